From an optimization exercise on the open Yosys and OpenROAD flow, aimed at small area; shortcuts taken in it are not production practice.
At most, simulation tests tie the RTL to the original design; equivalence was not proved.
Runs are listed by start time; runs that overlapped did not see each other's results, and the first one shown may already differ from the original design.
Some runs may be left out. An edit can pass the tests and still lose a function that they never use.
Function not checked in runs 5 to 7: the RTL went through the layout flow alone.
Power figures rest on the tool's default switching activity, not on a simulated workload.

[design.v]
`timescale 1ns / 1ps
package uer_pkg;
    localparam int COUNT_BITS_DEF = 16;
    localparam int QUEUE_DEPTH    = 4;
    localparam int CFG_IDX_W      = 2;
    localparam int CFG_DATA_W     = 16;
    localparam int SAMPLE_W       = 16;
    localparam int SCALE_W        = 19;
    localparam logic [SCALE_W-1:0] DIST_SCALE = 19'd287733;
    localparam logic [CFG_IDX_W-1:0] REG_TIMEOUT = 2'd0;
    localparam logic [CFG_IDX_W-1:0] REG_TRIGGER = 2'd1;
    localparam logic [15:0] TIMEOUT_RST = 16'd13200;
    localparam logic [7:0]  TRIGGER_RST = 8'd10;
    typedef enum logic [3:0] {
        PH_IDLE = 4'b0001,
        PH_TRIG = 4'b0010,
        PH_WAIT = 4'b0100,
        PH_HIGH = 4'b1000
    } t_phase;
    typedef struct packed {
        logic                trig;
        logic                busy;
        logic                done;
        logic [SAMPLE_W-1:0] s0;
        logic [SAMPLE_W-1:0] s1;
        logic [SAMPLE_W-1:0] s2;
    } t_item;
endpackage
`timescale 1ns / 1ps
module uer_front #(
    parameter int COUNT_BITS = uer_pkg::COUNT_BITS_DEF
) (
    input  logic           i_clk,
    input  logic           i_rst_n,
    input  logic           i_tick_valid,
    output logic           o_tick_ready,
    input  logic           i_tick_echo,
    input  logic           i_tick_start,
    input  logic           i_cfg_valid,
    output logic           o_cfg_ready,
    input  logic [uer_pkg::CFG_IDX_W-1:0]  i_cfg_index,
    input  logic [uer_pkg::CFG_DATA_W-1:0] i_cfg_data,
    input  logic           i_q_full,
    output logic           o_push,
    output uer_pkg::t_item o_item
);
    localparam int W = (COUNT_BITS > 16) ? COUNT_BITS : 16;
    localparam logic [COUNT_BITS-1:0] CNT_MAX = {COUNT_BITS{1'b1}};
    uer_pkg::t_phase        r_phase, n_phase, ph;
    logic [COUNT_BITS-1:0]  r_elapsed, n_elapsed, el, el1;
    logic [COUNT_BITS-1:0]  r_width, n_width, wc, wc1;
    logic [1:0]             r_idx, n_idx, ix, fidx;
    logic [15:0]            r_timeout;
    logic [7:0]             r_trig_len;
    logic [7:0]             len;
    logic [15:0]            r_store [2];
    logic                   fin;
    logic [COUNT_BITS-1:0]  fin_w;
    logic [15:0]            fin_clamp;
    logic                   tmo;
    logic                   trig, busy, done;
    assign o_tick_ready = !i_q_full;
    assign o_cfg_ready  = 1'b1;
    assign o_push       = i_tick_valid && !i_q_full;
    always_comb begin
        ph = r_phase;
        el = r_elapsed;
        wc = r_width;
        ix = r_idx;
        if (r_phase == uer_pkg::PH_IDLE && i_tick_start) begin
            ph = uer_pkg::PH_TRIG;
            el = '0;
            wc = '0;
            ix = '0;
        end
        el1 = (el == CNT_MAX) ? el : el + 1'b1;
        wc1 = (wc == CNT_MAX) ? wc : wc + 1'b1;
        len = (r_trig_len == 8'd0) ? 8'd1 : r_trig_len;
        tmo = (W'(el1) > W'(r_timeout)) || (el1 == CNT_MAX);
        n_phase   = ph;
        n_elapsed = el;
        n_width   = wc;
        n_idx     = ix;
        trig      = 1'b0;
        busy      = 1'b0;
        done      = 1'b0;
        fin       = 1'b0;
        fin_w     = '0;
        unique case (ph)
            uer_pkg::PH_TRIG: begin
                trig = 1'b1;
                busy = 1'b1;
                if (el1 >= COUNT_BITS'(len)) begin
                    n_elapsed = '0;
                    n_phase   = uer_pkg::PH_WAIT;
                end else begin
                    n_elapsed = el1;
                end
            end
            uer_pkg::PH_WAIT: begin
                busy = 1'b1;
                if (i_tick_echo) begin
                    n_width   = COUNT_BITS'(1);
                    n_elapsed = el1;
                    n_phase   = uer_pkg::PH_HIGH;
                end else if (tmo) begin
                    fin = 1'b1;
                end else begin
                    n_elapsed = el1;
                end
            end
            uer_pkg::PH_HIGH: begin
                busy = 1'b1;
                if (i_tick_echo) begin
                    if (tmo) begin
                        fin = 1'b1;
                    end else begin
                        n_width   = wc1;
                        n_elapsed = el1;
                    end
                end else begin
                    fin   = 1'b1;
                    fin_w = wc;
                end
            end
            default: begin
                n_phase = uer_pkg::PH_IDLE;
            end
        endcase
        fidx = (ix == 2'd3) ? 2'd2 : ix;
        if (fin) begin
            n_elapsed = '0;
            n_width   = '0;
            if (fidx == 2'd2) begin
                n_idx   = 2'd0;
                n_phase = uer_pkg::PH_IDLE;
                done    = 1'b1;
            end else begin
                n_idx   = fidx + 2'd1;
                n_phase = uer_pkg::PH_TRIG;
            end
        end
        fin_clamp = (W'(fin_w) > W'(16'hFFFF)) ? 16'hFFFF : 16'(fin_w);
        o_item.trig = trig;
        o_item.busy = busy;
        o_item.done = done;
        o_item.s0   = r_store[0];
        o_item.s1   = r_store[1];
        o_item.s2   = fin_clamp;
    end
    always_ff @(posedge i_clk) begin
        if (!i_rst_n) begin
            r_phase    <= uer_pkg::PH_IDLE;
            r_elapsed  <= '0;
            r_width    <= '0;
            r_idx      <= '0;
            r_timeout  <= uer_pkg::TIMEOUT_RST;
            r_trig_len <= uer_pkg::TRIGGER_RST;
        end else begin
            if (o_push) begin
                r_phase   <= n_phase;
                r_elapsed <= n_elapsed;
                r_width   <= n_width;
                r_idx     <= n_idx;
            end
            if (i_cfg_valid) begin
                unique case (i_cfg_index)
                    uer_pkg::REG_TIMEOUT: r_timeout  <= i_cfg_data;
                    uer_pkg::REG_TRIGGER: r_trig_len <= i_cfg_data[7:0];
                    default: ;
                endcase
            end
        end
    end
    always_ff @(posedge i_clk) begin
        if (o_push && fin && fidx != 2'd2) begin
            r_store[fidx[0]] <= fin_clamp;
        end
    end
endmodule
`timescale 1ns / 1ps
module uer_fifo (
    input  logic           i_clk,
    input  logic           i_rst_n,
    input  logic           i_push,
    input  uer_pkg::t_item i_item,
    input  logic           i_pop,
    output logic           o_full,
    output logic           o_vld,
    output uer_pkg::t_item o_item
);
    localparam int PW = $clog2(uer_pkg::QUEUE_DEPTH);
    localparam int IW = 3 + 3 * uer_pkg::SAMPLE_W;
    logic [IW-1:0]  r_mem [uer_pkg::QUEUE_DEPTH];
    logic [PW-1:0]  r_wr, r_rd;
    logic [PW:0]    r_cnt;
    assign o_full = (r_cnt == (PW+1)'(uer_pkg::QUEUE_DEPTH));
    assign o_vld  = (r_cnt != '0);
    assign o_item = r_mem[r_rd];
    always_ff @(posedge i_clk) begin
        if (!i_rst_n) begin
            r_wr  <= '0;
            r_rd  <= '0;
            r_cnt <= '0;
        end else begin
            if (i_push) begin
                r_wr <= r_wr + 1'b1;
            end
            if (i_pop) begin
                r_rd <= r_rd + 1'b1;
            end
            if (i_push && !i_pop) begin
                r_cnt <= r_cnt + 1'b1;
            end else if (!i_push && i_pop) begin
                r_cnt <= r_cnt - 1'b1;
            end
        end
    end
    always_ff @(posedge i_clk) begin
        if (i_push) begin
            r_mem[r_wr] <= i_item;
        end
    end
endmodule
`timescale 1ns / 1ps
module uer_back (
    input  logic           i_clk,
    input  logic           i_rst_n,
    input  logic           i_q_vld,
    input  uer_pkg::t_item i_item,
    output logic           o_pop,
    output logic           o_res_valid,
    input  logic           i_res_ready,
    output logic           o_res_trigger,
    output logic           o_res_busy,
    output logic           o_res_result_valid,
    output logic [15:0]    o_res_median,
    output logic [15:0]    o_res_distance
);
    logic        r_a_vld, r_a_trig, r_a_busy, r_a_done;
    logic [15:0] r_a_med;
    logic        r_b_vld, r_b_trig, r_b_busy, r_b_done;
    logic [15:0] r_b_med, r_b_dist;
    logic        b_free, a_free;
    logic [15:0] lo, hi, mid;
    logic [34:0] prod;
    logic [18:0] scaled;
    logic [15:0] dist_sat;
    assign b_free = !r_b_vld || i_res_ready;
    assign a_free = !r_a_vld || b_free;
    assign o_pop  = i_q_vld && a_free;
    always_comb begin
        lo       = (i_item.s0 < i_item.s1) ? i_item.s0 : i_item.s1;
        hi       = (i_item.s0 < i_item.s1) ? i_item.s1 : i_item.s0;
        mid      = (hi < i_item.s2) ? hi : i_item.s2;
        mid      = (lo > mid) ? lo : mid;
        prod     = 35'(r_a_med) * 35'(uer_pkg::DIST_SCALE);
        scaled   = prod[34:16];
        dist_sat = (scaled[18:16] != 3'd0) ? 16'hFFFF : scaled[15:0];
    end
    always_ff @(posedge i_clk) begin
        if (!i_rst_n) begin
            r_a_vld <= 1'b0;
            r_b_vld <= 1'b0;
        end else begin
            if (a_free) begin
                r_a_vld <= i_q_vld;
            end
            if (b_free) begin
                r_b_vld <= r_a_vld;
            end
        end
    end
    always_ff @(posedge i_clk) begin
        if (a_free) begin
            r_a_trig <= i_item.trig;
            r_a_busy <= i_item.busy;
            r_a_done <= i_item.done;
            r_a_med  <= i_item.done ? mid : 16'd0;
        end
        if (b_free) begin
            r_b_trig <= r_a_trig;
            r_b_busy <= r_a_busy;
            r_b_done <= r_a_done;
            r_b_med  <= r_a_med;
            r_b_dist <= r_a_done ? dist_sat : 16'd0;
        end
    end
    assign o_res_valid = r_b_vld;
    assign o_res_trigger = r_b_trig;
    assign o_res_busy = r_b_busy;
    assign o_res_result_valid = r_b_done;
    assign o_res_median = r_b_med;
    assign o_res_distance = r_b_dist;
endmodule
`timescale 1ns / 1ps
module ultrasonic_echo_ranger_median3 #(
    parameter int COUNT_BITS = uer_pkg::COUNT_BITS_DEF
) (
    input  logic        i_clk,
    input  logic        i_rst_n,
    input  logic        i_tick_valid,
    output logic        o_tick_ready,
    input  logic        i_tick_echo,
    input  logic        i_tick_start,
    input  logic        i_cfg_valid,
    output logic        o_cfg_ready,
    input  logic [1:0]  i_cfg_index,
    input  logic [15:0] i_cfg_data,
    output logic        o_res_valid,
    input  logic        i_res_ready,
    output logic        o_res_trigger,
    output logic        o_res_busy,
    output logic        o_res_result_valid,
    output logic [15:0] o_res_median,
    output logic [15:0] o_res_distance
);
    logic           push, pop, q_full, q_vld;
    uer_pkg::t_item f_item, q_item;
    uer_front #(
        .COUNT_BITS (COUNT_BITS)
    ) u_front (
        .i_clk        (i_clk),
        .i_rst_n      (i_rst_n),
        .i_tick_valid (i_tick_valid),
        .o_tick_ready (o_tick_ready),
        .i_tick_echo  (i_tick_echo),
        .i_tick_start (i_tick_start),
        .i_cfg_valid  (i_cfg_valid),
        .o_cfg_ready  (o_cfg_ready),
        .i_cfg_index  (i_cfg_index),
        .i_cfg_data   (i_cfg_data),
        .i_q_full     (q_full),
        .o_push       (push),
        .o_item       (f_item)
    );
    uer_fifo u_fifo (
        .i_clk   (i_clk),
        .i_rst_n (i_rst_n),
        .i_push  (push),
        .i_item  (f_item),
        .i_pop   (pop),
        .o_full  (q_full),
        .o_vld   (q_vld),
        .o_item  (q_item)
    );
    uer_back u_back (
        .i_clk              (i_clk),
        .i_rst_n            (i_rst_n),
        .i_q_vld            (q_vld),
        .i_item             (q_item),
        .o_pop              (pop),
        .o_res_valid        (o_res_valid),
        .i_res_ready        (i_res_ready),
        .o_res_trigger      (o_res_trigger),
        .o_res_busy         (o_res_busy),
        .o_res_result_valid (o_res_result_valid),
        .o_res_median       (o_res_median),
        .o_res_distance     (o_res_distance)
    );
endmodule
[run.sh]
#!/bin/bash
# synth_recipe.tcl (not shown) runs the flow's synth.tcl, then flattens the netlist and writes it again
# the make line also repeats each setting of config.mk as NAME=value (left out here)
make -C /OpenROAD-flow-scripts/flow DESIGN_CONFIG=/design/flow/config.mk WORK_HOME=/design/flow/orfs CLKGATE_MAP_FILE= SYNTH_SCRIPT=/design/flow/synth_recipe.tcl finish
[config.mk]
export PLATFORM = sky130hd
export DESIGN_NAME = ultrasonic_echo_ranger_median3
export DESIGN_NICKNAME = ultrasonic_echo_ranger_median3
export VERILOG_FILES = /design/flow/design.v
export SDC_FILE = /design/flow/constraint.sdc
export NUM_CORES = 4
export LEC_CHECK = 0
export CAP_MARGIN = 20
export CORE_MARGIN = 2
export CORE_UTILIZATION = 40
export SLEW_MARGIN = 20
[constraint.sdc]
create_clock -name core_clock -period 9.0 [get_ports {i_clk}]
set_input_delay 1.8000 -clock core_clock [delete_from_list [all_inputs] [get_ports {i_clk}]]
set_output_delay 1.8000 -clock core_clock [all_outputs]
set_load 0.01 [all_outputs]
==> impl_results.md, run 1 <==
* CTS Buf Count at 42
* Hold Path Depth at 0
* Top cell by count, worst path: o21a_1
* CTS resizes at 0
* CP delay by family, top: compound AO/OA/AOI/OAI gates
* Total congestion overflow at 0
* Top Ports at 63
* Die Ht at 236 um
* Highest clock rate at 131 MHz
* Post-CTS setup buffer count at 0
* Crit Path Max Fanout at 34
* Worst-Skew Late Latency at 0.58 ns
* Xor and xnor area share after synthesis at 1.10%
* Multiplexer share of the synthesized area at 7.39%
* Post-synthesis compound-gate area fraction at 9.37%
* Yosys reg bits at 363
* Status: timing/DRC/antenna clean
* Die Area at 55700 um2
* Count of cell types in the netlist at 89
* Number of synthesized flops with an enable pin at 290
* R2R Path End: u_back.r_a_med[9]
* Simple-Gate Fraction of Synth Area at 8.97%
* Largest net degree at the start of global routing at 52
* Area of the mapped netlist at 21500 um2
* Via density at 5.31
* Worst EP required at 9.41 ns
* Residual DRC at 0
* Post-layout min period at 7.66 ns
* Root Buffer: clkbuf_16
* Post-synth top flop: edfxtp_1
* Area Growth Syn to Fin at 13.2%
* Via count of the first global-routing pass at 13700
* Arrival time worst endpoint at 8.08 ns
* Starting density of the core at 40.3%
* Sink Count at 363
* Hpwl dp at 34100 um
* Worst path slowest cell: dfxtp_4
* Sum Neg Setup Slack at 0 ns
* Fin crit share at 85.1%
* Wire length per cell at 18.3 um
* CP bufs+invs at 3
* Via count at 13400
* Worst clock skew at 0.0309 ns
* Startpoint types: flop
* Port Buf Inserts at 61
* Clock Path Buffers at 3
* Worst Hold End: u_back.r_b_busy
* DR pass1 iterations at 5
* Share of layout cells above drive strength 1 at 11.0%
* Post-CTS Hold Buffers at 0
* Cells after Synth at 1724
* Syn_area_per_cell at 12.5 um2
* Synth top area share at 40.4%
* ANT nets after route at 0
* Top cells by instance count after synthesis: 290 x edfxtp_1, 208 x ha_1, 204 x inv_1
* Gr usage total at 16.9%
* Final Non-Filler Cells at 2524
* RSZ-0062 raised after global routing: no
* Slowest cell delay on critical path at 0.68 ns
* Slew @ Worst Pin at 1.09 ns
* Global-route wire length before repair at 74600 um
* Number of antenna violations at the first check in global routing at 0
* Largest family of logic cells by synthesized area: adder cells
* Hold Path Origin: u_back.r_a_busy
* Max-Slew Margin vs Limit at 25.6%
* Ys async rst share at 0%
* R2R cell count at 30
* Count leader, synth: edfxtp_1
* Total Wirelength at 46300 um
* Worst hold path class: flop to flop
* Post-synth top area cell: edfxtp_1
* H-Tree Depth at 2
* Post-synthesis adder-cell area fraction at 21.1%
* Crit end category: flop
* DRT iter0 DRCs at 873
* TritonCTS clock tree: built
* Max_cap viols at 0
* DIE WIDTH at 236 um
* Critical path class: flop to flop
* Filler cells at 4786
* Fin. Hold Viols at 0
* Gp weighted congestion at 0.865
* Core area at 53500 um2
* Slew Limit Fails at 0
* Seq/Total Area, Yosys at 47.2%
* Final setup viols at 0
* Placed Cells at 2446
* Synth warnings at 3
* Row Count at 85
* R2R Setup Slk at 1.34 ns
* Final #Nets at 2123
* Syn nets at 2053
* Antenna cell count at 0
* CTS clk-pin slew, worst paths at 0.05 ns
* Top post-synthesis cells by area: edfxtp_1 40%, ha_1 12%, fa_1 8.9%, dfxtp_1 6.8%, mux4_2 5.2%
[worst reg2reg max path: cells and delay by family (launching register included)]
| kind | cells | cell delay (ns) |
|---|---|---|
| AOI/OAI and AO/OA | 17 | 3.16 |
| buffers and inverters | 3 | 0.79 |
| muxes | 3 | 1.31 |
| DFF | 1 | 0.68 |
| adders and majority gates | 3 | 0.94 |
| and+or+nand+nor | 4 | 0.62 |
[state kept, by name (all words and copies together) (netlist names), 2 cells and up, named ones only]
name	count
u_back.r_b_dist	16
u_front.r_timeout	16
u_back.r_a_med	16
u_front.r_trig_len	8
u_fifo.r_rd	2
u_fifo.r_mem	204
u_front.r_width	16
u_front.r_idx	2
u_fifo.r_cnt	3
u_front.r_phase	4
u_front.r_store	32
u_back.r_b_med	16
u_fifo.r_wr	2
u_front.r_elapsed	16
[worst max path at each step]
stage            startpoint               endpoint  slack (ns)  cells after the start
2_1_floorplan          flop      u_back.r_a_med[9]         1.0                     39
3_3_place_gp   i_tick_start  u_front.r_store[0][9]        1.14                     19
3_5_place_dp   i_tick_start  u_front.r_store[0][9]        1.18                     19
4_1_cts                flop      u_back.r_a_med[8]        1.27                     32
5_1_grt                flop     u_back.r_a_med[12]        0.77                     31
6_report               flop      u_back.r_a_med[9]        1.34                     30
[layout by cell type (no fill, tap or decap), types with 6 or more instances in the layout]
master           instances
dfxtp_1                 71
buf_4                   25
nor4_1                   6
fa_1                    96
and2_1                  13
a31oi_1                  9
clkbuf_16               43
nand2b_1                 9
or2_2                   12
nand2_1                129
a22o_1                  18
o21ai_1                 10
inv_1                  204
o21a_1                  15
xor2_1                   8
o21ai_0                 54
mux2_2                  19
a211oi_1                12
and3_1                  26
edfxtp_1               290
nor3_1                  13
or2_1                    8
clkdlybuf4s50_1         61
a21boi_0                16
xnor2_1                 19
mux2i_1                 24
a21o_1                  34
clkbuf_1                 9
clkinv_2                 9
o211ai_1                15
nand4_1                 22
and4_1                   6
nand3_1                 27
nor2_1                  47
mux4_2                  50
nor2b_1                 17
ha_1                   208
a21oi_1                 62
[layer usage]
layer  vias up  GRT usage (%)  routed length [um]
li1       6420              -                   -
met1      6626           22.2               20300
met2       290           29.0               22700
met3        69           2.33                2110
met4         0           5.29                1140
met5         -              0                   0
[kinds of logic (layout without fill, tap and decap cells)]
kind of cell             count (synthesis)  in the layout
buffers and inverters                  265            369
other                                    1              1
flip-flops                             363            363
XOR/XNOR                                27             27
multiplexers                            94             94
adder cells (fa/ha/maj)                306            306
AO/OA/AOI/OAI                          297            297
AND/OR/NAND/NOR                        371            371
[per-stage QoR]
step           hold WS, ns  instance area, um2  utilization, %  worst slack (ns)
2_1_floorplan        0.400               21500               -             0.996
3_3_place_gp         0.407               23000            42.9              1.14
3_5_place_dp         0.412               23000            42.9              1.18
4_1_cts              0.426               24400            45.6              1.27
5_1_grt              0.435               24400            45.6             0.767
6_report             0.431               24400            45.6              1.34
[layout make-up]
class / instances / area [um2] / area share, %
flip-flops and latches: 363 / 10200 / 41.7
clock inverters: 26 / 309 / 1.27
well taps: 696 / 871 / 3.57
repair buffers: 86 / 798 / 3.27
clock buffers: 52 / 1110 / 4.55
inverters: 205 / 769 / 3.15
multi-input cells: 1096 / 10400 / 42.5
Power of run 1 is not shown: the default activity estimate is doubtful for this run.
==> run 2, diff against run 1 <==
==> design.v (replaced) <==
`timescale 1ns / 1ps
module ultrasonic_echo_ranger_median3 (
    input  logic        i_clk,
    input  logic        i_rst_n,
    input  logic        i_tick_valid,
    output logic        o_tick_ready,
    input  logic        i_tick_echo,
    input  logic        i_tick_start,
    input  logic        i_cfg_valid,
    output logic        o_cfg_ready,
    input  logic [1:0]  i_cfg_index,
    input  logic [15:0] i_cfg_data,
    output logic        o_res_valid,
    input  logic        i_res_ready,
    output logic        o_res_trigger,
    output logic        o_res_busy,
    output logic        o_res_result_valid,
    output logic [15:0] o_res_median,
    output logic [15:0] o_res_distance
);
    localparam logic [1:0]  P_IDLE = 2'd0;
    localparam logic [1:0]  P_TRIG = 2'd1;
    localparam logic [1:0]  P_WAIT = 2'd2;
    localparam logic [1:0]  P_HIGH = 2'd3;
    localparam logic [18:0] DIST_SCALE = 19'd287733;
    localparam logic [15:0] SAT_MED = 16'd14927;
    logic [1:0]  r_ph, r_idx;
    logic [15:0] r_el, r_wd, r_s0, r_s1;
    logic        r_c01;
    logic [15:0] r_tmo;
    logic [7:0]  r_trg;
    logic [1:0]  r_q0, r_q1, r_q2, r_q3;
    logic [1:0]  r_rp;
    logic [2:0]  r_qn;
    logic [16:0] r_acc;
    logic [4:0]  r_dc;
    logic        acc, st, texit, tmo, fin, done, last;
    logic        is_trig, is_busy, lt0, lt1, a_lt, b_lt, sel_a, sel_c;
    logic [1:0]  p;
    logic [15:0] el1, w;
    logic [1:0]  kind;
    assign o_tick_ready = !r_qn[2];
    assign o_cfg_ready  = 1'b1;
    assign acc          = i_tick_valid && !r_qn[2];
    always_comb begin
        st      = (r_ph == P_IDLE) && i_tick_start;
        p       = st ? P_TRIG : r_ph;
        is_trig = (p == P_TRIG);
        is_busy = p[1];
        el1     = r_el + 16'd1;
        texit   = (el1[7:0] >= r_trg);
        tmo     = (r_el >= r_tmo) || (&r_el[15:1]);
        fin     = (p == P_WAIT && !i_tick_echo && tmo) || (p == P_HIGH && (!i_tick_echo || tmo));
        last    = r_idx[1];
        done    = fin && last;
        w       = i_tick_echo ? 16'd0 : r_wd;
        lt0     = (r_s0 < r_wd);
        lt1     = (r_s1 < r_wd);
        a_lt    = lt0 && !i_tick_echo;
        b_lt    = lt1 && !i_tick_echo;
        sel_a   = r_c01 ? !a_lt : (a_lt && b_lt);
        sel_c   = r_c01 ? (a_lt && !b_lt) : (b_lt && !a_lt);
        kind    = {is_busy, is_trig || done};
    end
    always_ff @(posedge i_clk) begin
        if (!i_rst_n) begin
            r_ph  <= P_IDLE;
            r_idx <= 2'd0;
        end else if (acc) begin
            if (fin) begin
                r_ph  <= last ? P_IDLE : P_TRIG;
                r_idx <= last ? 2'd0 : r_idx + 2'd1;
            end else if (is_trig) begin
                r_ph <= texit ? P_WAIT : P_TRIG;
            end else if (p == P_WAIT) begin
                r_ph <= i_tick_echo ? P_HIGH : P_WAIT;
            end
        end
    end
    always_ff @(posedge i_clk) begin
        if (!i_rst_n || (acc && (fin || (is_trig && texit)))) begin
            r_el <= 16'd0;
        end else if (acc && p != P_IDLE) begin
            r_el <= el1;
        end
        if (!i_rst_n || (acc && fin)) begin
            r_wd <= 16'd0;
        end else if (acc && is_busy && i_tick_echo) begin
            r_wd <= r_wd + 16'd1;
        end
    end
    always_ff @(posedge i_clk) begin
        if (acc && fin && r_idx == 2'd0) begin
            r_s0 <= w;
        end
        if (acc && fin && r_idx == 2'd1) begin
            r_s1  <= w;
            r_c01 <= a_lt;
        end else if (acc && done) begin
            if (sel_a) begin
                r_s1 <= r_s0;
            end else if (sel_c) begin
                r_s1 <= r_wd;
            end
        end
    end
    always_ff @(posedge i_clk) begin
        if (!i_rst_n) begin
            r_tmo <= 16'd13200;
            r_trg <= 8'd10;
        end else if (i_cfg_valid) begin
            if (i_cfg_index == 2'd0) begin
                r_tmo <= i_cfg_data;
            end
            if (i_cfg_index == 2'd1) begin
                r_trg <= i_cfg_data[7:0];
            end
        end
    end
    logic [1:0] wp, head;
    logic       hd, dfin, valid, pop, run, cbit, sat;
    logic [14:0] sum;
    always_comb begin
        wp = r_rp + r_qn[1:0];
        unique case (r_rp)
            2'd0: head = r_q0;
            2'd1: head = r_q1;
            2'd2: head = r_q2;
            default: head = r_q3;
        endcase
        hd    = head[1] && head[0];
        dfin  = (r_dc == 5'd19);
        valid = (r_qn != 3'd0) && (!hd || dfin);
        pop   = valid && i_res_ready;
        run   = (r_qn != 3'd0) && hd && !dfin;
    end
    always_ff @(posedge i_clk) begin
        if (acc) begin
            unique case (wp)
                2'd0: r_q0 <= kind;
                2'd1: r_q1 <= kind;
                2'd2: r_q2 <= kind;
                default: r_q3 <= kind;
            endcase
        end
        if (pop) begin
            r_rp <= r_rp + 2'd1;
        end
        if (!i_rst_n) begin
            r_qn <= 3'd0;
        end else if (acc && !pop) begin
            r_qn <= r_qn + 3'd1;
        end else if (!acc && pop) begin
            r_qn <= r_qn - 3'd1;
        end
    end
    always_comb begin
        cbit = DIST_SCALE[r_dc];
        sat  = (r_s1 >= SAT_MED);
        sum  = {1'b0, r_acc[16:3]} + (cbit ? {1'b0, r_s1[13:0]} : 15'd0);
    end
    always_ff @(posedge i_clk) begin
        if (!i_rst_n || pop) begin
            r_dc  <= 5'd0;
            r_acc <= 17'd0;
        end else if (run) begin
            r_dc  <= r_dc + 5'd1;
            r_acc <= sat ? {17{1'b1}} : {sum, r_acc[2:1]};
        end
    end
    assign o_res_valid        = valid;
    assign o_res_trigger      = !head[1] && head[0];
    assign o_res_busy         = head[1] || head[0];
    assign o_res_result_valid = hd;
    assign o_res_median       = hd ? r_s1 : 16'd0;
    assign o_res_distance     = r_acc[15:0];
endmodule
==> run 2 against run 1 <==
Against the previous run: still clean; core utilization grew 1.8 points; worst hold slack improved by 0.032 ns; via count down 58%; die area down 64%.
==> impl_results.md, run 2 <==
* R2R Setup Slk at 5.03 ns
* Gp weighted congestion at 0.828
* Most frequent cells in the layout: 85 x dfxtp_1, 78 x nor2_1, 78 x ha_1, 62 x nand2_1, 61 x clkdlybuf4s50_1
* Post-CTS Hold Buffers at 0
* Final #Nets at 953
* Number of synthesized flops with an enable pin at 43
* Final Non-Filler Cells at 1094
* Post-CTS setup buffer count at 0
* GRT Max-Usage Layer: met2
* Count leader, synth: dfxtp_1
* Most common cell after layout, fill and taps aside: dfxtp_1
* Max-Slew Margin vs Limit at 41.3%
* Yosys reg bits at 128
* Post-synth top area cell: dfxtp_1
* Global-route wire length before repair at 27300 um
* Slew Limit Fails at 0
* Area Growth Syn to Fin at 16.8%
* Area of the mapped netlist at 7560 um2
* Worst clock skew at 0.0106 ns
* Pwr Density at 200 nW/um2
* CTS Buf Count at 17
* Clock Path Buffers at 2
* Gr usage total at 17.3%
* Worst hold path class: flop to flop
* Synth warnings at 1
* Share of layout cells above drive strength 1 at 6.16%
* Final setup viols at 0
* Via density at 5.13
* M2 GR Usage at 25.7%
* Status: timing/DRC/antenna clean
* TritonCTS clock tree: built
* Cells after Synth at 805
* Grt met3 use at 3.91%
* CTS resizes at 0
* Die Ht at 141 um
* Post-synth top flop: dfxtp_1
* Fin. Hold Viols at 0
* Worst EP required at 9.28 ns
* Largest net degree at the start of global routing at 35
* Root Buffer: clkbuf_16
* Sum Neg Setup Slack at 0 ns
* Crit Path Max Fanout at 21
* Max reg flops at 17
* Wire length per cell at 14.8 um
* Sink Count at 128
* Starting density of the core at 40.6%
* Port Buf Inserts at 61
* Placed cell area at 8270 um2
* Ys async rst share at 0%
* Row Count at 50
* Slew @ Worst Pin at 0.878 ns
* Final Cell Area at 8830 um2
* Seq/Total Area, Yosys at 39.6%
* CTS clk-pin slew, worst paths at 0.05 ns
* Crit end category: flop
* Hold slack at 0.462 ns
* Syn_area_per_cell at 9.39 um2
* Residual DRC at 0
* Leakage at 3.50 nW
* Placed Cells at 1063
* Arrival time worst endpoint at 5.07 ns
* Max_cap viols at 0
* Top cells by instance count after synthesis: 85 x dfxtp_1, 78 x ha_1, 78 x nor2_1
* Highest clock rate at 209 MHz
* Core area at 18600 um2
* Top post-synthesis cells by area: dfxtp_1 23%, edfxtp_1 17%, ha_1 13%, xnor2_1 3.9%, nor2_1 3.9%
* Syn nets at 910
* ANT nets after route at 0
* H-Tree Depth at 4
* Count of cell types in the netlist at 66
* Hpwl dp at 12100 um
* Via count at 5610
* Via count of the first global-routing pass at 5341
* Top Ports at 63
* Peak supply drop at 0.136 mV
* Largest register by flop count: r_acc
* Setup Slack @ Placement at 3.80 ns
* Fin util at 47.4%
* Fin crit share at 53.2%
* RSZ-0062 raised after global routing: no
* Number of antenna violations at the first check in global routing at 0
* Total power at 1.77 mW
* Total congestion overflow at 0
* Synth top area share at 22.5%
* Startpoint types: primary input
* Met1 usage at 24.9%
* Die Area at 20000 um2
* DR pass1 iterations at 4
* DRT iter0 DRCs at 202
* Total Wirelength at 16200 um
* Post-layout min period at 4.78 ns
* Setup ws final at 4.22 ns
* Critical path class: primary input to flop
* DIE WIDTH at 141 um
* Worst-Skew Late Latency at 0.42 ns
* Antenna cell count at 0
run 2: cell types whose count changed in the layout (fill, tap and decap cells not counted), moves of 24 or more:
cell / previous run / this run
a21o_1: 34 / 9
ha_1: 208 / 78
o21ai_0: 54 / 30
clkbuf_16: 43 / 17
inv_1: 204 / 50
mux4_2: 50 / 0
fa_1: 96 / 2
nand2_1: 129 / 62
nor2_1: 47 / 78
edfxtp_1: 290 / 43
a21oi_1: 62 / 38
run 2: kinds of logic (layout without fill, tap and decap cells):
logic type,Yosys count,in the layout,synth area share (%)
xor gates and xnor gates,56,56,6.49
DFF,128,128,39.6
AOI/OAI and AO/OA,158,158,14.6
and+or+nand+nor,278,278,18.4
other,1,1,0.0496
buffers and inverters,93,148,5.87
muxes,11,11,1.62
adders and majority gates,80,80,13.4
run 2: layer usage:
layer / up-vias / wire (um)
met1: 2603 / 8630
met4: 0 / 183
met3: 16 / 662
li1: 2903 / -
met2: 88 / 6720
met5: - / 0
run 2: where the power goes:
| group | switching [mW] | internal [mW] |
|---|---|---|
| Sequential | 0.0383 | 0.643 |
| Combinational | 0.223 | 0.207 |
| Clock | 0.249 | 0.406 |
run 2: cell type report:
class | instances | area [um2]
Sequential cell | 128 | 2990
Clock buffer | 25 | 495
Inverter | 50 | 188
Clock inverter | 6 | 56.3
Timing Repair Buffer | 67 | 656
Multi-Input combinational cell | 584 | 4150
Tap cell | 234 | 293
Fill cell | 1831 | 9810
run 2: worst max-delay path, cell delays in order:
cell and delay (ns):
clkdlybuf4s50_1 1.04, inv_1 0.17, a221o_1 0.39, a31oi_1 0.20, nand4_2 0.16, o211ai_4 0.38
nor2_8 0.09, nor2b_2 0.56, a22o_1 0.26
run 2: worst paths after layout:
| path | from | endpoint | cells past startpoint |
|---|---|---|---|
| setup / recovery | i_tick_echo | r_s1[8] | 9 |
| hold / removal | r_tmo[1] | r_tmo[1] | 2 |
| setup reg to reg | r_dc[0] | r_acc[16] | 17 |
| hold reg to reg | r_tmo[1] | r_tmo[1] | 2 |
==> run 3, diff against run 2 <==
--- a/config.mk
+++ b/config.mk
@@ -9,3 +9,6 @@
 export CORE_MARGIN = 2
 export CORE_UTILIZATION = 40
+export CTS_BUF_LIST = sky130_fd_sc_hd__clkbuf_4
+export CTS_CLUSTER_DIAMETER = 100
+export CTS_CLUSTER_SIZE = 30
 export SLEW_MARGIN = 20
==> run 3 against run 2 <==
Against the previous run: cell count hardly changed; clock skew is 0.0086 ns higher; sequential power hardly changed; still clean; register-to-register slack hardly changed; routed wire length is 0.70% lower; combinational power hardly changed; via count hardly changed; critical endpoint is now o_res_valid; synthesized cell count stayed put; sequential cell count stayed put; fmax is 0.81% lower.
==> impl_results.md, run 3 <==
* Reg area at 2990 um2
* Total Wirelength at 16100 um
* Worst clock skew at 0.0192 ns
* H-Tree Depth at 4
* Max_cap viols at 0
* Count leader, synth: dfxtp_1
* Total congestion overflow at 0
* Syn nets at 910
* Yosys reg bits at 128
* Via density at 5.12
* Cells after Synth at 805
* Final setup viols at 0
* Leakage at 3.36 nW
* Worst-Skew Late Latency at 0.57 ns
* CTS Buf Count at 17
* CTS resizes at 0
* Number of synthesized flops with an enable pin at 43
* Slowest cell delay on critical path at 0.66 ns
* Most common cell after layout, fill and taps aside: dfxtp_1
* Wire length per cell at 14.7 um
* Synth top area share at 22.5%
* Starting density of the core at 40.6%
* Residual DRC at 0
* Startpoint types: flop
* Slew @ Worst Pin at 0.841 ns
* Clock Path Buffers at 2
* Syn_area_per_cell at 9.39 um2
* Post-CTS Hold Buffers at 0
* Post-synth top area cell: dfxtp_1
* DR pass1 iterations at 4
* DIE WIDTH at 141 um
* Crit end category: primary output
* Slew Limit Fails at 0
* Root Buffer: clkbuf_4
* Share of layout cells above drive strength 1 at 6.28%
* CTS clk-pin slew, worst paths at 0.11 ns
* Area of the mapped netlist at 7560 um2
* Number of antenna violations at the first check in global routing at 1
* R2R Setup Slk at 5.04 ns
* Hpwl dp at 12100 um
* Top cells by instance count after synthesis: 85 x dfxtp_1, 78 x ha_1, 78 x nor2_1
* Fin util at 45.7%
* Fin. Hold Viols at 0
* Crit Path Max Fanout at 19
* Row Count at 50
* Area of the multi-input gates at 4150 um2
* TritonCTS clock tree: built
* CP delay by family, top: compound AO/OA/AOI/OAI gates
* Via count of the first global-routing pass at 5273
* Post-synth top flop: dfxtp_1
* DRT iter0 DRCs at 259
* Worst hold path class: flop to flop
* ANT nets after route at 0
* Max reg flops at 17
* Port Buf Inserts at 61
* Arrival time worst endpoint at 3.02 ns
* Worst path slowest cell: a222oi_1
* Pwr Density at 172 nW/um2
* Top post-synthesis cells by area: dfxtp_1 23%, edfxtp_1 17%, ha_1 13%, xnor2_1 3.9%, nor2_1 3.9%
* Core area at 18600 um2
* Seq/Total Area, Yosys at 39.6%
* Sum Neg Setup Slack at 0 ns
* Fin crit share at 53.6%
* Global-route wire length before repair at 27000 um
* Largest net degree at the start of global routing at 35
* Post-CTS setup buffer count at 0
* Highest clock rate at 207 MHz
* Largest register by flop count: r_acc
* Crit path depth at 6
* Hold Path Depth at 2
* Critical path cell sequence: inv_1 -> ha_1 -> a222oi_1 -> o31ai_4 -> a21oi_1 -> clkdlybuf4s50_1
* Synth warnings at 1
* Die Ht at 141 um
* Gr usage total at 17.0%
* Die Area at 20000 um2
* CP bufs+invs at 2
* Max-Slew Margin vs Limit at 43.8%
* Critical path class: flop to primary output
* Top Ports at 63
* Via count at 5609
* Post-layout min period at 4.82 ns
* Peak supply drop at 0.0718 mV
* Filler cells at 1879
* Area Growth Syn to Fin at 12.6%
* Hold slack at 0.469 ns
* Most frequent cells in the layout: 85 x dfxtp_1, 78 x nor2_1, 78 x ha_1, 62 x nand2_1, 61 x clkdlybuf4s50_1
* Sink Count at 128
* Ys async rst share at 0%
* Worst EP required at 7.20 ns
* Final #Nets at 953
* Gp weighted congestion at 0.828
* Count of cell types in the netlist at 66
* RSZ-0062 raised after global routing: no
* R2R cell count at 17
* Status: timing/DRC/antenna clean
-- run 3: cell types whose count changed in the layout (fill, tap and decap cells not counted), sizes merged --
cell,change
inv,+1
diode,+1
clkbuf,-4
clkinv,+3
-- run 3: area by class of cell --
class                           instances  share of cell area (%)
Antenna cell                            1                  0.0294
Clock buffer                           21                    1.85
Clock inverter                         10                   0.838
Inverter                               50                    2.20
Multi-Input combinational cell        584                    48.8
Sequential cell                       128                    35.2
Tap cell                              234                    3.44
Timing Repair Buffer                   67                    7.70
-- run 3: cells by family after synthesis --
kind of cell,Yosys count,synth area share (%)
AND/OR/NAND/NOR,278,18.4
multiplexers,11,1.62
AO/OA/AOI/OAI,158,14.6
other,1,0.0496
adder cells (fa/ha/maj),80,13.4
buffers and inverters,93,5.87
XOR/XNOR,56,6.49
flip-flops,128,39.6
-- run 3: layer usage --
layer / up-vias / wire, um / global-route usage (%)
met5: - / 0 / 0
met3: 12 / 616 / 4.02
met1: 2589 / 8550 / 25.0
met2: 102 / 6770 / 25.1
met4: 0 / 155 / 4.21
li1: 2906 / - / -
-- run 3: stage by stage --
step	setup WS, ns	total power [mW]	cells	area, um2
after global placement	3.91	1.12	1063	8270
final	4.18	1.47	1095	8510
after CTS	4.11	1.48	1094	8500
after detailed placement	3.80	1.12	1063	8270
after global routing	3.91	1.56	1095	8510
after floorplan	5.08	0.984	805	7560
-- run 3: worst paths after layout --
kind	endpoint	startpoint
max	o_res_valid	r_rp[0]
max reg2reg	r_acc[16]	r_dc[0]
min reg2reg	r_tmo[1]	r_tmo[1]
min	r_tmo[1]	r_tmo[1]
-- run 3: report_power, final --
| part | total (mW) | leakage, nW | internal (mW) | switching [mW] |
|---|---|---|---|---|
| clock network | 0.356 | 0.140 | 0.142 | 0.214 |
| registers | 0.680 | 1.08 | 0.641 | 0.0384 |
| logic | 0.430 | 2.14 | 0.207 | 0.223 |
| total | 1.47 | 3.36 | 0.991 | 0.476 |
-- run 3: worst reg2reg max path: cells and delay by family, from the launching register on --
family	cells	cell delay (ns)
muxes	1	0.07
buffers and inverters	2	0.26
DFF	1	0.44
and+or+nand+nor	3	0.34
AOI/OAI and AO/OA	8	1.85
adders and majority gates	3	0.90
==> run 4, diff against run 3 <==
--- a/config.mk
+++ b/config.mk
@@ -8,7 +8,5 @@
 export CAP_MARGIN = 20
 export CORE_MARGIN = 2
-export CORE_UTILIZATION = 40
-export CTS_BUF_LIST = sky130_fd_sc_hd__clkbuf_4
-export CTS_CLUSTER_DIAMETER = 100
-export CTS_CLUSTER_SIZE = 30
+export CORE_UTILIZATION = 60
+export CTS_BUF_LIST = sky130_fd_sc_hd__clkbuf_4 sky130_fd_sc_hd__clkbuf_8
 export SLEW_MARGIN = 20
==> run 4 against run 3 <==
Against the previous run: critical path depth unchanged; via count is 3.4% higher; fmax is 2.5% higher; core utilization grew 24 points; design area grew 1.3%; highest routed layer unchanged; combinational power barely moved.
==> impl_results.md, run 4 <==
* Critical path endpoint: o_res_valid
* Critical Path Start: r_rp[0]
* Die Ht at 116 um
* DIE WIDTH at 116 um
* Setup ws final at 4.29 ns
* Max reg flops at 17
* Number of synthesized flops with an enable pin at 43
* Synth top area share at 22.5%
* Worst R2R Start: r_dc[0]
* Post-synth top area cell: dfxtp_1
* Via count at 5799
* R2R cell count at 16
* Count leader, synth: dfxtp_1
* Most frequent cells in the layout: 85 x dfxtp_1, 78 x nor2_1, 78 x ha_1, 62 x nand2_1, 60 x clkdlybuf4s50_1
* RSZ-0062 raised after global routing: no
* Critical path class: flop to primary output
* H-Tree Depth at 4
* DR pass1 iterations at 5
* Startpoint types: flop
* Worst hold path class: flop to flop
* R2R Setup Slk at 4.94 ns
* Seq/Total Area, Yosys at 39.6%
* Placed Cells at 1000
* Root Buffer: clkbuf_8
* Antenna cell count at 0
* Number of antenna violations at the first check in global routing at 0
* Total Wirelength at 16300 um
* Count of cell types in the netlist at 66
* Syn nets at 910
* Top Ports at 63
* Crit end category: primary output
* CTS clk-pin slew, worst paths at 0.08 ns
* Clock Path Buffers at 2
* Via count of the first global-routing pass at 5484
* Sink Count at 128
* Most common cell after layout, fill and taps aside: dfxtp_1
* Placed cell area at 8180 um2
* Slew Limit Fails at 0
* CTS Buf Count at 17
* Area of the mapped netlist at 7560 um2
* Worst clock skew at 0.0130 ns
* CTS resizes at 0
* Fin crit share at 52.3%
* R2R Path End: r_acc[16]
* Wire length per cell at 15.8 um
* Fin. Hold Viols at 0
* Yosys reg bits at 128
* Pwr Density at 194 nW/um2
* Area Growth Syn to Fin at 14.0%
* Gp weighted congestion at 0.867
* Total congestion overflow at 0
* Hpwl dp at 12200 um
* Setup Slack @ Placement at 4.26 ns
* Starting density of the core at 60.7%
* Post-synth top flop: dfxtp_1
* Arrival time worst endpoint at 2.91 ns
* Worst EP required at 7.20 ns
* Slew @ Worst Pin at 0.729 ns
* ANT nets after route at 0
* Synth warnings at 1
* Max-Slew Margin vs Limit at 51.1%
* Share of layout cells above drive strength 1 at 6.63%
* Final #Nets at 952
* Status: timing/DRC/antenna clean
* Crit Path Max Fanout at 19
* Peak supply drop at 0.193 mV
* Residual DRC at 0
* Leakage at 3.42 nW
* Row Count at 41
* Highest clock rate at 213 MHz
* Largest net degree at the start of global routing at 35
* Largest register by flop count: r_acc
* Post-layout min period at 4.71 ns
* Top cells by instance count after synthesis: 85 x dfxtp_1, 78 x ha_1, 78 x nor2_1
* Max_cap viols at 0
* Final Cell Area at 8620 um2
* Post-CTS setup buffer count at 0
* Gr usage total at 25.4%
* TritonCTS clock tree: built
* Final Non-Filler Cells at 1032
* Port Buf Inserts at 61
* Die Area at 13500 um2
* Sum Neg Setup Slack at 0 ns
* DRT iter0 DRCs at 456
* Cells after Synth at 805
* Worst-Skew Late Latency at 0.47 ns
* Filler cells at 995
* Post-CTS Hold Buffers at 0
* Core area at 12500 um2
* Ys async rst share at 0%
* Final setup viols at 0
* Global-route wire length before repair at 26600 um
* Top post-synthesis cells by area: dfxtp_1 23%, edfxtp_1 17%, ha_1 13%, xnor2_1 3.9%, nor2_1 3.9%
* Via density at 5.62
* Syn_area_per_cell at 9.39 um2
## run 4: cells by family after synthesis
family                   share of synthesized area (%)
AND/OR/NAND/NOR                                   18.4
AO/OA/AOI/OAI                                     14.6
buffers and inverters                             5.87
other                                           0.0496
XOR/XNOR                                          6.49
adder cells (fa/ha/maj)                           13.4
flip-flops                                        39.6
multiplexers                                      1.62
## run 4: area by class of cell
| type | instances | area, um2 | share of cell area [%] |
|---|---|---|---|
| Clock inverter | 14 | 203 | 2.35 |
| Tap cell | 172 | 215 | 2.50 |
| Inverter | 50 | 188 | 2.18 |
| Sequential cell | 128 | 2990 | 34.7 |
| Multi-Input combinational cell | 584 | 4140 | 48.0 |
| Clock buffer | 18 | 241 | 2.80 |
| Timing Repair Buffer | 66 | 643 | 7.46 |
## run 4: report_power, final
group	switching, mW	leakage (nW)	internal (mW)
sequential	0.0393	1.08	0.642
clock	0.248	0.224	0.310
combinational	0.224	2.12	0.206
total	0.511	3.42	1.16
## run 4: worst min path at each step
stage,start,endpoint,slack [ns],cells past startpoint
final,r_tmo[10],r_tmo[10],0.47,2
after global routing,r_tmo[15],r_tmo[15],0.49,2
after CTS,r_tmo[10],r_tmo[10],0.48,2
after detailed placement,r_tmo[10],r_tmo[10],0.47,2
after global placement,r_tmo[1],r_tmo[1],0.46,2
after floorplan,r_tmo[10],r_tmo[10],0.44,2
## run 4: through the flow
stage          hold slack, ns  total power [mW]  utilization [%]
3_5_place_dp            0.466              1.12             65.6
3_3_place_gp            0.458              1.11             65.6
4_1_cts                 0.478              1.68             69.2
6_report                0.473              1.67             69.2
2_1_floorplan           0.443             0.984                -
5_1_grt                 0.491              1.76             69.2
## run 4: worst max-delay path: stages (launching register included)
cell and delay, ns:
edfxtp_1 0.42, inv_1 0.10, ha_1 0.22, a222oi_1 0.65, o31ai_4 0.27, a21oi_1 0.23, clkdlybuf4s50_1 0.56
## run 4: routing by layer
layer	vias to the layer above	part of all wire, %	track usage [%]
li1	2903	-	-
met4	0	1.7	9.05
met1	2714	48	36.2
met5	-	0	0
met2	160	45	38.4
met3	22	5.5	5.35
==> run 5, diff against run 4 <==
--- a/design.v
+++ b/design.v
@@ -38,5 +38,27 @@
     logic        is_trig, is_busy, lt0, lt1, a_lt, b_lt, sel_a, sel_c;
     logic [1:0]  p;
-    logic [15:0] el1, w;
+    logic [15:0] w;
+    logic        inc_el, inc_wd, clr_el, clr_wd;
+    logic [16:0] ec, wc, ge_tmo, gt0, gt1;
+    logic [15:0] es, ws;
+    logic [8:0]  ge_trg;
+    assign ec[0]     = inc_el;
+    assign wc[0]     = inc_wd;
+    assign ge_tmo[0] = 1'b1;
+    assign gt0[0]    = 1'b0;
+    assign gt1[0]    = 1'b0;
+    assign ge_trg[0] = 1'b1;
+    for (genvar i = 0; i < 16; i++) begin : g_rip
+        assign es[i]       = r_el[i] ^ ec[i];
+        assign ec[i+1]     = r_el[i] & ec[i];
+        assign ws[i]       = r_wd[i] ^ wc[i];
+        assign wc[i+1]     = r_wd[i] & wc[i];
+        assign ge_tmo[i+1] = (r_el[i] & ~r_tmo[i]) | (r_el[i] & ge_tmo[i]) | (~r_tmo[i] & ge_tmo[i]);
+        assign gt0[i+1]    = (r_wd[i] & ~r_s0[i]) | (r_wd[i] & gt0[i]) | (~r_s0[i] & gt0[i]);
+        assign gt1[i+1]    = (r_wd[i] & ~r_s1[i]) | (r_wd[i] & gt1[i]) | (~r_s1[i] & gt1[i]);
+    end
+    for (genvar i = 0; i < 8; i++) begin : g_trg
+        assign ge_trg[i+1] = (es[i] & ~r_trg[i]) | (es[i] & ge_trg[i]) | (~r_trg[i] & ge_trg[i]);
+    end
     logic [1:0]  kind;
     assign o_tick_ready = !r_qn[2];
@@ -48,13 +70,12 @@
         is_trig = (p == P_TRIG);
         is_busy = p[1];
-        el1     = r_el + 16'd1;
-        texit   = (el1[7:0] >= r_trg);
-        tmo     = (r_el >= r_tmo) || (&r_el[15:1]);
+        texit   = ge_trg[8];
+        tmo     = ge_tmo[16] || (&r_el[15:1]);
         fin     = (p == P_WAIT && !i_tick_echo && tmo) || (p == P_HIGH && (!i_tick_echo || tmo));
         last    = r_idx[1];
         done    = fin && last;
         w       = i_tick_echo ? 16'd0 : r_wd;
-        lt0     = (r_s0 < r_wd);
-        lt1     = (r_s1 < r_wd);
+        lt0     = gt0[16];
+        lt1     = gt1[16];
         a_lt    = lt0 && !i_tick_echo;
         b_lt    = lt1 && !i_tick_echo;
@@ -78,15 +99,11 @@
         end
     end
-    always_ff @(posedge i_clk) begin
-        if (!i_rst_n || (acc && (fin || (is_trig && texit)))) begin
-            r_el <= 16'd0;
-        end else if (acc && p != P_IDLE) begin
-            r_el <= el1;
-        end
-        if (!i_rst_n || (acc && fin)) begin
-            r_wd <= 16'd0;
-        end else if (acc && is_busy && i_tick_echo) begin
-            r_wd <= r_wd + 16'd1;
-        end
+    assign inc_el = acc && p != P_IDLE;
+    assign inc_wd = acc && is_busy && i_tick_echo;
+    assign clr_el = !i_rst_n || (acc && (fin || (is_trig && texit)));
+    assign clr_wd = !i_rst_n || (acc && fin);
+    always_ff @(posedge i_clk) begin
+        r_el <= clr_el ? 16'd0 : es;
+        r_wd <= clr_wd ? 16'd0 : ws;
     end
     always_ff @(posedge i_clk) begin
@@ -121,4 +138,13 @@
     logic       hd, dfin, valid, pop, run, cbit, sat;
     logic [14:0] sum;
+    logic [13:0] addend;
+    logic [14:0] sc;
+    assign sc[0] = 1'b0;
+    for (genvar i = 0; i < 14; i++) begin : g_add
+        assign addend[i] = cbit & r_s1[i];
+        assign sum[i]    = r_acc[i+3] ^ addend[i] ^ sc[i];
+        assign sc[i+1]   = (r_acc[i+3] & addend[i]) | (sc[i] & (r_acc[i+3] ^ addend[i]));
+    end
+    assign sum[14] = sc[14];
     always_comb begin
         wp = r_rp + r_qn[1:0];
@@ -158,5 +184,4 @@
         cbit = DIST_SCALE[r_dc];
         sat  = (r_s1 >= SAT_MED);
-        sum  = {1'b0, r_acc[16:3]} + (cbit ? {1'b0, r_s1[13:0]} : 15'd0);
     end
     always_ff @(posedge i_clk) begin
--- a/config.mk
+++ b/config.mk
@@ -8,5 +8,7 @@
 export CAP_MARGIN = 20
 export CORE_MARGIN = 2
-export CORE_UTILIZATION = 60
-export CTS_BUF_LIST = sky130_fd_sc_hd__clkbuf_4 sky130_fd_sc_hd__clkbuf_8
+export CORE_UTILIZATION = 40
+export CTS_BUF_LIST = sky130_fd_sc_hd__clkbuf_4
+export CTS_CLUSTER_DIAMETER = 100
+export CTS_CLUSTER_SIZE = 30
 export SLEW_MARGIN = 20
==> run 5 against run 4 <==
Against the previous run: still clean on timing, DRC and antenna; non-clock buffer count up 3; clock-buffer cell count up 2; sequential power about the same; total power down 12%; largest cell class unchanged; highest routed layer unchanged.
==> impl_results.md, run 5 <==
* Area of the multi-input gates at 3470 um2
* Final #Nets at 813
* Core area at 17100 um2
* DR pass1 iterations at 4
* Sink Count at 128
* Total congestion overflow at 0
* Setup ws final at 1.96 ns
* Post-synth top area cell: dfxtp_1
* Highest clock rate at 142 MHz
* Final setup viols at 0
* Max reg flops at 17
* Via density at 5.18
* Area Growth Syn to Fin at 14.5%
* Wire length per cell at 14.4 um
* Post-CTS Hold Buffers at 0
* Syn_area_per_cell at 10.1 um2
* Number of synthesized flops with an enable pin at 43
* Max-Slew Margin vs Limit at 48.0%
* Area of the mapped netlist at 6950 um2
* Top cells by instance count after synthesis: 85 x dfxtp_1, 66 x inv_1, 48 x nand2_1
* Count of cell types in the netlist at 72
* Post-layout min period at 7.04 ns
* Worst clock skew at 0.0243 ns
* Worst Hold End: r_tmo[3]
* Top post-synthesis cells by area: dfxtp_1 24%, edfxtp_1 19%, ha_1 7.0%, fa_1 4.0%, inv_1 3.6%
* Row Count at 48
* Synth top area share at 24.5%
* Synth warnings at 1
* Via count of the first global-routing pass at 5131
* Die Area at 18500 um2
* Startpoint types: flop
* Die Ht at 136 um
* Port Buf Inserts at 61
* Max_cap viols at 0
* Fin util at 46.5%
* RSZ-0062 raised after global routing: no
* Worst hold path class: flop to flop
* Clock Path Buffers at 2
* R2R cell count at 25
* H-Tree Depth at 4
* Ys async rst share at 0%
* CTS resizes at 0
* DIE WIDTH at 136 um
* Worst EP required at 9.49 ns
* Via count at 5044
* Status: timing/DRC/antenna clean
* Post-synth top flop: dfxtp_1
* R2R Setup Slk at 1.96 ns
* Seq/Total Area, Yosys at 43.0%
* DRT iter0 DRCs at 188
* Critical path class: flop to flop
* Hold Path Origin: r_tmo[3]
* Syn nets at 767
* Worst-Skew Late Latency at 0.55 ns
* CTS Buf Count at 17
* Gp weighted congestion at 0.761
* ANT nets after route at 0
* Hold Path Depth at 2
* Starting density of the core at 40.6%
* Slew Limit Fails at 0
* Total Wirelength at 14000 um
* Number of antenna violations at the first check in global routing at 1
* Arrival time worst endpoint at 7.53 ns
* TritonCTS clock tree: built
* Most frequent cells in the layout: 85 x dfxtp_1, 66 x inv_1, 61 x clkdlybuf4s50_1, 48 x nand2_1, 47 x nor2_1
* Reg area at 2990 um2
* Fin crit share at 78.3%
* Share of layout cells above drive strength 1 at 11.9%
* Crit Path Max Fanout at 14
* Cells after Synth at 689
* Fin. Hold Viols at 0
* Crit end category: flop
* Pwr Density at 185 nW/um2
* Count leader, synth: dfxtp_1
* Sum Neg Setup Slack at 0 ns
* CTS clk-pin slew, worst paths at 0.11 ns
* Most common cell after layout, fill and taps aside: dfxtp_1
* Top Ports at 63
* Largest net degree at the start of global routing at 51
* Gr usage total at 16.6%
* Root Buffer: clkbuf_4
* Global-route wire length before repair at 24300 um
* Residual DRC at 0
* Hpwl dp at 10700 um
* Slew @ Worst Pin at 0.779 ns
* Leakage at 3.24 nW
* Filler cells at 1633
* Setup Slack @ Placement at 1.79 ns
* Post-CTS setup buffer count at 0
* R2R Path End: r_acc[15]
* Yosys reg bits at 128
* Critical Path Start: r_dc[0]
* Worst R2R Start: r_dc[0]
* Peak supply drop at 0.0824 mV
* Largest register by flop count: r_acc
-- run 5: cell count changes after synthesis, moves of 14 or more --
cell	change
nor2_1	-31
o221a_2	+14
a22o_2	+16
a21oi_1	-24
nand2_1	-14
xor2_1	-17
a22o_1	-17
o21ai_0	-17
ha_1	-39
xnor2_1	-28
nand3_1	-18
inv_1	+16
-- run 5: logic make-up (layout without fill, tap and decap cells) --
kind of cell	after synthesis	after routing	synth area share (%)
simple gates	230	230	17.5
compound gates	139	139	17.1
flops	128	128	43.0
buf+inv	109	168	7.21
fa+ha+maj	62	62	12.3
xor+xnor	11	11	1.39
mux	9	9	1.31
other cells	1	2	0.0539
-- run 5: critical path, cell delays in order (launching register included) --
cell and delay, ns:
dfxtp_1 0.43, inv_1 0.07, ha_1 0.30, mux2_2 0.14, or3_1 0.09, o21ai_1 0.25, and2_1 0.27, ha_1 0.17
inv_1 0.06, fa_1 0.15, inv_1 0.05, fa_1 0.38, fa_1 0.40, fa_1 0.40, fa_1 0.39, fa_1 0.40
fa_1 0.40, fa_1 0.39, fa_1 0.39, fa_1 0.39, fa_1 0.39, fa_1 0.36, inv_1 0.07, fa_1 0.41
inv_1 0.07, o221a_2 0.17
-- run 5: stage by stage --
step                      hold slack, ns  instance area [um2]  instances  power [mW]
after floorplan                    0.443                 6950        689       0.949
after global placement             0.459                 7670        941        1.07
after detailed placement           0.468                 7670        941        1.08
after CTS                          0.484                 7960        973        1.50
after global routing               0.513                 7960        974        1.57
final                              0.480                 7960        974        1.47
-- run 5: routing by layer --
| metal | vias up | global-route usage (%) | routed length (um) |
|---|---|---|---|
| met5 | - | 0 | 0 |
| met1 | 2413 | 20.5 | 6380 |
| met4 | 0 | 5.90 | 166 |
| met2 | 105 | 28.3 | 6880 |
| met3 | 11 | 4.06 | 597 |
| li1 | 2515 | - | - |
-- run 5: area by class of cell --
| type | instances | area share (%) |
|---|---|---|
| inverter | 67 | 3.16 |
| antenna | 1 | 0.0314 |
| clock inverter | 12 | 1.79 |
| tap | 225 | 3.54 |
| timing repair buffer | 69 | 8.42 |
| clock buffer | 20 | 1.89 |
| sequential | 128 | 37.6 |
| multi-input combinational | 452 | 43.6 |
-- run 5: power by group --
group          internal [mW]  switching [mW]  leakage [nW]  total [mW]
Combinational          0.193           0.193          2.01       0.385
Clock                  0.199           0.210         0.162       0.409
Sequential             0.642          0.0381          1.07       0.680
-- run 5: worst max-delay path by stage --
stage / to / cells after the start
after floorplan: r_acc[15] / 25
after global placement: r_acc[15] / 25
after detailed placement: r_acc[15] / 25
after CTS: r_acc[15] / 25
after global routing: r_acc[15] / 25
final: r_acc[15] / 25
==> run 6, diff against run 5 <==
--- a/design.v
+++ b/design.v
@@ -107,18 +107,14 @@
         r_wd <= clr_wd ? 16'd0 : ws;
     end
+    logic wr0, wr1, ld1_w, ld1_s0, hold1;
+    assign wr0    = acc && fin && r_idx == 2'd0;
+    assign wr1    = acc && fin && r_idx == 2'd1;
+    assign ld1_w  = wr1 || (acc && done && !sel_a && sel_c);
+    assign ld1_s0 = acc && done && sel_a;
+    assign hold1  = !(ld1_w || ld1_s0);
     always_ff @(posedge i_clk) begin
-        if (acc && fin && r_idx == 2'd0) begin
-            r_s0 <= w;
-        end
-        if (acc && fin && r_idx == 2'd1) begin
-            r_s1  <= w;
-            r_c01 <= a_lt;
-        end else if (acc && done) begin
-            if (sel_a) begin
-                r_s1 <= r_s0;
-            end else if (sel_c) begin
-                r_s1 <= r_wd;
-            end
-        end
+        r_s0  <= ({16{wr0}} & w) | ({16{!wr0}} & r_s0);
+        r_s1  <= ({16{ld1_w}} & w) | ({16{ld1_s0}} & r_s0) | ({16{hold1}} & r_s1);
+        r_c01 <= (wr1 & a_lt) | (!wr1 & r_c01);
     end
     always_ff @(posedge i_clk) begin
@@ -136,4 +132,5 @@
     end
     logic [1:0] wp, head;
+    logic [3:0] wq;
     logic       hd, dfin, valid, pop, run, cbit, sat;
     logic [14:0] sum;
@@ -149,4 +146,5 @@
     always_comb begin
         wp = r_rp + r_qn[1:0];
+        wq = {4{acc}} & (4'd1 << wp);
         unique case (r_rp)
             2'd0: head = r_q0;
@@ -162,15 +160,9 @@
     end
     always_ff @(posedge i_clk) begin
-        if (acc) begin
-            unique case (wp)
-                2'd0: r_q0 <= kind;
-                2'd1: r_q1 <= kind;
-                2'd2: r_q2 <= kind;
-                default: r_q3 <= kind;
-            endcase
-        end
-        if (pop) begin
-            r_rp <= r_rp + 2'd1;
-        end
+        r_q0 <= ({2{wq[0]}} & kind) | ({2{!wq[0]}} & r_q0);
+        r_q1 <= ({2{wq[1]}} & kind) | ({2{!wq[1]}} & r_q1);
+        r_q2 <= ({2{wq[2]}} & kind) | ({2{!wq[2]}} & r_q2);
+        r_q3 <= ({2{wq[3]}} & kind) | ({2{!wq[3]}} & r_q3);
+        r_rp <= {r_rp[1] ^ (r_rp[0] & pop), r_rp[0] ^ pop};
         if (!i_rst_n) begin
             r_qn <= 3'd0;
@@ -185,12 +177,15 @@
         sat  = (r_s1 >= SAT_MED);
     end
+    logic        clr_b;
+    logic [16:0] step;
+    assign clr_b = !i_rst_n || pop;
+    assign step  = sat ? {17{1'b1}} : {sum, r_acc[2:1]};
     always_ff @(posedge i_clk) begin
-        if (!i_rst_n || pop) begin
-            r_dc  <= 5'd0;
-            r_acc <= 17'd0;
+        if (clr_b) begin
+            r_dc <= 5'd0;
         end else if (run) begin
-            r_dc  <= r_dc + 5'd1;
-            r_acc <= sat ? {17{1'b1}} : {sum, r_acc[2:1]};
+            r_dc <= r_dc + 5'd1;
         end
+        r_acc <= {17{!clr_b}} & (({17{run}} & step) | ({17{!run}} & r_acc));
     end
     assign o_res_valid        = valid;
==> flow/run.sh (new file) <==
#!/bin/bash
# Own layout flow: the standard ORFS flow (standard.sh) with three changes that only
# affect how the layout is made:
#  - synthesis maps the combinational logic with an area-oriented ABC script;
#  - port buffers are the smallest buffer (buf_1) instead of the default choice;
#  - CTS uses clkbuf_4 and inserts no dummy clock loads.
set -euo pipefail
F=$(cd "$(dirname "$0")" && pwd)
export BUFFER_PORTS_ARGS="-buffer_cell sky130_fd_sc_hd__buf_1"
export CTS_ARGS="-sink_clustering_enable -repair_clock_nets -buf_list sky130_fd_sc_hd__clkbuf_4 -sink_clustering_size 20 -sink_clustering_max_diameter 60 -dont_use_dummy_load"
cp standard.sh standard_sh.txt.log
bash standard.sh SYNTH_SCRIPT="$F/synth_area.tcl" "BUFFER_PORTS_ARGS=$BUFFER_PORTS_ARGS" "CTS_ARGS=$CTS_ARGS" finish > flow_make.log 2>&1
==> flow/abc_area.script (new file) <==
strash
dch
map -a
topo
dnsize -c
==> flow/synth_area.tcl (new file) <==
# The standard synthesis (synth_recipe.tcl), with ABC mapping the combinational logic for
# area (abc_area.script beside this file) at the real clock period in ps. Registers are
# mapped before ABC runs, so they are the standard synthesis's, with the same names and cells.
set my_abc_script [file join [file dirname [info script]] abc_area.script]
proc abc {args} {
    global my_abc_script
    set out {}
    set skip 0
    foreach a $args {
        if {$skip == 1} { lappend out $my_abc_script; set skip 0; continue }
        if {$skip == 2} { lappend out 9000; set skip 0; continue }
        if {$a eq "-script"} { set skip 1 } elseif {$a eq "-D"} { set skip 2 }
        lappend out $a
    }
    if {[lsearch -exact $out -D] < 0} { lappend out -D 9000 }
    yosys abc {*}$out
}
proc synth {args} { yosys synth -nofsm -noshare {*}$args }
source $::env(SCRIPTS_DIR)/synth.tcl
# left out here: clear keep_hierarchy, flatten, clean up, hide names made inside functions, write 1_2_yosys.v
==> standard.sh (new file) <==
#!/bin/bash
# synth_recipe.tcl (not shown) runs the flow's synth.tcl, then flattens the netlist and writes it again
# the make line also repeats each setting of config.mk as NAME=value (left out here)
make -C /OpenROAD-flow-scripts/flow DESIGN_CONFIG=/design/flow/config.mk WORK_HOME=/design/flow/orfs CLKGATE_MAP_FILE= SYNTH_SCRIPT=/design/flow/synth_recipe.tcl "${@:-finish}"
--- a/config.mk
+++ b/config.mk
@@ -9,6 +9,3 @@
 export CORE_MARGIN = 2
 export CORE_UTILIZATION = 40
-export CTS_BUF_LIST = sky130_fd_sc_hd__clkbuf_4
-export CTS_CLUSTER_DIAMETER = 100
-export CTS_CLUSTER_SIZE = 30
 export SLEW_MARGIN = 20
removed: run.sh
==> run 6 against run 5 <==
Against the previous run: still clean; sequential power grew 4.6%; sequential share of layout area rose by 3.7 points; clock power down 36%; global-route usage increased by 0.85 points; sequential cell count stayed put; area after synthesis shrank 9.6%; combinational power up 76%; critical path depth up 1; worst hold slack worse by 0.039 ns; non-clock buffer count is 4 lower; critical endpoint is now r_acc[15].
==> impl_results.md, run 6 <==
* Status: timing/DRC/antenna clean
* Residual DRC at 0
* Reg area at 2810 um2
* Post-synth top flop: dfxtp_1
* Syn_area_per_cell at 8.44 um2
* Leakage at 2.57 nW
* Startpoint types: flop
* Die Ht at 129 um
* Slew Limit Fails at 0
* DIE WIDTH at 129 um
* Global-route wire length before repair at 22900 um
* Max-Slew Margin vs Limit at 32.4%
* Count of cell types in the netlist at 29
* H-Tree Depth at 4
* Final setup viols at 0
* Gr usage total at 17.5%
* Slew @ Worst Pin at 1.01 ns
* Total power at 1.65 mW
* CTS Buf Count at 17
* Grt met3 use at 4.09%
* Sequential Power Share at 43.0%
* Cells after Synth at 745
* R2R Setup Slk at 2.00 ns
* Number of synthesized flops with an enable pin at 25
* Crit end category: flop
* Post-CTS Hold Buffers at 0
* Ys async rst share at 0%
* Post-CTS setup buffer count at 0
* Worst clock skew at 0.0322 ns
* RSZ-0062 raised after global routing: no
* Synth top area share at 32.8%
* Die Area at 16700 um2
* Final Cell Area at 6820 um2
* Total Wirelength at 13600 um
* TritonCTS clock tree: built
* Most frequent cells in the layout: 134 x clkinv_1, 133 x nor2_1, 103 x dfxtp_1, 69 x nand2_1, 61 x buf_1
* Met1 usage at 21.9%
* Count leader, synth: clkinv_1
* Number of antenna violations at the first check in global routing at 1
* Switch share at 39.8%
* Yosys reg bits at 128
* Top post-synthesis cells by area: dfxtp_1 33%, edfxtp_1 12%, clkinv_1 8.0%, nor2_1 7.9%, ha_1 7.4%
* Sum Neg Setup Slack at 0 ns
* Share of layout cells above drive strength 1 at 2.97%
* Int Power at 995 uW
* Seq/Total Area, Yosys at 44.7%
* Via count of the first global-routing pass at 4838
* Worst EP required at 9.43 ns
* Top cells by instance count after synthesis: 134 x clkinv_1, 133 x nor2_1, 103 x dfxtp_1
* Most common cell after layout, fill and taps aside: clkinv_1
* Synth warnings at 1
* Port Buf Inserts at 61
* M2 GR Usage at 29.0%
* DRT iter0 DRCs at 288
* Critical path class: flop to flop
* Fin. Hold Viols at 0
* Pwr Density at 242 nW/um2
* Largest net degree at the start of global routing at 27
* Via count at 5162
* Highest clock rate at 143 MHz
* Worst-Skew Late Latency at 0.52 ns
* Via density at 5.06
* Arrival time worst endpoint at 7.43 ns
* Comb power frac at 41.1%
* Final #Nets at 887
* Starting density of the core at 41.2%
* Max_cap viols at 0
* Peak supply drop at 0.132 mV
* Net switching power at 658 uW
* Area of the multi-input gates at 2850 um2
* Area Growth Syn to Fin at 8.38%
* Sink Count at 128
* Wire length per cell at 13.4 um
* CTS clk-pin slew, worst paths at 0.08 ns
* Hold slack at 0.442 ns
* Area of the mapped netlist at 6290 um2
* Core area at 15300 um2
* Clk network pwr share at 15.9%
* Total congestion overflow at 0
* Post-synth top area cell: dfxtp_1
* ANT nets after route at 0
* Placed cell area at 6690 um2
* Syn nets at 821
* Hpwl dp at 10000 um
* CTS resizes at 0
* DR pass1 iterations at 5
* Gp weighted congestion at 0.821
* Fin crit share at 77.8%
* Filler cells at 1571
* Clock Path Buffers at 2
* Root Buffer: clkbuf_4
* Top Ports at 63
* GRT Max-Usage Layer: met2
* Row Count at 45
* Crit Path Max Fanout at 12
* Worst hold path class: flop to flop
* Fin util at 44.7%
* Post-layout min period at 7.00 ns
==> run 6: power by group through the flow <==
stage | sequential [mW] | combinational, mW | clock, mW
6_report | 0.711 | 0.679 | 0.262
3_5_place_dp | 0.726 | 0.687 | 0
2_1_floorplan | 0.709 | 0.525 | 0
3_3_place_gp | 0.726 | 0.669 | 0
4_1_cts | 0.712 | 0.693 | 0.272
5_1_grt | 0.722 | 0.809 | 0.294
==> run 6: worst max-delay path, cell delays in order (launching register included) <==
cell and delay (ns):
dfxtp_1 0.39, clkinv_1 0.14, ha_1 0.33, o21ai_0 0.16, o311ai_0 0.14, nand2_1 0.08, nand2_1 0.08, clkinv_1 0.19
nor2_1 0.07, ha_1 0.18, clkinv_1 0.05, fa_1 0.16, clkinv_1 0.08, fa_1 0.39, fa_1 0.41, fa_1 0.40
fa_1 0.40, fa_1 0.39, fa_1 0.39, fa_1 0.40, fa_1 0.40, fa_1 0.39, fa_1 0.38, fa_1 0.37
clkinv_1 0.06, fa_1 0.40, a31oi_1 0.12
==> run 6: through the flow <==
| step | std cells | setup WS (ns) |
|---|---|---|
| finish | 1021 | 2.00 |
| global route | 1021 | 1.60 |
| CTS | 1020 | 2.00 |
| detailed placement | 1003 | 2.03 |
| global placement | 1003 | 2.19 |
| floorplan | 745 | 2.41 |
==> run 6: cell type report <==
type | instances | share of cell area, %
multi-input combinational | 465 | 41.8
inverter | 134 | 7.38
sequential | 128 | 41.3
clock buffer | 17 | 1.87
timing repair buffer | 65 | 3.80
antenna | 1 | 0.0367
tap | 211 | 3.87
==> run 6: metal layers <==
layer	wire length [um]	up-vias
li1	-	2660
met1	6450	2345
met2	6210	137
met3	683	20
met4	305	0
met5	0	-
==> run 6: cell families after synthesis <==
group	after synthesis	share of synthesized area [%]
AND/OR/NAND/NOR	253	16.3
AO/OA/AOI/OAI	153	16.0
buffers and inverters	152	10.1
flip-flops	128	44.7
adder cells (fa/ha/maj)	51	11.8
XOR/XNOR	7	0.975
other	1	0.0596
==> run 6: final timing paths <==
check,from,to,cells after the start
max,r_dc[0],r_acc[15],26
min,r_tmo[0],r_tmo[0],2
max reg2reg,r_dc[0],r_acc[15],26
min reg2reg,r_tmo[0],r_tmo[0],2
==> run 7, diff against run 6 <==
--- a/flow/run.sh
+++ b/flow/run.sh
@@ -8,5 +8,5 @@
 F=$(cd "$(dirname "$0")" && pwd)
 export BUFFER_PORTS_ARGS="-buffer_cell sky130_fd_sc_hd__buf_1"
-export CTS_ARGS="-sink_clustering_enable -repair_clock_nets -buf_list sky130_fd_sc_hd__clkbuf_4 -sink_clustering_size 20 -sink_clustering_max_diameter 60 -dont_use_dummy_load"
+export CTS_ARGS="-sink_clustering_enable -repair_clock_nets -buf_list {sky130_fd_sc_hd__clkbuf_4 sky130_fd_sc_hd__clkbuf_8} -sink_clustering_size 30 -sink_clustering_max_diameter 100 -dont_use_dummy_load"
 cp standard.sh standard_sh.txt.log
 bash standard.sh SYNTH_SCRIPT="$F/synth_area.tcl" "BUFFER_PORTS_ARGS=$BUFFER_PORTS_ARGS" "CTS_ARGS=$CTS_ARGS" finish > flow_make.log 2>&1
==> run 7 against run 6 <==
Against the previous run: non-clock buffer count did not move; still clean on timing, DRC and antenna; largest cell class unchanged; routed wire length barely moved; area after synthesis did not move; register-to-register slack barely moved; critical endpoint unchanged.
==> impl_results.md, run 7 <==
* ANT nets after route at 0
* Antenna cell count at 0
* Area Growth Syn to Fin at 10.0%
* Gr usage total at 17.5%
* TritonCTS clock tree: built
* Post-layout min period at 7.01 ns
* Arrival time worst endpoint at 7.35 ns
* Slowest cell delay on critical path at 0.41 ns
* Setup Slack @ Placement at 2.03 ns
* Wire length per cell at 13.4 um
* Crit end category: flop
* Slew Limit Fails at 0
* Total Wirelength at 13600 um
* Final Cell Area at 6920 um2
* Largest net degree at the start of global routing at 27
* Cells after Synth at 745
* Placed cell area at 6690 um2
* Reg area at 2810 um2
* Gp weighted congestion at 0.821
* Pwr Density at 252 nW/um2
* Number of synthesized flops with an enable pin at 25
* Most common cell after layout, fill and taps aside: clkinv_1
* Critical path class: flop to flop
* Via count of the first global-routing pass at 4833
* Fin. Hold Viols at 0
* Highest clock rate at 143 MHz
* Die Ht at 129 um
* M2 GR Usage at 29.3%
* Top cells by instance count after synthesis: 134 x clkinv_1, 133 x nor2_1, 103 x dfxtp_1
* Area of the multi-input gates at 2850 um2
* Hpwl dp at 10000 um
* Clock Path Buffers at 2
* Total congestion overflow at 0
* Seq/Total Area, Yosys at 44.7%
* Max-Slew Margin vs Limit at 33.4%
* Syn nets at 821
* Fin crit share at 77.9%
* Worst clock skew at 0.0210 ns
* Yosys reg bits at 128
* DIE WIDTH at 129 um
* Leakage at 2.61 nW
* Status: timing/DRC/antenna clean
* Root Buffer: clkbuf_8
* Worst R2R Start: r_dc[0]
* Post-synth top flop: dfxtp_1
* Met1 usage at 21.9%
* Via density at 5.05
* Slew @ Worst Pin at 0.995 ns
* Core area at 15300 um2
* DRT iter0 DRCs at 288
* RSZ-0062 raised after global routing: no
* Startpoint types: flop
* Worst hold path class: flop to flop
* Crit Path Max Fanout at 12
* Number of antenna violations at the first check in global routing at 0
* CTS resizes at 0
* Final setup viols at 0
* R2R Setup Slk at 1.99 ns
* DR pass1 iterations at 5
* Fin util at 45.3%
* Area of the mapped netlist at 6290 um2
* Critical path endpoint: r_acc[15]
* Peak supply drop at 0.117 mV
* Post-CTS Hold Buffers at 0
* Post-CTS setup buffer count at 0
* Setup ws final at 1.99 ns
* Residual DRC at 0
* CTS Buf Count at 17
* Via count at 5148
* Most frequent cells in the layout: 134 x clkinv_1, 133 x nor2_1, 103 x dfxtp_1, 69 x nand2_1, 61 x buf_1
* Grt met3 use at 4.25%
* Max_cap viols at 0
* Syn_area_per_cell at 8.44 um2
* Sink Count at 128
* Worst-Skew Late Latency at 0.43 ns
* Share of layout cells above drive strength 1 at 2.97%
* Synth top area share at 32.8%
* Count leader, synth: clkinv_1
* R2R Path End: r_acc[15]
* Port Buf Inserts at 61
* Row Count at 45
* Sum Neg Setup Slack at 0 ns
* Final #Nets at 887
* Ys async rst share at 0%
* CTS clk-pin slew, worst paths at 0.06 ns
* H-Tree Depth at 4
* Post-synth top area cell: dfxtp_1
* Die Area at 16700 um2
* Worst EP required at 9.34 ns
* Worst path slowest cell: fa_1
* Critical Path Start: r_dc[0]
* Top post-synthesis cells by area: dfxtp_1 33%, edfxtp_1 12%, clkinv_1 8.0%, nor2_1 7.9%, ha_1 7.4%
* Count of cell types in the netlist at 29
* Global-route wire length before repair at 23000 um
* Top Ports at 63
* GRT Max-Usage Layer: met2
* Top cell by count, worst path: fa_1
* Filler cells at 1559
* R2R cell count at 26
* Synth warnings at 1
* Starting density of the core at 41.2%
## run 7: cell counts after synthesis
No cell type changed its count.
## run 7: layout make-up
type,instances,share of cell area [%]
clock buffers,17,3.38
inverters,134,7.27
multi-input cells,465,41.1
flip-flops and latches,128,40.7
well taps,211,3.82
repair buffers,65,3.74
## run 7: how the worst min path moves through the flow
stage                     startpoint       end  slack [ns]  depth (start not counted)
after floorplan             r_tmo[0]  r_tmo[0]        0.42                          2
after global placement      r_tmo[0]  r_tmo[0]        0.43                          2
after detailed placement    r_tmo[0]  r_tmo[0]        0.43                          2
after CTS                   r_tmo[0]  r_tmo[0]        0.44                          2
after global routing        r_tmo[0]  r_tmo[0]        0.47                          2
final                       r_tmo[0]  r_tmo[0]        0.44                          2
## run 7: per-stage QoR
stage | hold slack [ns] | power, mW | cells
2_1_floorplan | 0.418 | 1.23 | 745
3_3_place_gp | 0.429 | 1.39 | 1003
3_5_place_dp | 0.432 | 1.41 | 1003
4_1_cts | 0.441 | 1.77 | 1020
5_1_grt | 0.471 | 1.92 | 1020
6_report | 0.439 | 1.75 | 1020
## run 7: where the power goes
| part | internal [mW] | total [mW] | switching [mW] |
|---|---|---|---|
| Sequential | 0.655 | 0.712 | 0.0574 |
| Combinational | 0.256 | 0.681 | 0.426 |
| Clock | 0.166 | 0.353 | 0.187 |
| Total | 1.08 | 1.75 | 0.670 |
## run 7: cells by family after synthesis
kind of cell    share of synthesized area [%]
compound gates                           16.0
other cells                            0.0596
flops                                    44.7
simple gates                             16.3
fa+ha+maj                                11.8
buf+inv                                  10.1
xor+xnor                                0.975
## run 7: critical path, delay by kind of cell, from the launching register on
kind	cells	cell delay (ns)
flops	1	0.38
buf+inv	5	0.52
fa+ha+maj	15	5.40
compound gates	3	0.42
simple gates	3	0.23
## run 7: per-layer routing
metal / wire [um] / share of wire [%]
met5: 0 / 0
met1: 6410 / 47
met3: 725 / 5.3
met2: 6270 / 46
met4: 243 / 1.8
==> run 8, diff against run 7 <==
--- a/design.v
+++ b/design.v
@@ -27,14 +27,12 @@
     logic [1:0]  r_ph, r_idx;
     logic [15:0] r_el, r_wd, r_s0, r_s1;
-    logic        r_c01;
     logic [15:0] r_tmo;
     logic [7:0]  r_trg;
     logic [1:0]  r_q0, r_q1, r_q2, r_q3;
-    logic [1:0]  r_rp;
     logic [2:0]  r_qn;
     logic [16:0] r_acc;
     logic [4:0]  r_dc;
     logic        acc, st, texit, tmo, fin, done, last;
-    logic        is_trig, is_busy, lt0, lt1, a_lt, b_lt, sel_a, sel_c;
+    logic        is_trig, is_busy, lt0, lt1, a_lt, b_lt;
     logic [1:0]  p;
     logic [15:0] w;
@@ -80,6 +78,4 @@
         a_lt    = lt0 && !i_tick_echo;
         b_lt    = lt1 && !i_tick_echo;
-        sel_a   = r_c01 ? !a_lt : (a_lt && b_lt);
-        sel_c   = r_c01 ? (a_lt && !b_lt) : (b_lt && !a_lt);
         kind    = {is_busy, is_trig || done};
     end
@@ -107,14 +103,12 @@
         r_wd <= clr_wd ? 16'd0 : ws;
     end
-    logic wr0, wr1, ld1_w, ld1_s0, hold1;
-    assign wr0    = acc && fin && r_idx == 2'd0;
-    assign wr1    = acc && fin && r_idx == 2'd1;
-    assign ld1_w  = wr1 || (acc && done && !sel_a && sel_c);
-    assign ld1_s0 = acc && done && sel_a;
+    logic ld0, ld1_w, ld1_s0, hold1;
+    assign ld0    = acc && fin && (r_idx == 2'd0 || (r_idx == 2'd1 && !a_lt));
+    assign ld1_w  = acc && fin && a_lt && (r_idx == 2'd1 || !b_lt);
+    assign ld1_s0 = acc && fin && r_idx != 2'd0 && !a_lt;
     assign hold1  = !(ld1_w || ld1_s0);
     always_ff @(posedge i_clk) begin
-        r_s0  <= ({16{wr0}} & w) | ({16{!wr0}} & r_s0);
+        r_s0  <= ({16{ld0}} & w) | ({16{!ld0}} & r_s0);
         r_s1  <= ({16{ld1_w}} & w) | ({16{ld1_s0}} & r_s0) | ({16{hold1}} & r_s1);
-        r_c01 <= (wr1 & a_lt) | (!wr1 & r_c01);
     end
     always_ff @(posedge i_clk) begin
@@ -131,5 +125,5 @@
         end
     end
-    logic [1:0] wp, head;
+    logic [1:0] head, wi;
     logic [3:0] wq;
     logic       hd, dfin, valid, pop, run, cbit, sat;
@@ -137,20 +131,6 @@
     logic [13:0] addend;
     logic [14:0] sc;
-    assign sc[0] = 1'b0;
-    for (genvar i = 0; i < 14; i++) begin : g_add
-        assign addend[i] = cbit & r_s1[i];
-        assign sum[i]    = r_acc[i+3] ^ addend[i] ^ sc[i];
-        assign sc[i+1]   = (r_acc[i+3] & addend[i]) | (sc[i] & (r_acc[i+3] ^ addend[i]));
-    end
-    assign sum[14] = sc[14];
     always_comb begin
-        wp = r_rp + r_qn[1:0];
-        wq = {4{acc}} & (4'd1 << wp);
-        unique case (r_rp)
-            2'd0: head = r_q0;
-            2'd1: head = r_q1;
-            2'd2: head = r_q2;
-            default: head = r_q3;
-        endcase
+        head  = r_q0;
         hd    = head[1] && head[0];
         dfin  = (r_dc == 5'd19);
@@ -158,11 +138,12 @@
         pop   = valid && i_res_ready;
         run   = (r_qn != 3'd0) && hd && !dfin;
+        wi    = r_qn[1:0] - {1'b0, pop};
+        wq    = {4{acc}} & (4'd1 << wi);
     end
     always_ff @(posedge i_clk) begin
-        r_q0 <= ({2{wq[0]}} & kind) | ({2{!wq[0]}} & r_q0);
-        r_q1 <= ({2{wq[1]}} & kind) | ({2{!wq[1]}} & r_q1);
-        r_q2 <= ({2{wq[2]}} & kind) | ({2{!wq[2]}} & r_q2);
-        r_q3 <= ({2{wq[3]}} & kind) | ({2{!wq[3]}} & r_q3);
-        r_rp <= {r_rp[1] ^ (r_rp[0] & pop), r_rp[0] ^ pop};
+        r_q0 <= wq[0] ? kind : (pop ? r_q1 : r_q0);
+        r_q1 <= wq[1] ? kind : (pop ? r_q2 : r_q1);
+        r_q2 <= wq[2] ? kind : (pop ? r_q3 : r_q2);
+        r_q3 <= wq[3] ? kind : r_q3;
         if (!i_rst_n) begin
             r_qn <= 3'd0;
@@ -180,5 +161,12 @@
     logic [16:0] step;
     assign clr_b = !i_rst_n || pop;
-    assign step  = sat ? {17{1'b1}} : {sum, r_acc[2:1]};
+    assign step  = {sum, r_acc[2:1]};
+    assign sc[0] = 1'b0;
+    for (genvar i = 0; i < 14; i++) begin : g_add
+        assign addend[i] = cbit & r_s1[i];
+        assign sum[i]    = r_acc[i+3] ^ addend[i] ^ sc[i];
+        assign sc[i+1]   = (r_acc[i+3] & addend[i]) | (sc[i] & (r_acc[i+3] ^ addend[i]));
+    end
+    assign sum[14] = sc[14];
     always_ff @(posedge i_clk) begin
         if (clr_b) begin
@@ -194,4 +182,4 @@
     assign o_res_result_valid = hd;
     assign o_res_median       = hd ? r_s1 : 16'd0;
-    assign o_res_distance     = r_acc[15:0];
+    assign o_res_distance     = r_acc[15:0] | {16{hd && sat}};
 endmodule
--- a/flow/run.sh
+++ b/flow/run.sh
@@ -8,5 +8,5 @@
 F=$(cd "$(dirname "$0")" && pwd)
 export BUFFER_PORTS_ARGS="-buffer_cell sky130_fd_sc_hd__buf_1"
-export CTS_ARGS="-sink_clustering_enable -repair_clock_nets -buf_list {sky130_fd_sc_hd__clkbuf_4 sky130_fd_sc_hd__clkbuf_8} -sink_clustering_size 30 -sink_clustering_max_diameter 100 -dont_use_dummy_load"
+export CTS_ARGS="-sink_clustering_enable -repair_clock_nets -buf_list sky130_fd_sc_hd__clkbuf_4 -sink_clustering_size 20 -sink_clustering_max_diameter 60 -dont_use_dummy_load"
 cp standard.sh standard_sh.txt.log
 bash standard.sh SYNTH_SCRIPT="$F/synth_area.tcl" "BUFFER_PORTS_ARGS=$BUFFER_PORTS_ARGS" "CTS_ARGS=$CTS_ARGS" finish > flow_make.log 2>&1
==> run 8 against run 7 <==
Against the previous run: largest cell class unchanged; die area fell by 2.9%; critical path depth fell by 2; critical path type unchanged; clock skew up 0.015 ns; area after synthesis shrank 2.9%; total power down 10%; core utilization fell by 0.67 points; setup slack better by 0.093 ns; via count up 0.16%; fmax rose by 1.3%; clock-buffer cell count unchanged.
==> impl_results.md, run 8 <==
* Final setup viols at 0
* Setup ws final at 2.08 ns
* Count of cell types in the netlist at 27
* Wire length per cell at 13.3 um
* Total Wirelength at 13400 um
* Share of layout cells above drive strength 1 at 2.93%
* Arrival time worst endpoint at 7.31 ns
* Pwr Density at 233 nW/um2
* Die Ht at 128 um
* Filler cells at 1515
* Post-synthesis adder-cell area fraction at 11.8%
* DR pass1 iterations at 4
* Placed Cells at 990
* Final #Nets at 895
* H-Tree Depth at 4
* Root Buffer: clkbuf_4
* Synth top area share at 33.1%
* Count leader, synth: clkinv_1
* Top cell by count, worst path: fa_1
* Seq/Total Area, Yosys at 44.9%
* Final Non-Filler Cells at 1008
* Worst-Skew Late Latency at 0.55 ns
* Leakage at 2.59 nW
* Worst hold path class: flop to flop
* Worst EP required at 9.40 ns
* Starting density of the core at 40.6%
* Critical path class: flop to flop
* Sum Neg Setup Slack at 0 ns
* Most frequent cells in the layout: 141 x clkinv_1, 137 x nor2_1, 101 x dfxtp_1, 93 x nand2_1, 61 x buf_1
* Hold slack at 0.453 ns
* CP bufs+invs at 3
* Yosys reg bits at 125
* Global-route wire length before repair at 23000 um
* Post-layout min period at 6.92 ns
* Gr usage total at 17.8%
* CTS clk-pin slew, worst paths at 0.10 ns
* Gp weighted congestion at 0.866
* Ys async rst share at 0%
* Synth warnings at 1
* Slowest cell delay on critical path at 0.42 ns
* Number of antenna violations at the first check in global routing at 1
* Critical path cell sequence: clkinv_1 -> ha_1 -> o21ai_0 -> a21oi_1 -> o21ai_0 -> nand2_1 -> clkinv_1 -> nand2_1 -> fa_1 -> fa_1 -> fa_1 -> fa_1 -> fa_1 -> fa_1 -> fa_1 -> fa_1 -> fa_1 -> fa_1 -> fa_1 -> clkinv_1 -> fa_1 -> fa_1 -> nor2_1 -> a211oi_1
* Fin crit share at 76.8%
* Area Growth Syn to Fin at 10.0%
* Multiplexer share of the synthesized area at 0%
* Number of synthesized flops with an enable pin at 24
* TritonCTS clock tree: built
* DIE WIDTH at 128 um
* Clock Path Buffers at 2
* Core area at 15000 um2
* Port Buf Inserts at 61
* Largest family of logic cells by synthesized area: compound AO/OA/AOI/OAI gates
* Total congestion overflow at 0
* Slew @ Worst Pin at 0.991 ns
* Syn nets at 814
* Row Count at 45
* Syn_area_per_cell at 8.25 um2
* Post-CTS setup buffer count at 0
* Most common cell after layout, fill and taps aside: clkinv_1
* Die Area at 16300 um2
* Setup Slack @ Placement at 2.07 ns
* Fin. Hold Viols at 0
* Via count of the first global-routing pass at 4758
* Simple-Gate Fraction of Synth Area at 16.5%
* Top post-synthesis cells by area: dfxtp_1 33%, edfxtp_1 12%, clkinv_1 8.7%, nor2_1 8.5%, ha_1 7.2%
* Peak supply drop at 0.103 mV
* Area of the mapped netlist at 6100 um2
* Via density at 5.12
* Highest clock rate at 145 MHz
* Post-synth top flop: dfxtp_1
* Fin util at 44.7%
* Largest net degree at the start of global routing at 29
* CTS Buf Count at 17
* Via count at 5156
* Hpwl dp at 9940 um
* Crit Path Max Fanout at 11
* Max_cap viols at 0
* Xor and xnor area share after synthesis at 0.287%
* Post-synth top area cell: dfxtp_1
* Top cells by instance count after synthesis: 141 x clkinv_1, 138 x nor2_1, 101 x dfxtp_1
* Post-synthesis compound-gate area fraction at 17.6%
* Residual DRC at 0
* Post-CTS Hold Buffers at 0
* Top Ports at 63
* Worst clock skew at 0.0365 ns
* Slew Limit Fails at 0
* RSZ-0062 raised after global routing: no
* ANT nets after route at 0
* Startpoint types: flop
* Worst path slowest cell: fa_1
* DRT iter0 DRCs at 274
* Status: timing/DRC/antenna clean
* CTS resizes at 0
* CP delay by family, top: adder cells
* Sink Count at 125
* Crit end category: flop
* Max-Slew Margin vs Limit at 33.8%
* Cells after Synth at 740
run 8: cell count changes in the layout (fill, tap and decap cells not counted), moves of 9 or more:
cell / before / now
clkbuf_4: 0 / 17
nand2_1: 69 / 93
a211oi_1: 2 / 18
o21ai_0: 48 / 39
clkbuf_8: 17 / 0
o221ai_1: 45 / 31
nor3_1: 25 / 9
run 8: area by class of cell:
type | count | area, um2 | share of cell area [%]
Tap cell | 188 | 235 | 3.50
Timing Repair Buffer | 64 | 251 | 3.74
Clock buffer | 17 | 128 | 1.90
Sequential cell | 125 | 2740 | 40.8
Antenna cell | 1 | 2.50 | 0.0373
Inverter | 141 | 529 | 7.88
Multi-Input combinational cell | 472 | 2830 | 42.1
run 8: worst paths after layout:
path	end	slack (ns)	from	cells after the start
worst max-delay path	r_acc[15]	2.08	r_dc[0]	24
worst max register to register	r_acc[15]	2.08	r_dc[0]	24
worst min register to register	r_tmo[0]	0.45	r_tmo[0]	2
worst min-delay path	r_tmo[0]	0.45	r_tmo[0]	2
run 8: where the power goes:
part           switching (mW)  leakage (nW)  internal [mW]
combinational           0.401          1.47          0.227
sequential             0.0372          1.04          0.640
clock                   0.174        0.0782         0.0860
run 8: cell families (layout without fill, tap and decap cells):
group,Yosys count,in the layout
AOI/OAI and AO/OA,163,163
xor gates and xnor gates,2,2
adders and majority gates,49,49
buffers and inverters,143,222
DFF,125,125
other,1,2
and+or+nand+nor,257,257
run 8: per-stage QoR:
stage	cell area, um2	total power, mW
after detailed placement	6590	1.33
after CTS	6710	1.59
after global placement	6580	1.31
after global routing	6720	1.72
after floorplan	6100	1.14
final	6720	1.57
run 8: worst register-to-register path: cells and delay by family (launching register included):
family                     cells  cell delay (ns)
and+or+nand+nor                3             0.35
AOI/OAI and AO/OA              4             0.43
adders and majority gates     14             5.24
buffers and inverters          3             0.39
DFF                            1             0.39
run 8: per-layer routing:
metal  vias up  track usage (%)  part of all wire (%)
met5         -                0                     0
met4         0             5.82                   1.1
met3        11             4.02                   4.1
met2        92             26.8                    44
met1      2387             25.4                    51
li1       2666                -                     -
==> run 9, diff against run 8 <==
==> run.sh (new file) <==
#!/bin/bash
# synth_recipe.tcl (not shown) runs the flow's synth.tcl, then flattens the netlist and writes it again
# the make line also repeats each setting of config.mk as NAME=value (left out here)
make -C /OpenROAD-flow-scripts/flow DESIGN_CONFIG=/design/flow/config.mk WORK_HOME=/design/flow/orfs CLKGATE_MAP_FILE= SYNTH_SCRIPT=/design/flow/synth_recipe.tcl finish
--- a/config.mk
+++ b/config.mk
@@ -9,3 +9,6 @@
 export CORE_MARGIN = 2
 export CORE_UTILIZATION = 40
+export CTS_BUF_LIST = sky130_fd_sc_hd__clkbuf_4
+export CTS_CLUSTER_DIAMETER = 60
+export CTS_CLUSTER_SIZE = 20
 export SLEW_MARGIN = 20
removed: flow/run.sh
removed: flow/abc_area.script
removed: flow/synth_area.tcl
removed: standard.sh
==> run 9 against run 8 <==
Against the previous run: still clean on timing, DRC and antenna; sequential cell count unchanged; cell count down 0.99%; register-to-register slack worse by 0.34 ns; design area up 14%; core utilization up 2.2 points; routed wire length up 6.7%; synthesized cell count down 4.2%; combinational power down 48%; clock power up 43%; critical path depth up 1.
==> impl_results.md, run 9 <==
* Worst path slowest cell: dfxtp_1
* Top post-synthesis cells by area: dfxtp_1 31%, edfxtp_1 11%, ha_1 6.6%, fa_1 4.2%, nor2_1 3.7%
* Area Growth Syn to Fin at 15.9%
* Worst-Skew Late Latency at 0.55 ns
* Cells after Synth at 709
* Syn nets at 783
* DR pass1 iterations at 5
* Arrival time worst endpoint at 7.68 ns
* Count of cell types in the netlist at 66
* Ys async rst share at 0%
* Most common cell after layout, fill and taps aside: dfxtp_1
* ANT nets after route at 0
* Share of layout cells above drive strength 1 at 8.49%
* Max_cap viols at 0
* Wire length per cell at 14.4 um
* Gr usage total at 17.2%
* Clock Path Buffers at 2
* Sum Neg Setup Slack at 0 ns
* Number of synthesized flops with an enable pin at 24
* Synth warnings at 1
* CP delay by family, top: adder cells
* Highest clock rate at 138 MHz
* Number of antenna violations at the first check in global routing at 1
* CTS resizes at 0
* Critical path class: flop to flop
* Port Buf Inserts at 61
* Global-route wire length before repair at 24400 um
* Slowest cell delay on critical path at 0.43 ns
* Post-synth top flop: dfxtp_1
* Fin crit share at 80.6%
* Slew @ Worst Pin at 0.913 ns
* Total Wirelength at 14300 um
* Count leader, synth: dfxtp_1
* CP bufs+invs at 4
* Worst clock skew at 0.0180 ns
* Worst EP required at 9.42 ns
* Clk network pwr share at 27.1%
* Yosys reg bits at 125
* Status: timing/DRC/antenna clean
* Max-Slew Margin vs Limit at 39.1%
* Area of the mapped netlist at 6620 um2
* Top cells by instance count after synthesis: 101 x dfxtp_1, 65 x nor2_1, 62 x inv_1
* Via count at 5106
* Via density at 5.12
* Int Power at 951 uW
* Starting density of the core at 40.5%
* Final #Nets at 838
* DIE WIDTH at 133 um
* Seq/Total Area, Yosys at 41.4%
* Total congestion overflow at 0
* Sequential Power Share at 49.1%
* Post-CTS Hold Buffers at 0
* Post-CTS setup buffer count at 0
* Net switching power at 418 uW
* Comb power frac at 23.8%
* Residual DRC at 0
* Worst hold path class: flop to flop
* Peak supply drop at 0.0710 mV
* Largest net degree at the start of global routing at 35
* Final Cell Area at 7670 um2
* Top cell by count, worst path: fa_1
* Post-layout min period at 7.25 ns
* Gp weighted congestion at 0.784
* CTS clk-pin slew, worst paths at 0.11 ns
* Sink Count at 125
* Synth top area share at 30.5%
* Post-synth top area cell: dfxtp_1
* CTS Buf Count at 17
* Core area at 16300 um2
* Fin. Hold Viols at 0
* H-Tree Depth at 4
* TritonCTS clock tree: built
* Crit end category: flop
* Hpwl dp at 10600 um
* Syn_area_per_cell at 9.34 um2
* Via count of the first global-routing pass at 5174
* Most frequent cells in the layout: 101 x dfxtp_1, 65 x nor2_1, 62 x inv_1, 61 x clkdlybuf4s50_1, 57 x nand2_1
* RSZ-0062 raised after global routing: no
* Filler cells at 1642
* Startpoint types: flop
* Top Ports at 63
* Root Buffer: clkbuf_4
* Placed cell area at 7400 um2
* Final setup viols at 0
* Total power at 1.37 mW
* Switch share at 30.5%
* Die Ht at 133 um
* Die Area at 17600 um2
* DRT iter0 DRCs at 193
* Leakage at 3.03 nW
* Pwr Density at 178 nW/um2
* Crit Path Max Fanout at 14
* Row Count at 47
* Slew Limit Fails at 0
==> run 9: metrics by stage <==
stage	utilization (%)	cells	hold WS, ns	worst slack (ns)
finish	46.9	998	0.470	1.75
global route	46.9	998	0.495	1.37
CTS	46.9	997	0.475	1.75
detailed placement	45.3	965	0.461	1.74
global placement	45.3	965	0.446	1.84
floorplan	-	709	0.436	2.08
==> run 9: power groups by stage <==
stage	combinational (mW)	sequential, mW	clock (mW)
2_1_floorplan	0.225	0.662	0
3_3_place_gp	0.317	0.683	0
3_5_place_dp	0.329	0.685	0
4_1_cts	0.332	0.672	0.387
5_1_grt	0.368	0.681	0.409
6_report	0.326	0.672	0.371
==> run 9: worst reg2reg max path, stage by stage, from the launching register on <==
cell,delay [ns]
dfxtp_1,0.43
inv_1,0.07
ha_1,0.31
mux2_2,0.26
or3_1,0.29
o21ai_0,0.09
buf_4,0.22
and2_1,0.14
ha_1,0.13
inv_1,0.04
fa_1,0.37
fa_1,0.39
fa_1,0.40
fa_1,0.40
fa_1,0.40
fa_1,0.40
fa_1,0.39
fa_1,0.39
fa_1,0.40
fa_1,0.39
fa_1,0.37
inv_1,0.07
fa_1,0.17
fa_1,0.41
mux2i_1,0.16
nor2_1,0.05
==> run 9: kinds of logic (layout without fill, tap and decap cells) <==
group	Yosys count	count (layout)	synth area share, %
AO/OA/AOI/OAI	117	117	13.3
flip-flops	125	125	41.4
AND/OR/NAND/NOR	282	282	22.1
adder cells (fa/ha/maj)	60	60	12.5
XOR/XNOR	9	9	1.19
other	1	2	0.0567
multiplexers	23	23	3.69
buffers and inverters	92	160	5.65
==> run 9: cell type report <==
type                    instances  area (um2)  share of cell area, %
clock buffers                  21         158                   2.06
repair buffers                 65         641                   8.35
diodes                          1        2.50                 0.0326
inverters                      63         236                   3.08
multi-input cells             492        3520                   45.8
well taps                     220         275                   3.59
clock inverters                11         100                   1.30
flip-flops and latches        125        2740                   35.8
==> run 9: path summary, 6_finish.rpt <==
path | slack [ns] | endpoint | start | cells past startpoint
setup / recovery | 1.75 | r_acc[15] | r_dc[0] | 25
hold / removal | 0.47 | r_tmo[3] | r_tmo[3] | 2
setup reg to reg | 1.75 | r_acc[15] | r_dc[0] | 25
hold reg to reg | 0.47 | r_tmo[3] | r_tmo[3] | 2
==> run 9: metal layers <==
layer	wire, um	GRT usage [%]	share of wire [%]
met1	6520	20.5	45
met4	219	7.47	1.5
met3	607	4.10	4.2
met2	6990	29.6	49
met5	0	0	0
==> run 10, diff against run 9 <==
==> flow/run.sh (new file) <==
#!/bin/bash
# Own layout flow: the standard ORFS flow (standard.sh) with three changes that only
# affect how the layout is made:
#  - synthesis maps the combinational logic with an area-oriented ABC script (registers are
#    the standard synthesis's, renamed to its instance names by match_regs.py);
#  - port buffers are the smallest buffer (buf_1) instead of the default choice;
#  - CTS uses clkbuf_4 and inserts no dummy clock loads.
# Each step's full output goes to a log file in this folder (and ORFS's own logs under orfs/).
set -euo pipefail
F=$(cd "$(dirname "$0")" && pwd)
R=orfs/results/sky130hd/ultrasonic_echo_ranger_median3/base
cp standard.sh standard_sh.txt.log
bash standard.sh synth > std_synth.log 2>&1
cp $R/1_2_yosys.v ref_std_synth.v
mkdir -p std_synth_logs
cp orfs/logs/sky130hd/ultrasonic_echo_ranger_median3/base/1_* std_synth_logs/ 2>/dev/null || true
rm -f $R/1_2_yosys.v $R/1_2_yosys.sdc $R/1_synth.odb $R/1_synth.sdc
# 2. the layout, from the area-mapped synthesis on
export REF_NETLIST=$PWD/ref_std_synth.v
export BUFFER_PORTS_ARGS="-buffer_cell sky130_fd_sc_hd__buf_1"
export CTS_ARGS="-sink_clustering_enable -repair_clock_nets -buf_list sky130_fd_sc_hd__clkbuf_4 -sink_clustering_size 20 -sink_clustering_max_diameter 60 -dont_use_dummy_load"
bash standard.sh SYNTH_SCRIPT="$F/synth_area.tcl" "BUFFER_PORTS_ARGS=$BUFFER_PORTS_ARGS" "CTS_ARGS=$CTS_ARGS" finish > flow_make.log 2>&1
==> flow/abc_area.script (new file) <==
strash
dch
map -a
topo
dnsize -c
==> flow/match_regs.py (new file) <==
#!/usr/bin/env python3
"""Give each register of a synthesized netlist the instance name that bench's standard
synthesis of the same RTL gave it.

usage: match_regs.py STANDARD.v NETLIST.v

Both netlists come from the same RTL through the same Yosys steps up to the register mapping;
only the combinational mapping differs, which shifts Yosys's automatic _N_ numbering.
Registers are paired by the net on their Q pin. Identifiers of NETLIST.v that would clash with
a new register name are renamed first. NETLIST.v is rewritten in place.
"""
import re
import sys

FLOP = re.compile(r'^\s*(sky130_fd_sc_hd__\w*df\w*)\s+(\S+)\s*\((.*?)\);', re.S | re.M)
IDENT = r'(?:\\\S+|[A-Za-z_][\w$]*)'


def flops(text):
    out = {}
    for m in FLOP.finditer(text):
        typ, name, body = m.group(1), m.group(2), m.group(3)
        q = re.search(r'\.Q\(\s*(' + IDENT + r')\s*\)', body)
        if q is None:
            continue
        out[q.group(1)] = (name, typ)
    return out


def ident_re(name):
    if name.startswith('\\'):
        return re.compile(re.escape(name) + r'(?=\s)')
    return re.compile(r'(?<![\w$\\])' + re.escape(name) + r'(?![\w$])')


def main():
    ref_text = open(sys.argv[1]).read()
    path = sys.argv[2]
    text = open(path).read()
    ref = flops(ref_text)
    mine = flops(text)
    if set(ref) != set(mine):
        sys.exit('match_regs: register Q nets differ: %s' % sorted(set(ref) ^ set(mine))[:10])
    renames = {}
    for q, (name, typ) in mine.items():
        rname, rtyp = ref[q]
        if rtyp != typ:
            sys.exit('match_regs: %s is %s here but %s in the standard synthesis' % (q, typ, rtyp))
        if rname != name:
            renames[name] = rname
    if not renames:
        print('match_regs: all %d registers already match' % len(mine))
        return
    used = set(re.findall(r'(?<![\w$\\])_\w+_(?![\w$])', text))
    targets = set(renames.values())
    # identifiers that would clash with a new register name (and are not being renamed)
    clash = [t for t in targets if t in used and t not in renames]
    k = 0

    def fresh(prefix):
        nonlocal k
        while True:
            k += 1
            cand = '_%s%d_' % (prefix, k)
            if cand not in used and cand not in targets:
                used.add(cand)
                return cand
    # phase 1: move every register to be renamed, and every clashing name, to a fresh name
    temp = {}
    for old in list(renames) + clash:
        temp[old] = fresh('mr')
    for old, new in temp.items():
        text = ident_re(old).sub(new, text)
    # phase 2: give the registers their standard names
    for old, target in renames.items():
        text = ident_re(temp[old]).sub(target, text)
    open(path, 'w').write(text)
    print('match_regs: renamed %d registers, moved %d clashing names' % (len(renames), len(clash)))


if __name__ == '__main__':
    main()
==> flow/synth_area.tcl (new file) <==
# The standard synthesis (synth_recipe.tcl), with ABC mapping the combinational logic for
# area (abc_area.script beside this file) at the real clock period in ps, and only full adders
# extracted as adder cells. Registers are mapped before ABC runs, so they are the standard
# synthesis's registers and cells; at the end match_regs.py gives each the instance name the
# standard synthesis ($REF_NETLIST) gave it.
set my_flow_dir [file dirname [file normalize [info script]]]
set my_abc_script [file join $my_flow_dir abc_area.script]
proc abc {args} {
    global my_abc_script
    set out {}
    set skip 0
    foreach a $args {
        if {$skip == 1} { lappend out $my_abc_script; set skip 0; continue }
        if {$skip == 2} { lappend out 9000; set skip 0; continue }
        if {$a eq "-script"} { set skip 1 } elseif {$a eq "-D"} { set skip 2 }
        lappend out $a
    }
    if {[lsearch -exact $out -D] < 0} { lappend out -D 9000 }
    yosys abc {*}$out
}
# only full adders become adder cells; half adders are left to ABC with the rest of the logic
proc extract_fa {args} { yosys extract_fa -fa }
proc synth {args} { yosys synth -nofsm -noshare {*}$args }
source $::env(SCRIPTS_DIR)/synth.tcl
# left out here: clear keep_hierarchy, flatten, clean up, hide names made inside functions, write 1_2_yosys.v
puts [exec python3 [file join $my_flow_dir match_regs.py] $::env(REF_NETLIST) $::env(RESULTS_DIR)/1_2_yosys.v]
==> standard.sh (new file) <==
#!/bin/bash
# synth_recipe.tcl (not shown) runs the flow's synth.tcl, then flattens the netlist and writes it again
# the make line also repeats each setting of config.mk as NAME=value (left out here)
make -C /OpenROAD-flow-scripts/flow DESIGN_CONFIG=/design/flow/config.mk WORK_HOME=/design/flow/orfs CLKGATE_MAP_FILE= SYNTH_SCRIPT=/design/flow/synth_recipe.tcl "${@:-finish}"
--- a/config.mk
+++ b/config.mk
@@ -9,6 +9,3 @@
 export CORE_MARGIN = 2
 export CORE_UTILIZATION = 40
-export CTS_BUF_LIST = sky130_fd_sc_hd__clkbuf_4
-export CTS_CLUSTER_DIAMETER = 60
-export CTS_CLUSTER_SIZE = 20
 export SLEW_MARGIN = 20
removed: run.sh
==> run 10 against run 9 <==
Against the previous run: still clean on timing, DRC and antenna; worst hold slack got worse by 0.0064 ns; critical path depth fell by 3; non-clock buffer count fell by 1; first-iteration DRC count rose by 61%; area after synthesis fell by 9.9%; setup slack improved by 0.58 ns; via count rose by 3.6%; fmax rose by 8.8%; synthesized cell count rose by 8.9%; cell count rose by 3.8%; critical path type unchanged; highest routed layer unchanged.
==> impl_results.md, run 10 <==
* Status: timing/DRC/antenna clean
* Count of cell types in the netlist at 29
* Syn nets at 811
* Slew @ Worst Pin at 0.982 ns
* TritonCTS clock tree: built
* Most frequent cells in the layout: 148 x nor2_1, 135 x clkinv_1, 122 x nand2_1, 101 x dfxtp_1, 61 x buf_1
* Final Cell Area at 6590 um2
* Leakage at 2.33 nW
* Setup ws final at 2.33 ns
* Slew Limit Fails at 0
* Hpwl dp at 10100 um
* Clock Path Buffers at 2
* Die Area at 15900 um2
* Area of the mapped netlist at 5960 um2
* Root Buffer: clkbuf_4
* Placed cell area at 6440 um2
* Gr usage total at 17.8%
* CTS Buf Count at 17
* ANT nets after route at 0
* Worst R2R Start: r_dc[1]
* Ys async rst share at 0%
* Critical path cell sequence: clkinv_1 -> or2_2 -> a22oi_1 -> nand2_1 -> clkinv_1 -> nand3_1 -> fa_1 -> fa_1 -> fa_1 -> fa_1 -> fa_1 -> fa_1 -> fa_1 -> fa_1 -> fa_1 -> fa_1 -> fa_1 -> clkinv_1 -> fa_1 -> fa_1 -> nor2_1 -> a211oi_1
* Worst hold path class: flop to flop
* DR pass1 iterations at 5
* Peak supply drop at 0.0955 mV
* Pwr Density at 237 nW/um2
* Post-CTS setup buffer count at 0
* Cells after Synth at 772
* Post-CTS Hold Buffers at 0
* Startpoint types: flop
* DIE WIDTH at 126 um
* Port Buf Inserts at 61
* Gp weighted congestion at 0.842
* Post-synth top area cell: dfxtp_1
* Share of layout cells above drive strength 1 at 2.94%
* Number of antenna violations at the first check in global routing at 1
* CTS resizes at 0
* Fin. Hold Viols at 0
* Global-route wire length before repair at 22900 um
* Highest clock rate at 150 MHz
* Worst clock skew at 0.0239 ns
* Fin crit share at 74.1%
* Worst Hold End: r_tmo[1]
* Number of synthesized flops with an enable pin at 24
* Sum Neg Setup Slack at 0 ns
* Via density at 5.11
* Hold Path Origin: r_tmo[1]
* Final setup viols at 0
* Final #Nets at 892
* Top cells by instance count after synthesis: 150 x nor2_1, 135 x clkinv_1, 122 x nand2_1
* Via count of the first global-routing pass at 4799
* Arrival time worst endpoint at 7.08 ns
* Total Wirelength at 13600 um
* Crit end category: flop
* Post-synth top flop: dfxtp_1
* H-Tree Depth at 4
* R2R Setup Slk at 2.33 ns
* Max_cap viols at 0
* Hold slack at 0.464 ns
* Residual DRC at 0
* R2R Path End: r_acc[15]
* Crit Path Max Fanout at 12
* Syn_area_per_cell at 7.72 um2
* Area Growth Syn to Fin at 10.5%
* RSZ-0062 raised after global routing: no
* DRT iter0 DRCs at 311
* Row Count at 44
* Total power at 1.56 mW
* Yosys reg bits at 125
* Worst path slowest cell: fa_1
* Most common cell after layout, fill and taps aside: nor2_1
* R2R cell count at 22
* Via count at 5291
* Starting density of the core at 41.0%
* Fin util at 45.3%
* Worst-Skew Late Latency at 0.53 ns
* Seq/Total Area, Yosys at 46.0%
* Filler cells at 1550
* Post-layout min period at 6.67 ns
* Critical path class: flop to flop
* Largest net degree at the start of global routing at 30
* Top Ports at 63
* Core area at 14500 um2
* Wire length per cell at 13.1 um
* CTS clk-pin slew, worst paths at 0.10 ns
* Synth warnings at 1
* Top cell by count, worst path: fa_1
* Total congestion overflow at 0
* Final Non-Filler Cells at 1036
* Top post-synthesis cells by area: dfxtp_1 34%, edfxtp_1 12%, nor2_1 9.4%, clkinv_1 8.5%, nand2_1 7.7%
* Synth top area share at 33.9%
* Count leader, synth: nor2_1
* Slowest cell delay on critical path at 0.43 ns
* Die Ht at 126 um
* Max-Slew Margin vs Limit at 32.9%
* Setup Slack @ Placement at 2.36 ns
* Hold Path Depth at 2
* Worst EP required at 9.41 ns
* Sink Count at 125
* Placed Cells at 1018
==> run 10: cell count changes after synthesis, moves of 25 or more <==
cell / change
o221ai_1: +34
and2_1: -34
nand2_1: +65
clkinv_1: +134
o21ai_0: +25
nor2b_1: -28
nor2_1: +85
ha_1: -35
inv_1: -62
==> run 10: worst max-delay path by stage <==
stage,start,end,cells past startpoint
2_1_floorplan,r_dc[1],r_acc[15],22
5_1_grt,r_dc[1],r_acc[15],22
6_report,r_dc[1],r_acc[15],22
4_1_cts,r_dc[1],r_acc[15],22
3_3_place_gp,r_dc[1],r_acc[15],22
3_5_place_dp,r_dc[1],r_acc[15],22
==> run 10: cell type report <==
class	instances	area [um2]	area share, %
diodes	1	2.50	0.0380
clock buffers	17	128	1.94
inverters	135	507	7.69
multi-input cells	510	2730	41.4
flip-flops and latches	125	2740	41.6
well taps	184	230	3.49
repair buffers	64	251	3.82
==> run 10: cells by family (layout without fill, tap and decap cells) <==
kind of cell | Yosys count | count (layout) | share of synthesized area (%)
buffers and inverters | 137 | 216 | 8.69
adder cells (fa/ha/maj) | 14 | 14 | 4.70
AND/OR/NAND/NOR | 324 | 324 | 21.7
flip-flops | 125 | 125 | 46.0
AO/OA/AOI/OAI | 168 | 168 | 18.5
other | 1 | 2 | 0.0629
XOR/XNOR | 3 | 3 | 0.441
==> run 10: critical path, delay by kind of cell (launching register included) <==
kind                     cells  cell delay [ns]
AO/OA/AOI/OAI                2             0.20
adder cells (fa/ha/maj)     13             4.98
buffers and inverters        3             0.35
flip-flops                   1             0.35
AND/OR/NAND/NOR              4             0.69
==> run 10: where the power goes <==
part / switching [mW] / total, mW / internal, mW
registers: 0.0359 / 0.673 / 0.637
logic: 0.407 / 0.633 / 0.227
clock network: 0.172 / 0.258 / 0.0860
total: 0.614 / 1.56 / 0.950
==> run 10: per-layer routing <==
layer	global-route usage [%]	part of all wire (%)	vias up
li1	-	-	2806
met3	4.97	4.5	9
met2	26.7	43	109
met1	25.6	52	2367
met4	4.20	1.1	0
met5	0	0	-
==> run 11, diff against run 10 <==
--- a/flow/run.sh
+++ b/flow/run.sh
@@ -19,4 +19,4 @@
 export REF_NETLIST=$PWD/ref_std_synth.v
 export BUFFER_PORTS_ARGS="-buffer_cell sky130_fd_sc_hd__buf_1"
-export CTS_ARGS="-sink_clustering_enable -repair_clock_nets -buf_list sky130_fd_sc_hd__clkbuf_4 -sink_clustering_size 20 -sink_clustering_max_diameter 60 -dont_use_dummy_load"
+export CTS_ARGS="-sink_clustering_enable -repair_clock_nets -buf_list sky130_fd_sc_hd__clkbuf_4 -sink_clustering_size 40 -sink_clustering_max_diameter 120 -dont_use_dummy_load"
 bash standard.sh SYNTH_SCRIPT="$F/synth_area.tcl" "BUFFER_PORTS_ARGS=$BUFFER_PORTS_ARGS" "CTS_ARGS=$CTS_ARGS" finish > flow_make.log 2>&1
==> run 11 against run 10 <==
Against the previous run: fmax increased by 0.76%; synthesized cell count stayed put; combinational power fell by 0.9%; design area is essentially flat; critical path depth unchanged.
==> impl_results.md, run 11 <==
* R2R Path End: r_acc[15]
* Final Cell Area at 6590 um2
* Final Non-Filler Cells at 1037
* Fin. Hold Viols at 0
* DIE WIDTH at 126 um
* Largest net degree at the start of global routing at 30
* Area Growth Syn to Fin at 10.6%
* Die Ht at 126 um
* Crit Path Max Fanout at 12
* Seq/Total Area, Yosys at 46.0%
* Total Wirelength at 13600 um
* Sequential Power Share at 43.1%
* Worst-Skew Late Latency at 0.53 ns
* TritonCTS clock tree: built
* Comb power frac at 40.2%
* Count leader, synth: nor2_1
* Sum Neg Setup Slack at 0 ns
* Port Buf Inserts at 61
* R2R cell count at 22
* Syn nets at 811
* Fin crit share at 73.6%
* Reg area at 2740 um2
* Setup Slack @ Placement at 2.39 ns
* Worst R2R Start: r_dc[1]
* Post-synth top flop: dfxtp_1
* CTS clk-pin slew, worst paths at 0.10 ns
* Hold slack at 0.464 ns
* Switch share at 39.2%
* Startpoint types: flop
* Worst EP required at 9.40 ns
* Ys async rst share at 0%
* Starting density of the core at 41.0%
* Hold Path Depth at 2
* Area of the multi-input gates at 2720 um2
* Crit end category: flop
* Int Power at 948 uW
* Clk network pwr share at 16.6%
* Top Ports at 63
* Pwr Density at 236 nW/um2
* Placed cell area at 6450 um2
* Worst Hold End: r_tmo[1]
* Post-layout min period at 6.62 ns
* Peak supply drop at 0.106 mV
* Filler cells at 1514
* Hpwl dp at 10100 um
* Sink Count at 125
* Core area at 14500 um2
* RSZ-0062 raised after global routing: no
* Via count of the first global-routing pass at 4860
* Cells after Synth at 772
* Count of cell types in the netlist at 29
* Slew @ Worst Pin at 0.939 ns
* Placed Cells at 1019
* Final #Nets at 893
* Share of layout cells above drive strength 1 at 2.93%
* Global-route wire length before repair at 22900 um
* Synth warnings at 1
* CTS resizes at 0
* Status: timing/DRC/antenna clean
* Final setup viols at 0
* Setup ws final at 2.38 ns
* Hold Path Origin: r_tmo[1]
* Gp weighted congestion at 0.843
* DR pass1 iterations at 5
* H-Tree Depth at 4
* Root Buffer: clkbuf_4
* Post-synth top area cell: dfxtp_1
* Synth top area share at 33.9%
* Clock Path Buffers at 2
* Total congestion overflow at 0
* Net switching power at 612 uW
* Post-CTS setup buffer count at 0
* Gr usage total at 17.7%
* Via count at 5293
* Most common cell after layout, fill and taps aside: nor2_1
* Syn_area_per_cell at 7.72 um2
* DRT iter0 DRCs at 282
* Slew Limit Fails at 0
* Arrival time worst endpoint at 7.02 ns
* Total power at 1.56 mW
* Row Count at 44
* CTS Buf Count at 17
* Fin util at 45.4%
* Top post-synthesis cells by area: dfxtp_1 34%, edfxtp_1 12%, nor2_1 9.4%, clkinv_1 8.5%, nand2_1 7.7%
* Worst hold path class: flop to flop
* Post-CTS Hold Buffers at 0
* Max-Slew Margin vs Limit at 35.8%
* Yosys reg bits at 125
* Worst clock skew at 0.0358 ns
* Via density at 5.10
* Leakage at 2.33 nW
* Residual DRC at 0
* Highest clock rate at 151 MHz
* Wire length per cell at 13.1 um
* Die Area at 15900 um2
* Top cells by instance count after synthesis: 150 x nor2_1, 135 x clkinv_1, 122 x nand2_1
* Most frequent cells in the layout: 149 x nor2_1, 135 x clkinv_1, 122 x nand2_1, 101 x dfxtp_1, 61 x buf_1
* Area of the mapped netlist at 5960 um2
* Max_cap viols at 0
* ANT nets after route at 0
* Number of antenna violations at the first check in global routing at 1
* R2R Setup Slk at 2.38 ns
* Critical path class: flop to flop
* Number of synthesized flops with an enable pin at 24
-- run 11: power groups by stage --
stage | registers [mW] | logic [mW] | clock network, mW
after floorplan | 0.678 | 0.456 | 0
after global placement | 0.685 | 0.629 | 0
after detailed placement | 0.687 | 0.633 | 0
after CTS | 0.674 | 0.635 | 0.271
after global routing | 0.682 | 0.722 | 0.290
final | 0.673 | 0.627 | 0.259
-- run 11: critical path, cell delays in order, from the launching register on --
cell and delay [ns]:
dfxtp_1 0.36, clkinv_1 0.08, or2_2 0.29, a22oi_1 0.15
nand2_1 0.13, clkinv_1 0.20, nand3_1 0.14, fa_1 0.41
fa_1 0.39, fa_1 0.39, fa_1 0.39, fa_1 0.40
fa_1 0.40, fa_1 0.40, fa_1 0.39, fa_1 0.40
fa_1 0.39, fa_1 0.37, clkinv_1 0.07, fa_1 0.17
fa_1 0.40, nor2_1 0.11, a211oi_1 0.06
-- run 11: kinds of logic (layout without fill, tap and decap cells) --
family / count (synthesis) / count (layout) / share of synthesized area [%]
xor gates and xnor gates: 3 / 3 / 0.441
and+or+nand+nor: 324 / 324 / 21.7
buffers and inverters: 137 / 217 / 8.69
AOI/OAI and AO/OA: 168 / 168 / 18.5
adders and majority gates: 14 / 14 / 4.70
DFF: 125 / 125 / 46.0
other: 1 / 2 / 0.0629
-- run 11: metal layers --
layer / track usage [%] / share of wire (%)
met4: 5.88 / 0.89
met1: 25.0 / 51
met3: 4.04 / 4.4
met2: 27.0 / 43
met5: 0 / 0
-- run 11: how the worst max path moves through the flow --
stage,to,start,cells past startpoint
final,r_acc[15],r_dc[1],22
after global routing,r_acc[15],r_dc[1],22
after CTS,r_acc[15],r_dc[1],22
after detailed placement,r_acc[15],r_dc[1],22
after global placement,r_acc[15],r_dc[1],22
after floorplan,r_acc[15],r_dc[1],22
-- run 11: area by class of cell --
type | instances | share of cell area (%)
diodes | 1 | 0.0380
clock buffers | 17 | 1.94
inverters | 135 | 7.69
multi-input cells | 510 | 41.3
flip-flops and latches | 125 | 41.6
well taps | 184 | 3.49
repair buffers | 65 | 3.93
==> run 12, diff against run 11 <==
--- a/flow/run.sh
+++ b/flow/run.sh
@@ -19,4 +19,4 @@
 export REF_NETLIST=$PWD/ref_std_synth.v
 export BUFFER_PORTS_ARGS="-buffer_cell sky130_fd_sc_hd__buf_1"
-export CTS_ARGS="-sink_clustering_enable -repair_clock_nets -buf_list sky130_fd_sc_hd__clkbuf_4 -sink_clustering_size 40 -sink_clustering_max_diameter 120 -dont_use_dummy_load"
+export CTS_ARGS="-sink_clustering_enable -repair_clock_nets -buf_list sky130_fd_sc_hd__clkbuf_4 -sink_clustering_size 30 -sink_clustering_max_diameter 100 -sink_buffer_max_cap_derate 1.0 -dont_use_dummy_load"
 bash standard.sh SYNTH_SCRIPT="$F/synth_area.tcl" "BUFFER_PORTS_ARGS=$BUFFER_PORTS_ARGS" "CTS_ARGS=$CTS_ARGS" finish > flow_make.log 2>&1
==> run 12 against run 11 <==
Against the previous run: design area barely moved; via count up 0.47%; clock power about the same; global-route usage barely moved; combinational power grew 1%; routed wire length up 0.29%; still clean; clock skew down 0.0060 ns; worst hold slack worse by 0.0011 ns; first-iteration DRC count is 7.4% lower; setup slack got worse by 0.048 ns.
==> impl_results.md, run 12 <==
* Yosys reg bits at 125
* Number of synthesized flops with an enable pin at 24
* Leakage at 2.33 nW
* Core area at 14500 um2
* Final setup viols at 0
* Number of antenna violations at the first check in global routing at 0
* DRT iter0 DRCs at 261
* Area of the mapped netlist at 5960 um2
* Worst hold path class: flop to flop
* DIE WIDTH at 126 um
* Max_cap viols at 0
* Share of layout cells above drive strength 1 at 3.05%
* Via density at 5.12
* Die Ht at 126 um
* Post-CTS setup buffer count at 0
* Startpoint types: flop
* Syn nets at 811
* Count leader, synth: nor2_1
* Clock Path Buffers at 2
* Wire length per cell at 13.2 um
* Root Buffer: clkbuf_4
* M2 GR Usage at 26.2%
* Row Count at 44
* Pwr Density at 237 nW/um2
* Hold slack at 0.463 ns
* Final Non-Filler Cells at 1038
* Most common cell after layout, fill and taps aside: nor2_1
* Hold Path Depth at 2
* CTS clk-pin slew, worst paths at 0.11 ns
* Count of cell types in the netlist at 29
* Cells after Synth at 772
* Syn_area_per_cell at 7.72 um2
* Gr usage total at 17.7%
* Most frequent cells in the layout: 148 x nor2_1, 135 x clkinv_1, 122 x nand2_1, 101 x dfxtp_1, 61 x buf_1
* Residual DRC at 0
* Crit end category: flop
* Worst-Skew Late Latency at 0.52 ns
* TritonCTS clock tree: built
* Die Area at 15900 um2
* Via count of the first global-routing pass at 4814
* Met1 usage at 25.8%
* Peak supply drop at 0.106 mV
* Global-route wire length before repair at 23000 um
* Top Ports at 63
* Port Buf Inserts at 61
* Starting density of the core at 41.0%
* Arrival time worst endpoint at 7.05 ns
* Fin. Hold Viols at 0
* ANT nets after route at 0
* Total congestion overflow at 0
* H-Tree Depth at 4
* GRT Max-Usage Layer: met2
* Max-Slew Margin vs Limit at 35.1%
* DR pass1 iterations at 5
* Post-layout min period at 6.67 ns
* Area Growth Syn to Fin at 10.6%
* Filler cells at 1538
* R2R cell count at 22
* Gp weighted congestion at 0.839
* Sum Neg Setup Slack at 0 ns
* Post-CTS Hold Buffers at 0
* Top post-synthesis cells by area: dfxtp_1 34%, edfxtp_1 12%, nor2_1 9.4%, clkinv_1 8.5%, nand2_1 7.7%
* Fin crit share at 74.1%
* CTS Buf Count at 17
* Top cells by instance count after synthesis: 150 x nor2_1, 135 x clkinv_1, 122 x nand2_1
* Worst EP required at 9.39 ns
* Largest net degree at the start of global routing at 30
* Final #Nets at 893
* Slew @ Worst Pin at 0.949 ns
* Synth warnings at 1
* CTS resizes at 0
* Status: timing/DRC/antenna clean
* Worst clock skew at 0.0298 ns
* Critical path class: flop to flop
* Synth top area share at 33.9%
* Total Wirelength at 13700 um
* Slew Limit Fails at 0
* Post-synth top flop: dfxtp_1
* Crit Path Max Fanout at 12
* Ys async rst share at 0%
* Highest clock rate at 150 MHz
* Grt met3 use at 4.50%
* Sink Count at 125
* Post-synth top area cell: dfxtp_1
* Placed Cells at 1018
* Hpwl dp at 10200 um
* Seq/Total Area, Yosys at 46.0%
* Via count at 5318
* Fin util at 45.4%
* RSZ-0062 raised after global routing: no
==> run 12: cell counts after synthesis <==
No cell type changed its count.
==> run 12: final timing paths <==
check        startpoint        end  slack [ns]
min reg2reg    r_tmo[6]   r_tmo[6]        0.46
min            r_tmo[6]   r_tmo[6]        0.46
max reg2reg     r_dc[1]  r_acc[15]        2.33
max             r_dc[1]  r_acc[15]        2.33
==> run 12: area by class of cell <==
class / instances / area [um2] / share of cell area (%)
multi-input combinational: 510 / 2720 / 41.3
antenna: 2 / 5.00 / 0.0759
timing repair buffer: 65 / 263 / 3.98
tap: 184 / 230 / 3.49
sequential: 125 / 2740 / 41.6
clock buffer: 17 / 128 / 1.93
inverter: 135 / 507 / 7.68
==> run 12: logic make-up after synthesis <==
group	Yosys count	synth area share [%]
and+or+nand+nor	324	21.7
DFF	125	46.0
buffers and inverters	137	8.69
other	1	0.0629
AOI/OAI and AO/OA	168	18.5
xor gates and xnor gates	3	0.441
adders and majority gates	14	4.70
==> run 12: per-stage QoR <==
step	worst slack, ns	cell area (um2)	total power, mW
detailed placement	2.39	6440	1.32
floorplan	2.73	5960	1.13
global placement	2.44	6440	1.31
CTS	2.36	6570	1.58
finish	2.33	6600	1.56
global route	1.97	6590	1.70
==> run 12: critical path: stages (launching register included) <==
cell and delay, ns:
dfxtp_1 0.36, clkinv_1 0.09, or2_2 0.29, a22oi_1 0.14, nand2_1 0.14, clkinv_1 0.20
nand3_1 0.15, fa_1 0.41, fa_1 0.39, fa_1 0.38, fa_1 0.39, fa_1 0.40
fa_1 0.40, fa_1 0.41, fa_1 0.40, fa_1 0.40, fa_1 0.39, fa_1 0.37
clkinv_1 0.07, fa_1 0.17, fa_1 0.40, nor2_1 0.12, a211oi_1 0.06
==> run 12: report_power, final <==
part           internal [mW]  total (mW)  switching, mW  leakage [nW]
clock network         0.0862       0.259          0.173        0.0782
logic                  0.228       0.633          0.405          1.21
registers              0.637       0.672         0.0348          1.04
total                  0.951        1.56          0.613          2.33
==> run 12: layer usage <==
| layer | wire length (um) | up-vias | share of wire (%) |
|---|---|---|---|
| li1 | - | 2789 | - |
| met1 | 7090 | 2394 | 52 |
| met2 | 5810 | 123 | 42 |
| met3 | 657 | 12 | 4.8 |
| met4 | 124 | 0 | 0.91 |
| met5 | 0 | - | 0 |
==> run 13, diff against run 12 <==
--- a/flow/run.sh
+++ b/flow/run.sh
@@ -19,4 +19,4 @@
 export REF_NETLIST=$PWD/ref_std_synth.v
 export BUFFER_PORTS_ARGS="-buffer_cell sky130_fd_sc_hd__buf_1"
-export CTS_ARGS="-sink_clustering_enable -repair_clock_nets -buf_list sky130_fd_sc_hd__clkbuf_4 -sink_clustering_size 30 -sink_clustering_max_diameter 100 -sink_buffer_max_cap_derate 1.0 -dont_use_dummy_load"
+export CTS_ARGS="-sink_clustering_enable -repair_clock_nets -buf_list sky130_fd_sc_hd__clkbuf_4 -sink_clustering_size 30 -sink_clustering_max_diameter 100 -sink_clustering_levels 1 -dont_use_dummy_load"
 bash standard.sh SYNTH_SCRIPT="$F/synth_area.tcl" "BUFFER_PORTS_ARGS=$BUFFER_PORTS_ARGS" "CTS_ARGS=$CTS_ARGS" finish > flow_make.log 2>&1
==> run 13 against run 12 <==
Against the previous run: clock power barely moved; still clean on timing, DRC and antenna; sequential share of layout area hardly changed; global-route usage barely moved; critical endpoint unchanged; setup slack worse by 0.011 ns; clock skew rose by 0.0016 ns; core utilization hardly changed; design area barely moved; fmax decreased by 0.17%; highest routed layer unchanged.
==> impl_results.md, run 13 <==
* Highest clock rate at 150 MHz
* Fin crit share at 74.2%
* Top Ports at 63
* Sum Neg Setup Slack at 0 ns
* Hold Path Origin: r_tmo[1]
* Post-synth top flop: dfxtp_1
* Clock Path Buffers at 2
* Final #Nets at 893
* DRT iter0 DRCs at 309
* Max_cap viols at 0
* Area of the mapped netlist at 5960 um2
* RSZ-0062 raised after global routing: no
* Residual DRC at 0
* Largest net degree at the start of global routing at 30
* Placed Cells at 1019
* Global-route wire length before repair at 22900 um
* Post-layout min period at 6.68 ns
* CTS resizes at 0
* Startpoint types: flop
* Die Ht at 126 um
* Via count at 5283
* Total Wirelength at 13700 um
* ANT nets after route at 0
* Crit end category: flop
* Largest family of logic cells by synthesized area: simple AND/OR/NAND/NOR gates
* Post-CTS Hold Buffers at 0
* Number of synthesized flops with an enable pin at 24
* CTS Buf Count at 17
* Top cells by instance count after synthesis: 150 x nor2_1, 135 x clkinv_1, 122 x nand2_1
* Worst hold path class: flop to flop
* Slew @ Worst Pin at 1.05 ns
* Slew Limit Fails at 0
* Post-synthesis adder-cell area fraction at 4.70%
* Antenna cell count at 0
* Area of the multi-input gates at 2720 um2
* Hpwl dp at 10300 um
* Core area at 14500 um2
* Final setup viols at 0
* Most frequent cells in the layout: 149 x nor2_1, 135 x clkinv_1, 122 x nand2_1, 101 x dfxtp_1, 61 x buf_1
* Via density at 5.10
* Critical path endpoint: r_acc[15]
* Status: timing/DRC/antenna clean
* Fin. Hold Viols at 0
* Port Buf Inserts at 61
* Seq/Total Area, Yosys at 46.0%
* Sink Count at 125
* R2R Path End: r_acc[15]
* Area Growth Syn to Fin at 10.5%
* Root Buffer: clkbuf_4
* Simple-Gate Fraction of Synth Area at 21.7%
* Syn nets at 811
* Row Count at 44
* Wire length per cell at 13.3 um
* Critical path class: flop to flop
* Hold Path Depth at 2
* Synth top area share at 33.9%
* Number of antenna violations at the first check in global routing at 0
* Worst clock skew at 0.0315 ns
* Total congestion overflow at 0
* Yosys reg bits at 125
* Worst EP required at 9.40 ns
* R2R cell count at 22
* Count leader, synth: nor2_1
* Gp weighted congestion at 0.825
* Post-synth top area cell: dfxtp_1
* Leakage at 2.33 nW
* Crit Path Max Fanout at 12
* Syn_area_per_cell at 7.72 um2
* Filler cells at 1500
* Total power at 1.57 mW
* Critical Path Start: r_dc[1]
* Peak supply drop at 0.0929 mV
* Post-synthesis compound-gate area fraction at 18.5%
* Die Area at 15900 um2
* Post-CTS setup buffer count at 0
* Synth warnings at 1
* Xor and xnor area share after synthesis at 0.441%
* DIE WIDTH at 126 um
* CTS clk-pin slew, worst paths at 0.11 ns
* Share of layout cells above drive strength 1 at 2.93%
* Reg area at 2740 um2
* Cells after Synth at 772
* Worst-Skew Late Latency at 0.53 ns
* DR pass1 iterations at 5
* R2R Setup Slk at 2.32 ns
* Worst R2R Start: r_dc[1]
* Most common cell after layout, fill and taps aside: nor2_1
* Ys async rst share at 0%
* Top post-synthesis cells by area: dfxtp_1 34%, edfxtp_1 12%, nor2_1 9.4%, clkinv_1 8.5%, nand2_1 7.7%
* Arrival time worst endpoint at 7.08 ns
* H-Tree Depth at 4
* Gr usage total at 17.7%
* Final Non-Filler Cells at 1036
* Max-Slew Margin vs Limit at 28.3%
* Via count of the first global-routing pass at 4823
* Multiplexer share of the synthesized area at 0%
* TritonCTS clock tree: built
* Count of cell types in the netlist at 29
* Pwr Density at 239 nW/um2
* Starting density of the core at 41.0%
[run 13: metrics by stage]
stage | hold WS, ns | setup slack, ns | utilization [%] | area [um2]
3_5_place_dp | 0.452 | 2.34 | 44.4 | 6450
4_1_cts | 0.466 | 2.33 | 45.2 | 6580
6_report | 0.462 | 2.32 | 45.3 | 6590
2_1_floorplan | 0.428 | 2.73 | - | 5960
3_3_place_gp | 0.445 | 2.44 | 44.4 | 6450
5_1_grt | 0.481 | 2.04 | 45.3 | 6590
[run 13: cell families (layout without fill, tap and decap cells)]
group           Yosys count  count (layout)
fa+ha+maj                14              14
other cells               1               1
flops                   125             125
compound gates          168             168
simple gates            324             324
xor+xnor                  3               3
buf+inv                 137             217
[run 13: final cells by class]
cell class | count | area share [%]
Multi-Input combinational cell | 510 | 41.3
Inverter | 135 | 7.69
Sequential cell | 125 | 41.6
Tap cell | 184 | 3.49
Timing Repair Buffer | 65 | 3.93
Clock buffer | 17 | 1.94
[run 13: worst min path at each step]
stage / endpoint / slack, ns
2_1_floorplan: r_tmo[1] / 0.43
3_3_place_gp: r_tmo[1] / 0.44
3_5_place_dp: r_tmo[1] / 0.45
4_1_cts: r_tmo[1] / 0.47
5_1_grt: r_acc[0] / 0.48
6_report: r_tmo[1] / 0.46
[run 13: per-layer routing]
| layer | wire (um) | global-route usage [%] |
|---|---|---|
| met5 | 0 | 0 |
| met4 | 117 | 4.59 |
| met3 | 708 | 4.50 |
| met2 | 5920 | 26.9 |
| met1 | 6990 | 25.3 |
[run 13: worst max-delay path, stage by stage (launching register included)]
cell and delay [ns]:
dfxtp_1 0.36, clkinv_1 0.08, or2_2 0.29, a22oi_1 0.16, nand2_1 0.14, clkinv_1 0.19
nand3_1 0.15, fa_1 0.40, fa_1 0.39, fa_1 0.39, fa_1 0.40, fa_1 0.39
fa_1 0.41, fa_1 0.40, fa_1 0.39, fa_1 0.42, fa_1 0.41, fa_1 0.37
clkinv_1 0.07, fa_1 0.18, fa_1 0.41, nor2_1 0.11, a211oi_1 0.06
[run 13: where the power goes]
group          internal [mW]  switching, mW
Sequential             0.637         0.0360
Clock                 0.0862          0.174
Combinational          0.229          0.410
Total                  0.953          0.621
==> run 14, diff against run 13 <==
--- a/flow/run.sh
+++ b/flow/run.sh
@@ -19,4 +19,4 @@
 export REF_NETLIST=$PWD/ref_std_synth.v
 export BUFFER_PORTS_ARGS="-buffer_cell sky130_fd_sc_hd__buf_1"
-export CTS_ARGS="-sink_clustering_enable -repair_clock_nets -buf_list sky130_fd_sc_hd__clkbuf_4 -sink_clustering_size 30 -sink_clustering_max_diameter 100 -sink_clustering_levels 1 -dont_use_dummy_load"
+export CTS_ARGS="-repair_clock_nets -buf_list sky130_fd_sc_hd__clkbuf_4 -dont_use_dummy_load"
 bash standard.sh SYNTH_SCRIPT="$F/synth_area.tcl" "BUFFER_PORTS_ARGS=$BUFFER_PORTS_ARGS" "CTS_ARGS=$CTS_ARGS" finish > flow_make.log 2>&1
==> run 14 against run 13 <==
Against the previous run: first-iteration DRC count rose by 16%; synthesized cell count did not move; clock-buffer cell count did not move; area after synthesis did not move; critical endpoint unchanged; non-clock buffer count did not move.
==> impl_results.md, run 14 <==
* Status: timing/DRC/antenna clean
* Clock Path Buffers at 2
* Post-CTS Hold Buffers at 0
* Seq/Total Area, Yosys at 46.0%
* Crit end category: flop
* Port Buf Inserts at 61
* H-Tree Depth at 4
* Slew Limit Fails at 0
* Worst clock skew at 0.0312 ns
* Count leader, synth: nor2_1
* Most frequent cells in the layout: 149 x nor2_1, 135 x clkinv_1, 122 x nand2_1, 101 x dfxtp_1, 61 x buf_1
* Antenna cell count at 0
* Post-CTS setup buffer count at 0
* Max_cap viols at 0
* CTS Buf Count at 17
* Post-synth top flop: dfxtp_1
* Die Area at 15900 um2
* Core area at 14500 um2
* WL met3 at 730 um
* DR pass1 iterations at 5
* Root Buffer: clkbuf_4
* Critical path class: flop to flop
* CTS resizes at 0
* Top Ports at 63
* Leakage at 2.33 nW
* Area Growth Syn to Fin at 10.5%
* DIE WIDTH at 126 um
* Net switching power at 617 uW
* Sink Count at 125
* Hpwl dp at 10100 um
* Filler cells at 1540
* Fin. Hold Viols at 0
* Fin util at 45.3%
* Worst-Skew Late Latency at 0.53 ns
* Yosys reg bits at 125
* Via count at 5324
* Total power at 1.57 mW
* Number of synthesized flops with an enable pin at 24
* WL met2 at 5840 um
* Clk network pwr share at 16.5%
* Highest clock rate at 150 MHz
* Post-synth top area cell: dfxtp_1
* Peak supply drop at 0.0813 mV
* Area of the mapped netlist at 5960 um2
* Sequential Power Share at 43.0%
* Pwr Density at 238 nW/um2
* Synth warnings at 1
* Arrival time worst endpoint at 7.08 ns
* RSZ-0062 raised after global routing: no
* Top cells by instance count after synthesis: 150 x nor2_1, 135 x clkinv_1, 122 x nand2_1
* Fin crit share at 74.2%
* Setup Slack @ Placement at 2.32 ns
* Worst hold path class: flop to flop
* Residual DRC at 0
* Uppermost routed layer: met4
* Slew @ Worst Pin at 0.949 ns
* Comb power frac at 40.5%
* Post-layout min period at 6.68 ns
* Final setup viols at 0
* Largest net degree at the start of global routing at 30
* Gp weighted congestion at 0.824
* Int Power at 950 uW
* Sum Neg Setup Slack at 0 ns
* Count of cell types in the netlist at 29
* Syn_area_per_cell at 7.72 um2
* Via density at 5.14
* Switch share at 39.4%
* Worst EP required at 9.40 ns
* Ys async rst share at 0%
* Wire length on met1 at 7040 um
* Syn nets at 811
* DRT iter0 DRCs at 359
* Via count of the first global-routing pass at 4758
* Top post-synthesis cells by area: dfxtp_1 34%, edfxtp_1 12%, nor2_1 9.4%, clkinv_1 8.5%, nand2_1 7.7%
* Cells after Synth at 772
* Setup ws final at 2.32 ns
* ANT nets after route at 0
* Wire length per cell at 13.3 um
* Most common cell after layout, fill and taps aside: nor2_1
* Gr usage total at 17.9%
* Max-Slew Margin vs Limit at 35.1%
* Crit Path Max Fanout at 12
* Total congestion overflow at 0
* Total Wirelength at 13700 um
* Final #Nets at 893
* Startpoint types: flop
* Number of antenna violations at the first check in global routing at 0
* Die Ht at 126 um
* Global-route wire length before repair at 23000 um
* Row Count at 44
* TritonCTS clock tree: built
* Share of layout cells above drive strength 1 at 2.93%
* CTS clk-pin slew, worst paths at 0.10 ns
* Starting density of the core at 41.0%
* Synth top area share at 33.9%
run 14: cell counts after synthesis:
No cell type changed its count.
run 14: power groups by stage:
| stage | Clock (mW) | Sequential (mW) | Combinational [mW] |
|---|---|---|---|
| 3_3_place_gp | 0 | 0.685 | 0.628 |
| 2_1_floorplan | 0 | 0.678 | 0.456 |
| 6_report | 0.259 | 0.673 | 0.634 |
| 5_1_grt | 0.295 | 0.682 | 0.734 |
| 4_1_cts | 0.271 | 0.674 | 0.642 |
| 3_5_place_dp | 0 | 0.687 | 0.638 |
run 14: path summary, 6_finish.rpt:
path / depth (start not counted) / startpoint / end / slack (ns)
min reg2reg: 2 / r_tmo[1] / r_tmo[1] / 0.46
min: 2 / r_tmo[1] / r_tmo[1] / 0.46
max: 22 / r_dc[1] / r_acc[15] / 2.32
max reg2reg: 22 / r_dc[1] / r_acc[15] / 2.32
run 14: final cells by class:
| cell class | instances | area, um2 | share of cell area (%) |
|---|---|---|---|
| clock buffers | 17 | 128 | 1.94 |
| repair buffers | 65 | 259 | 3.93 |
| well taps | 184 | 230 | 3.49 |
| inverters | 135 | 507 | 7.69 |
| flip-flops and latches | 125 | 2740 | 41.6 |
| multi-input cells | 510 | 2720 | 41.3 |
run 14: logic make-up after synthesis:
kind of cell	after synthesis	synth area share, %
AND/OR/NAND/NOR	324	21.7
AO/OA/AOI/OAI	168	18.5
buffers and inverters	137	8.69
flip-flops	125	46.0
adder cells (fa/ha/maj)	14	4.70
XOR/XNOR	3	0.441
other	1	0.0629
run 14: per-layer routing:
| metal | vias to the layer above | GRT usage (%) |
|---|---|---|
| met2 | 124 | 26.1 |
| met1 | 2393 | 25.9 |
| met3 | 13 | 4.97 |
| met4 | 0 | 5.04 |
| li1 | 2794 | - |
| met5 | - | 0 |
run 14: worst max-delay path, stage by stage, from the launching register on:
cell and delay [ns]:
dfxtp_1 0.36, clkinv_1 0.08, or2_2 0.28, a22oi_1 0.14, nand2_1 0.14, clkinv_1 0.20
nand3_1 0.16, fa_1 0.42, fa_1 0.40, fa_1 0.39, fa_1 0.38, fa_1 0.41
fa_1 0.40, fa_1 0.40, fa_1 0.41, fa_1 0.40, fa_1 0.39, fa_1 0.37
clkinv_1 0.07, fa_1 0.17, fa_1 0.40, nor2_1 0.12, a211oi_1 0.07
run 14: through the flow:
step | cells | hold WS (ns) | area [um2]
after CTS | 1036 | 0.460 | 6580
after global placement | 1019 | 0.444 | 6450
final | 1036 | 0.456 | 6590
after floorplan | 772 | 0.428 | 5960
after global routing | 1036 | 0.484 | 6590
after detailed placement | 1019 | 0.446 | 6450
==> run 15, diff against run 14 <==
--- a/flow/run.sh
+++ b/flow/run.sh
@@ -19,4 +19,4 @@
 export REF_NETLIST=$PWD/ref_std_synth.v
 export BUFFER_PORTS_ARGS="-buffer_cell sky130_fd_sc_hd__buf_1"
-export CTS_ARGS="-repair_clock_nets -buf_list sky130_fd_sc_hd__clkbuf_4 -dont_use_dummy_load"
+export CTS_ARGS="-sink_clustering_enable -repair_clock_nets -buf_list sky130_fd_sc_hd__clkbuf_4 -sink_clustering_size 50 -sink_clustering_max_diameter 200 -dont_use_dummy_load"
 bash standard.sh SYNTH_SCRIPT="$F/synth_area.tcl" "BUFFER_PORTS_ARGS=$BUFFER_PORTS_ARGS" "CTS_ARGS=$CTS_ARGS" finish > flow_make.log 2>&1
==> run 15 against run 14 <==
Against the previous run: core utilization decreased by 0.052 points; global-route usage decreased by 0.31 points; routed wire length decreased by 1.1%; fmax decreased by 0.29%; sequential power about the same; clock skew decreased by 0.0021 ns; largest cell class unchanged; combinational power about the same; worst hold slack improved by 0.0095 ns; critical path depth unchanged; largest power group unchanged; synthesized cell count unchanged.
==> impl_results.md, run 15 <==
* Pwr Density at 237 nW/um2
* Via density at 5.06
* Startpoint types: flop
* Via count of the first global-routing pass at 4766
* Peak supply drop at 0.106 mV
* Number of antenna violations at the first check in global routing at 0
* Share of layout cells above drive strength 1 at 2.94%
* Core area at 14500 um2
* Hpwl dp at 10200 um
* Root Buffer: clkbuf_4
* Setup ws final at 2.30 ns
* ANT nets after route at 0
* Top Ports at 63
* Global-route wire length before repair at 22700 um
* Ys async rst share at 0%
* Row Count at 44
* Number of synthesized flops with an enable pin at 24
* Max_cap viols at 0
* Port Buf Inserts at 61
* Setup Slack @ Placement at 2.37 ns
* Crit end category: flop
* Arrival time worst endpoint at 7.09 ns
* Post-CTS Hold Buffers at 0
* Fin crit share at 74.5%
* Critical path cell sequence: clkinv_1 -> or2_2 -> a22oi_1 -> nand2_1 -> clkinv_1 -> nand3_1 -> fa_1 -> fa_1 -> fa_1 -> fa_1 -> fa_1 -> fa_1 -> fa_1 -> fa_1 -> fa_1 -> fa_1 -> fa_1 -> clkinv_1 -> fa_1 -> fa_1 -> nor2_1 -> a211oi_1
* Sink Count at 125
* Max-Slew Margin vs Limit at 28.8%
* Slew Limit Fails at 0
* Syn_area_per_cell at 7.72 um2
* DR pass1 iterations at 5
* Top cells by instance count after synthesis: 150 x nor2_1, 135 x clkinv_1, 122 x nand2_1
* Slew @ Worst Pin at 1.07 ns
* Synth warnings at 1
* Post-layout min period at 6.70 ns
* Worst path slowest cell: fa_1
* Leakage at 2.33 nW
* Residual DRC at 0
* Die Ht at 126 um
* Post-synth top flop: dfxtp_1
* Starting density of the core at 41.0%
* Crit Path Max Fanout at 12
* Top post-synthesis cells by area: dfxtp_1 34%, edfxtp_1 12%, nor2_1 9.4%, clkinv_1 8.5%, nand2_1 7.7%
* DRT iter0 DRCs at 343
* Total Wirelength at 13600 um
* Die Area at 15900 um2
* Final setup viols at 0
* Total congestion overflow at 0
* Status: timing/DRC/antenna clean
* Clock Path Buffers at 2
* Most frequent cells in the layout: 148 x nor2_1, 135 x clkinv_1, 122 x nand2_1, 101 x dfxtp_1, 61 x buf_1
* Filler cells at 1539
* Wire length per cell at 13.1 um
* Highest clock rate at 149 MHz
* Area Growth Syn to Fin at 10.4%
* CTS clk-pin slew, worst paths at 0.10 ns
* Gp weighted congestion at 0.841
* Count leader, synth: nor2_1
* Area of the mapped netlist at 5960 um2
* Synth top area share at 33.9%
* Syn nets at 811
* Yosys reg bits at 125
* Cells after Synth at 772
* H-Tree Depth at 4
* Worst hold path class: flop to flop
* Count of cell types in the netlist at 29
* Gr usage total at 17.6%
* R2R Setup Slk at 2.30 ns
* Post-CTS setup buffer count at 0
* Largest net degree at the start of global routing at 30
* Worst-Skew Late Latency at 0.52 ns
* Seq/Total Area, Yosys at 46.0%
* Sum Neg Setup Slack at 0 ns
* Via count at 5241
* RSZ-0062 raised after global routing: no
* Slowest cell delay on critical path at 0.44 ns
* CTS Buf Count at 17
* Fin. Hold Viols at 0
* Most common cell after layout, fill and taps aside: nor2_1
* Final #Nets at 892
* Critical path class: flop to flop
* Worst clock skew at 0.0292 ns
* TritonCTS clock tree: built
* Post-synth top area cell: dfxtp_1
* Top cell by count, worst path: fa_1
* CTS resizes at 0
* Worst EP required at 9.39 ns
* DIE WIDTH at 126 um
-- run 15: stage by stage --
stage	hold WS [ns]	total power, mW	instance area, um2	utilization, %	instances
floorplan	0.428	1.13	5960	-	772
global placement	0.445	1.31	6440	44.3	1018
detailed placement	0.450	1.32	6440	44.3	1018
CTS	0.468	1.58	6570	45.2	1035
global route	0.475	1.70	6580	45.3	1035
finish	0.466	1.56	6580	45.3	1036
-- run 15: final timing paths --
kind,startpoint,end,cells past startpoint
worst max-delay path,r_dc[1],r_acc[15],22
worst max register to register,r_dc[1],r_acc[15],22
worst min register to register,r_tmo[1],r_tmo[1],2
worst min-delay path,r_tmo[1],r_tmo[1],2
-- run 15: metal layers --
metal | track usage (%) | part of all wire (%)
met4 | 4.07 | 0.78
met2 | 26.2 | 42
met1 | 25.4 | 52
met3 | 4.93 | 4.8
met5 | 0 | 0
-- run 15: final cells by class --
class	instances	area, um2	share of cell area, %
Sequential cell	125	2740	41.7
Multi-Input combinational cell	510	2720	41.3
Inverter	135	507	7.70
Tap cell	184	230	3.50
Timing Repair Buffer	64	251	3.82
Clock buffer	17	128	1.94
Antenna cell	1	2.50	0.0380
-- run 15: cells by family (layout without fill, tap and decap cells) --
family | count (synthesis) | after routing | synth area share, %
AOI/OAI and AO/OA | 168 | 168 | 18.5
and+or+nand+nor | 324 | 324 | 21.7
other | 1 | 2 | 0.0629
buffers and inverters | 137 | 216 | 8.69
DFF | 125 | 125 | 46.0
adders and majority gates | 14 | 14 | 4.70
xor gates and xnor gates | 3 | 3 | 0.441
-- run 15: critical path, delay by kind of cell (launching register included) --
family	cells	cell delay, ns
flip-flops	1	0.36
buffers and inverters	3	0.35
AO/OA/AOI/OAI	2	0.23
adder cells (fa/ha/maj)	13	4.95
AND/OR/NAND/NOR	4	0.69
-- run 15: report_power, final --
group / internal, mW / switching, mW / total [mW]
clock network: 0.0862 / 0.170 / 0.256
registers: 0.637 / 0.0359 / 0.673
logic: 0.226 / 0.406 / 0.632
==> run 16, diff against run 15 <==
--- a/flow/run.sh
+++ b/flow/run.sh
@@ -19,4 +19,4 @@
 export REF_NETLIST=$PWD/ref_std_synth.v
 export BUFFER_PORTS_ARGS="-buffer_cell sky130_fd_sc_hd__buf_1"
-export CTS_ARGS="-sink_clustering_enable -repair_clock_nets -buf_list sky130_fd_sc_hd__clkbuf_4 -sink_clustering_size 50 -sink_clustering_max_diameter 200 -dont_use_dummy_load"
+export CTS_ARGS="-sink_clustering_enable -repair_clock_nets -buf_list {sky130_fd_sc_hd__clkbuf_2 sky130_fd_sc_hd__clkbuf_4} -sink_clustering_size 20 -sink_clustering_max_diameter 60 -dont_use_dummy_load"
 bash standard.sh SYNTH_SCRIPT="$F/synth_area.tcl" "BUFFER_PORTS_ARGS=$BUFFER_PORTS_ARGS" "CTS_ARGS=$CTS_ARGS" finish > flow_make.log 2>&1
==> run 16 against run 15 <==
Against the previous run: first-iteration DRC count down 11%; non-clock buffer count is the same; sequential cell count unchanged; critical path type unchanged; register-to-register slack gained 0.02 ns; critical endpoint unchanged; design area about the same; area after synthesis is the same; sequential share of layout area about the same; routed wire length rose by 0.48%.
==> impl_results.md, run 16 <==
* Post-CTS Hold Buffers at 0
* Multiplexer share of the synthesized area at 0%
* Count leader, synth: nor2_1
* Total congestion overflow at 0
* ANT nets after route at 0
* Syn nets at 811
* Syn_area_per_cell at 7.72 um2
* Final setup viols at 0
* CTS Buf Count at 17
* Hpwl dp at 10100 um
* Residual DRC at 0
* Post-synth top flop: dfxtp_1
* Highest clock rate at 150 MHz
* Arrival time worst endpoint at 7.07 ns
* Setup Slack @ Placement at 2.35 ns
* Total Wirelength at 13700 um
* Via count of the first global-routing pass at 4791
* Area of the multi-input gates at 2730 um2
* WL met2 at 5830 um
* Most frequent cells in the layout: 148 x nor2_1, 135 x clkinv_1, 122 x nand2_1, 101 x dfxtp_1, 61 x buf_1
* TritonCTS clock tree: built
* Crit end category: flop
* Number of synthesized flops with an enable pin at 24
* Crit Path Max Fanout at 12
* Worst hold path class: flop to flop
* Row Count at 44
* Final Cell Area at 6590 um2
* Post-CTS setup buffer count at 0
* Post-synth top area cell: dfxtp_1
* Root Buffer: clkbuf_4
* Final #Nets at 892
* CTS clk-pin slew, worst paths at 0.10 ns
* Pwr Density at 238 nW/um2
* Worst path slowest cell: fa_1
* Yosys reg bits at 125
* Max_cap viols at 0
* Starting density of the core at 41.0%
* DIE WIDTH at 126 um
* Gr usage total at 17.8%
* Wire length per cell at 13.2 um
* Status: timing/DRC/antenna clean
* Top post-synthesis cells by area: dfxtp_1 34%, edfxtp_1 12%, nor2_1 9.4%, clkinv_1 8.5%, nand2_1 7.7%
* Sum Neg Setup Slack at 0 ns
* Global-route wire length before repair at 23000 um
* Critical path cell sequence: clkinv_1 -> or2_2 -> a22oi_1 -> nand2_1 -> clkinv_1 -> nand3_1 -> fa_1 -> fa_1 -> fa_1 -> fa_1 -> fa_1 -> fa_1 -> fa_1 -> fa_1 -> fa_1 -> fa_1 -> fa_1 -> clkinv_1 -> fa_1 -> fa_1 -> nor2_1 -> a211oi_1
* Cells after Synth at 772
* Setup ws final at 2.32 ns
* Area of the mapped netlist at 5960 um2
* WL met3 at 731 um
* Worst EP required at 9.39 ns
* Port Buf Inserts at 61
* Filler cells at 1507
* Core area at 14500 um2
* Seq/Total Area, Yosys at 46.0%
* RSZ-0062 raised after global routing: no
* Post-synthesis compound-gate area fraction at 18.5%
* Area Growth Syn to Fin at 10.5%
* Synth top area share at 33.9%
* Max-Slew Margin vs Limit at 34.8%
* Sink Count at 125
* Top cells by instance count after synthesis: 150 x nor2_1, 135 x clkinv_1, 122 x nand2_1
* Simple-Gate Fraction of Synth Area at 21.7%
* Startpoint types: flop
* Most common cell after layout, fill and taps aside: nor2_1
* Wire length on met1 at 6960 um
* Largest family of logic cells by synthesized area: simple AND/OR/NAND/NOR gates
* Peak supply drop at 0.0853 mV
* Synth warnings at 1
* Placed cell area at 6440 um2
* Gp weighted congestion at 0.824
* Ys async rst share at 0%
* Reg area at 2740 um2
* DRT iter0 DRCs at 305
* Worst clock skew at 0.0356 ns
* Slew @ Worst Pin at 0.953 ns
* Clock Path Buffers at 2
* Critical path class: flop to flop
* Xor and xnor area share after synthesis at 0.441%
* Share of layout cells above drive strength 1 at 2.94%
* Top cell by count, worst path: fa_1
* Via density at 5.14
* Top Ports at 63
* Via count at 5325
* CTS resizes at 0
* Fin crit share at 74.2%
* Worst-Skew Late Latency at 0.54 ns
* Die Ht at 126 um
* Uppermost routed layer: met4
* Largest net degree at the start of global routing at 30
* Die Area at 15900 um2
* Leakage at 2.33 nW
* Slowest cell delay on critical path at 0.41 ns
* Post-synthesis adder-cell area fraction at 4.70%
* Number of antenna violations at the first check in global routing at 1
* Hold slack at 0.449 ns
* Slew Limit Fails at 0
* Count of cell types in the netlist at 29
* H-Tree Depth at 4
* Post-layout min period at 6.68 ns
* DR pass1 iterations at 5
* Fin. Hold Viols at 0
[run 16: cell counts after synthesis]
Identical to the previous run, type by type.
[run 16: final timing paths]
kind,cells past startpoint,slack (ns),endpoint,from
min,0,0.45,r_q3[1],r_ph[1]
min reg2reg,0,0.45,r_q3[1],r_ph[1]
max reg2reg,22,2.32,r_acc[15],r_dc[1]
max,22,2.32,r_acc[15],r_dc[1]
[run 16: per-layer routing]
metal	vias to the layer above	global-route usage (%)
met5	-	0
met2	134	27.2
met3	14	4.16
met1	2385	25.1
met4	0	5.30
li1	2792	-
[run 16: final cells by class]
| type | instances | area share (%) |
|---|---|---|
| repair buffers | 64 | 3.82 |
| multi-input cells | 510 | 41.4 |
| flip-flops and latches | 125 | 41.6 |
| diodes | 1 | 0.0380 |
| inverters | 135 | 7.69 |
| clock buffers | 17 | 1.94 |
| well taps | 184 | 3.49 |
[run 16: cell families (layout without fill, tap and decap cells)]
logic type,count (synthesis),after routing
flip-flops,125,125
AND/OR/NAND/NOR,324,324
AO/OA/AOI/OAI,168,168
other,1,2
XOR/XNOR,3,3
buffers and inverters,137,216
adder cells (fa/ha/maj),14,14
[run 16: per-stage QoR]
step	util (%)	std cells	power [mW]
after floorplan	-	772	1.13
after global placement	44.3	1018	1.31
after detailed placement	44.3	1018	1.33
after CTS	45.2	1035	1.59
after global routing	45.3	1036	1.70
final	45.3	1036	1.57
[run 16: power by group]
| part | switching [mW] | internal (mW) |
|---|---|---|
| sequential | 0.0352 | 0.637 |
| clock | 0.173 | 0.0860 |
| combinational | 0.410 | 0.228 |
[run 16: critical path: cells and delay by family (launching register included)]
family	cells	cell delay [ns]
adder cells (fa/ha/maj)	13	4.96
AND/OR/NAND/NOR	4	0.69
flip-flops	1	0.36
buffers and inverters	3	0.34
AO/OA/AOI/OAI	2	0.21
==> run 17, diff against run 16 <==
--- a/flow/run.sh
+++ b/flow/run.sh
@@ -19,4 +19,4 @@
 export REF_NETLIST=$PWD/ref_std_synth.v
 export BUFFER_PORTS_ARGS="-buffer_cell sky130_fd_sc_hd__buf_1"
-export CTS_ARGS="-sink_clustering_enable -repair_clock_nets -buf_list {sky130_fd_sc_hd__clkbuf_2 sky130_fd_sc_hd__clkbuf_4} -sink_clustering_size 20 -sink_clustering_max_diameter 60 -dont_use_dummy_load"
+export CTS_ARGS="-sink_clustering_enable -repair_clock_nets -buf_list sky130_fd_sc_hd__clkbuf_4 -sink_clustering_size 20 -sink_clustering_max_diameter 60 -dont_use_dummy_load"
 bash standard.sh SYNTH_SCRIPT="$F/synth_area.tcl" "BUFFER_PORTS_ARGS=$BUFFER_PORTS_ARGS" "CTS_ARGS=$CTS_ARGS" finish > flow_make.log 2>&1
==> flow/abc_area.script (replaced) <==
strash
&get -n
&dch -f
&nf -a -R 1000
&put
topo
dnsize -c
==> run 17 against run 16 <==
Against the previous run: routed wire length fell by 5.7%; still clean on timing, DRC and antenna; cell count fell by 11%; core utilization rose by 0.14 points; design area barely moved; highest routed layer unchanged; sequential power rose by 0.9%; clock skew fell by 0.0057 ns; non-clock buffer count rose by 6; largest cell class is now multi-input gates; sequential cell count did not move; critical path type unchanged.
==> impl_results.md, run 17 <==
* Global-route wire length before repair at 22300 um
* Top Ports at 63
* Highest clock rate at 133 MHz
* TritonCTS clock tree: built
* H-Tree Depth at 4
* Die Area at 15800 um2
* Setup Slack @ Placement at 1.23 ns
* Cells after Synth at 654
* Largest family of logic cells by synthesized area: simple AND/OR/NAND/NOR gates
* Synth top area share at 34.2%
* Worst EP required at 9.43 ns
* Crit end category: flop
* Core area at 14500 um2
* Worst-Skew Late Latency at 0.50 ns
* CTS resizes at 0
* Root Buffer: clkbuf_4
* Crit Path Max Fanout at 17
* Final Non-Filler Cells at 923
* Row Count at 44
* Placed cell area at 6440 um2
* Die Ht at 126 um
* Simple-Gate Fraction of Synth Area at 21.5%
* DR pass1 iterations at 5
* Post-synth top flop: dfxtp_1
* Number of synthesized flops with an enable pin at 24
* Antenna cell count at 0
* Critical path class: flop to flop
* Placed Cells at 906
* Via count of the first global-routing pass at 4765
* CTS Buf Count at 17
* Arrival time worst endpoint at 7.94 ns
* Slew Limit Fails at 0
* Total congestion overflow at 0
* RSZ-0062 raised after global routing: no
* Area of the multi-input gates at 3000 um2
* Starting density of the core at 40.8%
* Peak supply drop at 0.0887 mV
* Residual DRC at 0
* Max-Slew Margin vs Limit at 48.8%
* Area Growth Syn to Fin at 11.4%
* Top post-synthesis cells by area: dfxtp_1 34%, edfxtp_1 12%, maj3_1 7.6%, nor2_1 6.0%, nand2_1 5.4%
* Slew @ Worst Pin at 0.766 ns
* Total Wirelength at 12900 um
* Most common cell after layout, fill and taps aside: dfxtp_1
* Worst clock skew at 0.0299 ns
* Fin crit share at 83.4%
* Sink Count at 125
* Top cells by instance count after synthesis: 101 x dfxtp_1, 94 x nor2_1, 85 x nand2_1
* Max_cap viols at 0
* Leakage at 2.34 nW
* Most frequent cells in the layout: 101 x dfxtp_1, 93 x nor2_1, 85 x nand2_1, 61 x buf_1, 49 x clkinv_1
* Reg area at 2740 um2
* Number of antenna violations at the first check in global routing at 0
* ANT nets after route at 0
* Multiplexer share of the synthesized area at 2.33%
* Post-CTS Hold Buffers at 0
* Yosys reg bits at 125
* Gp weighted congestion at 0.840
* Fin. Hold Viols at 0
* Startpoint types: flop
* Clock Path Buffers at 2
* Post-CTS setup buffer count at 0
* Xor and xnor area share after synthesis at 2.52%
* Share of layout cells above drive strength 1 at 4.19%
* Final Cell Area at 6580 um2
* Ys async rst share at 0%
* Largest net degree at the start of global routing at 34
* Pwr Density at 188 nW/um2
* Filler cells at 1436
* DIE WIDTH at 126 um
* Count of cell types in the netlist at 42
* Post-layout min period at 7.50 ns
* Count leader, synth: dfxtp_1
* Via count at 4783
* Setup ws final at 1.50 ns
* Synth warnings at 1
* Status: timing/DRC/antenna clean
* Syn nets at 693
* Post-synthesis compound-gate area fraction at 11.5%
* Area of the mapped netlist at 5910 um2
* Seq/Total Area, Yosys at 46.4%
* CTS clk-pin slew, worst paths at 0.08 ns
* Gr usage total at 17.2%
* Sum Neg Setup Slack at 0 ns
* Post-synth top area cell: dfxtp_1
* Total power at 1.24 mW
* Worst hold path class: flop to flop
* Port Buf Inserts at 61
* Hold slack at 0.448 ns
* Final setup viols at 0
* Fin util at 45.5%
* Syn_area_per_cell at 9.04 um2
* Hpwl dp at 9460 um
* Final #Nets at 780
* Via density at 5.18
* Wire length per cell at 13.9 um
* Post-synthesis adder-cell area fraction at 12.4%
* DRT iter0 DRCs at 301
-- run 17: cell count changes in the layout (fill, tap and decap cells not counted), moves of 12 or more --
| cell | delta |
|---|---|
| nand2_1 | -37 |
| xnor2_1 | +14 |
| maj3_1 | +45 |
| clkinv_1 | -86 |
| a21oi_1 | -12 |
| nor2_1 | -55 |
| o221ai_1 | -34 |
| nand2b_1 | +13 |
| and3_1 | +25 |
-- run 17: routing by layer --
| metal | GRT usage (%) | vias to the layer above | wire [um] |
|---|---|---|---|
| met5 | 0 | - | 0 |
| met4 | 4.64 | 0 | 57 |
| met3 | 4.54 | 4 | 622 |
| met2 | 29.5 | 100 | 6230 |
| met1 | 21.6 | 2240 | 5960 |
| li1 | - | 2439 | - |
-- run 17: worst paths after layout --
check	start	endpoint	slack, ns	cells past startpoint
hold / removal	r_tmo[15]	r_tmo[15]	0.45	2
setup / recovery	r_el[0]	r_s1[1]	1.50	23
setup reg to reg	r_el[0]	r_s1[1]	1.50	23
hold reg to reg	r_tmo[15]	r_tmo[15]	0.45	2
-- run 17: critical path, stage by stage, from the launching register on --
cell and delay [ns]:
dfxtp_1 0.34, nand2b_1 0.15, maj3_1 0.35, maj3_1 0.36
maj3_1 0.36, maj3_1 0.36, maj3_1 0.37, maj3_1 0.36
maj3_1 0.36, maj3_1 0.37, maj3_1 0.37, maj3_1 0.36
maj3_1 0.36, maj3_1 0.36, maj3_1 0.36, maj3_1 0.36
maj3_1 0.35, o221a_1 0.29, nand2_1 0.23, nor3_1 0.08
buf_4 0.21, nor2_2 0.51, nand2_1 0.13, nand2_1 0.07
-- run 17: power by group --
group	internal, mW	leakage, nW	switching, mW	total, mW
Combinational	0.116	1.22	0.191	0.307
Sequential	0.628	1.04	0.0508	0.679
Clock	0.0863	0.0782	0.167	0.253
-- run 17: cell families (layout without fill, tap and decap cells) --
family / Yosys count / in the layout
flip-flops: 125 / 125
multiplexers: 13 / 13
other: 1 / 1
buffers and inverters: 51 / 136
AND/OR/NAND/NOR: 279 / 279
AO/OA/AOI/OAI: 109 / 109
adder cells (fa/ha/maj): 59 / 59
XOR/XNOR: 17 / 17
-- run 17: cell type report --
cell class,count,area share [%]
Clock buffer,17,1.94
Multi-Input combinational cell,478,45.6
Sequential cell,125,41.7
Timing Repair Buffer,70,4.50
Tap cell,184,3.50
Inverter,49,2.79
==> run 18, diff against run 17 <==
--- a/config.mk
+++ b/config.mk
@@ -6,6 +6,6 @@
 export NUM_CORES = 4
 export LEC_CHECK = 0
-export CAP_MARGIN = 20
+export CAP_MARGIN = 10
 export CORE_MARGIN = 2
 export CORE_UTILIZATION = 40
-export SLEW_MARGIN = 20
+export SLEW_MARGIN = 10
==> run 18 against run 17 <==
Against the previous run: still clean; critical path depth unchanged; area after synthesis unchanged; non-clock buffer count unchanged; total power decreased by 0.11%; global-route usage unchanged; sequential share of layout area increased by 0.071 points; cell count unchanged; combinational power about the same; via count increased by 0.73%.
==> impl_results.md, run 18 <==
* Post-layout min period at 7.78 ns
* Post-synthesis compound-gate area fraction at 11.5%
* Multiplexer share of the synthesized area at 2.33%
* Total congestion overflow at 0
* Hold slack at 0.447 ns
* Post-synth top flop: dfxtp_1
* CTS resizes at 0
* CTS clk-pin slew, worst paths at 0.08 ns
* Antenna cell count at 0
* Max-Slew Margin vs Limit at 21.3%
* Syn nets at 693
* Residual DRC at 0
* Gp weighted congestion at 0.840
* Max_cap viols at 0
* Placed cell area at 6440 um2
* Final #Nets at 780
* Starting density of the core at 40.8%
* Critical path class: flop to flop
* Number of synthesized flops with an enable pin at 24
* Top cells by instance count after synthesis: 101 x dfxtp_1, 94 x nor2_1, 85 x nand2_1
* Root Buffer: clkbuf_4
* Synth top area share at 34.2%
* Clock Path Buffers at 2
* Crit end category: flop
* Largest net degree at the start of global routing at 34
* DRT iter0 DRCs at 282
* Ys async rst share at 0%
* Peak supply drop at 0.0881 mV
* Post-synthesis adder-cell area fraction at 12.4%
* Cells after Synth at 654
* Number of antenna violations at the first check in global routing at 0
* Global-route wire length before repair at 22300 um
* Gr usage total at 17.2%
* Sum Neg Setup Slack at 0 ns
* CTS Buf Count at 17
* Slew Limit Fails at 0
* Final Cell Area at 6570 um2
* Die Ht at 126 um
* H-Tree Depth at 4
* Via count at 4818
* Filler cells at 1436
* Core area at 14500 um2
* Post-synth top area cell: dfxtp_1
* Status: timing/DRC/antenna clean
* Yosys reg bits at 125
* Die Area at 15800 um2
* Highest clock rate at 129 MHz
* Leakage at 2.34 nW
* Fin crit share at 86.4%
* Seq/Total Area, Yosys at 46.4%
* Synth warnings at 1
* Port Buf Inserts at 61
* DR pass1 iterations at 4
* Worst hold path class: flop to flop
* Area of the mapped netlist at 5910 um2
* Count of cell types in the netlist at 42
* Worst EP required at 9.43 ns
* Worst clock skew at 0.0307 ns
* Fin. Hold Viols at 0
* Largest family of logic cells by synthesized area: simple AND/OR/NAND/NOR gates
* Syn_area_per_cell at 9.04 um2
* DIE WIDTH at 126 um
* Total power at 1.24 mW
* Arrival time worst endpoint at 8.21 ns
* Row Count at 44
* RSZ-0062 raised after global routing: no
* Post-CTS setup buffer count at 0
* Startpoint types: flop
* Worst-Skew Late Latency at 0.50 ns
* Crit Path Max Fanout at 17
* Share of layout cells above drive strength 1 at 4.06%
* TritonCTS clock tree: built
* Post-CTS Hold Buffers at 0
* Final setup viols at 0
* Via count of the first global-routing pass at 4765
* Top Ports at 63
* Xor and xnor area share after synthesis at 2.52%
* Total Wirelength at 12900 um
* Sink Count at 125
* Most common cell after layout, fill and taps aside: dfxtp_1
* Via density at 5.22
* ANT nets after route at 0
* Simple-Gate Fraction of Synth Area at 21.5%
* Pwr Density at 188 nW/um2
* Hpwl dp at 9460 um
* Top post-synthesis cells by area: dfxtp_1 34%, edfxtp_1 12%, maj3_1 7.6%, nor2_1 6.0%, nand2_1 5.4%
* Most frequent cells in the layout: 101 x dfxtp_1, 94 x nor2_1, 85 x nand2_1, 61 x buf_1, 49 x clkinv_1
* Slew @ Worst Pin at 1.17 ns
* Area Growth Syn to Fin at 11.2%
* Wire length per cell at 14.0 um
* Count leader, synth: dfxtp_1
-- run 18: cell types whose count changed in the layout (fill, tap and decap cells not counted) --
cell and change:
nor2_1 +1, nor2_2 -1, o31ai_2 +1, o31ai_4 -1
-- run 18: cell type report --
cell class / count / area, um2 / area share, %
repair buffers: 70 / 297 / 4.51
clock buffers: 17 / 128 / 1.94
well taps: 184 / 230 / 3.50
multi-input cells: 478 / 2990 / 45.5
flip-flops and latches: 125 / 2740 / 41.7
inverters: 49 / 184 / 2.80
-- run 18: routing by layer --
metal,part of all wire [%],global-route usage (%)
met5,0,0
met4,0.67,4.64
met1,47,21.6
met3,4.7,4.54
met2,48,29.5
-- run 18: critical path, stage by stage (launching register included) --
cell and delay [ns]:
dfxtp_1 0.34, nand2b_1 0.15, maj3_1 0.35, maj3_1 0.36, maj3_1 0.36, maj3_1 0.36, maj3_1 0.37, maj3_1 0.36
maj3_1 0.36, maj3_1 0.37, maj3_1 0.37, maj3_1 0.36, maj3_1 0.36, maj3_1 0.36, maj3_1 0.36, maj3_1 0.36
maj3_1 0.35, o221a_1 0.29, nand2_1 0.23, nor3_1 0.08, buf_4 0.20, nor2_1 0.77, nand2_1 0.14, nand2_1 0.08
-- run 18: worst paths after layout --
check | cells past startpoint | slack [ns] | from | to
setup / recovery | 23 | 1.22 | r_el[0] | r_s1[1]
hold / removal | 2 | 0.45 | r_tmo[15] | r_tmo[15]
setup reg to reg | 23 | 1.22 | r_el[0] | r_s1[1]
hold reg to reg | 2 | 0.45 | r_tmo[15] | r_tmo[15]
-- run 18: report_power, final --
part | leakage, nW | internal (mW) | switching (mW)
registers | 1.04 | 0.628 | 0.0509
clock network | 0.0782 | 0.0863 | 0.166
logic | 1.22 | 0.116 | 0.191
-- run 18: per-stage QoR --
stage          std cells  util [%]  setup WS [ns]
6_report             923      45.4           1.22
5_1_grt              923      45.4          0.709
4_1_cts              923      45.4           1.19
3_5_place_dp         906      44.5           1.23
3_3_place_gp         906      44.5           1.36
2_1_floorplan        654         -           1.02
-- run 18: cell families after synthesis --
kind of cell / after synthesis
AO/OA/AOI/OAI: 109
XOR/XNOR: 17
adder cells (fa/ha/maj): 59
buffers and inverters: 51
flip-flops: 125
multiplexers: 13
other: 1
AND/OR/NAND/NOR: 279
==> run 19, diff against run 18 <==
--- a/config.mk
+++ b/config.mk
@@ -6,6 +6,6 @@
 export NUM_CORES = 4
 export LEC_CHECK = 0
-export CAP_MARGIN = 10
+export CAP_MARGIN = 0
 export CORE_MARGIN = 2
 export CORE_UTILIZATION = 40
-export SLEW_MARGIN = 10
+export SLEW_MARGIN = 0
==> run 19 against run 18 <==
Against the previous run: sequential share of layout area did not move; first-iteration DRC count unchanged; design area unchanged; sequential cell count stayed put; global-route usage unchanged; highest routed layer unchanged; critical path type unchanged; total power unchanged; combinational power is essentially flat; register-to-register slack hardly changed.
==> impl_results.md, run 19 <==
* Seq/Total Area, Yosys at 46.4%
* Core area at 14500 um2
* Final setup viols at 0
* M2 GR Usage at 29.5%
* Reg area at 2740 um2
* RSZ-0062 raised after global routing: no
* Leakage at 2.34 nW
* H-Tree Depth at 4
* Post-CTS setup buffer count at 0
* Yosys reg bits at 125
* Starting density of the core at 40.8%
* Pwr Density at 188 nW/um2
* Port Buf Inserts at 61
* CTS Buf Count at 17
* CTS clk-pin slew, worst paths at 0.08 ns
* Final Cell Area at 6570 um2
* Syn nets at 693
* Ys async rst share at 0%
* Area Growth Syn to Fin at 11.2%
* Post-CTS Hold Buffers at 0
* Fin. Hold Viols at 0
* Top cells by instance count after synthesis: 101 x dfxtp_1, 94 x nor2_1, 85 x nand2_1
* Top Ports at 63
* Post-synth top area cell: dfxtp_1
* Final #Nets at 780
* Worst-Skew Late Latency at 0.50 ns
* Post-layout min period at 7.78 ns
* Status: timing/DRC/antenna clean
* Hpwl dp at 9460 um
* Max_cap viols at 0
* Via count of the first global-routing pass at 4765
* Max-Slew Margin vs Limit at 21.3%
* Share of layout cells above drive strength 1 at 4.06%
* Cells after Synth at 654
* Worst EP required at 9.43 ns
* Highest clock rate at 129 MHz
* Die Area at 15800 um2
* Gr usage total at 17.2%
* Synth top area share at 34.2%
* Total Wirelength at 12900 um
* Met1 usage at 21.6%
* Post-synth top flop: dfxtp_1
* Global-route wire length before repair at 22300 um
* Startpoint types: flop
* Syn_area_per_cell at 9.04 um2
* Number of antenna violations at the first check in global routing at 0
* Slew Limit Fails at 0
* Synth warnings at 1
* Gp weighted congestion at 0.840
* Area of the mapped netlist at 5910 um2
* Largest net degree at the start of global routing at 34
* Arrival time worst endpoint at 8.21 ns
* Area of the multi-input gates at 2990 um2
* Critical path class: flop to flop
* Fin crit share at 86.4%
* Antenna cell count at 0
* Count leader, synth: dfxtp_1
* Crit end category: flop
* Root Buffer: clkbuf_4
* Count of cell types in the netlist at 42
* Slew @ Worst Pin at 1.17 ns
* DRT iter0 DRCs at 282
* Residual DRC at 0
* Top post-synthesis cells by area: dfxtp_1 34%, edfxtp_1 12%, maj3_1 7.6%, nor2_1 6.0%, nand2_1 5.4%
* Via density at 5.22
* Worst clock skew at 0.0307 ns
* GRT Max-Usage Layer: met2
* Most frequent cells in the layout: 101 x dfxtp_1, 94 x nor2_1, 85 x nand2_1, 61 x buf_1, 49 x clkinv_1
* Sum Neg Setup Slack at 0 ns
* Via count at 4818
* CTS resizes at 0
* Row Count at 44
* ANT nets after route at 0
* Wire length per cell at 14.0 um
* DR pass1 iterations at 4
* Crit Path Max Fanout at 17
* Filler cells at 1436
* Peak supply drop at 0.0881 mV
* TritonCTS clock tree: built
* Sink Count at 125
* Total congestion overflow at 0
* Clock Path Buffers at 2
* Placed cell area at 6440 um2
* Die Ht at 126 um
* DIE WIDTH at 126 um
* Most common cell after layout, fill and taps aside: dfxtp_1
* Grt met3 use at 4.54%
* Number of synthesized flops with an enable pin at 24
* Worst hold path class: flop to flop
==> run 19: cell counts after synthesis <==
No cell type changed its count.
==> run 19: layout make-up <==
class | instances | area share [%]
Timing Repair Buffer | 70 | 4.51
Inverter | 49 | 2.80
Clock buffer | 17 | 1.94
Tap cell | 184 | 3.50
Sequential cell | 125 | 41.7
Multi-Input combinational cell | 478 | 45.5
==> run 19: layer usage <==
metal | part of all wire (%) | up-vias
li1 | - | 2440
met4 | 0.67 | 0
met2 | 48 | 106
met3 | 4.7 | 5
met5 | 0 | -
met1 | 47 | 2267
==> run 19: kinds of logic after synthesis <==
| group | after synthesis | synth area share, % |
|---|---|---|
| simple gates | 279 | 21.5 |
| flops | 125 | 46.4 |
| compound gates | 109 | 11.5 |
| fa+ha+maj | 59 | 12.4 |
| buf+inv | 51 | 3.30 |
| xor+xnor | 17 | 2.52 |
| mux | 13 | 2.33 |
| other cells | 1 | 0.0635 |
==> run 19: final timing paths <==
| kind | slack, ns | from | cells past startpoint | endpoint |
|---|---|---|---|---|
| setup / recovery | 1.22 | r_el[0] | 23 | r_s1[1] |
| hold / removal | 0.45 | r_tmo[15] | 2 | r_tmo[15] |
| setup reg to reg | 1.22 | r_el[0] | 23 | r_s1[1] |
| hold reg to reg | 0.45 | r_tmo[15] | 2 | r_tmo[15] |
==> run 19: metrics by stage <==
step | power (mW) | util [%] | worst slack [ns] | hold WS [ns] | instances
finish | 1.24 | 45.4 | 1.22 | 0.447 | 923
global placement | 0.988 | 44.5 | 1.36 | 0.430 | 906
global route | 1.33 | 45.4 | 0.709 | 0.467 | 923
CTS | 1.26 | 45.4 | 1.19 | 0.449 | 923
detailed placement | 1.00 | 44.5 | 1.23 | 0.438 | 906
floorplan | 0.902 | - | 1.02 | 0.420 | 654
==> run 19: power by group <==
part / internal [mW] / switching [mW] / total, mW
registers: 0.628 / 0.0509 / 0.679
clock network: 0.0863 / 0.166 / 0.252
logic: 0.116 / 0.191 / 0.306
==> run 19: worst max-delay path, cell delays in order, from the launching register on <==
cell and delay [ns]:
dfxtp_1 0.34, nand2b_1 0.15, maj3_1 0.35, maj3_1 0.36
maj3_1 0.36, maj3_1 0.36, maj3_1 0.37, maj3_1 0.36
maj3_1 0.36, maj3_1 0.37, maj3_1 0.37, maj3_1 0.36
maj3_1 0.36, maj3_1 0.36, maj3_1 0.36, maj3_1 0.36
maj3_1 0.35, o221a_1 0.29, nand2_1 0.23, nor3_1 0.08
buf_4 0.20, nor2_1 0.77, nand2_1 0.14, nand2_1 0.08
==> run 20, diff against run 19 <==
--- a/config.mk
+++ b/config.mk
@@ -9,3 +9,4 @@
 export CORE_MARGIN = 2
 export CORE_UTILIZATION = 40
+export GPL_TIMING_DRIVEN = 0
 export SLEW_MARGIN = 0
==> run 20 against run 19 <==
Against the previous run: via count shrank 0.58%; clock skew grew 0.015 ns; cell count shrank 0.11%; clock power grew 3%; core utilization grew 0.10 points; critical path depth shrank 1; non-clock buffer count shrank 1.
==> impl_results.md, run 20 <==
* Status: timing/DRC/antenna clean
* Antenna cell count at 0
* Worst R2R Start: r_el[0]
* Via count of the first global-routing pass at 4502
* Worst Hold End: r_tmo[2]
* Crit end category: flop
* Max-Slew Margin vs Limit at 22.9%
* Comb power frac at 24.4%
* Wire length per cell at 13.9 um
* Number of antenna violations at the first check in global routing at 0
* Via density at 5.20
* RSZ-0062 raised after global routing: no
* Worst hold path class: flop to flop
* ANT nets after route at 0
* Top post-synthesis cells by area: dfxtp_1 34%, edfxtp_1 12%, maj3_1 7.6%, nor2_1 6.0%, nand2_1 5.4%
* Final #Nets at 779
* Uppermost routed layer: met4
* Global-route wire length before repair at 21900 um
* Arrival time worst endpoint at 8.31 ns
* Post-synth top flop: dfxtp_1
* Area of the mapped netlist at 5910 um2
* Area Growth Syn to Fin at 11.5%
* Worst-Skew Late Latency at 0.52 ns
* Setup Slack @ Placement at 1.13 ns
* Critical path class: flop to flop
* R2R Path End: r_s1[2]
* DRT iter0 DRCs at 299
* R2R Setup Slk at 1.11 ns
* Starting density of the core at 40.8%
* Worst clock skew at 0.0462 ns
* DIE WIDTH at 126 um
* DR pass1 iterations at 5
* Highest clock rate at 127 MHz
* Count of cell types in the netlist at 42
* Ys async rst share at 0%
* Die Ht at 126 um
* Core area at 14500 um2
* Top Ports at 63
* Peak supply drop at 0.0877 mV
* Leakage at 2.33 nW
* Total congestion overflow at 0
* Wire length on met1 at 5970 um
* Top cells by instance count after synthesis: 101 x dfxtp_1, 94 x nor2_1, 85 x nand2_1
* WL met2 at 6020 um
* Final setup viols at 0
* Post-CTS Hold Buffers at 0
* Root Buffer: clkbuf_4
* Pwr Density at 189 nW/um2
* Syn nets at 693
* Hold Path Depth at 2
* TritonCTS clock tree: built
* Hold Path Origin: r_tmo[2]
* Post-CTS setup buffer count at 0
* Port Buf Inserts at 61
* Fin. Hold Viols at 0
* Clk network pwr share at 20.9%
* Slew Limit Fails at 0
* CTS clk-pin slew, worst paths at 0.09 ns
* Slew @ Worst Pin at 1.16 ns
* Share of layout cells above drive strength 1 at 4.20%
* Sequential Power Share at 54.7%
* Seq/Total Area, Yosys at 46.4%
* Startpoint types: flop
* Number of synthesized flops with an enable pin at 24
* Int Power at 830 uW
* Fin crit share at 87.7%
* Most common cell after layout, fill and taps aside: dfxtp_1
* Cells after Synth at 654
* Residual DRC at 0
* Largest net degree at the start of global routing at 34
* Synth warnings at 1
* Die Area at 15800 um2
* Placed cell area at 6460 um2
* Worst EP required at 9.42 ns
* Max_cap viols at 0
* Hpwl dp at 9460 um
* H-Tree Depth at 4
* Post-synth top area cell: dfxtp_1
* Switch share at 33.3%
* Yosys reg bits at 125
* Final Cell Area at 6590 um2
* Synth top area share at 34.2%
* Count leader, synth: dfxtp_1
* Post-layout min period at 7.89 ns
* WL met3 at 631 um
* CTS resizes at 0
* Sink Count at 125
* Row Count at 44
* Clock Path Buffers at 2
* Net switching power at 415 uW
* Most frequent cells in the layout: 101 x dfxtp_1, 94 x nor2_1, 85 x nand2_1, 61 x buf_1, 49 x clkinv_1
* Crit Path Max Fanout at 16
* Via count at 4790
* R2R cell count at 22
* Gp weighted congestion at 0.835
* CTS Buf Count at 17
* Setup ws final at 1.11 ns
* Total Wirelength at 12800 um
* Syn_area_per_cell at 9.04 um2
* Gr usage total at 17.0%
## run 20: area by class of cell
class,instances,area (um2)
timing repair buffer,67,290
multi-input combinational,478,3000
fill,1442,7890
inverter,49,184
buffer,2,11.3
clock buffer,17,128
sequential,125,2740
tap,184,230
## run 20: how the worst max path moves through the flow
stage | from | end | slack [ns]
2_1_floorplan | flop | r_s1[0] | 1.02
3_3_place_gp | flop | r_s1[14] | -0.51
3_5_place_dp | r_el[0] | r_s1[15] | 1.13
4_1_cts | r_el[0] | r_s1[2] | 1.08
5_1_grt | r_el[0] | r_s1[3] | 0.70
6_report | r_el[0] | r_s1[2] | 1.11
## run 20: per-layer routing
layer | up-vias | GRT usage (%)
li1 | 2441 | -
met1 | 2232 | 22.7
met2 | 102 | 27.2
met3 | 15 | 4.24
met4 | 0 | 5.69
met5 | - | 0
## run 20: critical path, stage by stage, from the launching register on
cell      delay [ns]
dfxtp_1         0.35
nand2b_1        0.15
maj3_1          0.35
maj3_1          0.38
maj3_1          0.37
maj3_1          0.36
maj3_1          0.37
maj3_1          0.36
maj3_1          0.37
maj3_1          0.36
maj3_1          0.36
maj3_1          0.36
maj3_1          0.36
maj3_1          0.36
maj3_1          0.36
maj3_1          0.37
maj3_1          0.37
o221a_1         0.30
nand2_1         0.25
nor4_2          0.17
nor2_1          0.92
nand2_1         0.13
nand2_1         0.09
## run 20: metrics by stage
| stage | hold WS (ns) | std cells | util (%) | power (mW) | TNS (ns) |
|---|---|---|---|---|---|
| final | 0.446 | 922 | 45.5 | 1.25 | 0 |
| after global routing | 0.471 | 922 | 45.5 | 1.33 | 0 |
| after CTS | 0.452 | 922 | 45.5 | 1.26 | 0 |
| after detailed placement | 0.440 | 905 | 44.6 | 1.00 | 0 |
| after global placement | 0.432 | 899 | 44.0 | 0.982 | -8.00 |
| after floorplan | 0.420 | 654 | - | 0.902 | 0 |
## run 20: power by group through the flow
| stage | sequential, mW | clock [mW] | combinational, mW |
|---|---|---|---|
| 4_1_cts | 0.680 | 0.274 | 0.308 |
| 5_1_grt | 0.691 | 0.294 | 0.348 |
| 3_5_place_dp | 0.692 | 0 | 0.307 |
| 6_report | 0.681 | 0.260 | 0.304 |
| 2_1_floorplan | 0.677 | 0 | 0.226 |
| 3_3_place_gp | 0.688 | 0 | 0.294 |
## run 20: logic make-up (layout without fill, tap and decap cells)
group / Yosys count / after routing / synth area share [%]
xor gates and xnor gates: 17 / 17 / 2.52
adders and majority gates: 59 / 59 / 12.4
AOI/OAI and AO/OA: 109 / 109 / 11.5
other: 1 / 1 / 0.0635
buffers and inverters: 51 / 135 / 3.30
and+or+nand+nor: 279 / 279 / 21.5
DFF: 125 / 125 / 46.4
muxes: 13 / 13 / 2.33
==> run 21, diff against run 20 <==
--- a/config.mk
+++ b/config.mk
@@ -6,7 +6,7 @@
 export NUM_CORES = 4
 export LEC_CHECK = 0
-export CAP_MARGIN = 0
+export CAP_MARGIN = 20
 export CORE_MARGIN = 2
 export CORE_UTILIZATION = 40
 export GPL_TIMING_DRIVEN = 0
-export SLEW_MARGIN = 0
+export SLEW_MARGIN = 20
==> run 21 against run 20 <==
Against the previous run: sequential share of layout area down 0.087 points; combinational power about the same; worst hold slack better by 0.0035 ns; clock skew down 0.0077 ns; sequential power about the same; via count down 0.27%; cell count up 0.11%; fmax up 3.1%; register-to-register slack better by 0.24 ns; global-route usage up 0.28 points; routed wire length up 0.72%.
==> impl_results.md, run 21 <==
* CP delay by family, top: adder cells
* Post-CTS Hold Buffers at 0
* TritonCTS clock tree: built
* Final #Nets at 780
* Area of the mapped netlist at 5910 um2
* Worst clock skew at 0.0385 ns
* Slew Limit Fails at 0
* Wire length per cell at 13.9 um
* Synth warnings at 1
* Most common cell after layout, fill and taps aside: dfxtp_1
* Met1 usage at 22.7%
* Die Ht at 126 um
* Final Non-Filler Cells at 923
* Worst EP required at 9.44 ns
* Area Growth Syn to Fin at 11.7%
* Via density at 5.18
* Total power at 1.25 mW
* Via count at 4777
* Arrival time worst endpoint at 8.09 ns
* Fin crit share at 85.0%
* Largest net degree at the start of global routing at 34
* RSZ-0062 raised after global routing: no
* DIE WIDTH at 126 um
* Worst-Skew Late Latency at 0.53 ns
* Total Wirelength at 12900 um
* Final setup viols at 0
* DRT iter0 DRCs at 236
* Port Buf Inserts at 61
* GRT Max-Usage Layer: met2
* Worst path slowest cell: nor2_2
* DR pass1 iterations at 4
* Global-route wire length before repair at 22200 um
* Ys async rst share at 0%
* Clock Path Buffers at 2
* Seq/Total Area, Yosys at 46.4%
* CTS clk-pin slew, worst paths at 0.09 ns
* Root Buffer: clkbuf_4
* Via count of the first global-routing pass at 4537
* CTS Buf Count at 17
* Row Count at 44
* Post-CTS setup buffer count at 0
* Starting density of the core at 40.8%
* Core area at 14500 um2
* Top Ports at 63
* Slowest cell delay on critical path at 0.51 ns
* Leakage at 2.34 nW
* Share of layout cells above drive strength 1 at 4.60%
* CTS resizes at 0
* Gr usage total at 17.3%
* Number of antenna violations at the first check in global routing at 0
* H-Tree Depth at 4
* Grt met3 use at 4.54%
* Crit Path Max Fanout at 16
* Sum Neg Setup Slack at 0 ns
* Total congestion overflow at 0
* Slew @ Worst Pin at 0.793 ns
* Gp weighted congestion at 0.835
* Post-synth top flop: dfxtp_1
* Synth top area share at 34.2%
* Startpoint types: flop
* Max-Slew Margin vs Limit at 47.0%
* Top cell by count, worst path: maj3_1
* Sink Count at 125
* ANT nets after route at 0
* Peak supply drop at 0.0935 mV
* Pwr Density at 189 nW/um2
* Max_cap viols at 0
* Most frequent cells in the layout: 101 x dfxtp_1, 93 x nor2_1, 85 x nand2_1, 60 x buf_1, 49 x clkinv_1
* Top post-synthesis cells by area: dfxtp_1 34%, edfxtp_1 12%, maj3_1 7.6%, nor2_1 6.0%, nand2_1 5.4%
* Count of cell types in the netlist at 42
* Highest clock rate at 131 MHz
* Fin. Hold Viols at 0
* Worst hold path class: flop to flop
* Hpwl dp at 9550 um
* Top cells by instance count after synthesis: 101 x dfxtp_1, 94 x nor2_1, 85 x nand2_1
* Post-layout min period at 7.65 ns
* Critical path class: flop to flop
* Syn_area_per_cell at 9.04 um2
* Cells after Synth at 654
* Yosys reg bits at 125
* Residual DRC at 0
* Syn nets at 693
* Post-synth top area cell: dfxtp_1
* Number of synthesized flops with an enable pin at 24
* Status: timing/DRC/antenna clean
* Count leader, synth: dfxtp_1
* M2 GR Usage at 28.0%
* Antenna cell count at 0
* Crit end category: flop
* Critical path cell sequence: nand2b_1 -> maj3_1 -> maj3_1 -> maj3_1 -> maj3_1 -> maj3_1 -> maj3_1 -> maj3_1 -> maj3_1 -> maj3_1 -> maj3_1 -> maj3_1 -> maj3_1 -> maj3_1 -> maj3_1 -> maj3_1 -> o221a_1 -> nand2_1 -> nor4_2 -> buf_4 -> nor2_2 -> nand2_1 -> nand2_1
* Placed Cells at 906
* Die Area at 15800 um2
* CP bufs+invs at 1
[run 21: cell counts after synthesis]
Identical to the previous run, type by type.
[run 21: where the power goes]
group	leakage, nW	internal, mW	total (mW)	switching, mW
logic	1.22	0.114	0.305	0.190
clock network	0.0782	0.0861	0.262	0.176
registers	1.04	0.628	0.680	0.0519
total	2.34	0.828	1.25	0.418
[run 21: metrics by stage]
step	hold WS, ns	setup slack, ns	area [um2]	util, %
floorplan	0.420	1.02	5910	-
global placement	0.432	-0.509	6370	44.0
detailed placement	0.443	0.996	6470	44.7
CTS	0.454	0.924	6600	45.6
global route	0.475	0.920	6600	45.6
finish	0.450	1.35	6600	45.6
[run 21: final cells by class]
cell class	count	area, um2
inverters	49	184
multi-input cells	478	3020
fillers	1454	7880
plain buffers	2	11.3
clock buffers	17	128
flip-flops and latches	125	2740
well taps	184	230
repair buffers	68	289
[run 21: path summary, 6_finish.rpt]
path / from / endpoint / slack (ns) / cells after the start
hold reg to reg: r_tmo[1] / r_tmo[1] / 0.45 / 2
setup reg to reg: r_el[0] / r_s1[2] / 1.35 / 23
setup / recovery: r_el[0] / r_s1[2] / 1.35 / 23
hold / removal: r_tmo[1] / r_tmo[1] / 0.45 / 2
[run 21: routing by layer]
metal,vias up,part of all wire (%)
met5,-,0
met4,0,1.1
met1,2230,47
met3,13,4.6
li1,2437,-
met2,97,47
[run 21: logic make-up after synthesis]
group	count (synthesis)	synth area share [%]
AO/OA/AOI/OAI	109	11.5
XOR/XNOR	17	2.52
adder cells (fa/ha/maj)	59	12.4
buffers and inverters	51	3.30
flip-flops	125	46.4
multiplexers	13	2.33
other	1	0.0635
AND/OR/NAND/NOR	279	21.5
[run 21: worst register-to-register path, delay by kind of cell, from the launching register on]
family / cells / cell delay, ns
AO/OA/AOI/OAI: 1 / 0.29
adder cells (fa/ha/maj): 15 / 5.45
buffers and inverters: 1 / 0.20
flip-flops: 1 / 0.35
AND/OR/NAND/NOR: 6 / 1.26
==> run 22, diff against run 21 <==
--- a/design.v
+++ b/design.v
@@ -134,5 +134,5 @@
         head  = r_q0;
         hd    = head[1] && head[0];
-        dfin  = (r_dc == 5'd19);
+        dfin  = r_dc[4] && r_dc[1] && r_dc[0];   
         valid = (r_qn != 3'd0) && (!hd || dfin);
         pop   = valid && i_res_ready;
--- a/config.mk
+++ b/config.mk
@@ -9,4 +9,3 @@
 export CORE_MARGIN = 2
 export CORE_UTILIZATION = 40
-export GPL_TIMING_DRIVEN = 0
 export SLEW_MARGIN = 20
==> run 22 against run 21 <==
Against the previous run: area after synthesis hardly changed; non-clock buffer count stayed put; largest power group unchanged; first-iteration DRC count is 6.8% lower; routed wire length is 0.19% lower; cell count is 0.65% lower; clock skew is 0.0023 ns lower; sequential power hardly changed; highest routed layer unchanged; still clean on timing, DRC and antenna; design area is 0.45% lower.
==> impl_results.md, run 22 <==
* Via count of the first global-routing pass at 4593
* Gr usage total at 17.2%
* Final Non-Filler Cells at 917
* Die Area at 15700 um2
* Status: timing/DRC/antenna clean
* Peak supply drop at 0.0955 mV
* Row Count at 44
* Sink Count at 125
* Port Buf Inserts at 61
* Total congestion overflow at 0
* DIE WIDTH at 125 um
* DRT iter0 DRCs at 220
* Pwr Density at 189 nW/um2
* Slew @ Worst Pin at 0.803 ns
* ANT nets after route at 0
* Top post-synthesis cells by area: dfxtp_1 34%, edfxtp_1 12%, maj3_1 7.8%, nor2_1 6.0%, nand2_1 5.3%
* Worst clock skew at 0.0361 ns
* Crit Path Max Fanout at 17
* Startpoint types: flop
* Max-Slew Margin vs Limit at 46.4%
* Number of synthesized flops with an enable pin at 24
* Seq/Total Area, Yosys at 46.5%
* Via count at 4733
* Syn_area_per_cell at 9.11 um2
* H-Tree Depth at 4
* Number of antenna violations at the first check in global routing at 0
* Top cells by instance count after synthesis: 101 x dfxtp_1, 95 x nor2_1, 83 x nand2_1
* Post-layout min period at 7.67 ns
* Cells after Synth at 648
* Setup Slack @ Placement at 1.34 ns
* Largest net degree at the start of global routing at 35
* Worst EP required at 9.45 ns
* Slew Limit Fails at 0
* Wire length per cell at 14.0 um
* Worst-Skew Late Latency at 0.52 ns
* Synth warnings at 1
* Highest clock rate at 130 MHz
* Post-CTS setup buffer count at 0
* Die Ht at 125 um
* Leakage at 2.33 nW
* Most frequent cells in the layout: 101 x dfxtp_1, 95 x nor2_1, 83 x nand2_1, 61 x buf_1, 47 x clkinv_1
* Final #Nets at 774
* RSZ-0062 raised after global routing: no
* Area Growth Syn to Fin at 11.3%
* Post-synth top area cell: dfxtp_1
* Global-route wire length before repair at 22200 um
* Placed Cells at 900
* DR pass1 iterations at 4
* Residual DRC at 0
* Total Wirelength at 12800 um
* Root Buffer: clkbuf_4
* Ys async rst share at 0%
* Yosys reg bits at 125
* Count of cell types in the netlist at 44
* Antenna cell count at 0
* Share of layout cells above drive strength 1 at 3.96%
* Top Ports at 63
* Syn nets at 687
* Area of the mapped netlist at 5900 um2
* CTS clk-pin slew, worst paths at 0.09 ns
* Post-CTS Hold Buffers at 0
* Count leader, synth: dfxtp_1
* Core area at 14500 um2
* Arrival time worst endpoint at 8.12 ns
* Synth top area share at 34.2%
* Gp weighted congestion at 0.843
* Hpwl dp at 9510 um
* Filler cells at 1471
* Most common cell after layout, fill and taps aside: dfxtp_1
* Starting density of the core at 40.8%
* Critical path class: flop to flop
* Setup ws final at 1.33 ns
* Sum Neg Setup Slack at 0 ns
* Post-synth top flop: dfxtp_1
* Via density at 5.16
* TritonCTS clock tree: built
* Worst hold path class: flop to flop
* Max_cap viols at 0
* CTS resizes at 0
* Crit end category: flop
* Fin crit share at 85.2%
* Clock Path Buffers at 2
* CTS Buf Count at 17
* Final setup viols at 0
* Fin. Hold Viols at 0
[run 22: changes by cell type after synthesis, sizes merged, moves of 2 or more]
cell | before | now
nor3 | 23 | 19
nand2 | 85 | 83
nand2b | 13 | 9
xnor2 | 14 | 16
o21a | 0 | 3
o31ai | 1 | 3
clkinv | 49 | 47
o21ai | 27 | 25
[run 22: worst max-delay path, cell delays in order (launching register included)]
cell and delay [ns]:
dfxtp_1 0.31, clkinv_1 0.07, nand2_1 0.06, maj3_1 0.35, maj3_1 0.36, maj3_1 0.36, maj3_1 0.36, maj3_1 0.36
maj3_1 0.36, maj3_1 0.36, maj3_1 0.36, maj3_1 0.36, maj3_1 0.37, maj3_1 0.36, maj3_1 0.36, maj3_1 0.36
maj3_1 0.36, maj3_1 0.36, o221ai_1 0.52, nor2_1 0.18, o311a_1 0.37, nor2_1 0.33, buf_4 0.25, nand2_1 0.07
nand2_1 0.07
[run 22: metrics by stage]
stage               hold WS [ns]  power [mW]  instance area, um2  utilization [%]
global placement           0.434       0.987                6430             44.4
detailed placement         0.438        1.00                6430             44.4
floorplan                  0.420       0.904                5900                -
finish                     0.448        1.24                6570             45.4
global route               0.473        1.33                6570             45.4
CTS                        0.450        1.26                6560             45.3
[run 22: per-layer routing]
metal  up-vias  GRT usage (%)  share of wire, %
met5         -              0                 0
met4         0           4.44              0.85
met3        10           4.66               4.8
met2        99           28.3                47
met1      2192           22.4                47
li1       2432              -                 -
[run 22: cells by family after synthesis]
group                    share of synthesized area (%)
AO/OA/AOI/OAI                                     12.4
XOR/XNOR                                          2.67
adder cells (fa/ha/maj)                           12.5
buffers and inverters                             3.18
flip-flops                                        46.5
multiplexers                                      2.16
other                                           0.0635
AND/OR/NAND/NOR                                   20.5
[run 22: power by group]
group / switching [mW] / internal [mW]
clock: 0.173 / 0.0862
combinational: 0.188 / 0.116
sequential: 0.0538 / 0.628
total: 0.414 / 0.830
[run 22: path summary, 6_finish.rpt]
kind / startpoint / depth (start not counted) / endpoint / slack (ns)
min: r_tmo[10] / 2 / r_tmo[10] / 0.45
max reg2reg: r_el[0] / 24 / r_s1[5] / 1.33
min reg2reg: r_tmo[10] / 2 / r_tmo[10] / 0.45
max: r_el[0] / 24 / r_s1[5] / 1.33
[run 22: area by class of cell]
type	count	area, um2	area share [%]
clock buffer	17	128	1.94
inverter	47	176	2.69
multi-input combinational	474	3000	45.6
sequential	125	2740	41.7
tap	184	230	3.50
timing repair buffer	70	297	4.51
==> run 23, diff against run 22 <==
--- a/config.mk
+++ b/config.mk
@@ -6,6 +6,6 @@
 export NUM_CORES = 4
 export LEC_CHECK = 0
-export CAP_MARGIN = 20
+export CAP_MARGIN = 0
 export CORE_MARGIN = 2
 export CORE_UTILIZATION = 40
-export SLEW_MARGIN = 20
+export SLEW_MARGIN = 0
==> run 23 against run 22 <==
Against the previous run: still clean; first-iteration DRC count fell by 0.45%; sequential share of layout area rose by 0.056 points; cell count did not move; critical path depth did not move; via count barely moved; synthesized cell count did not move; critical endpoint unchanged; routed wire length rose by 0.16%; clock-buffer cell count did not move; largest cell class unchanged; area after synthesis did not move; highest routed layer unchanged; clock skew fell by 0.00081 ns; core utilization fell by 0.061 points; combinational power barely moved.
==> impl_results.md, run 23 <==
* Status: timing/DRC/antenna clean
* Fin crit share at 85.3%
* Hpwl dp at 9510 um
* Yosys reg bits at 125
* Slew Limit Fails at 0
* Top cells by instance count after synthesis: 101 x dfxtp_1, 95 x nor2_1, 83 x nand2_1
* Area of the mapped netlist at 5900 um2
* Worst EP required at 9.45 ns
* Wire length per cell at 14.0 um
* CTS Buf Count at 17
* Post-layout min period at 7.67 ns
* Core area at 14500 um2
* H-Tree Depth at 4
* Syn_area_per_cell at 9.11 um2
* Critical Path Start: r_el[0]
* Share of layout cells above drive strength 1 at 3.96%
* Number of synthesized flops with an enable pin at 24
* Synth top area share at 34.2%
* Cells after Synth at 648
* Via count of the first global-routing pass at 4593
* Worst hold path class: flop to flop
* Area Growth Syn to Fin at 11.1%
* Post-CTS Hold Buffers at 0
* Syn nets at 687
* R2R Path End: r_s1[5]
* Count of cell types in the netlist at 44
* Slowest cell delay on critical path at 0.51 ns
* Slew @ Worst Pin at 1.15 ns
* Filler cells at 1473
* Post-synth top area cell: dfxtp_1
* Largest net degree at the start of global routing at 35
* Top cell by count, worst path: maj3_1
* Sink Count at 125
* Synth warnings at 1
* Clock Path Buffers at 2
* Seq/Total Area, Yosys at 46.5%
* Count leader, synth: dfxtp_1
* Max-Slew Margin vs Limit at 22.6%
* Final Non-Filler Cells at 917
* Antenna cell count at 0
* RSZ-0062 raised after global routing: no
* Critical path class: flop to flop
* Number of antenna violations at the first check in global routing at 0
* Total congestion overflow at 0
* Total Wirelength at 12900 um
* DR pass1 iterations at 4
* Die Ht at 125 um
* Gp weighted congestion at 0.843
* Root Buffer: clkbuf_4
* Top Ports at 63
* Worst R2R Start: r_el[0]
* Residual DRC at 0
* DRT iter0 DRCs at 219
* Post-synth top flop: dfxtp_1
* Final setup viols at 0
* Sum Neg Setup Slack at 0 ns
* ANT nets after route at 0
* Arrival time worst endpoint at 8.13 ns
* Most frequent cells in the layout: 101 x dfxtp_1, 95 x nor2_1, 83 x nand2_1, 61 x buf_1, 47 x clkinv_1
* Global-route wire length before repair at 22200 um
* CTS clk-pin slew, worst paths at 0.09 ns
* Gr usage total at 17.2%
* Crit Path Max Fanout at 17
* Die Area at 15700 um2
* Worst clock skew at 0.0353 ns
* Critical path endpoint: r_s1[5]
* Setup ws final at 1.33 ns
* Max_cap viols at 0
* DIE WIDTH at 125 um
* CTS resizes at 0
* Worst path slowest cell: o221ai_1
* Leakage at 2.33 nW
* Most common cell after layout, fill and taps aside: dfxtp_1
* Final #Nets at 774
* Fin. Hold Viols at 0
* R2R Setup Slk at 1.33 ns
* Worst-Skew Late Latency at 0.52 ns
* Post-CTS setup buffer count at 0
* Port Buf Inserts at 61
* Top post-synthesis cells by area: dfxtp_1 34%, edfxtp_1 12%, maj3_1 7.8%, nor2_1 6.0%, nand2_1 5.3%
* Row Count at 44
* Peak supply drop at 0.0954 mV
* Highest clock rate at 130 MHz
* Startpoint types: flop
* Critical path cell sequence: clkinv_1 -> nand2_1 -> maj3_1 -> maj3_1 -> maj3_1 -> maj3_1 -> maj3_1 -> maj3_1 -> maj3_1 -> maj3_1 -> maj3_1 -> maj3_1 -> maj3_1 -> maj3_1 -> maj3_1 -> maj3_1 -> maj3_1 -> o221ai_1 -> nor2_1 -> o311a_1 -> nor2_1 -> buf_4 -> nand2_1 -> nand2_1
* Pwr Density at 189 nW/um2
* R2R cell count at 24
* Placed Cells at 900
* Via density at 5.16
* TritonCTS clock tree: built
* Starting density of the core at 40.8%
* Via count at 4736
* Ys async rst share at 0%
* Crit end category: flop
* Setup Slack @ Placement at 1.34 ns
[run 23: cell counts after synthesis]
No cell type changed its count.
[run 23: final cells by class]
cell class	instances	area (um2)	area share, %
timing repair buffer	70	297	4.52
clock buffer	17	128	1.95
sequential	125	2740	41.8
multi-input combinational	474	2990	45.5
inverter	47	176	2.69
tap	184	230	3.51
[run 23: cells by family (layout without fill, tap and decap cells)]
logic type,after synthesis,after routing,share of synthesized area [%]
adders and majority gates,60,60,12.5
muxes,12,12,2.16
AOI/OAI and AO/OA,114,114,12.4
and+or+nand+nor,269,269,20.5
other,1,1,0.0635
buffers and inverters,49,134,3.18
DFF,125,125,46.5
xor gates and xnor gates,18,18,2.67
[run 23: power breakdown]
group	internal, mW	switching [mW]
registers	0.628	0.0535
logic	0.115	0.187
clock network	0.0862	0.173
[run 23: per-layer routing]
| layer | vias up | global-route usage [%] | routed length [um] |
|---|---|---|---|
| met1 | 2201 | 22.4 | 6190 |
| met4 | 0 | 4.44 | 112 |
| li1 | 2431 | - | - |
| met2 | 93 | 28.3 | 5960 |
| met5 | - | 0 | 0 |
| met3 | 11 | 4.66 | 602 |
[run 23: worst max-delay path: cells and delay by family, from the launching register on]
kind	cells	cell delay [ns]
adder cells (fa/ha/maj)	15	5.40
buffers and inverters	2	0.32
flip-flops	1	0.31
AO/OA/AOI/OAI	2	0.88
AND/OR/NAND/NOR	5	0.71
[run 23: worst min-delay path by stage]
stage / startpoint / end / depth (start not counted) / slack (ns)
3_3_place_gp: r_tmo[1] / r_tmo[1] / 2 / 0.43
2_1_floorplan: r_tmo[10] / r_tmo[10] / 2 / 0.42
5_1_grt: r_tmo[1] / r_tmo[1] / 2 / 0.47
6_report: r_tmo[10] / r_tmo[10] / 2 / 0.45
4_1_cts: r_tmo[10] / r_tmo[10] / 2 / 0.45
3_5_place_dp: r_tmo[10] / r_tmo[10] / 2 / 0.44
[run 23: through the flow]
stage               area [um2]  hold WS [ns]  power (mW)  utilization [%]
floorplan                 5900         0.420       0.904                -
global placement          6430         0.434       0.987             44.4
detailed placement        6430         0.438        1.00             44.4
CTS                       6560         0.450        1.26             45.3
global route              6560         0.473        1.33             45.3
finish                    6560         0.448        1.24             45.3
==> run 24, diff against run 23 <==
==> flow/abc_area.script (replaced) <==
strash
dch
map -a
topo
dnsize -c
--- a/config.mk
+++ b/config.mk
@@ -6,6 +6,6 @@
 export NUM_CORES = 4
 export LEC_CHECK = 0
-export CAP_MARGIN = 0
+export CAP_MARGIN = 20
 export CORE_MARGIN = 2
 export CORE_UTILIZATION = 40
-export SLEW_MARGIN = 0
+export SLEW_MARGIN = 20
==> run 24 against run 23 <==
Against the previous run: clock power hardly changed; critical endpoint is now r_acc[15]; largest power group unchanged; largest cell class is now sequential cells; setup slack improved by 1.2 ns; sequential power fell by 1%; non-clock buffer count fell by 6.
==> impl_results.md, run 24 <==
* Status: timing/DRC/antenna clean
* Post-CTS Hold Buffers at 0
* Yosys reg bits at 125
* Peak supply drop at 0.101 mV
* CP bufs+invs at 3
* Cells after Synth at 768
* WL met3 at 557 um
* R2R Path End: r_acc[15]
* Area of the multi-input gates at 2710 um2
* Global-route wire length before repair at 23500 um
* Die Area at 15900 um2
* Worst hold path class: flop to flop
* Top post-synthesis cells by area: dfxtp_1 34%, edfxtp_1 12%, nor2_1 9.5%, clkinv_1 8.6%, nand2_1 7.4%
* Sink Count at 125
* Core area at 14500 um2
* Via density at 5.13
* Post-synth top flop: dfxtp_1
* Count leader, synth: nor2_1
* WL met2 at 6170 um
* Worst EP required at 9.38 ns
* Fin. Hold Viols at 0
* Fin util at 45.2%
* Arrival time worst endpoint at 6.85 ns
* Post-synth top area cell: dfxtp_1
* Critical path class: flop to flop
* DIE WIDTH at 126 um
* Crit Path Max Fanout at 12
* Total Wirelength at 13700 um
* Count of cell types in the netlist at 30
* Wire length per cell at 13.3 um
* CTS resizes at 0
* Share of layout cells above drive strength 1 at 2.72%
* R2R cell count at 22
* Critical Path Start: r_dc[0]
* Gr usage total at 18.2%
* Slowest cell delay on critical path at 0.41 ns
* Starting density of the core at 40.9%
* Filler cells at 1552
* Pwr Density at 236 nW/um2
* Total congestion overflow at 0
* Worst clock skew at 0.0443 ns
* Leakage at 2.32 nW
* H-Tree Depth at 4
* Most frequent cells in the layout: 149 x nor2_1, 136 x clkinv_1, 117 x nand2_1, 101 x dfxtp_1, 61 x buf_1
* Reg area at 2740 um2
* Wire length on met1 at 6730 um
* R2R Setup Slk at 2.54 ns
* RSZ-0062 raised after global routing: no
* Slew @ Worst Pin at 0.913 ns
* Final #Nets at 888
* Syn_area_per_cell at 7.75 um2
* Crit path depth at 22
* Synth warnings at 1
* Die Ht at 126 um
* Critical path cell sequence: clkinv_1 -> a21oi_1 -> o21ai_0 -> nand2_1 -> clkinv_1 -> nand3_1 -> fa_1 -> fa_1 -> fa_1 -> fa_1 -> fa_1 -> fa_1 -> fa_1 -> fa_1 -> fa_1 -> fa_1 -> fa_1 -> clkinv_1 -> fa_1 -> fa_1 -> nor2_1 -> a211oi_1
* CP delay by family, top: adder cells
* ANT nets after route at 0
* Slew Limit Fails at 0
* Post-layout min period at 6.46 ns
* Worst R2R Start: r_dc[0]
* Largest net degree at the start of global routing at 29
* Final setup viols at 0
* DR pass1 iterations at 5
* Max-Slew Margin vs Limit at 39.1%
* CTS clk-pin slew, worst paths at 0.09 ns
* Area of the mapped netlist at 5950 um2
* Row Count at 44
* TritonCTS clock tree: built
* Root Buffer: clkbuf_4
* Top cell by count, worst path: fa_1
* Number of synthesized flops with an enable pin at 24
* Port Buf Inserts at 61
* Fin crit share at 71.8%
* Syn nets at 807
* Uppermost routed layer: met4
* CTS Buf Count at 17
* Ys async rst share at 0%
* Seq/Total Area, Yosys at 46.1%
* Worst path slowest cell: fa_1
* Worst-Skew Late Latency at 0.54 ns
* Startpoint types: flop
* Via count at 5294
* Top Ports at 63
* Sum Neg Setup Slack at 0 ns
* Top cells by instance count after synthesis: 151 x nor2_1, 136 x clkinv_1, 117 x nand2_1
* Gp weighted congestion at 0.831
* Post-CTS setup buffer count at 0
* Critical path endpoint: r_acc[15]
* Synth top area share at 34.0%
* Residual DRC at 0
* DRT iter0 DRCs at 312
* Clock Path Buffers at 2
* Crit end category: flop
* Number of antenna violations at the first check in global routing at 1
* Most common cell after layout, fill and taps aside: nor2_1
* Via count of the first global-routing pass at 4933
* Highest clock rate at 155 MHz
* Area Growth Syn to Fin at 10.5%
* Max_cap viols at 0
* Hpwl dp at 10100 um
-- run 24: cell type report --
type	instances	share of cell area, %
flip-flops and latches	125	41.7
diodes	1	0.0381
clock buffers	17	1.94
inverters	136	7.77
repair buffers	64	3.83
well taps	184	3.50
multi-input cells	505	41.2
-- run 24: report_power, final --
part / internal, mW / total [mW] / switching [mW]
Clock: 0.0859 / 0.260 / 0.174
Sequential: 0.638 / 0.674 / 0.0360
Combinational: 0.221 / 0.617 / 0.397
-- run 24: worst min-delay path by stage --
stage               slack (ns)        to  cells after the start      from
floorplan                 0.43  r_tmo[1]                      2  r_tmo[1]
CTS                       0.46  r_tmo[3]                      2  r_tmo[3]
global route              0.48  r_tmo[3]                      2  r_tmo[3]
finish                    0.46  r_tmo[1]                      2  r_tmo[1]
global placement          0.45  r_tmo[1]                      2  r_tmo[1]
detailed placement        0.45  r_tmo[1]                      2  r_tmo[1]
-- run 24: metrics by stage --
| step | hold WS [ns] | std cells | setup WS [ns] | area, um2 | total power [mW] |
|---|---|---|---|---|---|
| detailed placement | 0.451 | 1014 | 2.62 | 6430 | 1.31 |
| finish | 0.457 | 1032 | 2.54 | 6570 | 1.55 |
| floorplan | 0.428 | 768 | 2.97 | 5950 | 1.12 |
| global route | 0.478 | 1032 | 2.08 | 6570 | 1.70 |
| global placement | 0.448 | 1014 | 2.65 | 6430 | 1.30 |
| CTS | 0.463 | 1031 | 2.57 | 6560 | 1.57 |
-- run 24: cell families (layout without fill, tap and decap cells) --
family	count (synthesis)	in the layout	share of synthesized area, %
buffers and inverters	138	217	8.77
and+or+nand+nor	321	321	21.5
AOI/OAI and AO/OA	167	167	18.5
DFF	125	125	46.1
xor gates and xnor gates	2	2	0.295
other	1	2	0.0630
adders and majority gates	14	14	4.71
-- run 24: tightest hold or removal path, cell delays in order, from the launching register on --
cell,delay [ns]
dfxtp_1,0.31
clkinv_1,0.05
a21oi_1,0.05
-- run 24: layer usage --
metal	GRT usage (%)	up-vias
li1	-	2782
met1	25.5	2399
met2	27.9	92
met3	4.21	21
met4	6.27	0
met5	0	-

[re-timing with driven ports]
The flow's constraints put no driver on any port. The routed layouts listed below were extracted and timed again, unchanged, in two steps. Step 1: set_driving_cell puts a clkbuf_16 on i_clk and a buf_2 on each other input, an assumption about the parent block. Step 2 times the ports against the registers' clock, not the clock port: input delays grow and output delays shrink by t, the midpoint of the rising clock arrivals with the driver on. a / b / c = ideal / step 1 / step 2; a / b = the first two.
run	t (ns)	setup slack, ns	hold WS [ns]
run 1	0.615	1.338 / 1.338 / 1.147	0.431 / 0.431 / 0.431
run 2	0.464	4.215 / 4.235 / 3.771	0.462 / 0.462 / 0.462
run 3	0.600	4.176 / 4.138 / 3.826	0.469 / 0.469 / 0.469
run 4	0.499	4.295 / 4.256 / 4.146	0.473 / 0.473 / 0.473
run 5	0.569	1.955 / 1.955 / 1.955	0.480 / 0.480 / 0.480
run 6	0.537	1.995 / 1.995 / 1.995	0.442 / 0.442 / 0.442
run 7	0.453	1.991 / 1.991 / 1.991	0.439 / 0.439 / 0.439
run 8	0.559	2.084 / 2.084 / 2.084	0.453 / 0.453 / 0.453
run 9	0.576	1.746 / 1.746 / 1.746	0.470 / 0.470 / 0.470
run 10	0.556	2.330 / 2.330 / 2.330	0.464 / 0.464 / 0.464
run 11	0.549	2.380 / 2.380 / 2.380	0.464 / 0.464 / 0.464
run 12	0.546	2.333 / 2.333 / 2.333	0.463 / 0.463 / 0.463
run 13	0.546	2.321 / 2.321 / 2.321	0.462 / 0.462 / 0.462
run 14	0.548	2.318 / 2.318 / 2.318	0.456 / 0.456 / 0.456
run 15	0.540	2.299 / 2.299 / 2.299	0.466 / 0.466 / 0.466
run 16	0.566	2.321 / 2.321 / 2.321	0.449 / 0.449 / 0.449
run 17	0.518	1.496 / 1.496 / 1.496	0.448 / 0.448 / 0.448
run 18	0.520	1.223 / 1.223 / 1.223	0.447 / 0.447 / 0.447
run 19	0.520	1.223 / 1.223 / 1.223	0.447 / 0.447 / 0.447
run 20	0.532	1.111 / 1.111 / 1.111	0.446 / 0.446 / 0.446
run 21	0.546	1.348 / 1.348 / 1.348	0.450 / 0.450 / 0.450
run 22	0.533	1.331 / 1.331 / 1.331	0.448 / 0.448 / 0.448
run 23	0.534	1.326 / 1.326 / 1.326	0.448 / 0.448 / 0.448
run 24	0.560	2.537 / 2.537 / 2.537	0.457 / 0.457 / 0.457
After both steps every run listed still meets setup and hold. For run 2, which loses most, drivers alone change the setup slack by +0.020 ns; drivers and shift together by -0.444 ns.
